Context: an optimization exercise on an open-source flow, tuned for small area and few clock cycles. The choices shown serve that exercise and are no tape-out recipe.
RTL that was checked went through simulation tests only; none was proved equivalent to the original.
The runs stand in the order in which they began. Some may have run side by side, so a run need not build on the results above it, and the first need not be the original design.
The series may have gaps, and a smaller design here may also do less where the tests do not look.
No functional check of the RTL was part of runs 2 to 4 and 13.
Power figures rest on the tool's default switching activity, not on a simulated workload.

## flow/design.v

```verilog
`default_nettype none
package bmaq_pkg;
  localparam int PIX_W      = 8;
  localparam int SUM_W      = 13;
  localparam int ROW_W      = 12;
  localparam int CODE_W     = 7;
  localparam int WIDTH_W    = 10;
  localparam int HEIGHT_W   = 12;
  localparam int CFG_DATA_W = 12;
  localparam int CFG_IDX_W  = 1;
  localparam int IDX_W      = 4;
  localparam int RampLevels = 9;
  localparam int NumThr     = RampLevels - 1;
  localparam int MAX_WIDTH_DEF  = 512;
  localparam int BLOCK_ROWS_DEF = 6;
  localparam int BLOCK_COLS_DEF = 3;
  localparam int SUM_DEPTH_DEF  = (MAX_WIDTH_DEF + BLOCK_COLS_DEF - 1) / BLOCK_COLS_DEF;
  localparam logic [WIDTH_W-1:0]  WIDTH_RESET  = 10'd400;
  localparam logic [HEIGHT_W-1:0] HEIGHT_RESET = 12'd220;
  localparam logic [CODE_W-1:0]   CHAR_NEWLINE = 7'd10;
  typedef enum logic [CFG_IDX_W-1:0] {
    CFG_IMAGE_WIDTH  = 1'b0,
    CFG_IMAGE_HEIGHT = 1'b1
  } cfg_reg_e;
endpackage
`default_nettype wire
`default_nettype none
import bmaq_pkg::*;
module bmaq_sum_ram #(
  parameter int DEPTH  = bmaq_pkg::SUM_DEPTH_DEF,
  parameter int ADDR_W = (DEPTH > 1) ? $clog2(DEPTH) : 1
) (
  input  wire logic                       clk_i,
  input  wire logic                       rd_en_i,
  input  wire logic [ADDR_W-1:0]          rd_addr_i,
  output logic      [bmaq_pkg::SUM_W-1:0] rd_data_o,
  input  wire logic                       wr_en_i,
  input  wire logic [ADDR_W-1:0]          wr_addr_i,
  input  wire logic [bmaq_pkg::SUM_W-1:0] wr_data_i
);
  logic [SUM_W-1:0] mem [DEPTH];
  always_ff @(posedge clk_i) begin
    if (wr_en_i) begin
      mem[wr_addr_i] <= wr_data_i;
    end
    if (rd_en_i) begin
      rd_data_o <= mem[rd_addr_i];
    end
  end
endmodule
`default_nettype wire
`default_nettype none
import bmaq_pkg::*;
module block_mean_ascii_quantizer #(
  parameter int MAX_WIDTH  = bmaq_pkg::MAX_WIDTH_DEF,
  parameter int BLOCK_ROWS = bmaq_pkg::BLOCK_ROWS_DEF,
  parameter int BLOCK_COLS = bmaq_pkg::BLOCK_COLS_DEF
) (
  input  wire logic                            clk_i,
  input  wire logic                            rst_ni,
  input  wire logic                            cfg_we_i,
  input  wire logic [bmaq_pkg::CFG_IDX_W-1:0]  cfg_index_i,
  input  wire logic [bmaq_pkg::CFG_DATA_W-1:0] cfg_data_i,
  input  wire logic                            s_axis_tvalid_i,
  output logic                                 s_axis_tready_o,
  input  wire logic [7:0]                      s_axis_tdata_i,    
  output logic                                 m_axis_tvalid_o,
  input  wire logic                            m_axis_tready_i,
  output logic      [7:0]                      m_axis_tdata_o,    
  output logic                                 m_axis_tlast_o,
  output logic      [0:0]                      m_axis_tuser_o     
);
  localparam int SumDepth = (MAX_WIDTH + BLOCK_COLS - 1) / BLOCK_COLS;
  localparam int ColW     = $clog2(MAX_WIDTH);
  localparam int EffW     = ((ColW > WIDTH_W) ? ColW : WIDTH_W) + 1;
  localparam int BlkW     = (SumDepth > 1) ? $clog2(SumDepth) : 1;
  localparam int SubW     = (BLOCK_COLS > 1) ? $clog2(BLOCK_COLS) : 1;
  localparam int RibW     = (BLOCK_ROWS > 1) ? $clog2(BLOCK_ROWS) : 1;
  localparam int CntW     = $clog2(BLOCK_ROWS * BLOCK_COLS + 1);
  localparam int ThrW     = PIX_W + CntW;
  localparam int CmpW     = (ThrW > SUM_W) ? ThrW : SUM_W;
  logic [WIDTH_W-1:0]  width_q;
  logic [HEIGHT_W-1:0] height_q;
  always_ff @(posedge clk_i or negedge rst_ni) begin
    if (!rst_ni) begin
      width_q  <= WIDTH_RESET;
      height_q <= HEIGHT_RESET;
    end else if (cfg_we_i) begin
      case (cfg_index_i)
        CFG_IMAGE_WIDTH:  width_q  <= cfg_data_i[WIDTH_W-1:0];
        CFG_IMAGE_HEIGHT: height_q <= cfg_data_i[HEIGHT_W-1:0];
        default: ;
      endcase
    end
  end
  logic [ColW-1:0]  col_q, col_d;
  logic [SubW-1:0]  sub_q, sub_d;
  logic [BlkW-1:0]  blk_q, blk_d;
  logic [ROW_W-1:0] row_q, row_d;
  logic [RibW-1:0]  rib_q, rib_d;
  logic [EffW-1:0]  w_ext, w_sat, w_last;
  logic [ROW_W-1:0] h_last;
  logic             row_end, img_end, band_end, sub_last, block_end;
  logic             overwrite, emit;
  logic [CntW-1:0]  count;
  logic [ThrW-1:0]  thr [NumThr];
  logic accept, s1_adv;
  always_comb begin
    w_ext = EffW'(width_q);
    if (width_q == '0) begin
      w_sat = EffW'(1);
    end else if (w_ext > EffW'(MAX_WIDTH)) begin
      w_sat = EffW'(MAX_WIDTH);
    end else begin
      w_sat = w_ext;
    end
    w_last = w_sat - EffW'(1);
    h_last = (height_q == '0) ? '0 : height_q - ROW_W'(1);
    row_end   = EffW'(col_q) >= w_last;
    img_end   = row_q >= h_last;
    band_end  = img_end || (rib_q >= RibW'(BLOCK_ROWS - 1));
    sub_last  = sub_q == SubW'(BLOCK_COLS - 1);
    block_end = row_end || sub_last;
    overwrite = (rib_q == '0) && (sub_q == '0);
    emit      = band_end && block_end;
    count     = CntW'((RibW'(rib_q) + (RibW + 1)'(1)) * ((SubW + 1)'(sub_q) + (SubW + 1)'(1)));
  end
  always_comb begin
    for (int k = 0; k < NumThr; k++) begin
      thr[k] = ThrW'(ThrW'(((k + 1) * 256 + RampLevels - 1) / RampLevels) * ThrW'(count));
    end
  end
  always_comb begin
    col_d = col_q;
    sub_d = sub_q;
    blk_d = blk_q;
    row_d = row_q;
    rib_d = rib_q;
    if (accept) begin
      if (row_end) begin
        col_d = '0;
        sub_d = '0;
        blk_d = '0;
        if (img_end) begin
          row_d = '0;
          rib_d = '0;
        end else begin
          row_d = row_q + ROW_W'(1);
          rib_d = band_end ? '0 : rib_q + RibW'(1);
        end
      end else begin
        col_d = col_q + ColW'(1);
        if (sub_last) begin
          sub_d = '0;
          if (blk_q != BlkW'(SumDepth - 1)) begin
            blk_d = blk_q + BlkW'(1);
          end
        end else begin
          sub_d = sub_q + SubW'(1);
        end
      end
    end
  end
  always_ff @(posedge clk_i or negedge rst_ni) begin
    if (!rst_ni) begin
      col_q <= '0;
      sub_q <= '0;
      blk_q <= '0;
      row_q <= '0;
      rib_q <= '0;
    end else begin
      col_q <= col_d;
      sub_q <= sub_d;
      blk_q <= blk_d;
      row_q <= row_d;
      rib_q <= rib_d;
    end
  end
  logic             s1_valid_q;
  logic [PIX_W-1:0] s1_pix_q;
  logic [BlkW-1:0]  s1_blk_q;
  logic             s1_ovw_q, s1_emit_q, s1_row_end_q, s1_img_end_q;
  logic [ThrW-1:0]  s1_thr_q [NumThr];
  logic             fwd_hit_q, fwd_hit_d;
  logic [SUM_W-1:0] fwd_sum_q;
  logic [SUM_W-1:0] rd_data, operand, new_sum;
  logic [IDX_W-1:0] ramp_idx;
  logic [CODE_W-1:0] glyph;
  logic             out_valid_q, out_phase_q, out_nl_q, out_fe_q;
  logic [CODE_W-1:0] out_code_q;
  logic             out_fire, out_done;
  assign out_fire = m_axis_tvalid_o && m_axis_tready_i;
  assign out_done = out_fire && m_axis_tlast_o;
  assign s1_adv = s1_valid_q && (!s1_emit_q || !out_valid_q || out_done);
  assign s_axis_tready_o = !s1_valid_q || s1_adv;
  assign accept = s_axis_tvalid_i && s_axis_tready_o;
  bmaq_sum_ram #(
    .DEPTH  (SumDepth),
    .ADDR_W (BlkW)
  ) u_sum_ram (
    .clk_i     (clk_i),
    .rd_en_i   (accept),
    .rd_addr_i (blk_q),
    .rd_data_o (rd_data),
    .wr_en_i   (s1_adv),
    .wr_addr_i (s1_blk_q),
    .wr_data_i (new_sum)
  );
  assign operand = fwd_hit_q ? fwd_sum_q : rd_data;
  assign new_sum = s1_ovw_q ? SUM_W'(s1_pix_q) : operand + SUM_W'(s1_pix_q);
  always_comb begin
    ramp_idx = '0;
    for (int k = 0; k < NumThr; k++) begin
      if (CmpW'(new_sum) >= CmpW'(s1_thr_q[k])) begin
        ramp_idx = ramp_idx + IDX_W'(1);
      end
    end
  end
  always_comb begin
    case (ramp_idx)
      4'd0:    glyph = 7'h20;   
      4'd1:    glyph = 7'h2E;   
      4'd2:    glyph = 7'h3A;   
      4'd3:    glyph = 7'h2D;   
      4'd4:    glyph = 7'h3D;   
      4'd5:    glyph = 7'h2A;   
      4'd6:    glyph = 7'h23;   
      4'd7:    glyph = 7'h25;   
      default: glyph = 7'h40;   
    endcase
  end
  always_comb begin
    fwd_hit_d = fwd_hit_q;
    if (accept) begin
      fwd_hit_d = s1_valid_q && (s1_blk_q == blk_q);
    end else if (s1_adv) begin
      fwd_hit_d = 1'b0;
    end
  end
  always_ff @(posedge clk_i or negedge rst_ni) begin
    if (!rst_ni) begin
      s1_valid_q <= 1'b0;
      fwd_hit_q  <= 1'b0;
    end else begin
      fwd_hit_q <= fwd_hit_d;
      if (accept) begin
        s1_valid_q <= 1'b1;
      end else if (s1_adv) begin
        s1_valid_q <= 1'b0;
      end
    end
  end
  always_ff @(posedge clk_i) begin
    if (accept) begin
      s1_pix_q     <= s_axis_tdata_i[PIX_W-1:0];
      s1_blk_q     <= blk_q;
      s1_ovw_q     <= overwrite;
      s1_emit_q    <= emit;
      s1_row_end_q <= row_end;
      s1_img_end_q <= img_end;
      for (int k = 0; k < NumThr; k++) s1_thr_q[k] <= thr[k];
      fwd_sum_q    <= new_sum;
    end
  end
  always_ff @(posedge clk_i or negedge rst_ni) begin
    if (!rst_ni) begin
      out_valid_q <= 1'b0;
      out_phase_q <= 1'b0;
    end else if (s1_adv && s1_emit_q) begin
      out_valid_q <= 1'b1;
      out_phase_q <= 1'b0;
    end else if (out_fire) begin
      if (!out_phase_q && out_nl_q) begin
        out_phase_q <= 1'b1;
      end else begin
        out_valid_q <= 1'b0;
        out_phase_q <= 1'b0;
      end
    end
  end
  always_ff @(posedge clk_i) begin
    if (s1_adv && s1_emit_q) begin
      out_code_q <= glyph;
      out_nl_q   <= s1_row_end_q;
      out_fe_q   <= s1_img_end_q;
    end
  end
  assign m_axis_tvalid_o = out_valid_q;
  assign m_axis_tdata_o  = {1'b0, out_phase_q ? CHAR_NEWLINE : out_code_q};
  assign m_axis_tlast_o  = out_phase_q || !out_nl_q;
  assign m_axis_tuser_o  = out_phase_q && out_fe_q;
endmodule
`default_nettype wire
```

## flow/run.sh

```bash
#!/bin/bash
# synth_recipe.tcl (not shown) runs the flow's synth.tcl, then flattens the netlist and writes it again
# the make line also repeats each setting of config.mk as NAME=value (left out here)
make -C /OpenROAD-flow-scripts/flow DESIGN_CONFIG=/design/flow/config.mk WORK_HOME=/design/flow/orfs CLKGATE_MAP_FILE= SYNTH_SCRIPT=/design/flow/synth_recipe.tcl finish
```

## flow/config.mk

```make
export PLATFORM = sky130hd
export DESIGN_NAME = block_mean_ascii_quantizer
export DESIGN_NICKNAME = block_mean_ascii_quantizer
export VERILOG_FILES = /design/flow/design.v
export SDC_FILE = /design/flow/constraint.sdc
export NUM_CORES = 4
export LEC_CHECK = 0
export CAP_MARGIN = 20
export CORE_MARGIN = 2
export CORE_UTILIZATION = 45
export SLEW_MARGIN = 20
```

## flow/constraint.sdc

```tcl
create_clock -name core_clock -period 9.0 [get_ports {clk_i}]
set_input_delay 1.8000 -clock core_clock [delete_from_list [all_inputs] [get_ports {clk_i}]]
set_output_delay 1.8000 -clock core_clock [all_outputs]
set_load 0.01 [all_outputs]
```

==> results.toml, run 1 <==
[run_status]
run_status = "no timing/DRC/antenna violations"

[global_routing]
number_of_antenna_violations_at_the_first_check_in_global_routing = 7
first_pass_grt_wire_length_mm = 344
grt_start_max_net_pins = 179
grt.total_usage_pct = 21.3
first_global_vias = 47900
gr-total-overflow = 0

[floorplanning]
std_cell_rows = 171
top_level_ports = 38
dieHeight_um = 471
initial_core_util_pct = 45.3
fp.coreArea_um2 = 217000
die_width_um = 471
die_area_um2 = 222000

[setup_path]
path_common_cell = "a21o_1"
critPathCapture = "out_code_q[4]$_SDFFCE_PP0P_"
reg2reg_depth = 36
start_kind = "flip-flop"
critical_path_cell_with_the_highest_stage_delay = "dfrtp_2"
reg2reg_setup_slack_ns = 0.74
arrival_time_of_data_at_the_critical_path_endpoint_ns = 8.89
cp_max_fo = 8
cp_data_required_time_ns = 9.63
rr_startpoint = "fwd_hit_q$_DFFE_PN0P_"
cp-startpoint = "fwd_hit_q$_DFFE_PN0P_"
path_class = "reg2reg"
slowest_delay_ns = 0.48
cp-end-kind = "flip-flop"
worst_r2r_endpoint = "out_code_q[4]$_SDFFCE_PP0P_"

[clocking]
clock_tree.root_cell = "clkbuf_16"
postCtsHoldBufs = 0
h-tree-depth = 4
clock_insertion_delay_worst_skew_ns = 0.90
cts_tree = "done"
clk_pin_slew_ns = 0.06
ctsLongestPathBuffers = 3
cts_sinks = 2389
tritoncts.num_buffers = 237

[route]
detail_route.drc_violations = 0
routed_wirelength_mm = 236
drt_pass1_iterations = 6
avgViaCountPerCell = 5.90
detail_route.iter0.violations = 4997
route.antenna.remaining_nets = 0
post_drt_wl_per_cell_um = 29.3
vias_after_detailed_routing = 47600

[logic_synthesis]
synth-async-reset-ratio_pct = 2.51
yosys_warnings = 4
postSynthNetCount = 5026
yosys.cell_types.count = 79
netlist_instances = 4771
synth-edff-count = 2329
netlist_area_um2 = 98200
cell_with_the_most_instances_after_synthesis = "edfxtp_1"
synth_top_area_share_pct = 71.2
syn_avg_cell_area_um2 = 20.6
dominantRegCellSynth = "edfxtp_1"
ys_seq_elements = 2389
ys_top_cells_by_count = "edfxtp_1, mux4_2, ha_1"
yosysTopAreaCell = "edfxtp_1"
synth_seq_area_share_pct = 72.7
post_synth_main_area_contributors = "edfxtp_1, mux4_2, ha_1"

[cells_and_area]
layout-area-overhead-vs-synth_pct = 13.3
post_route_cells_drive_above_1_share_pct = 27.2
fillCellCount = 17100
nets = 5275
utilization_after_layout_pct = 51.3
finish.instance_area_um2 = 111000

[place]
dp_hpwl_mm = 141
gp_congestion = 0.825
place.port_buffers = 36
detailed_place.area_um2 = 104000

[timing]
post-route-min-period_ns = 8.26
rsz_0062_raised_after_global_routing = "no"
drv_slew = 0
setup_viol = 0
clock.fmax_mhz = 121
report.final.hold_viol_count = 0
clock-skew-final_ns = 0.0625
slew_headroom_pct = 23.9
worst_pin_slew_ns = 1.14
period_share_pct = 91.8

[worst_hold_path]
timing.hold.worst_path_depth = 0
min_from = "s1_row_end_q$_DFFE_PP_"
hold_path_class = "reg2reg"

[run]
max_cap_violations = 0
[metrics by stage]
stage	cells	hold WS, ns	setup TNS [ns]	worst slack (ns)
2_1_floorplan	4771	0.400	-0.0142	-0.00809
3_3_place_gp	7634	0.463	0	0.798
3_5_place_dp	7634	0.462	0	0.701
4_1_cts	8075	0.493	0	0.670
5_1_grt	8077	0.492	0	0.0556
6_report	8077	0.458	0	0.736
[logic make-up after synthesis]
family / after synthesis / synth area share (%)
flip-flops: 2389 / 72.7
multiplexers: 789 / 16.9
AND/OR/NAND/NOR: 563 / 2.68
buffers and inverters: 367 / 1.46
AO/OA/AOI/OAI: 334 / 2.23
adder cells (fa/ha/maj): 229 / 3.08
XOR/XNOR: 99 / 0.929
other: 1 / 0.00382
[worst min-delay path by stage]
stage / to
after floorplan: out_fe_q$_DFFE_PP_
after global placement: out_nl_q$_DFFE_PP_
after detailed placement: out_nl_q$_DFFE_PP_
after CTS: out_nl_q$_DFFE_PP_
after global routing: out_nl_q$_DFFE_PP_
final: out_nl_q$_DFFE_PP_
[layout by cell type, fill, tap and decap left out, types with 16 or more instances in the layout]
cell and n:
xor2_1 35, edfxtp_1 2329, bufinv_16 22, clkbuf_16 237, a21oi_1 65, fa_1 20
mux2i_1 51, nand2b_1 16, ha_1 206, clkinv_1 48, xnor2_1 59, inv_1 126
nor3_2 30, nor2_2 37, mux4_2 688, clkinv_2 41, o21ai_0 89, o211ai_1 31
nor2_1 151, dfrtp_1 45, nand3_1 41, buf_4 197, nand2_1 128, nor2b_1 42
clkdlybuf4s50_1 35, mux2_2 46, a21o_1 40, clkbuf_1 65, nor3_1 19
[worst max-delay path: cells and delay by family (launching register included)]
| family | cells | cell delay [ns] |
|---|---|---|
| xor+xnor | 3 | 0.74 |
| flops | 1 | 0.48 |
| simple gates | 4 | 0.45 |
| mux | 4 | 1.04 |
| fa+ha+maj | 7 | 2.13 |
| buf+inv | 3 | 0.19 |
| compound gates | 15 | 2.98 |
[routing by layer]
layer  track usage (%)  vias up  routed length, µm
li1                  -    20200                  -
met1              30.8    25500             101000
met2              34.0     1613             114000
met3              3.46      315              15500
met4              5.52        0               5490
met5                 0        -                  0
[flip-flops by register name, indices dropped and copies added (netlist names), 8 cells and up]
| name | count |
|---|---|
| u_sum_ram.mem | 2223 |
| s1_thr_q | 51 |
| fwd_sum_q | 13 |
| u_sum_ram.rd_data_o | 13 |
| height_q | 12 |
| row_q | 12 |
| width_q | 10 |
| col_q | 9 |
| blk_q | 8 |
| s1_blk_q | 8 |
| s1_pix_q | 8 |
[final cells by class]
cell class	count	area [µm²]	area share, %
clock buffers	304	6200	5.58
diodes	1	2.50	0.00225
multi-input cells	2015	25900	23.3
inverters	129	497	0.446
well taps	2854	3570	3.21
repair buffers	248	2140	1.93
clock inverters	137	1480	1.33
flip-flops and latches	2389	71500	64.2
[what timing repair did]
action,in CTS,in global routing
gates resized for setup,0,2
endpoints found under the hold margin,0,0
setup buffers,0,0
setup endpoints to repair,0,3
Testbench counts, summed over its fixed seeds: cycles 193,040.
Power of run 1 is not shown: the default activity estimate is doubtful for this run.
==> run 2, diff against run 1 <==
==> flow/design.v (replaced) <==
`default_nettype none
package bmaq_pkg;
  localparam int PIX_W      = 8;
  localparam int SUM_W      = 13;
  localparam int ROW_W      = 12;
  localparam int CODE_W     = 7;
  localparam int WIDTH_W    = 10;
  localparam int HEIGHT_W   = 12;
  localparam int CFG_DATA_W = 12;
  localparam int CFG_IDX_W  = 1;
  localparam int IDX_W      = 4;
  localparam int RampLevels = 9;
  localparam int NumThr     = RampLevels - 1;
  localparam int MAX_WIDTH_DEF  = 512;
  localparam int BLOCK_ROWS_DEF = 6;
  localparam int BLOCK_COLS_DEF = 3;
  localparam int SUM_DEPTH_DEF  = (MAX_WIDTH_DEF + BLOCK_COLS_DEF - 1) / BLOCK_COLS_DEF;
  localparam logic [WIDTH_W-1:0]  WIDTH_RESET  = 10'd400;
  localparam logic [HEIGHT_W-1:0] HEIGHT_RESET = 12'd220;
  localparam logic [CODE_W-1:0]   CHAR_NEWLINE = 7'd10;
  typedef enum logic [CFG_IDX_W-1:0] {
    CFG_IMAGE_WIDTH  = 1'b0,
    CFG_IMAGE_HEIGHT = 1'b1
  } cfg_reg_e;
endpackage
`default_nettype wire
`default_nettype none
module bmaq_sum_ram #(
  parameter int WIDTH = 4,
  parameter int LEN_W = 9
) (
  input  wire logic             clk_i,
  input  wire logic [LEN_W-1:0] len_i,
  input  wire logic [WIDTH-1:0] data_i,
  output logic      [WIDTH-1:0] data_o
);
  logic [WIDTH-1:0] link [LEN_W+1];
  assign link[0] = data_i;
  for (genvar s = 0; s < LEN_W; s++) begin : g_seg
    localparam int Len = 1 << s;
    logic [WIDTH-1:0] q [Len];
    always_ff @(posedge clk_i) begin
      q[0] <= link[s];
      for (int i = 1; i < Len; i++) q[i] <= q[i-1];
    end
    assign link[s+1] = len_i[s] ? q[Len-1] : link[s];
  end
  assign data_o = link[LEN_W];
endmodule
`default_nettype wire
`default_nettype none
import bmaq_pkg::*;
module block_mean_ascii_quantizer #(
  parameter int MAX_WIDTH  = bmaq_pkg::MAX_WIDTH_DEF,
  parameter int BLOCK_ROWS = bmaq_pkg::BLOCK_ROWS_DEF,
  parameter int BLOCK_COLS = bmaq_pkg::BLOCK_COLS_DEF
) (
  input  wire logic                            clk_i,
  input  wire logic                            rst_ni,
  input  wire logic                            cfg_we_i,
  input  wire logic [bmaq_pkg::CFG_IDX_W-1:0]  cfg_index_i,
  input  wire logic [bmaq_pkg::CFG_DATA_W-1:0] cfg_data_i,
  input  wire logic                            s_axis_tvalid_i,
  output logic                                 s_axis_tready_o,
  input  wire logic [7:0]                      s_axis_tdata_i,    
  output logic                                 m_axis_tvalid_o,
  input  wire logic                            m_axis_tready_i,
  output logic      [7:0]                      m_axis_tdata_o,    
  output logic                                 m_axis_tlast_o,
  output logic      [0:0]                      m_axis_tuser_o     
);
  localparam int ColW  = $clog2(MAX_WIDTH);
  localparam int EffW  = ((ColW > WIDTH_W) ? ColW : WIDTH_W) + 1;
  localparam int SubW  = (BLOCK_COLS > 1) ? $clog2(BLOCK_COLS) : 1;
  localparam int RibW  = (BLOCK_ROWS > 1) ? $clog2(BLOCK_ROWS) : 1;
  localparam int CntW  = $clog2(BLOCK_ROWS * BLOCK_COLS + 1);
  localparam int RowSW = $clog2(BLOCK_COLS * 255 + 1);
  localparam int AccW  = $clog2(BLOCK_ROWS * BLOCK_COLS * 255 + 1);
  localparam int NibW  = 4;
  localparam int StoW  = NibW * BLOCK_COLS;
  localparam int ThrW  = PIX_W + CntW;
  localparam int CmpW  = (ThrW > AccW) ? ThrW : AccW;
  logic [WIDTH_W-1:0]  width_q;
  logic [HEIGHT_W-1:0] height_q;
  always_ff @(posedge clk_i or negedge rst_ni) begin
    if (!rst_ni) begin
      width_q  <= WIDTH_RESET;
      height_q <= HEIGHT_RESET;
    end else if (cfg_we_i) begin
      case (cfg_index_i)
        CFG_IMAGE_WIDTH:  width_q  <= cfg_data_i[WIDTH_W-1:0];
        CFG_IMAGE_HEIGHT: height_q <= cfg_data_i[HEIGHT_W-1:0];
        default: ;
      endcase
    end
  end
  logic [ColW-1:0]  col_q;
  logic [SubW-1:0]  sub_q;
  logic [ROW_W-1:0] row_q;
  logic [RibW-1:0]  rib_q;
  logic [ColW-1:0]  lag_q, lag_d;
  logic [EffW-1:0]  w_ext, w_sat, w_last, ring_len;
  logic [ROW_W-1:0] h_last;
  logic             row_end, img_end, band_end, sub_last, block_end, first_row;
  logic             partial, band_start, aligned, emit, accept, out_free;
  always_comb begin
    w_ext = EffW'(width_q);
    if (width_q == '0) begin
      w_sat = EffW'(1);
    end else if (w_ext > EffW'(MAX_WIDTH)) begin
      w_sat = EffW'(MAX_WIDTH);
    end else begin
      w_sat = w_ext;
    end
    w_last   = w_sat - EffW'(1);
    ring_len = w_sat - EffW'(BLOCK_COLS);
    h_last   = (height_q == '0) ? '0 : height_q - ROW_W'(1);
    row_end    = col_q == w_last[ColW-1:0];
    img_end    = row_q == h_last;
    band_end   = img_end || (rib_q == RibW'(BLOCK_ROWS - 1));
    sub_last   = sub_q == SubW'(BLOCK_COLS - 1);
    block_end  = row_end || sub_last;
    partial    = !sub_last;
    first_row  = rib_q == '0;
    band_start = first_row && (col_q == '0);
    emit       = band_end && block_end;
    aligned    = band_start || (lag_q == '0);
  end
  assign s_axis_tready_o = aligned && (!emit || out_free);
  assign accept          = s_axis_tvalid_i && s_axis_tready_o;
  always_comb begin
    if (band_start) begin
      lag_d = '0;
    end else if (lag_q != '0) begin
      lag_d = lag_q - ColW'(1);
    end else if (accept) begin
      lag_d = '0;
    end else begin
      lag_d = w_last[ColW-1:0];
    end
  end
  always_ff @(posedge clk_i) begin
    lag_q <= lag_d;
  end
  always_ff @(posedge clk_i or negedge rst_ni) begin
    if (!rst_ni) begin
      col_q <= '0;
      sub_q <= '0;
      row_q <= '0;
      rib_q <= '0;
    end else if (accept) begin
      if (row_end) begin
        col_q <= '0;
        sub_q <= '0;
        if (img_end) begin
          row_q <= '0;
          rib_q <= '0;
        end else begin
          row_q <= row_q + ROW_W'(1);
          rib_q <= band_end ? '0 : rib_q + RibW'(1);
        end
      end else begin
        col_q <= col_q + ColW'(1);
        sub_q <= sub_last ? '0 : sub_q + SubW'(1);
      end
    end
  end
  logic [NibW-1:0]  ring_out;
  logic [NibW-1:0]  rd_q [BLOCK_COLS];
  logic [StoW-1:0]  ring_sum, side_q, above;
  logic [RowSW-1:0] acc_q, row_sum;
  logic [AccW-1:0]  sum;
  bmaq_sum_ram #(
    .WIDTH (NibW),
    .LEN_W (ColW)
  ) u_sum_ram (
    .clk_i  (clk_i),
    .len_i  (ring_len[ColW-1:0]),
    .data_i (rd_q[BLOCK_COLS-1]),
    .data_o (ring_out)
  );
  always_comb begin
    ring_sum[NibW-1:0] = ring_out;
    for (int i = 1; i < BLOCK_COLS; i++) ring_sum[i*NibW +: NibW] = rd_q[i-1];
  end
  always_comb begin
    row_sum = ((sub_q == '0) ? '0 : acc_q) + RowSW'(s_axis_tdata_i[PIX_W-1:0]);
    if (first_row) begin
      above = '0;
    end else if (partial) begin
      above = side_q;
    end else begin
      for (int i = 0; i < BLOCK_COLS; i++) above[i*NibW +: NibW] = ring_sum[(BLOCK_COLS-1-i)*NibW +: NibW];
    end
    sum = AccW'(above) + AccW'(row_sum);
  end
  always_ff @(posedge clk_i) begin
    if (accept) begin
      acc_q <= row_sum;
    end
    if (accept && block_end && partial) begin
      side_q <= sum[StoW-1:0];
    end
  end
  always_ff @(posedge clk_i) begin
    if (accept && block_end && !partial) begin
      for (int i = 0; i < BLOCK_COLS; i++) rd_q[i] <= sum[(BLOCK_COLS-1-i)*NibW +: NibW];
    end else begin
      rd_q[0] <= ring_out;
      for (int i = 1; i < BLOCK_COLS; i++) rd_q[i] <= rd_q[i-1];
    end
  end
  logic [CntW-1:0]  count;
  logic [IDX_W-1:0] level;
  always_comb begin
    count = CntW'((RibW'(rib_q) + (RibW + 1)'(1)) * ((SubW + 1)'(sub_q) + (SubW + 1)'(1)));
    level = '0;
    for (int k = 0; k < NumThr; k++) begin
      if (CmpW'(sum) >= CmpW'(ThrW'(((k + 1) * 256 + RampLevels - 1) / RampLevels) * ThrW'(count))) begin
        level = level + IDX_W'(1);
      end
    end
  end
  logic              out_valid_q, out_phase_q, out_nl_q, out_fe_q;
  logic [IDX_W-1:0]  out_level_q;
  logic [CODE_W-1:0] glyph;
  logic              out_fire;
  assign out_fire = m_axis_tvalid_o && m_axis_tready_i;
  assign out_free = !out_valid_q || (m_axis_tready_i && m_axis_tlast_o);
  always_ff @(posedge clk_i or negedge rst_ni) begin
    if (!rst_ni) begin
      out_valid_q <= 1'b0;
      out_phase_q <= 1'b0;
    end else if (accept && emit) begin
      out_valid_q <= 1'b1;
      out_phase_q <= 1'b0;
    end else if (out_fire) begin
      if (!out_phase_q && out_nl_q) begin
        out_phase_q <= 1'b1;
      end else begin
        out_valid_q <= 1'b0;
        out_phase_q <= 1'b0;
      end
    end
  end
  always_ff @(posedge clk_i) begin
    if (accept && emit) begin
      out_level_q <= level;
      out_nl_q    <= row_end;
      out_fe_q    <= img_end;
    end
  end
  always_comb begin
    case (out_level_q)
      4'd0:    glyph = 7'h20;   
      4'd1:    glyph = 7'h2E;   
      4'd2:    glyph = 7'h3A;   
      4'd3:    glyph = 7'h2D;   
      4'd4:    glyph = 7'h3D;   
      4'd5:    glyph = 7'h2A;   
      4'd6:    glyph = 7'h23;   
      4'd7:    glyph = 7'h25;   
      default: glyph = 7'h40;   
    endcase
  end
  assign m_axis_tvalid_o = out_valid_q;
  assign m_axis_tdata_o  = {1'b0, out_phase_q ? CHAR_NEWLINE : glyph};
  assign m_axis_tlast_o  = out_phase_q || !out_nl_q;
  assign m_axis_tuser_o  = out_phase_q && out_fe_q;
endmodule
`default_nettype wire
==> run 2 against run 1 <==
Compared with the run above:
- the layout now fails its checks (negative setup slack)
- sequential share of layout area increased by 4.5 points
- critical path depth increased by 11
- die area decreased by 46%
- largest cell class unchanged
==> results.toml, run 2 <==
[floorplanning]
fp.coreArea_um2 = 116000
initial_core_util_pct = 45.4
std_cell_rows = 125
die_width_um = 346
die_area_um2 = 120000
top_level_ports = 38
dieHeight_um = 346

[logic_synthesis]
synth-edff-count = 28
ys_seq_elements = 2148
ys_top_cells_by_count = "dfxtp_1, ha_1, inv_1"
netlist_instances = 3401
cell_with_the_most_instances_after_synthesis = "dfxtp_1"
syn_avg_cell_area_um2 = 15.5
dominantRegCellSynth = "dfxtp_1"
yosys.cell_types.count = 85
netlist_area_um2 = 52700
yosys_warnings = 14
yosysTopAreaCell = "dfxtp_1"
synth_top_area_share_pct = 78.7
synth_seq_area_share_pct = 82.7
synth-async-reset-ratio_pct = 2.33
postSynthNetCount = 3639
post_synth_main_area_contributors = "dfxtp_1, ha_1, dfrtp_1"

[global_routing]
number_of_antenna_violations_at_the_first_check_in_global_routing = 0
gr-total-overflow = 0
grt.total_usage_pct = 12.8
first_pass_grt_wire_length_mm = 125
first_global_vias = 23600
grt_start_max_net_pins = 51

[setup_path]
arrival_time_of_data_at_the_critical_path_endpoint_ns = 9.80
slowest_delay_ns = 0.56
start_kind = "flip-flop"
path_class = "reg2reg"
cp_data_required_time_ns = 9.67
critical_path_cell_with_the_highest_stage_delay = "fa_2"
cp_max_fo = 4
cp-end-kind = "flip-flop"

[route]
wl_met1_mm = 40.5
wl_met2_mm = 29.2
routed_wirelength_mm = 74.8
vias_after_detailed_routing = 23500
detail_route.iter0.violations = 1018
drt_pass1_iterations = 5
avgViaCountPerCell = 4.28
detail_route.drc_violations = 0
route.antenna.remaining_nets = 0
wl_met3_mm = 3.11
top_routing_layer_in_use = "met4"
post_drt_wl_per_cell_um = 13.6

[timing]
post-route-min-period_ns = 9.13
layout_setup_ws_ns = -0.131
rsz_0062_raised_after_global_routing = "yes"
worst_pin_slew_ns = 0.921
slew_headroom_pct = 38.1
setup_viol = 4
drv_slew = 0
period_share_pct = 101
clock-skew-final_ns = 0.0434
report.final.hold_viol_count = 0
clock.fmax_mhz = 110

[cells_and_area]
fillCellCount = 9380
layout-area-overhead-vs-synth_pct = 20.3
largest_register_ffs = 2044
mostFrequentLayoutCell = "dfxtp_1"
nets = 4045
post_route_cells_drive_above_1_share_pct = 17.2
antenna-diode-count = 0
registers.top_by_ff_count = "u_sum_ram.g_seg.q"
mostFrequentLayoutCells = "dfxtp_1, buf_4, clkbuf_16"
utilization_after_layout_pct = 54.6

[run_status]
failed_checks = "negative setup slack"
run_status = "failed layout checks"

[worst_hold_path]
hold_path_class = "reg2reg"

[place]
gp_congestion = 0.841
place.port_buffers = 36
dp_hpwl_mm = 45.0

[run]
max_cap_violations = 0

[clocking]
tritoncts.num_buffers = 189
ctsLongestPathBuffers = 3
h-tree-depth = 4
clock_insertion_delay_worst_skew_ns = 0.78
cts_tree = "done"
clk_pin_slew_ns = 0.06
cts_sinks = 2148
postCtsHoldBufs = 0
clock_tree.root_cell = "clkbuf_16"
==> run 2: changes by cell type after synthesis, sizes merged, moves of 21 or more <==
cell    change
nor3       -27
o211ai     -21
nand3      -22
mux4      -688
mux2i      -34
clkbuf    -113
nand2      -25
dfxtp    +2070
buf        -86
nor2       -84
edfxtp   -2301
==> run 2: logic make-up after synthesis <==
group / share of synthesized area (%)
mux: 1.23
xor+xnor: 2.01
simple gates: 3.80
other cells: 0.00712
buf+inv: 1.16
flops: 82.7
fa+ha+maj: 5.41
compound gates: 3.69
==> run 2: repair_timing <==
action                                  CTS  global route
resized for setup                        34            48
setup buffers                            15             5
endpoints found under the setup margin    5             8
pin swaps                                40            57
==> run 2: final cells by class <==
| type | count | area [µm²] | area share (%) |
|---|---|---|---|
| clock buffer | 268 | 5420 | 8.55 |
| timing repair buffer | 254 | 2000 | 3.16 |
| clock inverter | 78 | 1060 | 1.67 |
| tap | 1524 | 1910 | 3.01 |
| sequential | 2148 | 43500 | 68.7 |
| inverter | 120 | 450 | 0.711 |
| multi-input combinational | 1094 | 8960 | 14.1 |
==> run 2: stage by stage <==
| step | worst slack, ns | cells | hold WS (ns) | TNS (ns) | area [µm²] |
|---|---|---|---|---|---|
| 2_1_floorplan | 0.0107 | 3401 | 0.310 | 0 | 52800 |
| 3_3_place_gp | -0.389 | 5122 | 0.310 | -1.46 | 56400 |
| 3_5_place_dp | -0.503 | 5122 | 0.312 | -2.03 | 56400 |
| 4_1_cts | -0.134 | 5483 | 0.286 | -0.293 | 63100 |
| 5_1_grt | -0.644 | 5486 | 0.293 | -3.19 | 63300 |
| 6_report | -0.131 | 5486 | 0.291 | -0.307 | 63300 |
==> run 2: worst paths after layout <==
check,start,slack (ns),endpoint,cells after the start
max in group asynchronous,rst_ni,7.37,width_q[9]$_DFFE_PN0P_,2
min in group asynchronous,rst_ni,1.14,out_phase_q$_DFFE_PN0P_,2
hold reg to reg,u_sum_ram.g_seg[8].q[4][0]$_DFF_P_,0.29,u_sum_ram.g_seg[8].q[5][0]$_DFF_P_,0
setup / recovery,rib_q[0]$_DFFE_PN0P_,-0.13,flip-flop,47
hold / removal,u_sum_ram.g_seg[8].q[4][0]$_DFF_P_,0.29,u_sum_ram.g_seg[8].q[5][0]$_DFF_P_,0
setup reg to reg,rib_q[0]$_DFFE_PN0P_,-0.13,flip-flop,47
==> run 2: metal layers <==
metal / up-vias / GRT usage, %
li1: 11900 / -
met2: 313 / 17.5
met1: 11100 / 19.4
met3: 157 / 3.07
met4: 0 / 5.22
met5: - / 0
==> run 2: critical path, delay by kind of cell (launching register included) <==
kind	cells	cell delay (ns)
adder cells (fa/ha/maj)	13	3.78
AO/OA/AOI/OAI	8	1.20
XOR/XNOR	7	1.14
buffers and inverters	10	0.95
multiplexers	4	0.92
AND/OR/NAND/NOR	5	0.57
flip-flops	1	0.45
Power of run 2 is left out: the tool's default activity adds up to more than one toggle a clock period on the data nets, which glitch-free logic cannot reach.
==> run 3, diff against run 2 <==
--- a/flow/design.v
+++ b/flow/design.v
@@ -26,26 +26,73 @@
 `default_nettype wire
 `default_nettype none
 module bmaq_sum_ram #(
-  parameter int WIDTH = 4,
-  parameter int LEN_W = 9
+  parameter int NWIN   = 9,
+  parameter int NIB_W  = 4,
+  parameter int MAXLEN = 512 - 3 * NWIN,
+  parameter int LEN_W  = $clog2(MAXLEN + 1),
+  parameter int WIN_W = (NWIN > 1) ? $clog2(NWIN) : 1
 ) (
-  input  wire logic             clk_i,
-  input  wire logic [LEN_W-1:0] len_i,
-  input  wire logic [WIDTH-1:0] data_i,
-  output logic      [WIDTH-1:0] data_o
+  input  wire logic                 clk_i,
+  input  wire logic [LEN_W-1:0]     len_i,      
+  input  wire logic [NWIN-1:0]      win_on_i,   
+  input  wire logic [WIN_W-1:0]     win_i,      
+  input  wire logic                 wr_i,
+  input  wire logic [3*NIB_W-1:0]   wr_data_i,
+  output logic      [3*NIB_W-1:0]   rd_data_o
 );
-  logic [WIDTH-1:0] link [LEN_W+1];
-  assign link[0] = data_i;
-  for (genvar s = 0; s < LEN_W; s++) begin : g_seg
-    localparam int Len = 1 << s;
-    logic [WIDTH-1:0] q [Len];
+  localparam int NSlot = 3 * NWIN;
+  logic [NIB_W-1:0] tail;
+  logic [NIB_W-1:0] x [NSlot];
+  logic [NIB_W-1:0] win_in [NWIN+1];
+  assign win_in[0] = tail;
+  for (genvar m = 0; m < NWIN; m++) begin : g_win
+    logic wr;
+    assign wr = wr_i && (win_i == WIN_W'(m));
+    always_ff @(posedge clk_i) begin
+      x[3*m]   <= wr ? wr_data_i[3*NIB_W-1:2*NIB_W] : win_in[m];
+      x[3*m+1] <= wr ? wr_data_i[2*NIB_W-1:NIB_W]   : x[3*m];
+      x[3*m+2] <= wr ? wr_data_i[NIB_W-1:0]         : x[3*m+1];
+    end
+    if (m == 0) begin : g_first
+      assign win_in[m+1] = x[3*m+2];
+    end else begin : g_more
+      assign win_in[m+1] = win_on_i[m] ? x[3*m+2] : win_in[m];
+    end
+  end
+  always_comb begin
+    rd_data_o = '0;
+    for (int m = 0; m < NWIN; m++) begin
+      if (win_i == WIN_W'(m)) begin
+        rd_data_o = {(m == 0) ? tail : x[3*m-1], x[3*m], x[3*m+1]};
+      end
+    end
+  end
+  localparam int NPow = $clog2(MAXLEN + 2) - 1;
+  localparam int Rem  = MAXLEN - ((1 << NPow) - 1);
+  localparam int NSeg = (Rem > 0) ? NPow + 1 : NPow;
+  logic [NSeg-1:0]  use_seg;
+  logic [LEN_W-1:0] len_rest;
+  always_comb begin
+    len_rest = len_i;
+    use_seg  = '0;
+    if (Rem > 0 && len_i > LEN_W'((1 << NPow) - 1)) begin
+      len_rest           = len_i - LEN_W'(Rem);
+      use_seg[NSeg-1]    = 1'b1;
+    end
+    use_seg[NPow-1:0] = len_rest[NPow-1:0];
+  end
+  logic [NIB_W-1:0] link [NSeg+1];
+  assign link[0] = win_in[NWIN];
+  for (genvar s = 0; s < NSeg; s++) begin : g_seg
+    localparam int Len = (s < NPow) ? (1 << s) : Rem;
+    logic [NIB_W-1:0] q [Len];
     always_ff @(posedge clk_i) begin
       q[0] <= link[s];
       for (int i = 1; i < Len; i++) q[i] <= q[i-1];
     end
-    assign link[s+1] = len_i[s] ? q[Len-1] : link[s];
+    assign link[s+1] = use_seg[s] ? q[Len-1] : link[s];
   end
-  assign data_o = link[LEN_W];
+  assign tail = link[NSeg];
 endmodule
 `default_nettype wire
 `default_nettype none
@@ -69,6 +116,8 @@
   output logic                                 m_axis_tlast_o,
   output logic      [0:0]                      m_axis_tuser_o     
 );
+  localparam int NWin  = 9;
+  localparam int WinW  = $clog2(NWin);
   localparam int ColW  = $clog2(MAX_WIDTH);
   localparam int EffW  = ((ColW > WIDTH_W) ? ColW : WIDTH_W) + 1;
   localparam int SubW  = (BLOCK_COLS > 1) ? $clog2(BLOCK_COLS) : 1;
@@ -100,6 +149,9 @@
   logic [RibW-1:0]  rib_q;
   logic [ColW-1:0]  lag_q, lag_d;
   logic [EffW-1:0]  w_ext, w_sat, w_last, ring_len;
+  logic [NWin-1:0]  win_on;
+  logic [WinW-1:0]  win;
+  logic             tap_ok;
   logic [ROW_W-1:0] h_last;
   logic             row_end, img_end, band_end, sub_last, block_end, first_row;
   logic             partial, band_start, aligned, emit, accept, out_free;
@@ -113,7 +165,19 @@
       w_sat = w_ext;
     end
     w_last   = w_sat - EffW'(1);
-    ring_len = w_sat - EffW'(BLOCK_COLS);
+    ring_len = w_sat;
+    for (int m = 0; m < NWin; m++) begin
+      win_on[m] = (m == 0) || (w_sat >= EffW'(3 * (m + 1)));
+      if (w_sat >= EffW'(3 * (m + 1))) ring_len = w_sat - EffW'(3 * (m + 1));
+    end
+    tap_ok = 1'b0;
+    win    = '0;
+    for (int m = 0; m < NWin; m++) begin
+      if (lag_q == ColW'(3 * m) && win_on[m]) begin
+        tap_ok = 1'b1;
+        win    = WinW'(m);
+      end
+    end
     h_last   = (height_q == '0) ? '0 : height_q - ROW_W'(1);
     row_end    = col_q == w_last[ColW-1:0];
     img_end    = row_q == h_last;
@@ -124,19 +188,17 @@
     first_row  = rib_q == '0;
     band_start = first_row && (col_q == '0);
     emit       = band_end && block_end;
-    aligned    = band_start || (lag_q == '0);
+    aligned    = !block_end || partial || tap_ok;
   end
   assign s_axis_tready_o = aligned && (!emit || out_free);
   assign accept          = s_axis_tvalid_i && s_axis_tready_o;
   always_comb begin
-    if (band_start) begin
-      lag_d = '0;
-    end else if (lag_q != '0) begin
-      lag_d = lag_q - ColW'(1);
-    end else if (accept) begin
+    if (band_start || accept) begin
+      lag_d = band_start ? '0 : lag_q;
+    end else if (lag_q == w_last[ColW-1:0]) begin
       lag_d = '0;
     end else begin
-      lag_d = w_last[ColW-1:0];
+      lag_d = lag_q + ColW'(1);
     end
   end
   always_ff @(posedge clk_i) begin
@@ -165,32 +227,32 @@
       end
     end
   end
-  logic [NibW-1:0]  ring_out;
-  logic [NibW-1:0]  rd_q [BLOCK_COLS];
-  logic [StoW-1:0]  ring_sum, side_q, above;
+  logic [StoW-1:0]  above, ring_sum, side_q;
   logic [RowSW-1:0] acc_q, row_sum;
   logic [AccW-1:0]  sum;
+  logic             ring_wr;
+  assign ring_wr = accept && block_end && !partial;
   bmaq_sum_ram #(
-    .WIDTH (NibW),
-    .LEN_W (ColW)
+    .NWIN   (NWin),
+    .NIB_W  (NibW),
+    .MAXLEN (MAX_WIDTH - 3 * NWin)
   ) u_sum_ram (
-    .clk_i  (clk_i),
-    .len_i  (ring_len[ColW-1:0]),
-    .data_i (rd_q[BLOCK_COLS-1]),
-    .data_o (ring_out)
+    .clk_i     (clk_i),
+    .len_i     (ring_len[$clog2(MAX_WIDTH - 3 * NWin + 1)-1:0]),
+    .win_on_i  (win_on),
+    .win_i     (win),
+    .wr_i      (ring_wr),
+    .wr_data_i (sum[StoW-1:0]),
+    .rd_data_o (ring_sum)
   );
   always_comb begin
-    ring_sum[NibW-1:0] = ring_out;
-    for (int i = 1; i < BLOCK_COLS; i++) ring_sum[i*NibW +: NibW] = rd_q[i-1];
-  end
-  always_comb begin
     row_sum = ((sub_q == '0) ? '0 : acc_q) + RowSW'(s_axis_tdata_i[PIX_W-1:0]);
     if (first_row) begin
       above = '0;
     end else if (partial) begin
       above = side_q;
     end else begin
-      for (int i = 0; i < BLOCK_COLS; i++) above[i*NibW +: NibW] = ring_sum[(BLOCK_COLS-1-i)*NibW +: NibW];
+      above = ring_sum;
     end
     sum = AccW'(above) + AccW'(row_sum);
   end
@@ -202,21 +264,22 @@
       side_q <= sum[StoW-1:0];
     end
   end
-  always_ff @(posedge clk_i) begin
-    if (accept && block_end && !partial) begin
-      for (int i = 0; i < BLOCK_COLS; i++) rd_q[i] <= sum[(BLOCK_COLS-1-i)*NibW +: NibW];
-    end else begin
-      rd_q[0] <= ring_out;
-      for (int i = 1; i < BLOCK_COLS; i++) rd_q[i] <= rd_q[i-1];
-    end
-  end
-  logic [CntW-1:0]  count;
+  logic [ThrW-1:0]  thr [NumThr];
   logic [IDX_W-1:0] level;
   always_comb begin
-    count = CntW'((RibW'(rib_q) + (RibW + 1)'(1)) * ((SubW + 1)'(sub_q) + (SubW + 1)'(1)));
+    for (int k = 0; k < NumThr; k++) begin
+      thr[k] = '0;
+      for (int r = 0; r < BLOCK_ROWS; r++) begin
+        for (int c = 0; c < BLOCK_COLS; c++) begin
+          if (rib_q == RibW'(r) && sub_q == SubW'(c)) begin
+            thr[k] = ThrW'(((k + 1) * 256 + RampLevels - 1) / RampLevels * (r + 1) * (c + 1));
+          end
+        end
+      end
+    end
     level = '0;
     for (int k = 0; k < NumThr; k++) begin
-      if (CmpW'(sum) >= CmpW'(ThrW'(((k + 1) * 256 + RampLevels - 1) / RampLevels) * ThrW'(count))) begin
+      if (CmpW'(sum) >= CmpW'(thr[k])) begin
         level = level + IDX_W'(1);
       end
     end
--- a/flow/config.mk
+++ b/flow/config.mk
@@ -5,6 +5,7 @@
 export SDC_FILE = /design/flow/constraint.sdc
 export NUM_CORES = 4
 export LEC_CHECK = 0
+export ABC_AREA = 1
 export CAP_MARGIN = 20
 export CORE_MARGIN = 2
 export CORE_UTILIZATION = 45
==> run 3 against run 2 <==
Compared with the run above:
- still fails the layout checks on negative setup slack
- setup slack got worse by 0.64 ns
- cell area rose by 5.8%
- utilization rose by 1.2 points
- area after synthesis rose by 3.6%
- synthesized cell count rose by 24%
- clock skew rose by 0.0085 ns
- global-route usage rose by 2.0 points
- critical path type unchanged
- register-to-register slack got worse by 0.64 ns
- count of clock-buffer cells in the layout rose by 7
==> results.toml, run 3 <==
[run_status]
run_status = "failed layout checks"
failed_checks = "negative setup slack"

[global_routing]
gr-total-overflow = 0
first_global_vias = 28200
grt.total_usage_pct = 14.8
grt_start_max_net_pins = 51
number_of_antenna_violations_at_the_first_check_in_global_routing = 1
first_pass_grt_wire_length_mm = 148

[clocking]
cts_sinks = 2140
tritoncts.num_buffers = 187
clock_tree.root_cell = "clkbuf_16"
postCtsHoldBufs = 0
ctsLongestPathBuffers = 3
h-tree-depth = 4
cts_tree = "done"
clock_insertion_delay_worst_skew_ns = 0.80
clk_pin_slew_ns = 0.06

[place]
pre_cts_ws_ns = -1.44
placedCellCount = 6142
place.port_buffers = 36
detailed_place.area_um2 = 59500
gp_congestion = 0.873
dp_hpwl_mm = 59.8

[cells_and_area]
post_route_cells_drive_above_1_share_pct = 19.1
largest_register_ffs = 1940
nets = 4918
multi_input_comb_area_um2 = 10700
layout_top_registers = "u_sum_ram.g_seg.q x1940, u_sum_ram.x x108"
mostFrequentLayoutCells = "dfxtp_1, nand2_1, buf_4"
final_std_cells_w_o_fill = 6527
ff_latch_area_um2 = 43500
mostFrequentLayoutCell = "dfxtp_1"
registers.top_by_ff_count = "u_sum_ram.g_seg.q"
layout-area-overhead-vs-synth_pct = 22.9
finish.instance_area_um2 = 67000
fillCellCount = 9898

[route]
route.antenna.remaining_nets = 0
vias_after_detailed_routing = 28600
post_drt_wl_per_cell_um = 14.0
drt_pass1_iterations = 6
detail_route.drc_violations = 0
avgViaCountPerCell = 4.38
routed_wirelength_mm = 91.1
detail_route.iter0.violations = 1750

[logic_synthesis]
post_synth_main_area_contributors = "dfxtp_1, nand2_1, ha_1"
dominantRegCellSynth = "dfxtp_1"
ys_top_cells_by_count = "dfxtp_1, nand2_1, inv_1"
ys_seq_elements = 2140
postSynthNetCount = 4388
netlist_instances = 4222
synth_top_area_share_pct = 75.3
syn_avg_cell_area_um2 = 12.9
yosys.cell_types.count = 66
synth-async-reset-ratio_pct = 2.34
cell_with_the_most_instances_after_synthesis = "dfxtp_1"
synth_seq_area_share_pct = 79.7
synth-edff-count = 37
yosys_warnings = 15
netlist_area_um2 = 54600
yosysTopAreaCell = "dfxtp_1"

[setup_path]
cp_max_fo = 7
arrival_time_of_data_at_the_critical_path_endpoint_ns = 10.47
reg2reg_depth = 79
path_buf_inv = 14
worst_path_top_cell_family_by_delay = "simple AND/OR/NAND/NOR gates"
rr_startpoint = "width_q[4]$_DFFE_PN1P_"
path_class = "reg2reg"
start_kind = "flip-flop"
path_common_cell = "nand2_1"
cp-startpoint = "width_q[4]$_DFFE_PN1P_"
slowest_delay_ns = 0.54
critical_path_cell_with_the_highest_stage_delay = "dfstp_2"
cp-end-kind = "flip-flop"
worst_path_depth = 79
reg2reg_setup_slack_ns = -0.77
cp_data_required_time_ns = 9.70

[timing]
clock.fmax_mhz = 102
clock-skew-final_ns = 0.0519
report.final.hold_viol_count = 0
rsz_0062_raised_after_global_routing = "yes"
post-route-min-period_ns = 9.77
slew_headroom_pct = 29.4
layout_setup_ws_ns = -0.773
setup_viol = 8
period_share_pct = 109
drv_slew = 0
worst_pin_slew_ns = 1.05

[floorplanning]
std_cell_rows = 127
die_area_um2 = 124000
fp.coreArea_um2 = 120000
initial_core_util_pct = 45.4
die_width_um = 352
dieHeight_um = 352
top_level_ports = 38

[worst_hold_path]
whs_endpoint = "u_sum_ram.g_seg[7].q[99][0]$_DFF_P_"
timing.hold.worst_path_depth = 0
min_from = "u_sum_ram.g_seg[7].q[98][0]$_DFF_P_"
hold_path_class = "reg2reg"

[run]
max_cap_violations = 0
run 3: changes by cell type in the layout (fill, tap and decap cells not counted), moves of 28 or more:
cell	before	now
inv_1	107	244
nand2_1	103	574
mux2_2	35	1
buf_4	215	340
o21ai_0	73	192
xnor2_1	57	7
nor2b_1	32	0
nand3_1	20	133
ha_1	173	117
nand2_2	2	39
nor2_1	102	146
nand3_2	1	29
a21oi_1	74	106
run 3: cells by family after synthesis:
family	share of synthesized area (%)
and+or+nand+nor	8.75
other	0.00687
DFF	79.7
AOI/OAI and AO/OA	4.86
buffers and inverters	2.49
xor gates and xnor gates	0.897
muxes	0.0757
adders and majority gates	3.24
run 3: final cells by class:
class                      instances  area share [%]
clock buffer                     275            8.26
inverter                         295            1.72
clock inverter                    76            1.56
sequential                      2140            64.8
multi-input combinational       1733            15.9
tap                             1612            3.01
timing repair buffer             395            4.71
antenna                            1         0.00373
run 3: worst max-delay path by stage:
stage                            to  slack, ns
after CTS                 flip-flop      -1.10
after floorplan           flip-flop      -0.50
after global routing      flip-flop      -1.45
after detailed placement  flip-flop      -1.44
final                     flip-flop      -0.77
after global placement    flip-flop      -1.27
run 3: repair_timing:
| item | 4_1_cts | 5_1_grt |
|---|---|---|
| pin swaps | 18 | 90 |
| setup endpoints to repair | 9 | 9 |
| gates cloned | 0 | 0 |
| setup buffers | 8 | 26 |
| resized for setup | 22 | 142 |
run 3: per-layer routing:
metal  global-route usage, %  share of wire (%)
met1                    21.9                 52
met5                       0                  0
met4                    5.85                2.9
met3                    3.35                4.5
met2                    21.0                 41
run 3: through the flow:
stage / hold WS [ns] / setup TNS [ns] / utilization [%]
final: 0.273 / -4.55 / 55.8
after global routing: 0.271 / -9.95 / 55.8
after CTS: 0.263 / -7.06 / 55.1
after detailed placement: 0.312 / -9.88 / 49.5
after global placement: 0.310 / -8.50 / 49.5
after floorplan: 0.310 / -2.41 / -
Power of run 3 is not shown: the default activity estimate is doubtful for this run.
==> run 4, diff against run 3 <==
--- a/flow/config.mk
+++ b/flow/config.mk
@@ -5,7 +5,6 @@
 export SDC_FILE = /design/flow/constraint.sdc
 export NUM_CORES = 4
 export LEC_CHECK = 0
-export ABC_AREA = 1
 export CAP_MARGIN = 20
 export CORE_MARGIN = 2
 export CORE_UTILIZATION = 45
==> run 4 against run 3 <==
Compared with the run above:
- still fails the layout checks on negative setup slack
- largest cell class unchanged
- utilization is 0.10 points lower
- sequential cell count stayed put
- highest routed layer unchanged
- first-iteration DRC count is 1.2% lower
- cell count is 3.6% lower
==> results.toml, run 4 <==
[run_status]
run_status = "failed layout checks"
failed_checks = "negative setup slack"

[cells_and_area]
layout_top_registers = "u_sum_ram.g_seg.q x1940, u_sum_ram.x x108"
registers.top_by_ff_count = "u_sum_ram.g_seg.q"
largest_register_ffs = 1940
post_route_cells_drive_above_1_share_pct = 21.3
mostFrequentLayoutCells = "dfxtp_1, buf_4, nand2_1"
utilization_after_layout_pct = 55.7
mostFrequentLayoutCell = "dfxtp_1"
nets = 4681
layout-area-overhead-vs-synth_pct = 22.7

[timing]
layout_setup_ws_ns = -1.95
clock.fmax_mhz = 91.3
setup_total_negative_slack_ns = -14.01
drv_slew = 0
slew_headroom_pct = 28.4
report.final.hold_viol_count = 0
post-route-min-period_ns = 10.95
rsz_0062_raised_after_global_routing = "yes"
worst_pin_slew_ns = 1.07
clock-skew-final_ns = 0.0566
period_share_pct = 122
setup_viol = 9

[clocking]
clock_tree.root_cell = "clkbuf_16"
postCtsHoldBufs = 0
clock_insertion_delay_worst_skew_ns = 0.79
h-tree-depth = 4
ctsLongestPathBuffers = 3
clk_pin_slew_ns = 0.06
tritoncts.num_buffers = 187
cts_tree = "done"
cts_sinks = 2140

[global_routing]
number_of_antenna_violations_at_the_first_check_in_global_routing = 2
grt_start_max_net_pins = 51
gr-total-overflow = 0
first_pass_grt_wire_length_mm = 167
grt.total_usage_pct = 17.0
first_global_vias = 29500

[logic_synthesis]
synth-edff-count = 37
synth_seq_area_share_pct = 78.5
yosys_warnings = 15
postSynthNetCount = 4122
post_synth_main_area_contributors = "dfxtp_1, ha_1, edfxtp_1"
syn_avg_cell_area_um2 = 14.0
netlist_instances = 3956
ys_seq_elements = 2140
dominantRegCellSynth = "dfxtp_1"
synth-async-reset-ratio_pct = 2.34
netlist_area_um2 = 55400
yosys.cell_types.count = 112
yosysTopAreaCell = "dfxtp_1"
cell_with_the_most_instances_after_synthesis = "dfxtp_1"
synth_top_area_share_pct = 74.2
ys_top_cells_by_count = "dfxtp_1, nand2_1, nor2_1"

[place]
gp_congestion = 0.911
dp_hpwl_mm = 68.2
place.port_buffers = 36

[setup_path]
worst_path_top_cell_family_by_delay = "multiplexers"
path_class = "reg2reg"
path_buf_inv = 9
path_common_cell = "mux2_4"
slowest_delay_ns = 0.46
reg2reg_setup_slack_ns = -1.95
rr_startpoint = "width_q[9]$_DFFE_PN0P_"
reg2reg_depth = 54
cp-startpoint = "width_q[9]$_DFFE_PN0P_"
cp_data_required_time_ns = 9.68
arrival_time_of_data_at_the_critical_path_endpoint_ns = 11.63
cp_max_fo = 5
critical_path_cell_with_the_highest_stage_delay = "or4_1"
cp-end-kind = "flip-flop"
start_kind = "flip-flop"
worst_path_depth = 54

[route]
top_routing_layer_in_use = "met4"
avgViaCountPerCell = 4.66
detail_route.drc_violations = 0
drt_pass1_iterations = 6
vias_after_detailed_routing = 29300
wl_met2_mm = 46.0
route.antenna.remaining_nets = 0
wl_met1_mm = 51.2
post_drt_wl_per_cell_um = 16.8
detail_route.iter0.violations = 1729
wl_met3_mm = 5.49
routed_wirelength_mm = 106

[floorplanning]
std_cell_rows = 128
die_width_um = 355
top_level_ports = 38
fp.coreArea_um2 = 122000
die_area_um2 = 126000
dieHeight_um = 355
initial_core_util_pct = 45.4

[run]
max_cap_violations = 0

[worst_hold_path]
timing.hold.worst_path_depth = 0
hold_path_class = "reg2reg"
==> run 4: layer usage <==
| layer | up-vias | track usage [%] |
|---|---|---|
| met3 | 202 | 3.46 |
| met4 | 0 | 6.81 |
| li1 | 14500 | - |
| met1 | 13900 | 23.9 |
| met2 | 682 | 25.6 |
| met5 | - | 0 |
==> run 4: area by class of cell <==
cell class,instances,area (µm²)
multi-input cells,1644,12100
fillers,9768,54000
flip-flops and latches,2140,43500
clock buffers,265,5360
well taps,1625,2030
repair buffers,469,3720
inverters,73,283
diodes,2,5.00
clock inverters,74,927
==> run 4: worst min path at each step <==
| stage | from | endpoint |
|---|---|---|
| after CTS | u_sum_ram.g_seg[5].q[5][3]$_DFF_P_ | u_sum_ram.g_seg[5].q[6][3]$_DFF_P_ |
| after floorplan | u_sum_ram.g_seg[1].q[0][0]$_DFF_P_ | u_sum_ram.g_seg[1].q[1][0]$_DFF_P_ |
| final | u_sum_ram.g_seg[5].q[5][3]$_DFF_P_ | u_sum_ram.g_seg[5].q[6][3]$_DFF_P_ |
| after global placement | u_sum_ram.g_seg[5].q[15][1]$_DFF_P_ | u_sum_ram.g_seg[5].q[16][1]$_DFF_P_ |
| after detailed placement | u_sum_ram.g_seg[5].q[23][1]$_DFF_P_ | u_sum_ram.g_seg[5].q[24][1]$_DFF_P_ |
| after global routing | u_sum_ram.g_seg[7].q[27][0]$_DFF_P_ | u_sum_ram.g_seg[7].q[28][0]$_DFF_P_ |
==> run 4: what timing repair did <==
action,CTS,global route
gates resized for setup,46,87
pin swaps,50,44
setup buffers,24,28
endpoints found under the setup margin,9,9
==> run 4: through the flow <==
stage	hold WS (ns)	worst slack, ns	instance area (µm²)	cells
final	0.292	-1.95	67900	6292
after global routing	0.292	-2.41	67900	6290
after CTS	0.290	-2.21	67300	6268
after detailed placement	0.312	-2.36	60600	5905
after global placement	0.309	-2.26	60600	5905
after floorplan	0.310	-2.42	55700	3956
==> run 4: cells by family after synthesis <==
family / synth area share [%]
adders and majority gates: 3.19
and+or+nand+nor: 6.13
other: 0.00677
buffers and inverters: 1.25
DFF: 78.5
AOI/OAI and AO/OA: 7.50
xor gates and xnor gates: 1.53
muxes: 1.87
Power of run 4 is not shown: default switching activity piles up to over one toggle a cycle in this logic, so the estimate is an artifact.
==> run 5, diff against run 4 <==
--- a/flow/design.v
+++ b/flow/design.v
@@ -26,45 +26,42 @@
 `default_nettype wire
 `default_nettype none
 module bmaq_sum_ram #(
-  parameter int NWIN   = 9,
+  parameter int NWIN   = 8,
   parameter int NIB_W  = 4,
-  parameter int MAXLEN = 512 - 3 * NWIN,
+  parameter int MAXLEN = 511 - 3 * NWIN,
   parameter int LEN_W  = $clog2(MAXLEN + 1),
-  parameter int WIN_W = (NWIN > 1) ? $clog2(NWIN) : 1
+  parameter int WIN_W  = (NWIN > 1) ? $clog2(NWIN) : 1
 ) (
-  input  wire logic                 clk_i,
-  input  wire logic [LEN_W-1:0]     len_i,      
-  input  wire logic [NWIN-1:0]      win_on_i,   
-  input  wire logic [WIN_W-1:0]     win_i,      
-  input  wire logic                 wr_i,
-  input  wire logic [3*NIB_W-1:0]   wr_data_i,
-  output logic      [3*NIB_W-1:0]   rd_data_o
+  input  wire logic               clk_i,
+  input  wire logic [LEN_W-1:0]   len_i,      
+  input  wire logic [NWIN-1:0]    grp_on_i,   
+  input  wire logic [WIN_W-1:0]   win_i,      
+  input  wire logic               wr_i,
+  input  wire logic [3*NIB_W-1:0] wr_data_i,
+  output logic      [3*NIB_W-1:0] rd_data_o
 );
-  localparam int NSlot = 3 * NWIN;
+  localparam int NSlot = 3 * NWIN + 1;
   logic [NIB_W-1:0] tail;
   logic [NIB_W-1:0] x [NSlot];
-  logic [NIB_W-1:0] win_in [NWIN+1];
-  assign win_in[0] = tail;
-  for (genvar m = 0; m < NWIN; m++) begin : g_win
+  logic [NIB_W-1:0] grp_in [NWIN+1];
+  always_ff @(posedge clk_i) begin
+    x[0] <= tail;
+  end
+  assign grp_in[0] = x[0];
+  for (genvar g = 0; g < NWIN; g++) begin : g_grp
     logic wr;
-    assign wr = wr_i && (win_i == WIN_W'(m));
+    assign wr = wr_i && (win_i == WIN_W'(g));
     always_ff @(posedge clk_i) begin
-      x[3*m]   <= wr ? wr_data_i[3*NIB_W-1:2*NIB_W] : win_in[m];
-      x[3*m+1] <= wr ? wr_data_i[2*NIB_W-1:NIB_W]   : x[3*m];
-      x[3*m+2] <= wr ? wr_data_i[NIB_W-1:0]         : x[3*m+1];
-    end
-    if (m == 0) begin : g_first
-      assign win_in[m+1] = x[3*m+2];
-    end else begin : g_more
-      assign win_in[m+1] = win_on_i[m] ? x[3*m+2] : win_in[m];
+      x[3*g+1] <= wr ? wr_data_i[3*NIB_W-1:2*NIB_W] : grp_in[g];
+      x[3*g+2] <= wr ? wr_data_i[2*NIB_W-1:NIB_W]   : x[3*g+1];
+      x[3*g+3] <= wr ? wr_data_i[NIB_W-1:0]         : x[3*g+2];
     end
+    assign grp_in[g+1] = grp_on_i[g] ? x[3*g+3] : grp_in[g];
   end
   always_comb begin
     rd_data_o = '0;
     for (int m = 0; m < NWIN; m++) begin
-      if (win_i == WIN_W'(m)) begin
-        rd_data_o = {(m == 0) ? tail : x[3*m-1], x[3*m], x[3*m+1]};
-      end
+      if (win_i == WIN_W'(m)) rd_data_o = {x[3*m], x[3*m+1], x[3*m+2]};
     end
   end
   localparam int NPow = $clog2(MAXLEN + 2) - 1;
@@ -76,13 +73,13 @@
     len_rest = len_i;
     use_seg  = '0;
     if (Rem > 0 && len_i > LEN_W'((1 << NPow) - 1)) begin
-      len_rest           = len_i - LEN_W'(Rem);
-      use_seg[NSeg-1]    = 1'b1;
+      len_rest        = len_i - LEN_W'(Rem);
+      use_seg[NSeg-1] = 1'b1;
     end
     use_seg[NPow-1:0] = len_rest[NPow-1:0];
   end
   logic [NIB_W-1:0] link [NSeg+1];
-  assign link[0] = win_in[NWIN];
+  assign link[0] = grp_in[NWIN];
   for (genvar s = 0; s < NSeg; s++) begin : g_seg
     localparam int Len = (s < NPow) ? (1 << s) : Rem;
     logic [NIB_W-1:0] q [Len];
@@ -116,86 +113,90 @@
   output logic                                 m_axis_tlast_o,
   output logic      [0:0]                      m_axis_tuser_o     
 );
-  localparam int NWin  = 9;
+  localparam int NWin  = 8;
   localparam int WinW  = $clog2(NWin);
   localparam int ColW  = $clog2(MAX_WIDTH);
-  localparam int EffW  = ((ColW > WIDTH_W) ? ColW : WIDTH_W) + 1;
+  localparam int LenW  = $clog2(MAX_WIDTH - 3 * NWin);
   localparam int SubW  = (BLOCK_COLS > 1) ? $clog2(BLOCK_COLS) : 1;
   localparam int RibW  = (BLOCK_ROWS > 1) ? $clog2(BLOCK_ROWS) : 1;
-  localparam int CntW  = $clog2(BLOCK_ROWS * BLOCK_COLS + 1);
   localparam int RowSW = $clog2(BLOCK_COLS * 255 + 1);
   localparam int AccW  = $clog2(BLOCK_ROWS * BLOCK_COLS * 255 + 1);
   localparam int NibW  = 4;
   localparam int StoW  = NibW * BLOCK_COLS;
-  localparam int ThrW  = PIX_W + CntW;
+  localparam int ThrW  = $clog2(228 * BLOCK_ROWS * BLOCK_COLS + 1);
   localparam int CmpW  = (ThrW > AccW) ? ThrW : AccW;
-  logic [WIDTH_W-1:0]  width_q;
-  logic [HEIGHT_W-1:0] height_q;
+  logic [ColW-1:0]     wl_q;
+  logic [HEIGHT_W-1:0] hl_q;
+  logic [WIDTH_W-1:0]  cfg_w;
+  logic [HEIGHT_W-1:0] cfg_h;
+  assign cfg_w = cfg_data_i[WIDTH_W-1:0];
+  assign cfg_h = cfg_data_i[HEIGHT_W-1:0];
   always_ff @(posedge clk_i or negedge rst_ni) begin
     if (!rst_ni) begin
-      width_q  <= WIDTH_RESET;
-      height_q <= HEIGHT_RESET;
+      wl_q <= ColW'(WIDTH_RESET - 1);
+      hl_q <= HEIGHT_RESET - 1;
     end else if (cfg_we_i) begin
       case (cfg_index_i)
-        CFG_IMAGE_WIDTH:  width_q  <= cfg_data_i[WIDTH_W-1:0];
-        CFG_IMAGE_HEIGHT: height_q <= cfg_data_i[HEIGHT_W-1:0];
+        CFG_IMAGE_WIDTH: begin
+          if (cfg_w == '0) begin
+            wl_q <= '0;
+          end else if (cfg_w > WIDTH_W'(MAX_WIDTH)) begin
+            wl_q <= ColW'(MAX_WIDTH - 1);
+          end else begin
+            wl_q <= ColW'(cfg_w - WIDTH_W'(1));
+          end
+        end
+        CFG_IMAGE_HEIGHT: hl_q <= (cfg_h == '0) ? '0 : cfg_h - HEIGHT_W'(1);
         default: ;
       endcase
     end
   end
+  logic [NWin-1:0] grp_on;
+  logic [LenW-1:0] ring_len;
+  always_comb begin
+    ring_len = LenW'(wl_q);
+    for (int g = 0; g < NWin; g++) begin
+      grp_on[g] = wl_q >= ColW'(3 * g + 3);
+      if (wl_q >= ColW'(3 * g + 3)) ring_len = LenW'(wl_q - ColW'(3 * g + 3));
+    end
+  end
   logic [ColW-1:0]  col_q;
   logic [SubW-1:0]  sub_q;
   logic [ROW_W-1:0] row_q;
   logic [RibW-1:0]  rib_q;
   logic [ColW-1:0]  lag_q, lag_d;
-  logic [EffW-1:0]  w_ext, w_sat, w_last, ring_len;
-  logic [NWin-1:0]  win_on;
-  logic [WinW-1:0]  win;
-  logic             tap_ok;
-  logic [ROW_W-1:0] h_last;
   logic             row_end, img_end, band_end, sub_last, block_end, first_row;
-  logic             partial, band_start, aligned, emit, accept, out_free;
+  logic             band_start, use_ring, tap_ok, emit, accept, out_free;
+  logic [WinW-1:0]  win;
   always_comb begin
-    w_ext = EffW'(width_q);
-    if (width_q == '0) begin
-      w_sat = EffW'(1);
-    end else if (w_ext > EffW'(MAX_WIDTH)) begin
-      w_sat = EffW'(MAX_WIDTH);
-    end else begin
-      w_sat = w_ext;
-    end
-    w_last   = w_sat - EffW'(1);
-    ring_len = w_sat;
-    for (int m = 0; m < NWin; m++) begin
-      win_on[m] = (m == 0) || (w_sat >= EffW'(3 * (m + 1)));
-      if (w_sat >= EffW'(3 * (m + 1))) ring_len = w_sat - EffW'(3 * (m + 1));
-    end
-    tap_ok = 1'b0;
-    win    = '0;
-    for (int m = 0; m < NWin; m++) begin
-      if (lag_q == ColW'(3 * m) && win_on[m]) begin
-        tap_ok = 1'b1;
-        win    = WinW'(m);
-      end
-    end
-    h_last   = (height_q == '0) ? '0 : height_q - ROW_W'(1);
-    row_end    = col_q == w_last[ColW-1:0];
-    img_end    = row_q == h_last;
+    row_end    = col_q == wl_q;
+    img_end    = row_q == hl_q;
     band_end   = img_end || (rib_q == RibW'(BLOCK_ROWS - 1));
     sub_last   = sub_q == SubW'(BLOCK_COLS - 1);
     block_end  = row_end || sub_last;
-    partial    = !sub_last;
     first_row  = rib_q == '0;
     band_start = first_row && (col_q == '0);
+    use_ring   = sub_last && !row_end;
     emit       = band_end && block_end;
-    aligned    = !block_end || partial || tap_ok;
   end
-  assign s_axis_tready_o = aligned && (!emit || out_free);
+  always_comb begin
+    tap_ok = 1'b0;
+    win    = '0;
+    for (int m = 0; m < NWin; m++) begin
+      if (lag_q == ColW'(3 * m + 1)) begin
+        tap_ok = grp_on[m];
+        win    = WinW'(m);
+      end
+    end
+  end
+  assign s_axis_tready_o = (!use_ring || tap_ok) && (!emit || out_free);
   assign accept          = s_axis_tvalid_i && s_axis_tready_o;
   always_comb begin
-    if (band_start || accept) begin
-      lag_d = band_start ? '0 : lag_q;
-    end else if (lag_q == w_last[ColW-1:0]) begin
+    if (band_start) begin
+      lag_d = ColW'(1);
+    end else if (accept) begin
+      lag_d = lag_q;
+    end else if (lag_q == wl_q) begin
       lag_d = '0;
     end else begin
       lag_d = lag_q + ColW'(1);
@@ -228,39 +229,37 @@
     end
   end
   logic [StoW-1:0]  above, ring_sum, side_q;
-  logic [RowSW-1:0] acc_q, row_sum;
+  logic [RowSW-1:0] acc_q;
   logic [AccW-1:0]  sum;
-  logic             ring_wr;
-  assign ring_wr = accept && block_end && !partial;
   bmaq_sum_ram #(
     .NWIN   (NWin),
     .NIB_W  (NibW),
-    .MAXLEN (MAX_WIDTH - 3 * NWin)
+    .MAXLEN (MAX_WIDTH - 1 - 3 * NWin)
   ) u_sum_ram (
     .clk_i     (clk_i),
-    .len_i     (ring_len[$clog2(MAX_WIDTH - 3 * NWin + 1)-1:0]),
-    .win_on_i  (win_on),
+    .len_i     (ring_len),
+    .grp_on_i  (grp_on),
     .win_i     (win),
-    .wr_i      (ring_wr),
+    .wr_i      (accept && use_ring),
     .wr_data_i (sum[StoW-1:0]),
     .rd_data_o (ring_sum)
   );
   always_comb begin
-    row_sum = ((sub_q == '0) ? '0 : acc_q) + RowSW'(s_axis_tdata_i[PIX_W-1:0]);
     if (first_row) begin
       above = '0;
-    end else if (partial) begin
+    end else if (row_end) begin
       above = side_q;
     end else begin
       above = ring_sum;
     end
-    sum = AccW'(above) + AccW'(row_sum);
+    sum = AccW'(above) + AccW'((sub_q == '0) ? '0 : acc_q)
+        + AccW'(s_axis_tdata_i[PIX_W-1:0]);
   end
   always_ff @(posedge clk_i) begin
     if (accept) begin
-      acc_q <= row_sum;
+      acc_q <= RowSW'(((sub_q == '0) ? '0 : acc_q) + RowSW'(s_axis_tdata_i[PIX_W-1:0]));
     end
-    if (accept && block_end && partial) begin
+    if (accept && row_end) begin
       side_q <= sum[StoW-1:0];
     end
   end
==> run 5 against run 4 <==
Compared with the run above:
- still fails the layout checks on negative setup slack
- sequential cell count fell by 1
- synthesized cell count rose by 0.94%
- sequential share of layout area rose by 1.5 points
- first-iteration DRC count rose by 13%
- area after synthesis fell by 0.20%
- cell area fell by 2.6%
- count of clock-buffer cells in the layout fell by 5
- critical path depth fell by 9
- non-clock buffer count fell by 184
==> results.toml, run 5 <==
[timing]
rsz_0062_raised_after_global_routing = "yes"
slew_headroom_pct = 30.8
setup_total_negative_slack_ns = -0.831
period_share_pct = 103
post-route-min-period_ns = 9.26
worst_pin_slew_ns = 1.03
report.final.hold_viol_count = 0
clock-skew-final_ns = 0.0494
clock.fmax_mhz = 108
setup_viol = 4
layout_setup_ws_ns = -0.255
drv_slew = 0

[clocking]
clk_pin_slew_ns = 0.06
clock_tree.root_cell = "clkbuf_16"
ctsLongestPathBuffers = 3
postCtsHoldBufs = 0
clock_insertion_delay_worst_skew_ns = 0.80
cts_sinks = 2139
cts_tree = "done"
h-tree-depth = 4
tritoncts.num_buffers = 188

[setup_path]
path_buf_inv = 5
slowest_delay_ns = 0.55
worst_path_top_cell_family_by_delay = "simple AND/OR/NAND/NOR gates"
cp_data_required_time_ns = 9.66
path_common_cell = "ha_4"
start_kind = "flip-flop"
reg2reg_setup_slack_ns = -0.26
cp_max_fo = 7
reg2reg_depth = 45
path_class = "reg2reg"
critical_path_cell_with_the_highest_stage_delay = "or4_4"
cp-end-kind = "flip-flop"
rr_startpoint = "lag_q[1]$_SDFFE_PP0N_"
arrival_time_of_data_at_the_critical_path_endpoint_ns = 9.91

[logic_synthesis]
synth-async-reset-ratio_pct = 2.29
main_combinational_cell_family_by_area_after_synthesis = "compound AO/OA/AOI/OAI gates"
post_synth_main_area_contributors = "dfxtp_1, ha_1, o21ai_0"
yosysTopAreaCell = "dfxtp_1"
synth_seq_area_share_pct = 78.5
yosys.cell_types.count = 112
cell_with_the_most_instances_after_synthesis = "dfxtp_1"
postSynthNetCount = 4165
dominantRegCellSynth = "dfxtp_1"
ys_top_cells_by_count = "dfxtp_1, nand2_1, o21ai_0"
netlist_area_um2 = 55200
synth_compound_gate_area_share_pct = 8.16
synth.mux.area_fraction_pct = 0.958
synth_top_area_share_pct = 74.7
synth-edff-count = 28
netlist_instances = 3993
synthAdderAreaFrac_pct = 3.51
synthXorXnorAreaFrac_pct = 1.40
post_synth_and_or_nand_nor_area_fraction_pct = 5.97
ys_seq_elements = 2139
syn_avg_cell_area_um2 = 13.8
yosys_warnings = 15

[floorplanning]
std_cell_rows = 128
dieHeight_um = 354
top_level_ports = 38
initial_core_util_pct = 45.3
fp.coreArea_um2 = 122000
die_width_um = 354
die_area_um2 = 126000

[global_routing]
gr-total-overflow = 0
first_pass_grt_wire_length_mm = 156
first_global_vias = 28600
grt_use_met3_pct = 3.47
number_of_antenna_violations_at_the_first_check_in_global_routing = 2
grt_use_met1_pct = 22.7
busiest_layer = "met1"
grt_start_max_net_pins = 50
grtUsageMet2_pct = 22.2
grt.total_usage_pct = 15.5

[worst_hold_path]
min_from = "u_sum_ram.g_seg[6].q[19][3]$_DFF_P_"
whs_endpoint = "u_sum_ram.g_seg[6].q[20][3]$_DFF_P_"
timing.hold.worst_path_depth = 0
hold_path_class = "reg2reg"

[cells_and_area]
post_route_cells_drive_above_1_share_pct = 16.1
layout-area-overhead-vs-synth_pct = 19.8
antenna-diode-count = 0
largest_register_ffs = 1948
nets = 4526
layout_top_registers = "u_sum_ram.g_seg.q x1948, u_sum_ram.x x100"
mostFrequentLayoutCells = "dfxtp_1, nand2_1, buf_4"
registers.top_by_ff_count = "u_sum_ram.g_seg.q"
mostFrequentLayoutCell = "dfxtp_1"

[route]
vias_after_detailed_routing = 28700
detail_route.iter0.violations = 1954
post_drt_wl_per_cell_um = 15.7
drt_pass1_iterations = 5
avgViaCountPerCell = 4.69
detail_route.drc_violations = 0
route.antenna.remaining_nets = 0
routed_wirelength_mm = 96.4

[run_status]
failed_checks = "negative setup slack"
run_status = "failed layout checks"

[place]
dp_hpwl_mm = 60.4
place.port_buffers = 36
pre_cts_ws_ns = -0.636
gp_congestion = 0.915

[run]
max_cap_violations = 0
[run 5: metal layers]
metal  share of wire, %  wire (µm)
met1                 51      49000
met2                 41      39600
met3                5.2       5040
met4                2.9       2820
met5                  0          0
[run 5: area by class of cell]
class	instances	area, µm²
fillers	10100	55700
flip-flops and latches	2139	43400
multi-input cells	1647	11600
clock buffers	260	5420
repair buffers	285	2270
well taps	1625	2030
clock inverters	78	1160
inverters	93	349
[run 5: repair_timing]
action,in CTS,in global routing
setup buffers,12,10
gates resized for setup,43,45
setup endpoints to repair,6,7
pin swaps,15,41
[run 5: worst max path at each step]
stage / from / to / slack [ns] / cells after the start
after floorplan: lag_q[0]$_SDFFE_PP1N_ / flip-flop / 0.04 / 45
after global routing: lag_q[1]$_SDFFE_PP0N_ / flip-flop / -0.60 / 46
after global placement: s_axis_tdata_i[0] / flip-flop / -0.53 / 40
final: lag_q[1]$_SDFFE_PP0N_ / flip-flop / -0.26 / 45
after CTS: lag_q[1]$_SDFFE_PP0N_ / flip-flop / -0.19 / 45
after detailed placement: s_axis_tdata_i[0] / flip-flop / -0.64 / 40
[run 5: through the flow]
| step | instances | cell area (µm²) | hold slack, ns | util (%) |
|---|---|---|---|---|
| global route | 6127 | 66200 | 0.282 | 54.3 |
| global placement | 5769 | 59100 | 0.310 | 48.5 |
| finish | 6127 | 66200 | 0.279 | 54.3 |
| CTS | 6119 | 65900 | 0.277 | 54.1 |
| detailed placement | 5769 | 59100 | 0.312 | 48.5 |
| floorplan | 3993 | 55400 | 0.310 | - |
[run 5: logic make-up after synthesis]
family / count (synthesis)
simple gates: 676
xor+xnor: 85
fa+ha+maj: 150
mux: 50
other cells: 1
flops: 2139
buf+inv: 207
compound gates: 685
[run 5: worst register-to-register path: cells and delay by family (launching register included)]
family          cells  cell delay [ns]
fa+ha+maj           9             2.51
simple gates       14             2.54
mux                 1             0.31
flops               1             0.36
compound gates     12             2.03
xor+xnor            4             0.76
buf+inv             5             0.60
Testbench counts for the RTL of run 5, summed over its fixed seeds: cycles 192,960.
Power of run 5 is left out for the same reason.
==> run 6, diff against run 5 <==
--- a/flow/config.mk
+++ b/flow/config.mk
@@ -5,6 +5,7 @@
 export SDC_FILE = /design/flow/constraint.sdc
 export NUM_CORES = 4
 export LEC_CHECK = 0
+export ABC_AREA = 1
 export CAP_MARGIN = 20
 export CORE_MARGIN = 2
 export CORE_UTILIZATION = 45
==> run 6 against run 5 <==
Compared with the run above:
- cell count grew 1.7%
- count of clock-buffer cells in the layout increased by 9
- now clean on timing, DRC and antenna
- largest cell class unchanged
- sequential share of layout area is 2.0 points higher
- global-route usage is 0.79 points lower
- first-iteration DRC count down 13%
- worst hold slack gained 0.0054 ns
- sequential cell count unchanged
- register-to-register slack gained 0.90 ns
- area after synthesis down 1.5%
==> results.toml, run 6 <==
[run_status]
run_status = "no timing/DRC/antenna violations"

[place]
dp_hpwl_mm = 55.5
place.port_buffers = 36
gp_congestion = 0.889

[logic_synthesis]
synth-async-reset-ratio_pct = 2.29
syn_avg_cell_area_um2 = 13.1
netlist_instances = 4166
ys_seq_elements = 2139
netlist_area_um2 = 54400
yosys_warnings = 15
postSynthNetCount = 4338
synth_top_area_share_pct = 75.9
cell_with_the_most_instances_after_synthesis = "dfxtp_1"
yosysTopAreaCell = "dfxtp_1"
synth-edff-count = 28
post_synth_main_area_contributors = "dfxtp_1, nand2_1, ha_1"
yosys.cell_types.count = 70
ys_top_cells_by_count = "dfxtp_1, nand2_1, inv_1"
dominantRegCellSynth = "dfxtp_1"
synth_seq_area_share_pct = 79.7

[worst_hold_path]
timing.hold.worst_path_depth = 0
min_from = "u_sum_ram.g_seg[7].q[42][2]$_DFF_P_"
whs_endpoint = "u_sum_ram.g_seg[7].q[43][2]$_DFF_P_"
hold_path_class = "reg2reg"

[setup_path]
cp_max_fo = 7
reg2reg_setup_slack_ns = 0.65
start_kind = "flip-flop"
critical_path_cell_with_the_highest_stage_delay = "fa_1"
reg2reg_depth = 60
path_common_cell = "nand2_1"
cp-end-kind = "flip-flop"
arrival_time_of_data_at_the_critical_path_endpoint_ns = 9.10
path_class = "reg2reg"
cp_data_required_time_ns = 9.75
rr_startpoint = "lag_q[1]$_SDFFE_PP0N_"
slowest_delay_ns = 0.52

[timing]
setup_total_negative_slack_ns = 0
slew_headroom_pct = 35.8
post-route-min-period_ns = 8.35
worst_pin_slew_ns = 0.961
clock-skew-final_ns = 0.0555
report.final.hold_viol_count = 0
period_share_pct = 92.8
drv_slew = 0
clock.fmax_mhz = 120
setup_viol = 0

[cells_and_area]
layout-area-overhead-vs-synth_pct = 18.1
layout_top_registers = "u_sum_ram.g_seg.q x1948, u_sum_ram.x x100"
registers.top_by_ff_count = "u_sum_ram.g_seg.q"
largest_register_ffs = 1948
mostFrequentLayoutCells = "dfxtp_1, nand2_1, inv_1"
antenna-diode-count = 0
post_route_cells_drive_above_1_share_pct = 13.6
nets = 4630
mostFrequentLayoutCell = "dfxtp_1"

[global_routing]
first_global_vias = 27100
first_pass_grt_wire_length_mm = 144
grt.total_usage_pct = 14.7
gr-total-overflow = 0
number_of_antenna_violations_at_the_first_check_in_global_routing = 2
grt_start_max_net_pins = 50

[floorplanning]
fp.coreArea_um2 = 120000
std_cell_rows = 127
initial_core_util_pct = 45.3
dieHeight_um = 352
top_level_ports = 38
die_width_um = 352
die_area_um2 = 124000

[clocking]
clock_tree.root_cell = "clkbuf_16"
ctsLongestPathBuffers = 3
cts_tree = "done"
clk_pin_slew_ns = 0.07
postCtsHoldBufs = 0
cts_sinks = 2139
clock_insertion_delay_worst_skew_ns = 0.80
tritoncts.num_buffers = 188
h-tree-depth = 4

[run]
max_cap_violations = 0

[route]
drt_pass1_iterations = 5
detail_route.drc_violations = 0
vias_after_detailed_routing = 27600
route.antenna.remaining_nets = 0
routed_wirelength_mm = 89.1
detail_route.iter0.violations = 1705
post_drt_wl_per_cell_um = 14.3
avgViaCountPerCell = 4.42
run 6: cell types whose count changed after synthesis, sizes merged, moves of 28 or more:
cell | before | now
nand3 | 40 | 150
o21ai | 224 | 182
nand2 | 253 | 542
inv | 91 | 304
nor2 | 144 | 196
xnor2 | 50 | 13
nor2b | 28 | 0
a21o | 41 | 6
clkbuf | 81 | 33
run 6: area by class of cell:
type	count	area [µm²]
well taps	1612	2020
multi-input cells	1664	9820
inverters	312	1180
clock buffers	269	5480
repair buffers	153	1240
fillers	10000	55700
clock inverters	80	1140
flip-flops and latches	2139	43400
run 6: how the worst max path moves through the flow:
stage,startpoint,endpoint,slack [ns]
6_report,lag_q[1]$_SDFFE_PP0N_,flip-flop,0.65
5_1_grt,lag_q[1]$_SDFFE_PP0N_,flip-flop,-0.07
4_1_cts,lag_q[1]$_SDFFE_PP0N_,flip-flop,0.24
3_5_place_dp,s_axis_tdata_i[1],flip-flop,0.16
3_3_place_gp,s_axis_tdata_i[1],flip-flop,0.16
2_1_floorplan,lag_q[0]$_SDFFE_PP1N_,flip-flop,0.62
run 6: cell families (layout without fill, tap and decap cells):
kind of cell             count (synthesis)  after routing  synth area share, %
flip-flops                            2139           2139                 79.7
AND/OR/NAND/NOR                       1008           1008                 8.47
AO/OA/AOI/OAI                          457            457                 4.86
buffers and inverters                  363            814                 2.59
adder cells (fa/ha/maj)                146            146                 3.50
XOR/XNOR                                48             48                0.800
multiplexers                             4              4               0.0736
other                                    1              1              0.00689
run 6: what timing repair did:
action	in CTS	in global routing
setup buffers	0	13
setup endpoints to repair	0	8
resized for setup	0	52
run 6: worst max-delay path, delay by kind of cell, from the launching register on:
family | cells | cell delay, ns
flops | 1 | 0.37
simple gates | 32 | 3.14
xor+xnor | 1 | 0.26
compound gates | 9 | 1.34
fa+ha+maj | 8 | 2.30
buf+inv | 10 | 0.90
run 6: per-layer routing:
layer | track usage, % | vias up | routed length, µm
li1 | - | 14000 | -
met1 | 21.5 | 12800 | 45400
met2 | 20.7 | 591 | 36000
met3 | 3.48 | 195 | 4780
met4 | 6.29 | 0 | 2910
met5 | 0 | - | 0
run 6: through the flow:
| step | area, µm² | setup slack, ns | hold slack (ns) | util, % | cells |
|---|---|---|---|---|---|
| detailed placement | 57300 | 0.155 | 0.312 | 47.8 | 5867 |
| CTS | 64000 | 0.244 | 0.281 | 53.3 | 6216 |
| floorplan | 54400 | 0.621 | 0.310 | - | 4166 |
| global placement | 57300 | 0.158 | 0.310 | 47.8 | 5867 |
| finish | 64200 | 0.649 | 0.285 | 53.6 | 6229 |
| global route | 64200 | -0.0656 | 0.292 | 53.6 | 6229 |
Power of run 6 is left out for the same reason.
==> run 7, diff against run 6 <==
--- a/flow/design.v
+++ b/flow/design.v
@@ -154,10 +154,14 @@
   logic [NWin-1:0] grp_on;
   logic [LenW-1:0] ring_len;
   always_comb begin
-    ring_len = LenW'(wl_q);
-    for (int g = 0; g < NWin; g++) begin
-      grp_on[g] = wl_q >= ColW'(3 * g + 3);
-      if (wl_q >= ColW'(3 * g + 3)) ring_len = LenW'(wl_q - ColW'(3 * g + 3));
+    for (int g = 0; g < NWin; g++) grp_on[g] = wl_q >= ColW'(3 * g + 3);
+    if (grp_on[NWin-1]) begin
+      ring_len = LenW'(wl_q - ColW'(3 * NWin));
+    end else begin
+      ring_len = '0;
+      for (int v = 0; v < 3 * NWin; v++) begin
+        if (wl_q[$clog2(3 * NWin)-1:0] == $clog2(3 * NWin)'(v)) ring_len = LenW'(v % 3);
+      end
     end
   end
   logic [ColW-1:0]  col_q;
@@ -199,12 +203,32 @@
     end else if (lag_q == wl_q) begin
       lag_d = '0;
     end else begin
-      lag_d = lag_q + ColW'(1);
+      lag_d = lag_inc;
     end
   end
   always_ff @(posedge clk_i) begin
     lag_q <= lag_d;
   end
+  logic [ColW-1:0]  col_inc, lag_inc;
+  logic [ROW_W-1:0] row_inc;
+  always_comb begin
+    logic c;
+    c = 1'b1;
+    for (int i = 0; i < ColW; i++) begin
+      col_inc[i] = col_q[i] ^ c;
+      c          = c & col_q[i];
+    end
+    c = 1'b1;
+    for (int i = 0; i < ColW; i++) begin
+      lag_inc[i] = lag_q[i] ^ c;
+      c          = c & lag_q[i];
+    end
+    c = 1'b1;
+    for (int i = 0; i < ROW_W; i++) begin
+      row_inc[i] = row_q[i] ^ c;
+      c          = c & row_q[i];
+    end
+  end
   always_ff @(posedge clk_i or negedge rst_ni) begin
     if (!rst_ni) begin
       col_q <= '0;
@@ -219,11 +243,11 @@
           row_q <= '0;
           rib_q <= '0;
         end else begin
-          row_q <= row_q + ROW_W'(1);
+          row_q <= row_inc;
           rib_q <= band_end ? '0 : rib_q + RibW'(1);
         end
       end else begin
-        col_q <= col_q + ColW'(1);
+        col_q <= col_inc;
         sub_q <= sub_last ? '0 : sub_q + SubW'(1);
       end
     end
@@ -255,9 +279,21 @@
     sum = AccW'(above) + AccW'((sub_q == '0) ? '0 : acc_q)
         + AccW'(s_axis_tdata_i[PIX_W-1:0]);
   end
+  logic [RowSW-1:0] acc_in, acc_d;
+  logic             acc_c;
+  always_comb begin
+    acc_in = (sub_q == '0) ? '0 : acc_q;
+    acc_c  = 1'b0;
+    for (int i = 0; i < RowSW; i++) begin
+      logic p;
+      p        = (i < PIX_W) ? s_axis_tdata_i[i] : 1'b0;
+      acc_d[i] = acc_in[i] ^ p ^ acc_c;
+      acc_c    = (acc_in[i] & p) | (acc_c & (acc_in[i] ^ p));
+    end
+  end
   always_ff @(posedge clk_i) begin
     if (accept) begin
-      acc_q <= RowSW'(((sub_q == '0) ? '0 : acc_q) + RowSW'(s_axis_tdata_i[PIX_W-1:0]));
+      acc_q <= acc_d;
     end
     if (accept && row_end) begin
       side_q <= sum[StoW-1:0];
@@ -265,6 +301,7 @@
   end
   logic [ThrW-1:0]  thr [NumThr];
   logic [IDX_W-1:0] level;
+  logic [NumThr-1:0] ge;
   always_comb begin
     for (int k = 0; k < NumThr; k++) begin
       thr[k] = '0;
@@ -276,12 +313,16 @@
         end
       end
     end
-    level = '0;
     for (int k = 0; k < NumThr; k++) begin
-      if (CmpW'(sum) >= CmpW'(thr[k])) begin
-        level = level + IDX_W'(1);
+      ge[k] = 1'b1;
+      for (int i = 0; i < CmpW; i++) begin
+        ge[k] = (sum[i] & ~thr[k][i]) | ((sum[i] | ~thr[k][i]) & ge[k]);
       end
     end
+    level[3] = ge[7];
+    level[2] = ge[3] & ~ge[7];
+    level[1] = (ge[1] & ~ge[3]) | (ge[5] & ~ge[7]);
+    level[0] = (ge[0] & ~ge[1]) | (ge[2] & ~ge[3]) | (ge[4] & ~ge[5]) | (ge[6] & ~ge[7]);
   end
   logic              out_valid_q, out_phase_q, out_nl_q, out_fe_q;
   logic [IDX_W-1:0]  out_level_q;
==> run 7 against run 6 <==
Compared with the run above:
- cell area down 4.7%
- setup slack gained 0.75 ns
- routed wire length down 1.7%
==> results.toml, run 7 <==
[run_status]
run_status = "no timing/DRC/antenna violations"

[place]
gp_congestion = 0.939
pre_cts_ws_ns = 1.48
dp_hpwl_mm = 54.5
place.port_buffers = 36

[route]
vias_after_detailed_routing = 25600
route.antenna.remaining_nets = 0
routed_wirelength_mm = 87.5
drt_pass1_iterations = 6
detail_route.drc_violations = 0
post_drt_wl_per_cell_um = 15.1
detail_route.iter0.violations = 1770
avgViaCountPerCell = 4.41

[global_routing]
grt_start_max_net_pins = 50
first_global_vias = 25100
gr-total-overflow = 0
number_of_antenna_violations_at_the_first_check_in_global_routing = 4
first_pass_grt_wire_length_mm = 140
grt.total_usage_pct = 14.8

[clocking]
cts_tree = "done"
postCtsSetupBuffers = 0
clock_insertion_delay_worst_skew_ns = 0.77
postCtsHoldBufs = 0
h-tree-depth = 4
post_cts.resized_instances = 0
cts_sinks = 2139
tritoncts.num_buffers = 192
clk_pin_slew_ns = 0.06
clock_tree.root_cell = "clkbuf_16"
ctsLongestPathBuffers = 3

[timing]
setup_viol = 0
setup_total_negative_slack_ns = 0
slew_headroom_pct = 33.7
clock-skew-final_ns = 0.0540
worst_pin_slew_ns = 0.994
report.final.hold_viol_count = 0
drv_slew = 0
fin_worst_hold_slack_ns = 0.284
post-route-min-period_ns = 7.60
clock.fmax_mhz = 132
period_share_pct = 84.5
rsz_0062_raised_after_global_routing = "no"
layout_setup_ws_ns = 1.40

[logic_synthesis]
syn_avg_cell_area_um2 = 13.4
netlist_instances = 3924
ys_top_cells_by_count = "dfxtp_1, nand2_1, inv_1"
postSynthNetCount = 4023
synth_seq_area_share_pct = 82.7
post_synth_main_area_contributors = "dfxtp_1, nand2_1, dfrtp_1"
cell_with_the_most_instances_after_synthesis = "dfxtp_1"
yosys_warnings = 15
netlist_area_um2 = 52400
synth_top_area_share_pct = 78.8
synth-edff-count = 28
dominantRegCellSynth = "dfxtp_1"
yosysTopAreaCell = "dfxtp_1"
yosys.cell_types.count = 60
ys_seq_elements = 2139
synth-async-reset-ratio_pct = 2.29

[power_and_ir_drop]
pwr-share-seq_pct = 49.4
power.internal_mw = 17.7
report.power.total_mw = 24.8
switching_component_of_the_power_mw = 7.08
share_clk_of_total_power_pct = 33.1
power_per_cell_area_nw_per_um2 = 405
combinational_fraction_of_design_power_pct = 17.5
cellLeakagePower_nw = 26.2
ir_drop_v = 0.000208
power.share.switching_pct = 28.5

[cells_and_area]
antenna-diode-count = 0
registers.top_by_ff_count = "u_sum_ram.g_seg.q"
mostFrequentLayoutCells = "dfxtp_1, nand2_1, inv_1"
nets = 4210
layout-area-overhead-vs-synth_pct = 16.8
mostFrequentLayoutCell = "dfxtp_1"
post_route_cells_drive_above_1_share_pct = 10.2
layout_top_registers = "u_sum_ram.g_seg.q x1948, u_sum_ram.x x100"
largest_register_ffs = 1948

[setup_path]
path_common_cell = "nand2_1"
arrival_time_of_data_at_the_critical_path_endpoint_ns = 8.30
start_kind = "flip-flop"
slowest_delay_ns = 0.71
rr_startpoint = "lag_q[0]$_SDFFE_PP1N_"
path_class = "reg2reg"
reg2reg_depth = 46
reg2reg_setup_slack_ns = 1.40
critical_path_cell_with_the_highest_stage_delay = "xor2_1"
cp_data_required_time_ns = 9.70
cp_max_fo = 18
cp-end-kind = "flip-flop"

[run]
max_cap_violations = 0

[worst_hold_path]
min_from = "u_sum_ram.g_seg[7].q[66][3]$_DFF_P_"
whs_endpoint = "u_sum_ram.g_seg[7].q[67][3]$_DFF_P_"
timing.hold.worst_path_depth = 0
hold_path_class = "reg2reg"

[floorplanning]
dieHeight_um = 345
die_width_um = 345
initial_core_util_pct = 45.2
die_area_um2 = 119000
std_cell_rows = 125
top_level_ports = 38
fp.coreArea_um2 = 116000
-- run 7: worst max-delay path by stage --
stage / cells past startpoint / slack [ns] / from / to
6_report: 46 / 1.40 / lag_q[0]$_SDFFE_PP1N_ / flip-flop
5_1_grt: 46 / 0.60 / lag_q[0]$_SDFFE_PP1N_ / flip-flop
4_1_cts: 39 / 1.50 / lag_q[0]$_SDFFE_PP1N_ / flip-flop
3_5_place_dp: 39 / 1.48 / lag_q[0]$_SDFFE_PP1N_ / flip-flop
3_3_place_gp: 42 / 1.62 / lag_q[0]$_SDFFE_PP1N_ / flip-flop
2_1_floorplan: 41 / 3.28 / lag_q[0]$_SDFFE_PP1N_ / flip-flop
-- run 7: per-layer routing --
metal | vias to the layer above | global-route usage, % | share of wire [%]
met5 | - | 0 | 0.015
met4 | 2 | 6.08 | 2.7
met3 | 196 | 2.93 | 5.1
met2 | 578 | 19.9 | 39
met1 | 11900 | 23.0 | 53
li1 | 12900 | - | -
-- run 7: worst max-delay path, delay by kind of cell (launching register included) --
| kind | cells | cell delay (ns) |
|---|---|---|
| AO/OA/AOI/OAI | 6 | 1.08 |
| adder cells (fa/ha/maj) | 5 | 1.50 |
| AND/OR/NAND/NOR | 25 | 2.63 |
| XOR/XNOR | 1 | 0.71 |
| flip-flops | 1 | 0.34 |
| buffers and inverters | 9 | 1.29 |
-- run 7: power groups by stage --
stage | registers [mW] | logic [mW] | clock network (mW)
floorplan | 12.2 | 2.89 | 0
global placement | 12.4 | 4.34 | 0
detailed placement | 12.5 | 4.29 | 0
CTS | 12.3 | 4.31 | 8.47
global route | 12.5 | 4.82 | 8.85
finish | 12.3 | 4.33 | 8.22
-- run 7: cell families (layout without fill, tap and decap cells) --
| group | count (synthesis) | after routing | share of synthesized area (%) |
|---|---|---|---|
| and+or+nand+nor | 990 | 990 | 8.19 |
| AOI/OAI and AO/OA | 351 | 351 | 3.88 |
| other | 1 | 1 | 0.00716 |
| xor gates and xnor gates | 41 | 41 | 0.700 |
| DFF | 2139 | 2139 | 82.7 |
| muxes | 4 | 4 | 0.0764 |
| buffers and inverters | 325 | 672 | 2.43 |
| adders and majority gates | 73 | 73 | 1.97 |
-- run 7: stage by stage --
stage	instances	instance area, µm²	utilization [%]
floorplan	3924	52400	-
global placement	5441	54500	47.0
detailed placement	5441	54500	47.0
CTS	5795	61200	52.8
global route	5795	61200	52.8
finish	5795	61200	52.8
-- run 7: layout make-up --
cell class / count / area, µm²
clock buffer: 286 / 5730
clock inverter: 68 / 975
fill: 9693 / 54700
inverter: 267 / 1000
multi-input combinational: 1460 / 7780
sequential: 2139 / 43400
tap: 1524 / 1910
timing repair buffer: 51 / 468
Testbench counts for the RTL of run 7, summed over its fixed seeds: cycles 192,960.
==> run 8, diff against run 7 <==
--- a/flow/config.mk
+++ b/flow/config.mk
@@ -9,4 +9,6 @@
 export CAP_MARGIN = 20
 export CORE_MARGIN = 2
 export CORE_UTILIZATION = 45
+export CTS_BUF_LIST = sky130_fd_sc_hd__clkbuf_8
+export CTS_CLUSTER_SIZE = 30
 export SLEW_MARGIN = 20
==> run 8 against run 7 <==
Compared with the run above:
- via count increased by 3.0%
- utilization fell by 0.24 points
- sequential cell count did not move
- sequential share of layout area rose by 0.32 points
- sequential power barely moved
- synthesized cell count did not move
- largest power group unchanged
==> results.toml, run 8 <==
[run_status]
run_status = "no timing/DRC/antenna violations"

[cells_and_area]
multi_input_comb_area_um2 = 7780
mostFrequentLayoutCell = "dfxtp_1"
fillCellCount = 9826
post_route_cells_drive_above_1_share_pct = 12.9
mostFrequentLayoutCells = "dfxtp_1, nand2_1, clkbuf_8"
registers.top_by_ff_count = "u_sum_ram.g_seg.q"
final_std_cells_w_o_fill = 5981
largest_register_ffs = 1948
layout_top_registers = "u_sum_ram.g_seg.q x1948, u_sum_ram.x x100"
layout-area-overhead-vs-synth_pct = 16.3
ff_latch_area_um2 = 43400
nets = 4345
finish.instance_area_um2 = 60900

[timing]
clock.fmax_mhz = 132
setup_total_negative_slack_ns = 0
worst_pin_slew_ns = 1.00
post-route-min-period_ns = 7.58
drv_slew = 0
period_share_pct = 84.3
slew_headroom_pct = 33.2
setup_viol = 0
clock-skew-final_ns = 0.106
fin_worst_hold_slack_ns = 0.273
rsz_0062_raised_after_global_routing = "no"
report.final.hold_viol_count = 0

[clocking]
cts_sinks = 2139
cts_tree = "done"
post_cts.resized_instances = 0
postCtsSetupBuffers = 0
tritoncts.num_buffers = 327
h-tree-depth = 5
clock_tree.root_cell = "clkbuf_8"
clock_insertion_delay_worst_skew_ns = 0.96
clk_pin_slew_ns = 0.06
ctsLongestPathBuffers = 4
postCtsHoldBufs = 0

[route]
post_drt_wl_per_cell_um = 14.9
detail_route.drc_violations = 0
avgViaCountPerCell = 4.41
drt_pass1_iterations = 6
routed_wirelength_mm = 89.1
vias_after_detailed_routing = 26400
route.antenna.remaining_nets = 0
detail_route.iter0.violations = 1721

[logic_synthesis]
synth-edff-count = 28
cell_with_the_most_instances_after_synthesis = "dfxtp_1"
synth_seq_area_share_pct = 82.7
syn_avg_cell_area_um2 = 13.4
ys_seq_elements = 2139
yosys.cell_types.count = 60
netlist_area_um2 = 52400
ys_top_cells_by_count = "dfxtp_1, nand2_1, inv_1"
netlist_instances = 3924
dominantRegCellSynth = "dfxtp_1"
yosys_warnings = 15
synth_top_area_share_pct = 78.8
yosysTopAreaCell = "dfxtp_1"
synth-async-reset-ratio_pct = 2.29
postSynthNetCount = 4023
post_synth_main_area_contributors = "dfxtp_1, nand2_1, dfrtp_1"

[setup_path]
arrival_time_of_data_at_the_critical_path_endpoint_ns = 8.45
cp-end-kind = "flip-flop"
path_common_cell = "nand2_1"
path_class = "reg2reg"
slowest_delay_ns = 0.70
critical_path_cell_with_the_highest_stage_delay = "xor2_1"
start_kind = "flip-flop"
cp_max_fo = 18
cp_data_required_time_ns = 9.86

[global_routing]
grtUsageMet2_pct = 20.1
gr-total-overflow = 0
grt_use_met3_pct = 3.53
first_pass_grt_wire_length_mm = 143
busiest_layer = "met1"
number_of_antenna_violations_at_the_first_check_in_global_routing = 4
grt_use_met1_pct = 22.7
grt.total_usage_pct = 15.1
grt_start_max_net_pins = 50
first_global_vias = 26200

[power_and_ir_drop]
cellLeakagePower_nw = 26.6
power_per_cell_area_nw_per_um2 = 398
report.power.total_mw = 24.3
ir_drop_v = 0.000219

[place]
placedCellCount = 5441
gp_congestion = 0.939
detailed_place.area_um2 = 54500
dp_hpwl_mm = 54.5
place.port_buffers = 36

[floorplanning]
top_level_ports = 38
fp.coreArea_um2 = 116000
die_width_um = 345
std_cell_rows = 125
die_area_um2 = 119000
dieHeight_um = 345
initial_core_util_pct = 45.2

[worst_hold_path]
hold_path_class = "reg2reg"

[run]
max_cap_violations = 0
[run 8: cell counts after synthesis]
Identical to the previous run, type by type.
[run 8: worst max-delay path: cells and delay by family, from the launching register on]
kind	cells	cell delay, ns
DFF	1	0.34
AOI/OAI and AO/OA	6	1.08
and+or+nand+nor	25	2.64
buffers and inverters	9	1.29
xor gates and xnor gates	1	0.70
adders and majority gates	5	1.49
[run 8: layout make-up]
cell class	count	share of cell area, %
clock inverter	127	1.26
multi-input combinational	1460	12.8
antenna	2	0.00821
clock buffer	411	9.28
inverter	267	1.64
timing repair buffer	51	0.768
tap	1524	3.13
sequential	2139	71.1
[run 8: final timing paths]
path	to	startpoint	slack, ns	cells past startpoint
min in group asynchronous	rib_q[0]$_DFFE_PN0P_	rst_ni	1.01	2
max reg2reg	flip-flop	lag_q[0]$_SDFFE_PP1N_	1.42	46
min	u_sum_ram.g_seg[8].q[224][1]$_DFF_P_	u_sum_ram.g_seg[8].q[223][1]$_DFF_P_	0.27	0
max in group asynchronous	wl_q[6]$_DFFE_PN0P_	rst_ni	7.47	2
min reg2reg	u_sum_ram.g_seg[8].q[224][1]$_DFF_P_	u_sum_ram.g_seg[8].q[223][1]$_DFF_P_	0.27	0
max	flip-flop	lag_q[0]$_SDFFE_PP1N_	1.42	46
[run 8: logic make-up (layout without fill, tap and decap cells)]
logic type / count (synthesis) / in the layout / synth area share (%)
and+or+nand+nor: 990 / 990 / 8.19
adders and majority gates: 73 / 73 / 1.97
other: 1 / 3 / 0.00716
DFF: 2139 / 2139 / 82.7
buffers and inverters: 325 / 856 / 2.43
muxes: 4 / 4 / 0.0764
xor gates and xnor gates: 41 / 41 / 0.700
AOI/OAI and AO/OA: 351 / 351 / 3.88
[run 8: layer usage]
metal  up-vias  share of wire, %
li1      13200                 -
met4         2               3.3
met5         -             0.015
met1     12300                52
met3       231               5.1
met2       686                39
[run 8: where the power goes]
| part | internal (mW) | switching, mW |
|---|---|---|
| Clock | 4.31 | 3.34 |
| Combinational | 1.31 | 3.03 |
| Sequential | 11.6 | 0.633 |
[run 8: stage by stage]
| stage | setup slack [ns] | util (%) |
|---|---|---|
| final | 1.42 | 52.6 |
| after global routing | 0.613 | 52.6 |
| after CTS | 1.51 | 52.6 |
| after detailed placement | 1.48 | 47.0 |
| after global placement | 1.62 | 47.0 |
| after floorplan | 3.28 | - |
==> run 9, diff against run 8 <==
--- a/flow/config.mk
+++ b/flow/config.mk
@@ -8,7 +8,5 @@
 export ABC_AREA = 1
 export CAP_MARGIN = 20
 export CORE_MARGIN = 2
-export CORE_UTILIZATION = 45
-export CTS_BUF_LIST = sky130_fd_sc_hd__clkbuf_8
-export CTS_CLUSTER_SIZE = 30
+export CORE_UTILIZATION = 60
 export SLEW_MARGIN = 20
==> run 9 against run 8 <==
Compared with the run above:
- critical path type unchanged
- via count is 1.1% higher
- still clean
- critical path depth rose by 2
- global-route usage grew 9.1 points
- sequential cell count is the same
- die area is 25% lower
- setup slack better by 0.026 ns
- non-clock buffer count shrank 1
- combinational power shrank 0.9%
- cell area is 1.2% lower
- sequential power about the same
==> results.toml, run 9 <==
[run_status]
run_status = "no timing/DRC/antenna violations"

[clocking]
post_cts.resized_instances = 0
ctsLongestPathBuffers = 3
cts_tree = "done"
postCtsHoldBufs = 0
clock_tree.root_cell = "clkbuf_16"
postCtsSetupBuffers = 0
h-tree-depth = 4
clock_insertion_delay_worst_skew_ns = 0.79
clk_pin_slew_ns = 0.07
cts_sinks = 2139
tritoncts.num_buffers = 180

[logic_synthesis]
synth-async-reset-ratio_pct = 2.29
netlist_area_um2 = 52400
yosysTopAreaCell = "dfxtp_1"
post_synth_main_area_contributors = "dfxtp_1, nand2_1, dfrtp_1"
synth.mux.area_fraction_pct = 0.0764
yosys_warnings = 15
ys_seq_elements = 2139
postSynthNetCount = 4023
main_combinational_cell_family_by_area_after_synthesis = "simple AND/OR/NAND/NOR gates"
cell_with_the_most_instances_after_synthesis = "dfxtp_1"
synth-edff-count = 28
netlist_instances = 3924
synth_top_area_share_pct = 78.8
synthAdderAreaFrac_pct = 1.97
synth_seq_area_share_pct = 82.7
synth_compound_gate_area_share_pct = 3.88
post_synth_and_or_nand_nor_area_fraction_pct = 8.19
ys_top_cells_by_count = "dfxtp_1, nand2_1, inv_1"
synthXorXnorAreaFrac_pct = 0.700
dominantRegCellSynth = "dfxtp_1"
yosys.cell_types.count = 60
syn_avg_cell_area_um2 = 13.4

[timing]
clock.fmax_mhz = 132
setup_total_negative_slack_ns = 0
drv_slew = 0
post-route-min-period_ns = 7.56
rsz_0062_raised_after_global_routing = "no"
slew_headroom_pct = 29.5
period_share_pct = 84.0
report.final.hold_viol_count = 0
setup_viol = 0
worst_pin_slew_ns = 1.06
clock-skew-final_ns = 0.0487

[setup_path]
path_common_cell = "nand2_1"
cp_data_required_time_ns = 9.69
cp_max_fo = 18
arrival_time_of_data_at_the_critical_path_endpoint_ns = 8.25
cp-end-kind = "flip-flop"
critical_path_cell_with_the_highest_stage_delay = "clkinv_1"
slowest_delay_ns = 0.73
path_class = "reg2reg"
start_kind = "flip-flop"

[route]
detail_route.drc_violations = 0
vias_after_detailed_routing = 26700
avgViaCountPerCell = 4.94
post_drt_wl_per_cell_um = 19.6
routed_wirelength_mm = 106
detail_route.iter0.violations = 1794
route.antenna.remaining_nets = 0
drt_pass1_iterations = 5

[worst_hold_path]
hold_path_class = "reg2reg"

[power_and_ir_drop]
cellLeakagePower_nw = 25.9
power_per_cell_area_nw_per_um2 = 410
report.power.total_mw = 24.7
ir_drop_v = 0.000293

[place]
dp_hpwl_mm = 58.2
gp_congestion = 0.940
place.port_buffers = 36
detailed_place.area_um2 = 54100

[cells_and_area]
multi_input_comb_area_um2 = 7780
registers.top_by_ff_count = "u_sum_ram.g_seg.q"
ff_latch_area_um2 = 43400
mostFrequentLayoutCells = "dfxtp_1, nand2_1, inv_1"
layout_top_registers = "u_sum_ram.g_seg.q x1948, u_sum_ram.x x100"
largest_register_ffs = 1948
post_route_cells_drive_above_1_share_pct = 9.57
antenna-diode-count = 0
finish.instance_area_um2 = 60200
layout-area-overhead-vs-synth_pct = 14.9
fillCellCount = 5458
mostFrequentLayoutCell = "dfxtp_1"
utilization_after_layout_pct = 69.5
nets = 4197

[floorplanning]
die_width_um = 300
fp.coreArea_um2 = 86600
die_area_um2 = 89700
top_level_ports = 38
initial_core_util_pct = 60.5
dieHeight_um = 300
std_cell_rows = 108

[global_routing]
grt.total_usage_pct = 24.2
grt_start_max_net_pins = 50
first_global_vias = 28300
gr-total-overflow = 0
number_of_antenna_violations_at_the_first_check_in_global_routing = 0
first_pass_grt_wire_length_mm = 167

[run]
max_cap_violations = 0
==> run 9: cell count changes in the layout (fill, tap and decap cells not counted), sizes merged <==
cell,before,now
buf,16,15
clkbuf,411,266
bufinv,8,9
diode,2,0
clkinvlp,4,5
clkinv,27,41
inv,355,274
==> run 9: area by class of cell <==
class	instances	area share (%)
repair buffers	50	0.765
flip-flops and latches	2139	72.0
clock buffers	266	8.81
multi-input cells	1460	12.9
clock inverters	62	1.40
well taps	1155	2.40
inverters	267	1.66
==> run 9: per-layer routing <==
layer	vias up	part of all wire (%)	GRT usage, %
met1	12900	45	32.7
met2	737	48	39.9
met3	174	4.8	4.29
met5	-	0	0
li1	12800	-	-
met4	0	2.2	7.65
==> run 9: logic make-up (layout without fill, tap and decap cells) <==
| group | Yosys count | in the layout |
|---|---|---|
| AOI/OAI and AO/OA | 351 | 351 |
| xor gates and xnor gates | 41 | 41 |
| adders and majority gates | 73 | 73 |
| buffers and inverters | 325 | 645 |
| DFF | 2139 | 2139 |
| muxes | 4 | 4 |
| other | 1 | 1 |
| and+or+nand+nor | 990 | 990 |
==> run 9: critical path: cells and delay by family, from the launching register on <==
kind	cells	cell delay [ns]
simple gates	29	2.73
buf+inv	9	1.76
fa+ha+maj	5	1.50
compound gates	4	0.64
xor+xnor	1	0.54
flops	1	0.35
==> run 9: report_power, final <==
group / switching [mW] / internal [mW] / total [mW]
logic: 3.02 / 1.28 / 4.30
clock network: 3.55 / 4.41 / 7.96
registers: 0.785 / 11.6 / 12.4
==> run 9: path summary, 6_finish.rpt <==
kind | startpoint | slack [ns] | end | cells after the start
worst min register to register | u_sum_ram.g_seg[7].q[36][1]$_DFF_P_ | 0.28 | u_sum_ram.g_seg[7].q[37][1]$_DFF_P_ | 0
max in group asynchronous | rst_ni | 7.40 | wl_q[4]$_DFFE_PN0P_ | 2
worst max register to register | lag_q[0]$_SDFFE_PP1N_ | 1.44 | flip-flop | 48
worst max-delay path | lag_q[0]$_SDFFE_PP1N_ | 1.44 | flip-flop | 48
worst min-delay path | u_sum_ram.g_seg[7].q[36][1]$_DFF_P_ | 0.28 | u_sum_ram.g_seg[7].q[37][1]$_DFF_P_ | 0
min in group asynchronous | rst_ni | 1.13 | row_q[11]$_DFFE_PN0P_ | 2
==> run 9: through the flow <==
stage	hold WS, ns	std cells	worst slack (ns)
final	0.277	5399	1.44
after global routing	0.289	5399	0.575
after CTS	0.276	5399	1.52
after detailed placement	0.312	5071	1.55
after global placement	0.310	5071	1.86
after floorplan	0.310	3924	3.28
==> run 10, diff against run 9 <==
--- a/flow/config.mk
+++ b/flow/config.mk
@@ -9,4 +9,6 @@
 export CAP_MARGIN = 20
 export CORE_MARGIN = 2
 export CORE_UTILIZATION = 60
+export CTS_CLUSTER_DIAMETER = 120
+export CTS_CLUSTER_SIZE = 24
 export SLEW_MARGIN = 20
==> run 10 against run 9 <==
Compared with the run above:
- clock power is about 40% lower
- cell count is 3.9% lower
- still clean on timing, DRC and antenna
- count of clock-buffer cells in the layout is 159 lower
- total power is 13% lower
- critical path depth stayed put
==> results.toml, run 10 <==
[worst_hold_path]
whs_endpoint = "u_sum_ram.g_seg[6].q[54][2]$_DFF_P_"
min_from = "u_sum_ram.g_seg[6].q[53][2]$_DFF_P_"
timing.hold.worst_path_depth = 0
hold_path_class = "reg2reg"

[logic_synthesis]
ys_top_cells_by_count = "dfxtp_1, nand2_1, inv_1"
syn_avg_cell_area_um2 = 13.4
synth_top_area_share_pct = 78.8
yosysTopAreaCell = "dfxtp_1"
synthAdderAreaFrac_pct = 1.97
yosys.cell_types.count = 60
ys_seq_elements = 2139
synth-edff-count = 28
netlist_instances = 3924
synth_seq_area_share_pct = 82.7
dominantRegCellSynth = "dfxtp_1"
yosys_warnings = 15
main_combinational_cell_family_by_area_after_synthesis = "simple AND/OR/NAND/NOR gates"
netlist_area_um2 = 52400
post_synth_main_area_contributors = "dfxtp_1, nand2_1, dfrtp_1"
post_synth_and_or_nand_nor_area_fraction_pct = 8.19
synth.mux.area_fraction_pct = 0.0764
synthXorXnorAreaFrac_pct = 0.700
postSynthNetCount = 4023
synth_compound_gate_area_share_pct = 3.88
cell_with_the_most_instances_after_synthesis = "dfxtp_1"
synth-async-reset-ratio_pct = 2.29

[power_and_ir_drop]
power_per_cell_area_nw_per_um2 = 377
power.internal_mw = 14.9
cellLeakagePower_nw = 24.2
share_clk_of_total_power_pct = 22.3
ir_drop_v = 0.000337
report.power.total_mw = 21.4
combinational_fraction_of_design_power_pct = 19.9
switching_component_of_the_power_mw = 6.44
pwr-share-seq_pct = 57.8
power.share.switching_pct = 30.2

[cells_and_area]
layout-area-overhead-vs-synth_pct = 8.18
fillCellCount = 6030
ff_latch_area_um2 = 43400
final_std_cells_w_o_fill = 5187
mostFrequentLayoutCell = "dfxtp_1"
antenna-diode-count = 0
utilization_after_layout_pct = 65.4
mostFrequentLayoutCells = "dfxtp_1, nand2_1, inv_1"
largest_register_ffs = 1948
finish.instance_area_um2 = 56700
nets = 4116
layout_top_registers = "u_sum_ram.g_seg.q x1948, u_sum_ram.x x100"
post_route_cells_drive_above_1_share_pct = 5.65
multi_input_comb_area_um2 = 7780
registers.top_by_ff_count = "u_sum_ram.g_seg.q"

[global_routing]
first_pass_grt_wire_length_mm = 152
number_of_antenna_violations_at_the_first_check_in_global_routing = 0
grt.total_usage_pct = 21.6
gr-total-overflow = 0
first_global_vias = 26400
grt_start_max_net_pins = 50

[place]
gp_congestion = 0.940
placedCellCount = 5071
detailed_place.area_um2 = 54100
pre_cts_ws_ns = 1.55
dp_hpwl_mm = 58.2
place.port_buffers = 36

[floorplanning]
top_level_ports = 38
die_area_um2 = 89700
initial_core_util_pct = 60.5
dieHeight_um = 300
die_width_um = 300
fp.coreArea_um2 = 86600
std_cell_rows = 108

[clocking]
cts_sinks = 2139
post_cts.resized_instances = 0
h-tree-depth = 3
clock_insertion_delay_worst_skew_ns = 0.71
tritoncts.num_buffers = 99
clk_pin_slew_ns = 0.11
ctsLongestPathBuffers = 3
postCtsHoldBufs = 0
clock_tree.root_cell = "clkbuf_16"
cts_tree = "done"
postCtsSetupBuffers = 0

[setup_path]
start_kind = "flip-flop"
cp_max_fo = 18
rr_startpoint = "lag_q[0]$_SDFFE_PP1N_"
reg2reg_depth = 48
reg2reg_setup_slack_ns = 1.43
cp_data_required_time_ns = 9.66
path_common_cell = "nand2_1"
critical_path_cell_with_the_highest_stage_delay = "clkinv_1"
cp-end-kind = "flip-flop"
path_class = "reg2reg"
arrival_time_of_data_at_the_critical_path_endpoint_ns = 8.23
slowest_delay_ns = 0.73

[route]
detail_route.iter0.violations = 1753
detail_route.drc_violations = 0
post_drt_wl_per_cell_um = 18.3
route.antenna.remaining_nets = 0
routed_wirelength_mm = 94.9
vias_after_detailed_routing = 25600
drt_pass1_iterations = 6
avgViaCountPerCell = 4.94

[timing]
slew_headroom_pct = 30.2
worst_pin_slew_ns = 1.05
report.final.hold_viol_count = 0
clock.fmax_mhz = 132
post-route-min-period_ns = 7.57
fin_worst_hold_slack_ns = 0.313
clock-skew-final_ns = 0.0306
layout_setup_ws_ns = 1.43
setup_viol = 0
period_share_pct = 84.1
drv_slew = 0
rsz_0062_raised_after_global_routing = "no"
setup_total_negative_slack_ns = 0

[run]
max_cap_violations = 0

[run_status]
run_status = "no timing/DRC/antenna violations"
## run 10: worst max path at each step
| stage | startpoint | endpoint | slack (ns) | depth (start not counted) |
|---|---|---|---|---|
| global route | lag_q[0]$_SDFFE_PP1N_ | flip-flop | 0.55 | 48 |
| finish | lag_q[0]$_SDFFE_PP1N_ | flip-flop | 1.43 | 48 |
| floorplan | lag_q[0]$_SDFFE_PP1N_ | flip-flop | 3.28 | 41 |
| CTS | lag_q[0]$_SDFFE_PP1N_ | flip-flop | 1.50 | 48 |
| global placement | lag_q[0]$_SDFFE_PP1N_ | flip-flop | 1.86 | 48 |
| detailed placement | lag_q[0]$_SDFFE_PP1N_ | flip-flop | 1.55 | 48 |
## run 10: layout make-up
cell class	instances	share of cell area (%)
clock inverter	9	0.225
tap	1155	2.55
multi-input combinational	1460	13.7
inverter	267	1.77
sequential	2139	76.5
timing repair buffer	50	0.812
clock buffer	107	4.42
## run 10: cell families after synthesis
family                   after synthesis
XOR/XNOR                              41
AND/OR/NAND/NOR                      990
other                                  1
adder cells (fa/ha/maj)               73
multiplexers                           4
flip-flops                          2139
AO/OA/AOI/OAI                        351
buffers and inverters                325
## run 10: worst max-delay path, delay by kind of cell, from the launching register on
family	cells	cell delay (ns)
flops	1	0.37
fa+ha+maj	5	1.51
buf+inv	9	1.75
compound gates	4	0.64
simple gates	29	2.73
xor+xnor	1	0.52
## run 10: per-layer routing
layer  up-vias  routed length, µm  GRT usage (%)  part of all wire (%)
met4         0               2000           5.42                   2.1
met5         -                  0              0                     0
met2       592              43200           34.2                    45
li1      12500                  -              -                     -
met1     12300              45400           31.4                    48
met3       138               4370           3.39                   4.6
## run 10: power groups by stage
stage                     clock (mW)  combinational (mW)  sequential, mW
after floorplan                    0                2.89            12.2
after global placement             0                4.16            12.4
after detailed placement           0                4.17            12.5
after CTS                       4.89                4.21            12.4
after global routing            5.22                4.73            12.5
final                           4.76                4.26            12.3
==> run 11, diff against run 10 <==
--- a/flow/config.mk
+++ b/flow/config.mk
@@ -9,6 +9,6 @@
 export CAP_MARGIN = 20
 export CORE_MARGIN = 2
 export CORE_UTILIZATION = 60
-export CTS_CLUSTER_DIAMETER = 120
-export CTS_CLUSTER_SIZE = 24
+export CTS_CLUSTER_DIAMETER = 100
+export CTS_CLUSTER_SIZE = 28
 export SLEW_MARGIN = 20
==> run 11 against run 10 <==
Compared with the run above:
- setup slack worse by 0.082 ns
- fmax down 1.1%
- via count down 0.37%
- critical path type unchanged
==> results.toml, run 11 <==
[run]
max_cap_violations = 0

[power_and_ir_drop]
ir_drop_v = 0.000265
cellLeakagePower_nw = 24.1
power_per_cell_area_nw_per_um2 = 374

[timing]
slew_headroom_pct = 27.8
fin_worst_hold_slack_ns = 0.314
setup_total_negative_slack_ns = 0
setup_viol = 0
period_share_pct = 85.0
report.final.hold_viol_count = 0
post-route-min-period_ns = 7.65
clock.fmax_mhz = 131
rsz_0062_raised_after_global_routing = "no"
clock-skew-final_ns = 0.0278
drv_slew = 0
worst_pin_slew_ns = 1.08

[worst_hold_path]
timing.hold.worst_path_depth = 0
whs_endpoint = "u_sum_ram.g_seg[6].q[62][3]$_DFF_P_"
min_from = "u_sum_ram.g_seg[6].q[61][3]$_DFF_P_"
hold_path_class = "reg2reg"

[logic_synthesis]
post_synth_main_area_contributors = "dfxtp_1, nand2_1, dfrtp_1"
ys_top_cells_by_count = "dfxtp_1, nand2_1, inv_1"
yosys_warnings = 15
syn_avg_cell_area_um2 = 13.4
synth-async-reset-ratio_pct = 2.29
netlist_instances = 3924
cell_with_the_most_instances_after_synthesis = "dfxtp_1"
yosysTopAreaCell = "dfxtp_1"
synth_top_area_share_pct = 78.8
ys_seq_elements = 2139
postSynthNetCount = 4023
dominantRegCellSynth = "dfxtp_1"
netlist_area_um2 = 52400
synth_seq_area_share_pct = 82.7
synth-edff-count = 28
yosys.cell_types.count = 60

[floorplanning]
top_level_ports = 38
fp.coreArea_um2 = 86600
std_cell_rows = 108
dieHeight_um = 300
die_width_um = 300
initial_core_util_pct = 60.5
die_area_um2 = 89700

[setup_path]
start_kind = "flip-flop"
cp-end-kind = "flip-flop"
reg2reg_setup_slack_ns = 1.35
path_buf_inv = 9
reg2reg_depth = 48
slowest_delay_ns = 0.73
rr_startpoint = "lag_q[0]$_SDFFE_PP1N_"
path_common_cell = "nand2_1"
path_class = "reg2reg"
cp_max_fo = 18
critical_path_cell_with_the_highest_stage_delay = "clkinv_1"
worst_path_top_cell_family_by_delay = "simple AND/OR/NAND/NOR gates"
cp_data_required_time_ns = 9.64
arrival_time_of_data_at_the_critical_path_endpoint_ns = 8.29

[cells_and_area]
registers.top_by_ff_count = "u_sum_ram.g_seg.q"
post_route_cells_drive_above_1_share_pct = 5.50
antenna-diode-count = 0
finish.instance_area_um2 = 56500
largest_register_ffs = 1948
mostFrequentLayoutCell = "dfxtp_1"
final_std_cells_w_o_fill = 5176
layout_top_registers = "u_sum_ram.g_seg.q x1948, u_sum_ram.x x100"
layout-area-overhead-vs-synth_pct = 7.79
mostFrequentLayoutCells = "dfxtp_1, nand2_1, inv_1"
utilization_after_layout_pct = 65.2
nets = 4105

[route]
route.antenna.remaining_nets = 0
avgViaCountPerCell = 4.93
drt_pass1_iterations = 8
vias_after_detailed_routing = 25500
detail_route.iter0.violations = 1583
post_drt_wl_per_cell_um = 18.2
routed_wirelength_mm = 94.3
detail_route.drc_violations = 0

[clocking]
cts_tree = "done"
ctsLongestPathBuffers = 3
postCtsSetupBuffers = 0
post_cts.resized_instances = 0
clk_pin_slew_ns = 0.12
clock_tree.root_cell = "clkbuf_16"
postCtsHoldBufs = 0
tritoncts.num_buffers = 88
cts_sinks = 2139
h-tree-depth = 3
clock_insertion_delay_worst_skew_ns = 0.71

[place]
placedCellCount = 5071
dp_hpwl_mm = 58.2
place.port_buffers = 36
gp_congestion = 0.940
detailed_place.area_um2 = 54100

[global_routing]
number_of_antenna_violations_at_the_first_check_in_global_routing = 0
grt.total_usage_pct = 21.4
gr-total-overflow = 0
first_global_vias = 26100
first_pass_grt_wire_length_mm = 150
grt_start_max_net_pins = 50

[run_status]
run_status = "no timing/DRC/antenna violations"
## run 11: cell counts after synthesis
No cell type changed its count.
## run 11: layout make-up
class	instances	area, µm²
Fill cell	6063	30100
Sequential cell	2139	43400
Multi-Input combinational cell	1460	7780
Clock inverter	11	166
Timing Repair Buffer	50	460
Clock buffer	94	2270
Tap cell	1155	1450
Inverter	267	1000
## run 11: how the worst max path moves through the flow
stage                                     start        end  slack [ns]  cells after the start
after floorplan           lag_q[0]$_SDFFE_PP1N_  flip-flop        3.28                     41
after global placement    lag_q[0]$_SDFFE_PP1N_  flip-flop        1.86                     48
after detailed placement  lag_q[0]$_SDFFE_PP1N_  flip-flop        1.55                     48
after CTS                 lag_q[0]$_SDFFE_PP1N_  flip-flop        1.48                     48
after global routing      lag_q[0]$_SDFFE_PP1N_  flip-flop        0.55                     48
final                     lag_q[0]$_SDFFE_PP1N_  flip-flop        1.35                     48
## run 11: metrics by stage
step,total power [mW],worst slack [ns]
4_1_cts,21.3,1.48
3_3_place_gp,16.6,1.86
6_report,21.1,1.35
3_5_place_dp,16.6,1.55
5_1_grt,22.3,0.546
2_1_floorplan,15.0,3.28
## run 11: report_power, final
group | total, mW | switching, mW | internal, mW
clock | 4.57 | 2.73 | 1.85
combinational | 4.25 | 2.96 | 1.28
sequential | 12.3 | 0.710 | 11.6
## run 11: metal layers
metal | up-vias | GRT usage (%) | routed length [µm]
met5 | - | 0 | 0
met4 | 0 | 5.62 | 2180
met3 | 158 | 3.32 | 4170
met2 | 580 | 33.6 | 42500
met1 | 12300 | 31.4 | 45500
li1 | 12500 | - | -
## run 11: cells by family (layout without fill, tap and decap cells)
kind of cell / after synthesis / count (layout) / share of synthesized area, %
flops: 2139 / 2139 / 82.7
simple gates: 990 / 990 / 8.19
compound gates: 351 / 351 / 3.88
buf+inv: 325 / 422 / 2.43
fa+ha+maj: 73 / 73 / 1.97
xor+xnor: 41 / 41 / 0.700
mux: 4 / 4 / 0.0764
other cells: 1 / 1 / 0.00716
==> run 12, diff against run 11 <==
--- a/flow/design.v
+++ b/flow/design.v
@@ -268,7 +268,9 @@
     .wr_data_i (sum[StoW-1:0]),
     .rd_data_o (ring_sum)
   );
+  logic [RowSW-1:0] acc_in, acc_d;
   always_comb begin
+    logic c;
     if (first_row) begin
       above = '0;
     end else if (row_end) begin
@@ -276,19 +278,21 @@
     end else begin
       above = ring_sum;
     end
-    sum = AccW'(above) + AccW'((sub_q == '0) ? '0 : acc_q)
-        + AccW'(s_axis_tdata_i[PIX_W-1:0]);
-  end
-  logic [RowSW-1:0] acc_in, acc_d;
-  logic             acc_c;
-  always_comb begin
     acc_in = (sub_q == '0) ? '0 : acc_q;
-    acc_c  = 1'b0;
+    c      = 1'b0;
     for (int i = 0; i < RowSW; i++) begin
       logic p;
       p        = (i < PIX_W) ? s_axis_tdata_i[i] : 1'b0;
-      acc_d[i] = acc_in[i] ^ p ^ acc_c;
-      acc_c    = (acc_in[i] & p) | (acc_c & (acc_in[i] ^ p));
+      acc_d[i] = acc_in[i] ^ p ^ c;
+      c        = (acc_in[i] & p) | (c & (acc_in[i] ^ p));
+    end
+    c = 1'b0;
+    for (int i = 0; i < AccW; i++) begin
+      logic x, y;
+      x      = (i < StoW) ? above[i] : 1'b0;
+      y      = (i < RowSW) ? acc_d[i] : 1'b0;
+      sum[i] = x ^ y ^ c;
+      c      = (x & y) | (c & (x ^ y));
     end
   end
   always_ff @(posedge clk_i) begin
==> run 12 against run 11 <==
Compared with the run above:
- still clean
- worst hold slack lost 0.012 ns
- sequential power hardly changed
- die area is 0.62% lower
- cell count down 1.5%
- combinational power is 4.9% higher
- first-iteration DRC count is 5.4% higher
- setup slack lost 0.44 ns
- critical path type unchanged
- highest routed layer unchanged
==> results.toml, run 12 <==
[run_status]
run_status = "no timing/DRC/antenna violations"

[logic_synthesis]
ys_seq_elements = 2139
synth_compound_gate_area_share_pct = 3.84
main_combinational_cell_family_by_area_after_synthesis = "simple AND/OR/NAND/NOR gates"
synth_top_area_share_pct = 79.3
synth.mux.area_fraction_pct = 0
postSynthNetCount = 3934
yosysTopAreaCell = "dfxtp_1"
yosys.cell_types.count = 64
synth-edff-count = 28
dominantRegCellSynth = "dfxtp_1"
synthXorXnorAreaFrac_pct = 0.553
ys_top_cells_by_count = "dfxtp_1, nand2_1, inv_1"
syn_avg_cell_area_um2 = 13.5
synthAdderAreaFrac_pct = 1.79
yosys_warnings = 15
netlist_instances = 3843
cell_with_the_most_instances_after_synthesis = "dfxtp_1"
synth-async-reset-ratio_pct = 2.29
netlist_area_um2 = 52100
post_synth_main_area_contributors = "dfxtp_1, nand2_1, dfrtp_1"
synth_seq_area_share_pct = 83.3
post_synth_and_or_nand_nor_area_fraction_pct = 8.11

[power_and_ir_drop]
cellLeakagePower_nw = 23.8
report.power.total_mw = 21.1
ir_drop_v = 0.000300
power_per_cell_area_nw_per_um2 = 376

[setup_path]
worst_path_top_cell_family_by_delay = "adder cells"
cp_data_required_time_ns = 9.57
critical_path_cell_with_the_highest_stage_delay = "fa_1"
cp_max_fo = 13
start_kind = "flip-flop"
path_buf_inv = 12
rr_startpoint = "lag_q[0]$_SDFFE_PP1N_"
reg2reg_setup_slack_ns = 0.91
path_class = "reg2reg"
arrival_time_of_data_at_the_critical_path_endpoint_ns = 8.66
reg2reg_depth = 45
slowest_delay_ns = 0.42
path_common_cell = "inv_1"
cp-end-kind = "flip-flop"

[timing]
worst_pin_slew_ns = 1.03
report.final.hold_viol_count = 0
period_share_pct = 89.9
clock.fmax_mhz = 124
clock-skew-final_ns = 0.0519
slew_headroom_pct = 30.6
setup_viol = 0
post-route-min-period_ns = 8.09
setup_total_negative_slack_ns = 0
rsz_0062_raised_after_global_routing = "no"
drv_slew = 0

[clocking]
ctsLongestPathBuffers = 3
postCtsSetupBuffers = 0
clk_pin_slew_ns = 0.10
postCtsHoldBufs = 0
tritoncts.num_buffers = 88
post_cts.resized_instances = 0
clock_insertion_delay_worst_skew_ns = 0.68
h-tree-depth = 3
cts_sinks = 2139
clock_tree.root_cell = "clkbuf_16"
cts_tree = "done"

[place]
gp_congestion = 0.872
dp_hpwl_mm = 55.6
place.port_buffers = 36

[route]
detail_route.iter0.violations = 1669
drt_pass1_iterations = 6
detail_route.drc_violations = 0
vias_after_detailed_routing = 24700
wl_met3_mm = 3.05
top_routing_layer_in_use = "met4"
post_drt_wl_per_cell_um = 17.4
routed_wirelength_mm = 88.8
route.antenna.remaining_nets = 0
avgViaCountPerCell = 4.84
wl_met1_mm = 42.1
wl_met2_mm = 41.2

[floorplanning]
dieHeight_um = 299
initial_core_util_pct = 60.3
die_width_um = 299
top_level_ports = 38
std_cell_rows = 108
die_area_um2 = 89200
fp.coreArea_um2 = 86300

[global_routing]
grt_start_max_net_pins = 50
gr-total-overflow = 0
number_of_antenna_violations_at_the_first_check_in_global_routing = 0
first_pass_grt_wire_length_mm = 143
first_global_vias = 25800
grt.total_usage_pct = 20.3

[worst_hold_path]
timing.hold.worst_path_depth = 0
whs_endpoint = "u_sum_ram.g_seg[7].q[18][1]$_DFF_P_"
min_from = "u_sum_ram.g_seg[7].q[17][1]$_DFF_P_"
hold_path_class = "reg2reg"

[cells_and_area]
registers.top_by_ff_count = "u_sum_ram.g_seg.q"
layout_top_registers = "u_sum_ram.g_seg.q x1948, u_sum_ram.x x100"
layout-area-overhead-vs-synth_pct = 7.99
post_route_cells_drive_above_1_share_pct = 6.14
antenna-diode-count = 0
mostFrequentLayoutCells = "dfxtp_1, nand2_1, inv_1"
mostFrequentLayoutCell = "dfxtp_1"
largest_register_ffs = 1948
nets = 4021

[run]
max_cap_violations = 0
## run 12: cell types whose count changed after synthesis, moves of 8 or more
cell      previous run  this run
a21oi_1             95        61
a221oi_1             2        10
o21ai_0            139       123
a22oi_1              7        15
o21ai_1              6        28
xor2_1              32        21
ha_1                57        49
nand3_1            163       178
nand2_1            554       534
nor2_1             141       108
and2_1              13        21
clkbuf_1            32        40
inv_1              244       225
## run 12: area by class of cell
cell class / count / area, µm²
well taps: 1155 / 1450
multi-input cells: 1388 / 7450
clock buffers: 93 / 2260
inverters: 252 / 960
clock inverters: 10 / 209
flip-flops and latches: 2139 / 43400
repair buffers: 61 / 546
fillers: 6023 / 30100
## run 12: worst reg2reg max path: cells and delay by family, from the launching register on
family	cells	cell delay [ns]
AOI/OAI and AO/OA	6	0.85
DFF	1	0.40
adders and majority gates	13	4.21
buffers and inverters	12	1.14
and+or+nand+nor	14	1.38
## run 12: worst max-delay path by stage
stage | to | cells after the start | startpoint | slack, ns
floorplan | flip-flop | 29 | s_axis_tdata_i[0] | 1.39
global placement | flip-flop | 30 | s_axis_tdata_i[0] | 0.55
detailed placement | flip-flop | 30 | s_axis_tdata_i[0] | 0.53
CTS | flip-flop | 47 | lag_q[0]$_SDFFE_PP1N_ | 0.94
global route | flip-flop | 47 | lag_q[0]$_SDFFE_PP1N_ | 0.26
finish | flip-flop | 45 | lag_q[0]$_SDFFE_PP1N_ | 0.91
## run 12: cell families after synthesis
family,count (synthesis)
simple gates,956
fa+ha+maj,65
flops,2139
compound gates,334
other cells,1
buf+inv,316
xor+xnor,32
## run 12: through the flow
step / cells / utilization [%] / instance area (µm²) / hold WS (ns) / worst slack, ns
detailed placement: 4995 / 62.3 / 53800 / 0.312 / 0.532
finish: 5098 / 65.1 / 56200 / 0.302 / 0.912
CTS: 5098 / 65.1 / 56200 / 0.301 / 0.944
global placement: 4995 / 62.3 / 53800 / 0.310 / 0.549
floorplan: 3843 / - / 52100 / 0.310 / 1.39
global route: 5098 / 65.1 / 56200 / 0.299 / 0.259
## run 12: report_power, final
group	switching [mW]	internal (mW)	leakage, nW	total (mW)
clock	2.70	1.85	1.20	4.55
combinational	3.09	1.37	4.82	4.46
sequential	0.622	11.5	17.7	12.1
total	6.41	14.7	23.8	21.1
## run 12: metal layers
metal	track usage, %	up-vias
li1	-	12300
met1	28.8	11800
met2	33.1	491
met3	2.52	144
met4	6.08	0
met5	0	-
Testbench counts for the RTL of run 12, summed over its fixed seeds: cycles 192,960.
==> run 13, diff against run 12 <==
--- a/flow/design.v
+++ b/flow/design.v
@@ -113,7 +113,7 @@
   output logic                                 m_axis_tlast_o,
   output logic      [0:0]                      m_axis_tuser_o     
 );
-  localparam int NWin  = 8;
+  localparam int NWin  = 7;
   localparam int WinW  = $clog2(NWin);
   localparam int ColW  = $clog2(MAX_WIDTH);
   localparam int LenW  = $clog2(MAX_WIDTH - 3 * NWin);
==> run 13 against run 12 <==
Compared with the run above:
- via count rose by 0.35%
- global-route usage is 0.90 points higher
- utilization fell by 0.085 points
- routed wire length grew 4.9%
- die area is essentially flat
- synthesized cell count unchanged
- area after synthesis hardly changed
- cell count about the same
- fmax rose by 4.2%
- critical path depth shrank 15
- worst hold slack improved by 0.013 ns
- clock skew decreased by 0.012 ns
- largest cell class unchanged
==> results.toml, run 13 <==
[cells_and_area]
layout_top_registers = "u_sum_ram.g_seg.q x1960, u_sum_ram.x x88"
mostFrequentLayoutCells = "dfxtp_1, nand2_1, inv_1"
registers.top_by_ff_count = "u_sum_ram.g_seg.q"
largest_register_ffs = 1960
layout-area-overhead-vs-synth_pct = 7.79
mostFrequentLayoutCell = "dfxtp_1"
antenna-diode-count = 0
nets = 4015
fillCellCount = 5877
post_route_cells_drive_above_1_share_pct = 6.72

[clocking]
tritoncts.num_buffers = 88
clk_pin_slew_ns = 0.10
clock_tree.root_cell = "clkbuf_16"
cts_tree = "done"
cts_sinks = 2139
post_cts.resized_instances = 0
ctsLongestPathBuffers = 3
postCtsSetupBuffers = 0
h-tree-depth = 3
postCtsHoldBufs = 0
clock_insertion_delay_worst_skew_ns = 0.68

[logic_synthesis]
dominantRegCellSynth = "dfxtp_1"
synth_seq_area_share_pct = 83.2
synth-async-reset-ratio_pct = 2.29
postSynthNetCount = 3933
ys_top_cells_by_count = "dfxtp_1, nand2_1, inv_1"
yosysTopAreaCell = "dfxtp_1"
synth-edff-count = 28
netlist_area_um2 = 52100
post_synth_main_area_contributors = "dfxtp_1, nand2_1, dfrtp_1"
netlist_instances = 3843
yosys.cell_types.count = 63
syn_avg_cell_area_um2 = 13.6
synth_top_area_share_pct = 79.2
yosys_warnings = 15
cell_with_the_most_instances_after_synthesis = "dfxtp_1"
ys_seq_elements = 2139

[timing]
period_share_pct = 86.3
fin_worst_hold_slack_ns = 0.314
report.final.hold_viol_count = 0
worst_pin_slew_ns = 1.11
setup_viol = 0
clock-skew-final_ns = 0.0396
setup_total_negative_slack_ns = 0
drv_slew = 0
slew_headroom_pct = 25.7
post-route-min-period_ns = 7.77
clock.fmax_mhz = 129
rsz_0062_raised_after_global_routing = "no"

[place]
place.port_buffers = 36
gp_congestion = 0.887
dp_hpwl_mm = 55.8

[route]
vias_after_detailed_routing = 24800
route.antenna.remaining_nets = 0
avgViaCountPerCell = 4.86
post_drt_wl_per_cell_um = 18.3
detail_route.drc_violations = 0
routed_wirelength_mm = 93.1
drt_pass1_iterations = 5
detail_route.iter0.violations = 1702

[setup_path]
cp_data_required_time_ns = 9.59
critical_path_cell_with_the_highest_stage_delay = "clkdlybuf4s50_1"
reg2reg_setup_slack_ns = 1.40
cp-end-kind = "flip-flop"
cp-startpoint = "s_axis_tdata_i[0]"
cp_max_fo = 11
slowest_delay_ns = 0.48
path_class = "in2reg"
arrival_time_of_data_at_the_critical_path_endpoint_ns = 8.36
reg2reg_depth = 45
rr_startpoint = "lag_q[0]$_SDFFE_PP1N_"
start_kind = "input pin"
path_common_cell = "fa_1"

[floorplanning]
die_width_um = 299
dieHeight_um = 299
std_cell_rows = 108
fp.coreArea_um2 = 86300
die_area_um2 = 89200
top_level_ports = 38
initial_core_util_pct = 60.3

[power_and_ir_drop]
ir_drop_v = 0.000237
cellLeakagePower_nw = 23.6
power_per_cell_area_nw_per_um2 = 371
report.power.total_mw = 20.8

[global_routing]
first_global_vias = 25700
grt.total_usage_pct = 21.2
grt_start_max_net_pins = 50
first_pass_grt_wire_length_mm = 147
number_of_antenna_violations_at_the_first_check_in_global_routing = 0
gr-total-overflow = 0

[run]
max_cap_violations = 0

[worst_hold_path]
hold_path_class = "reg2reg"

[run_status]
run_status = "no timing/DRC/antenna violations"
-- run 13: layout make-up --
type                    instances  area, µm²  area share [%]
clock buffers                  92       2220            3.95
clock inverters                14        180           0.321
repair buffers                 54        493           0.878
inverters                     261        995            1.77
well taps                    1155       1450            2.57
flip-flops and latches       2139      43400            77.2
multi-input cells            1381       7460            13.3
-- run 13: power by group --
part           total (mW)  switching, mW  internal [mW]
logic                4.14           2.86           1.28
registers            12.2          0.674           11.5
clock network        4.54           2.72           1.82
total                20.8           6.25           14.6
-- run 13: per-layer routing --
layer  wire (µm)  GRT usage, %  part of all wire (%)
met1       42500          29.0                    46
met2       44300          35.3                    48
met3        3580          3.03                   3.8
met4        2800          6.69                   3.0
met5           0             0                     0
-- run 13: through the flow --
step | worst slack [ns] | std cells | instance area (µm²) | utilization (%)
final | 1.23 | 5096 | 56200 | 65.0
after detailed placement | 0.581 | 4990 | 53800 | 62.3
after floorplan | 1.55 | 3843 | 52100 | -
after global routing | 0.698 | 5096 | 56200 | 65.0
after global placement | 0.632 | 4990 | 53800 | 62.3
after CTS | 1.25 | 5096 | 56200 | 65.0
-- run 13: how the worst min path moves through the flow --
| stage | from | to | depth (start not counted) |
|---|---|---|---|
| 6_report | u_sum_ram.g_seg[6].q[19][0]$_DFF_P_ | u_sum_ram.g_seg[6].q[20][0]$_DFF_P_ | 0 |
| 5_1_grt | u_sum_ram.g_seg[6].q[19][0]$_DFF_P_ | u_sum_ram.g_seg[6].q[20][0]$_DFF_P_ | 0 |
| 4_1_cts | u_sum_ram.g_seg[6].q[19][0]$_DFF_P_ | u_sum_ram.g_seg[6].q[20][0]$_DFF_P_ | 0 |
| 3_5_place_dp | u_sum_ram.g_seg[5].q[10][0]$_DFF_P_ | u_sum_ram.g_seg[5].q[11][0]$_DFF_P_ | 0 |
| 3_3_place_gp | u_sum_ram.g_seg[8].q[165][3]$_DFF_P_ | u_sum_ram.g_seg[8].q[166][3]$_DFF_P_ | 0 |
| 2_1_floorplan | u_sum_ram.g_seg[1].q[0][0]$_DFF_P_ | u_sum_ram.g_seg[1].q[1][0]$_DFF_P_ | 0 |
-- run 13: worst max-delay path: cells and delay by family --
family	cells	cell delay [ns]
AOI/OAI and AO/OA	3	0.42
and+or+nand+nor	5	0.63
adders and majority gates	14	4.41
buffers and inverters	8	1.09
-- run 13: logic make-up (layout without fill, tap and decap cells) --
family / Yosys count / after routing / synth area share [%]
adder cells (fa/ha/maj): 64 / 64 / 1.77
XOR/XNOR: 34 / 34 / 0.586
multiplexers: 1 / 1 / 0.0192
flip-flops: 2139 / 2139 / 83.2
AO/OA/AOI/OAI: 324 / 324 / 3.73
other: 1 / 1 / 0.00720
buffers and inverters: 323 / 421 / 2.45
AND/OR/NAND/NOR: 957 / 957 / 8.21
==> run 14, diff against run 13 <==
--- a/flow/design.v
+++ b/flow/design.v
@@ -113,7 +113,7 @@
   output logic                                 m_axis_tlast_o,
   output logic      [0:0]                      m_axis_tuser_o     
 );
-  localparam int NWin  = 7;
+  localparam int NWin  = 8;
   localparam int WinW  = $clog2(NWin);
   localparam int ColW  = $clog2(MAX_WIDTH);
   localparam int LenW  = $clog2(MAX_WIDTH - 3 * NWin);
--- a/flow/config.mk
+++ b/flow/config.mk
@@ -9,6 +9,6 @@
 export CAP_MARGIN = 20
 export CORE_MARGIN = 2
 export CORE_UTILIZATION = 60
-export CTS_CLUSTER_DIAMETER = 100
-export CTS_CLUSTER_SIZE = 28
+export CTS_CLUSTER_DIAMETER = 110
+export CTS_CLUSTER_SIZE = 32
 export SLEW_MARGIN = 20
==> run 14 against run 13 <==
Compared with the run above:
- largest power group unchanged
- synthesized cell count unchanged
- still clean on timing, DRC and antenna
- combinational power rose by 7.7%
- worst hold slack lost 0.011 ns
- sequential cell count unchanged
- utilization down 0.12 points
- critical path type is now reg2reg
- cell count shrank 0.12%
==> results.toml, run 14 <==
[cells_and_area]
fillCellCount = 6060
layout-area-overhead-vs-synth_pct = 7.64
mostFrequentLayoutCells = "dfxtp_1, nand2_1, inv_1"
largest_register_ffs = 1948
finish.instance_area_um2 = 56000
ff_latch_area_um2 = 43400
post_route_cells_drive_above_1_share_pct = 6.02
multi_input_comb_area_um2 = 7450
mostFrequentLayoutCell = "dfxtp_1"
utilization_after_layout_pct = 64.9
registers.top_by_ff_count = "u_sum_ram.g_seg.q"
layout_top_registers = "u_sum_ram.g_seg.q x1948, u_sum_ram.x x100"
nets = 4012
antenna-diode-count = 0

[timing]
post-route-min-period_ns = 8.04
drv_slew = 0
clock-skew-final_ns = 0.0366
period_share_pct = 89.4
clock.fmax_mhz = 124
layout_setup_ws_ns = 0.958
slew_headroom_pct = 32.0
rsz_0062_raised_after_global_routing = "no"
worst_pin_slew_ns = 1.02
setup_viol = 0
report.final.hold_viol_count = 0
setup_total_negative_slack_ns = 0

[clocking]
clk_pin_slew_ns = 0.11
cts_tree = "done"
tritoncts.num_buffers = 79
postCtsHoldBufs = 0
post_cts.resized_instances = 0
h-tree-depth = 3
cts_sinks = 2139
postCtsSetupBuffers = 0
clock_tree.root_cell = "clkbuf_16"
ctsLongestPathBuffers = 3
clock_insertion_delay_worst_skew_ns = 0.68

[place]
gp_congestion = 0.872
dp_hpwl_mm = 55.6
place.port_buffers = 36
pre_cts_ws_ns = 0.532
detailed_place.area_um2 = 53800

[route]
routed_wirelength_mm = 87.6
detail_route.iter0.violations = 1487
route.antenna.remaining_nets = 0
post_drt_wl_per_cell_um = 17.2
detail_route.drc_violations = 0
avgViaCountPerCell = 4.84
drt_pass1_iterations = 7
vias_after_detailed_routing = 24600

[setup_path]
reg2reg_setup_slack_ns = 0.96
cp_data_required_time_ns = 9.59
path_class = "reg2reg"
cp-end-kind = "flip-flop"
rr_startpoint = "lag_q[0]$_SDFFE_PP1N_"
worst_path_top_cell_family_by_delay = "adder cells"
reg2reg_depth = 45
cp_max_fo = 13
start_kind = "flip-flop"
critical_path_cell_with_the_highest_stage_delay = "fa_1"
slowest_delay_ns = 0.42
arrival_time_of_data_at_the_critical_path_endpoint_ns = 8.63
path_buf_inv = 12
path_common_cell = "inv_1"

[floorplanning]
die_area_um2 = 89200
std_cell_rows = 108
die_width_um = 299
fp.coreArea_um2 = 86300
top_level_ports = 38
dieHeight_um = 299
initial_core_util_pct = 60.3

[worst_hold_path]
hold_path_class = "reg2reg"
timing.hold.worst_path_depth = 0
min_from = "u_sum_ram.g_seg[8].q[73][1]$_DFF_P_"
whs_endpoint = "u_sum_ram.g_seg[8].q[74][1]$_DFF_P_"

[logic_synthesis]
postSynthNetCount = 3934
yosysTopAreaCell = "dfxtp_1"
post_synth_main_area_contributors = "dfxtp_1, nand2_1, dfrtp_1"
netlist_area_um2 = 52100
ys_top_cells_by_count = "dfxtp_1, nand2_1, inv_1"
syn_avg_cell_area_um2 = 13.5
yosys.cell_types.count = 64
netlist_instances = 3843
cell_with_the_most_instances_after_synthesis = "dfxtp_1"
yosys_warnings = 15
ys_seq_elements = 2139
synth_seq_area_share_pct = 83.3
synth-async-reset-ratio_pct = 2.29
synth-edff-count = 28
dominantRegCellSynth = "dfxtp_1"
synth_top_area_share_pct = 79.3

[power_and_ir_drop]
report.power.total_mw = 20.9
ir_drop_v = 0.000266
cellLeakagePower_nw = 23.7
power_per_cell_area_nw_per_um2 = 374

[global_routing]
grt.total_usage_pct = 20.0
first_pass_grt_wire_length_mm = 142
number_of_antenna_violations_at_the_first_check_in_global_routing = 2
first_global_vias = 25300
gr-total-overflow = 0
grt_start_max_net_pins = 50

[run_status]
run_status = "no timing/DRC/antenna violations"

[run]
max_cap_violations = 0
## run 14: cell count changes in the layout (fill, tap and decap cells not counted), moves of 8 or more
cell,before,now
inv_2,30,19
nor2_2,20,11
a21oi_1,51,61
o21ai_0,145,123
clkbuf_16,88,80
o21ai_1,17,28
or2_2,14,25
nand3_2,12,1
nand3_1,144,178
nor2_1,129,108
## run 14: through the flow
stage	std cells	hold WS [ns]
2_1_floorplan	3843	0.310
3_3_place_gp	4995	0.310
3_5_place_dp	4995	0.312
4_1_cts	5090	0.303
5_1_grt	5090	0.308
6_report	5090	0.304
## run 14: layer usage
| layer | global-route usage (%) | vias to the layer above | routed length (µm) |
|---|---|---|---|
| li1 | - | 12200 | - |
| met3 | 2.34 | 160 | 2830 |
| met2 | 32.3 | 473 | 40300 |
| met1 | 28.8 | 11700 | 42200 |
| met5 | 0 | - | 0 |
| met4 | 5.83 | 0 | 2260 |
## run 14: power by group
group	switching, mW	internal [mW]	leakage (nW)
sequential	0.615	11.5	17.7
clock	2.69	1.68	1.10
combinational	3.08	1.37	4.82
total	6.39	14.6	23.7
## run 14: final cells by class
class,count,area share [%]
Clock buffer,81,3.58
Clock inverter,14,0.500
Inverter,252,1.71
Multi-Input combinational cell,1388,13.3
Sequential cell,2139,77.4
Tap cell,1155,2.58
Timing Repair Buffer,61,0.973
## run 14: worst max path at each step
stage | from | endpoint | slack, ns | cells past startpoint
final | lag_q[0]$_SDFFE_PP1N_ | flip-flop | 0.96 | 45
after global routing | lag_q[0]$_SDFFE_PP1N_ | flip-flop | 0.28 | 47
after CTS | lag_q[0]$_SDFFE_PP1N_ | flip-flop | 0.97 | 47
after detailed placement | s_axis_tdata_i[0] | flip-flop | 0.53 | 30
after global placement | s_axis_tdata_i[0] | flip-flop | 0.55 | 30
after floorplan | s_axis_tdata_i[0] | flip-flop | 1.39 | 29
## run 14: cell families (layout without fill, tap and decap cells)
family	count (synthesis)	in the layout	share of synthesized area [%]
buffers and inverters	316	408	2.43
adders and majority gates	65	65	1.79
and+or+nand+nor	956	956	8.11
AOI/OAI and AO/OA	334	334	3.84
DFF	2139	2139	83.3
other	1	1	0.00720
xor gates and xnor gates	32	32	0.553
## run 14: worst register-to-register path, delay by kind of cell (launching register included)
family | cells | cell delay [ns]
fa+ha+maj | 13 | 4.19
simple gates | 14 | 1.36
buf+inv | 12 | 1.14
compound gates | 6 | 0.84
flops | 1 | 0.40
Testbench counts for the RTL of run 14, summed over its fixed seeds: cycles 192,960.
==> run 15, diff against run 14 <==
--- a/flow/config.mk
+++ b/flow/config.mk
@@ -11,4 +11,5 @@
 export CORE_UTILIZATION = 60
 export CTS_CLUSTER_DIAMETER = 110
 export CTS_CLUSTER_SIZE = 32
+export GPL_TIMING_DRIVEN = 0
 export SLEW_MARGIN = 20
==> run 15 against run 14 <==
Compared with the run above:
- cell area increased by 0.27%
- setup slack got worse by 0.41 ns
- largest power group unchanged
- critical path type unchanged
- non-clock buffer count is 44 higher
- area after synthesis did not move
- die area unchanged
- synthesized cell count stayed put
- highest routed layer unchanged
- combinational power is 9.0% higher
- global-route usage rose by 1.2 points
- largest cell class unchanged
- total power up 1.9%
- clock skew increased by 0.021 ns
==> results.toml, run 15 <==
[run_status]
run_status = "no timing/DRC/antenna violations"

[worst_hold_path]
hold_path_class = "reg2reg"
timing.hold.worst_path_depth = 0
min_from = "u_sum_ram.g_seg[8].q[16][0]$_DFF_P_"
whs_endpoint = "u_sum_ram.g_seg[8].q[17][0]$_DFF_P_"

[timing]
clock.fmax_mhz = 118
report.final.hold_viol_count = 0
worst_pin_slew_ns = 1.04
setup_viol = 0
clock-skew-final_ns = 0.0580
rsz_0062_raised_after_global_routing = "no"
post-route-min-period_ns = 8.45
drv_slew = 0
slew_headroom_pct = 30.5
layout_setup_ws_ns = 0.552
period_share_pct = 93.9
fin_worst_hold_slack_ns = 0.319

[cells_and_area]
nets = 4056
largest_register_ffs = 1948
fillCellCount = 5909
mostFrequentLayoutCells = "dfxtp_1, nand2_1, inv_1"
mostFrequentLayoutCell = "dfxtp_1"
layout-area-overhead-vs-synth_pct = 7.93
post_route_cells_drive_above_1_share_pct = 6.34
layout_top_registers = "u_sum_ram.g_seg.q x1948, u_sum_ram.x x100"
registers.top_by_ff_count = "u_sum_ram.g_seg.q"

[logic_synthesis]
netlist_instances = 3843
yosysTopAreaCell = "dfxtp_1"
synthAdderAreaFrac_pct = 1.79
main_combinational_cell_family_by_area_after_synthesis = "simple AND/OR/NAND/NOR gates"
syn_avg_cell_area_um2 = 13.5
synth_seq_area_share_pct = 83.3
dominantRegCellSynth = "dfxtp_1"
postSynthNetCount = 3934
synth_top_area_share_pct = 79.3
synth-async-reset-ratio_pct = 2.29
cell_with_the_most_instances_after_synthesis = "dfxtp_1"
synthXorXnorAreaFrac_pct = 0.553
ys_top_cells_by_count = "dfxtp_1, nand2_1, inv_1"
synth-edff-count = 28
synth.mux.area_fraction_pct = 0
post_synth_and_or_nand_nor_area_fraction_pct = 8.11
ys_seq_elements = 2139
yosys_warnings = 15
post_synth_main_area_contributors = "dfxtp_1, nand2_1, dfrtp_1"
netlist_area_um2 = 52100
synth_compound_gate_area_share_pct = 3.84
yosys.cell_types.count = 64

[place]
dp_hpwl_mm = 57.1
gp_congestion = 0.942
pre_cts_ws_ns = -0.593
place.port_buffers = 36

[route]
route.antenna.remaining_nets = 0
routed_wirelength_mm = 93.3
avgViaCountPerCell = 4.85
post_drt_wl_per_cell_um = 18.2
drt_pass1_iterations = 6
vias_after_detailed_routing = 24900
detail_route.drc_violations = 0
detail_route.iter0.violations = 1607

[setup_path]
cp_data_required_time_ns = 9.57
cp-end-kind = "flip-flop"
reg2reg_setup_slack_ns = 0.55
rr_startpoint = "lag_q[6]$_SDFFE_PP0N_"
path_buf_inv = 8
reg2reg_depth = 40
cp_max_fo = 10
worst_path_top_cell_family_by_delay = "adder cells"
path_common_cell = "nand2_1"
slowest_delay_ns = 0.55
path_class = "reg2reg"
arrival_time_of_data_at_the_critical_path_endpoint_ns = 9.02
critical_path_cell_with_the_highest_stage_delay = "fa_2"
start_kind = "flip-flop"

[global_routing]
first_pass_grt_wire_length_mm = 148
gr-total-overflow = 0
grt_start_max_net_pins = 34
grt.total_usage_pct = 21.3
first_global_vias = 25700
number_of_antenna_violations_at_the_first_check_in_global_routing = 0

[power_and_ir_drop]
ir_drop_v = 0.000307
report.power.total_mw = 21.3
cellLeakagePower_nw = 23.7
power_per_cell_area_nw_per_um2 = 380

[floorplanning]
die_area_um2 = 89200
initial_core_util_pct = 60.3
std_cell_rows = 108
die_width_um = 299
dieHeight_um = 299
fp.coreArea_um2 = 86300
top_level_ports = 38

[clocking]
clk_pin_slew_ns = 0.11
tritoncts.num_buffers = 79
clock_insertion_delay_worst_skew_ns = 0.69
cts_tree = "done"
clock_tree.root_cell = "clkbuf_16"
cts_sinks = 2139
h-tree-depth = 3
ctsLongestPathBuffers = 3

[run]
max_cap_violations = 0
[run 15: cell counts after synthesis]
No cell type changed its count.
[run 15: metrics by stage]
step	util, %	setup TNS (ns)	cell area (µm²)	instances
5_1_grt	65.1	0	56200	5131
6_report	65.1	0	56200	5132
3_3_place_gp	62.4	-1.33	53900	5034
2_1_floorplan	-	0	52100	3843
4_1_cts	65.0	0	56100	5128
3_5_place_dp	62.4	-2.21	53900	5035
[run 15: worst max-delay path by stage]
stage                                      from   endpoint  slack, ns  cells after the start
after detailed placement  lag_q[6]$_SDFFE_PP0N_  flip-flop      -0.59                     41
after global placement    lag_q[6]$_SDFFE_PP0N_  flip-flop      -0.42                     41
after floorplan               s_axis_tdata_i[0]  flip-flop       1.39                     29
after CTS                 lag_q[6]$_SDFFE_PP0N_  flip-flop       0.03                     38
final                     lag_q[6]$_SDFFE_PP0N_  flip-flop       0.55                     40
after global routing      lag_q[0]$_SDFFE_PP1N_  flip-flop      0.008                     47
[run 15: where the power goes]
part           internal, mW  switching [mW]
Sequential             11.5           0.606
Clock                  1.66            2.72
Combinational          1.42            3.44
Total                  14.6            6.77
[run 15: routing by layer]
metal	wire length, µm	vias up	global-route usage [%]
met2	43500	493	34.8
met3	3770	167	3.09
li1	-	12300	-
met5	0	-	0
met4	1880	0	5.10
met1	44200	11900	30.2
[run 15: kinds of logic (layout without fill, tap and decap cells)]
group                    after synthesis  in the layout
adder cells (fa/ha/maj)               65             65
flip-flops                          2139           2139
buffers and inverters                316            449
other                                  1              2
AND/OR/NAND/NOR                      956            956
AO/OA/AOI/OAI                        334            334
XOR/XNOR                              32             32
[run 15: repair_timing]
action,CTS,global route
hold buffers,0,0
resized for setup,4,24
gates cloned,0,0
setup buffers,1,3
endpoints found under the setup margin,6,6
pin swaps,0,1
[run 15: final cells by class]
cell class                 instances  area (µm²)  share of cell area (%)
inverter                         252         971                    1.73
sequential                      2139       43400                    77.2
timing repair buffer              42         410                   0.730
multi-input combinational       1388        7470                    13.3
tap                             1155        1450                    2.57
clock inverter                    12         246                   0.439
buffer                            63         314                   0.559
clock buffer                      80        1980                    3.52
antenna                            1        2.50                 0.00445
==> run 16, diff against run 15 <==
--- a/flow/design.v
+++ b/flow/design.v
@@ -82,12 +82,13 @@
   assign link[0] = grp_in[NWIN];
   for (genvar s = 0; s < NSeg; s++) begin : g_seg
     localparam int Len = (s < NPow) ? (1 << s) : Rem;
-    logic [NIB_W-1:0] q [Len];
-    always_ff @(posedge clk_i) begin
-      q[0] <= link[s];
-      for (int i = 1; i < Len; i++) q[i] <= q[i-1];
+    logic [NIB_W*Len-1:0] q;
+    if (Len == 1) begin : g_one
+      always_ff @(posedge clk_i) q <= link[s];
+    end else begin : g_many
+      always_ff @(posedge clk_i) q <= {q[NIB_W*(Len-1)-1:0], link[s]};
     end
-    assign link[s+1] = use_seg[s] ? q[Len-1] : link[s];
+    assign link[s+1] = use_seg[s] ? q[NIB_W*Len-1 -: NIB_W] : link[s];
   end
   assign tail = link[NSeg];
 endmodule
@@ -113,7 +114,7 @@
   output logic                                 m_axis_tlast_o,
   output logic      [0:0]                      m_axis_tuser_o     
 );
-  localparam int NWin  = 8;
+  localparam int NWin  = 12;
   localparam int WinW  = $clog2(NWin);
   localparam int ColW  = $clog2(MAX_WIDTH);
   localparam int LenW  = $clog2(MAX_WIDTH - 3 * NWin);
--- a/flow/config.mk
+++ b/flow/config.mk
@@ -11,5 +11,4 @@
 export CORE_UTILIZATION = 60
 export CTS_CLUSTER_DIAMETER = 110
 export CTS_CLUSTER_SIZE = 32
-export GPL_TIMING_DRIVEN = 0
 export SLEW_MARGIN = 20
==> run 16 against run 15 <==
Compared with the run above:
- fmax grew 0.89%
- critical path depth grew 6
- cell area grew 2.2%
==> results.toml, run 16 <==
[timing]
rsz_0062_raised_after_global_routing = "no"
post-route-min-period_ns = 8.37
period_share_pct = 93.0
drv_slew = 0
setup_total_negative_slack_ns = 0
slew_headroom_pct = 29.9
fin_worst_hold_slack_ns = 0.309
setup_viol = 0
clock.fmax_mhz = 119
worst_pin_slew_ns = 1.05
clock-skew-final_ns = 0.0493
report.final.hold_viol_count = 0

[cells_and_area]
utilization_after_layout_pct = 65.1
largest_register_ffs = 1900
ff_latch_area_um2 = 43400
nets = 4327
layout-area-overhead-vs-synth_pct = 7.53
mostFrequentLayoutCells = "dfxtp_1, nand2_1, inv_1"
registers.top_by_ff_count = "u_sum_ram.g_seg.q"
mostFrequentLayoutCell = "dfxtp_1"
antenna-diode-count = 0
layout_top_registers = "u_sum_ram.g_seg.q x1900, u_sum_ram.x x148"
multi_input_comb_area_um2 = 8560
fillCellCount = 6670
post_route_cells_drive_above_1_share_pct = 6.71

[floorplanning]
fp.coreArea_um2 = 88200
initial_core_util_pct = 60.5
die_area_um2 = 91400
std_cell_rows = 109
dieHeight_um = 302
die_width_um = 302
top_level_ports = 38

[worst_hold_path]
timing.hold.worst_path_depth = 0
min_from = "u_sum_ram.g_seg[3].q[27]$_DFF_P_"
hold_path_class = "reg2reg"
whs_endpoint = "u_sum_ram.g_seg[3].q[31]$_DFF_P_"

[clocking]
clock_insertion_delay_worst_skew_ns = 0.69
ctsLongestPathBuffers = 3
cts_sinks = 2139
clock_tree.root_cell = "clkbuf_16"
postCtsHoldBufs = 0
postCtsSetupBuffers = 0
h-tree-depth = 3
tritoncts.num_buffers = 78
post_cts.resized_instances = 0
clk_pin_slew_ns = 0.12
cts_tree = "done"

[route]
detail_route.iter0.violations = 1841
routed_wirelength_mm = 88.4
vias_after_detailed_routing = 26300
drt_pass1_iterations = 5
post_drt_wl_per_cell_um = 16.3
avgViaCountPerCell = 4.86
route.antenna.remaining_nets = 0
detail_route.drc_violations = 0

[logic_synthesis]
cell_with_the_most_instances_after_synthesis = "dfxtp_1"
yosys_warnings = 6
netlist_instances = 4152
synth-async-reset-ratio_pct = 2.29
ys_top_cells_by_count = "dfxtp_1, nand2_1, inv_1"
post_synth_main_area_contributors = "dfxtp_1, nand2_1, dfrtp_1"
yosys.cell_types.count = 60
postSynthNetCount = 4242
ys_seq_elements = 2139
syn_avg_cell_area_um2 = 12.9
synth_compound_gate_area_share_pct = 4.79
yosysTopAreaCell = "dfxtp_1"
dominantRegCellSynth = "dfxtp_1"
synth_seq_area_share_pct = 81.2
synthAdderAreaFrac_pct = 1.74
post_synth_and_or_nand_nor_area_fraction_pct = 8.93
synth_top_area_share_pct = 77.3
netlist_area_um2 = 53400
main_combinational_cell_family_by_area_after_synthesis = "simple AND/OR/NAND/NOR gates"
synth.mux.area_fraction_pct = 0
synth-edff-count = 28
synthXorXnorAreaFrac_pct = 0.541

[run_status]
run_status = "no timing/DRC/antenna violations"

[setup_path]
reg2reg_depth = 46
cp_max_fo = 12
arrival_time_of_data_at_the_critical_path_endpoint_ns = 9.01
critical_path_cell_with_the_highest_stage_delay = "fa_1"
cp_data_required_time_ns = 9.64
cp-end-kind = "flip-flop"
worst_path_top_cell_family_by_delay = "adder cells"
reg2reg_setup_slack_ns = 0.63
path_class = "reg2reg"
slowest_delay_ns = 0.56
path_common_cell = "fa_1"
path_buf_inv = 12
start_kind = "flip-flop"
rr_startpoint = "lag_q[4]$_SDFFE_PP0N_"

[global_routing]
number_of_antenna_violations_at_the_first_check_in_global_routing = 2
first_pass_grt_wire_length_mm = 138
grt.total_usage_pct = 19.4
gr-total-overflow = 0
busiest_layer = "met1"
grt_use_met1_pct = 30.0
first_global_vias = 24900
grtUsageMet2_pct = 27.8
grt_use_met3_pct = 2.87
grt_start_max_net_pins = 50

[place]
gp_congestion = 0.989
place.port_buffers = 36
dp_hpwl_mm = 58.1

[run]
max_cap_violations = 0
## run 16: cell count changes after synthesis, sizes merged, moves of 14 or more
| cell | previous run | this run |
|---|---|---|
| a21oi | 64 | 121 |
| buf | 23 | 37 |
| inv | 248 | 290 |
| nand2 | 553 | 583 |
| nor2 | 128 | 202 |
| o21ai | 152 | 188 |
## run 16: logic make-up after synthesis
kind of cell             after synthesis
AND/OR/NAND/NOR                     1090
buffers and inverters                380
XOR/XNOR                              33
AO/OA/AOI/OAI                        444
flip-flops                          2139
other                                  1
adder cells (fa/ha/maj)               65
## run 16: per-stage QoR
stage                     worst slack [ns]  std cells  cell area [µm²]
after CTS                            0.672       5415            57400
after global placement               0.620       5322            55200
final                                0.626       5415            57400
after global routing                0.0111       5415            57400
after floorplan                       1.43       4152            53400
after detailed placement             0.590       5322            55200
## run 16: metal layers
layer	vias to the layer above	part of all wire, %
met5	-	0
met2	641	40
li1	13300	-
met1	12200	51
met4	0	3.5
met3	165	5.2
## run 16: layout make-up
class                           count  share of cell area (%)
Clock buffer                       82                    3.48
Clock inverter                     11                   0.316
Inverter                          297                    1.95
Multi-Input combinational cell   1633                    14.9
Sequential cell                  2139                    75.5
Tap cell                         1165                    2.54
Timing Repair Buffer               88                    1.30
## run 16: how the worst max path moves through the flow
| stage | endpoint | from | cells after the start | slack [ns] |
|---|---|---|---|---|
| after global routing | flip-flop | lag_q[7]$_SDFFE_PP0N_ | 47 | 0.01 |
| final | flip-flop | lag_q[4]$_SDFFE_PP0N_ | 46 | 0.63 |
| after global placement | flip-flop | s_axis_tdata_i[0] | 29 | 0.62 |
| after CTS | flip-flop | lag_q[4]$_SDFFE_PP0N_ | 46 | 0.67 |
| after floorplan | flip-flop | s_axis_tdata_i[0] | 28 | 1.43 |
| after detailed placement | flip-flop | s_axis_tdata_i[0] | 29 | 0.59 |
Testbench counts for the RTL of run 16, summed over its fixed seeds: cycles 192,960.
Power of run 16 is not shown: the default activity estimate is doubtful for this run.
==> run 17, diff against run 16 <==
--- a/flow/design.v
+++ b/flow/design.v
@@ -114,7 +114,7 @@
   output logic                                 m_axis_tlast_o,
   output logic      [0:0]                      m_axis_tuser_o     
 );
-  localparam int NWin  = 12;
+  localparam int NWin  = 10;
   localparam int WinW  = $clog2(NWin);
   localparam int ColW  = $clog2(MAX_WIDTH);
   localparam int LenW  = $clog2(MAX_WIDTH - 3 * NWin);
==> run 17 against run 16 <==
Compared with the run above:
- clock skew about the same
- fmax decreased by 0.14%
- cell count decreased by 3.5%
- global-route usage increased by 3.0 points
- cell area decreased by 0.95%
- count of clock-buffer cells in the layout increased by 2
- routed wire length increased by 12%
- die area decreased by 1.1%
- setup slack got worse by 0.012 ns
- critical path type unchanged
- highest routed layer unchanged
==> results.toml, run 17 <==
[route]
drt_pass1_iterations = 5
detail_route.drc_violations = 0
post_drt_wl_per_cell_um = 18.9
route.antenna.remaining_nets = 0
routed_wirelength_mm = 98.9
vias_after_detailed_routing = 25800
avgViaCountPerCell = 4.94
detail_route.iter0.violations = 1709

[logic_synthesis]
syn_avg_cell_area_um2 = 13.3
postSynthNetCount = 4063
synth-edff-count = 28
post_synth_main_area_contributors = "dfxtp_1, nand2_1, dfrtp_1"
yosys_warnings = 6
yosys.cell_types.count = 60
ys_seq_elements = 2139
yosysTopAreaCell = "dfxtp_1"
netlist_area_um2 = 52800
synth_top_area_share_pct = 78.2
synth-async-reset-ratio_pct = 2.29
dominantRegCellSynth = "dfxtp_1"
cell_with_the_most_instances_after_synthesis = "dfxtp_1"
netlist_instances = 3973
ys_top_cells_by_count = "dfxtp_1, nand2_1, inv_1"
synth_seq_area_share_pct = 82.2

[floorplanning]
die_area_um2 = 90400
top_level_ports = 38
std_cell_rows = 108
fp.coreArea_um2 = 87000
dieHeight_um = 301
die_width_um = 301
initial_core_util_pct = 60.7

[run]
max_cap_violations = 0

[clocking]
clk_pin_slew_ns = 0.11
h-tree-depth = 3
clock_insertion_delay_worst_skew_ns = 0.72
cts_tree = "done"
cts_sinks = 2139
tritoncts.num_buffers = 81
clock_tree.root_cell = "clkbuf_16"
ctsLongestPathBuffers = 3
postCtsSetupBuffers = 0

[timing]
clock-skew-final_ns = 0.0498
clock.fmax_mhz = 119
rsz_0062_raised_after_global_routing = "no"
setup_viol = 0
report.final.hold_viol_count = 0
slew_headroom_pct = 30.9
drv_slew = 0
post-route-min-period_ns = 8.39
setup_total_negative_slack_ns = 0
worst_pin_slew_ns = 1.03
period_share_pct = 93.2

[global_routing]
grt_use_met1_pct = 31.7
grtUsageMet2_pct = 36.1
busiest_layer = "met2"
gr-total-overflow = 0
grt.total_usage_pct = 22.5
first_pass_grt_wire_length_mm = 156
number_of_antenna_violations_at_the_first_check_in_global_routing = 1
grt_start_max_net_pins = 50
grt_use_met3_pct = 3.32
first_global_vias = 26700

[cells_and_area]
mostFrequentLayoutCells = "dfxtp_1, nand2_1, inv_1"
mostFrequentLayoutCell = "dfxtp_1"
fillCellCount = 6056
post_route_cells_drive_above_1_share_pct = 7.50
multi_input_comb_area_um2 = 8010
layout_top_registers = "u_sum_ram.g_seg.q x1924, u_sum_ram.x x124"
layout-area-overhead-vs-synth_pct = 7.76
ff_latch_area_um2 = 43400
nets = 4143
registers.top_by_ff_count = "u_sum_ram.g_seg.q"
largest_register_ffs = 1924

[worst_hold_path]
hold_path_class = "reg2reg"

[place]
gp_congestion = 0.908
dp_hpwl_mm = 61.1
place.port_buffers = 36

[run_status]
run_status = "no timing/DRC/antenna violations"

[setup_path]
cp_data_required_time_ns = 9.62
path_common_cell = "nand2_1"
cp_max_fo = 6
arrival_time_of_data_at_the_critical_path_endpoint_ns = 9.01
cp-end-kind = "flip-flop"
path_class = "reg2reg"
critical_path_cell_with_the_highest_stage_delay = "fa_2"
start_kind = "flip-flop"
slowest_delay_ns = 0.51
==> run 17: final cells by class <==
| cell class | count | area share [%] |
|---|---|---|
| tap | 1155 | 2.54 |
| inverter | 269 | 1.79 |
| clock buffer | 84 | 3.62 |
| multi-input combinational | 1484 | 14.1 |
| timing repair buffer | 78 | 1.18 |
| antenna | 1 | 0.00440 |
| sequential | 2139 | 76.2 |
| clock inverter | 14 | 0.543 |
==> run 17: timing repair <==
action,4_1_cts,5_1_grt
gates resized for setup,0,2
setup endpoints to repair,0,1
hold buffers,0,0
==> run 17: cell families (layout without fill, tap and decap cells) <==
kind of cell | after synthesis | count (layout) | share of synthesized area, %
simple gates | 975 | 975 | 8.35
buf+inv | 350 | 445 | 2.70
compound gates | 411 | 411 | 4.49
fa+ha+maj | 64 | 64 | 1.74
xor+xnor | 33 | 33 | 0.562
flops | 2139 | 2139 | 82.2
other cells | 1 | 2 | 0.00710
==> run 17: final timing paths <==
check                      slack [ns]                           endpoint                               from  cells past startpoint
setup / recovery                 0.61                          flip-flop              lag_q[0]$_SDFFE_PP1N_                     45
hold / removal                   0.32  u_sum_ram.g_seg[8].q[524]$_DFF_P_  u_sum_ram.g_seg[8].q[520]$_DFF_P_                      0
setup reg to reg                 0.61                          flip-flop              lag_q[0]$_SDFFE_PP1N_                     45
hold reg to reg                  0.32  u_sum_ram.g_seg[8].q[524]$_DFF_P_  u_sum_ram.g_seg[8].q[520]$_DFF_P_                      0
max in group asynchronous        7.44               col_q[3]$_DFFE_PN0P_                             rst_ni                      1
min in group asynchronous        1.11               rib_q[2]$_DFFE_PN0P_                             rst_ni                      1
==> run 17: layer usage <==
layer / vias up / share of wire (%)
met4: 0 / 2.6
li1: 12700 / -
met5: - / 0
met2: 528 / 46
met1: 12400 / 47
met3: 149 / 4.1
==> run 17: worst max-delay path, delay by kind of cell, from the launching register on <==
family / cells / cell delay [ns]
and+or+nand+nor: 16 / 1.73
adders and majority gates: 11 / 3.96
buffers and inverters: 8 / 0.82
DFF: 1 / 0.42
AOI/OAI and AO/OA: 10 / 1.37
==> run 17: through the flow <==
stage | worst slack (ns) | hold slack (ns) | utilization (%) | area, µm² | std cells
6_report | 0.615 | 0.317 | 65.4 | 56900 | 5224
5_1_grt | 0.0414 | 0.323 | 65.4 | 56900 | 5223
4_1_cts | 0.561 | 0.319 | 65.4 | 56900 | 5223
3_5_place_dp | 0.417 | 0.312 | 62.6 | 54500 | 5125
3_3_place_gp | 0.500 | 0.310 | 62.6 | 54500 | 5125
2_1_floorplan | 1.29 | 0.310 | - | 52800 | 3973
Testbench counts for the RTL of run 17, summed over its fixed seeds: cycles 192,960.
Power of run 17 is not shown: the default activity estimate is doubtful for this run.

[separate check: timing with driven ports]
Ports are ideal in the flow. The routed layouts listed here were re-timed in OpenROAD. Step 1 sets driving cells, clkbuf_16 on the clock port and buf_2 on the other inputs (assumed; they add their load-dependent delay and slew). Step 2, shift: input delay + t, output delay - t, t = (earliest + latest rising clock arrival at the registers) / 2. This alone moves slack from input paths to output paths. a / b / c = ideal / step 1 / step 2; a / b = the first two.
run | shift t [ns] | setup WS [ns] | hold WS [ns] | worst setup path after step 2 | pins driven straight from the clock port
run 1 | 0.969 | 0.736 / 0.736 / 0.736 | 0.458 / 0.458 / 0.458 | register to register | 1
run 2 | 0.830 | -0.131 / -0.131 / -0.441 | 0.291 / 0.291 / 0.291 | input to register | 1
run 3 | 0.840 | -0.773 / -0.773 / -0.773 | 0.273 / 0.273 / 0.273 | register to register | 1
run 4 | 0.830 | -1.954 / -1.954 / -1.954 | 0.292 / 0.292 / 0.292 | register to register | 1
run 5 | 0.852 | -0.255 / -0.255 / -0.703 | 0.279 / 0.279 / 0.279 | input to register | 1
run 6 | 0.836 | 0.649 / 0.649 / 0.417 | 0.285 / 0.285 / 0.285 | input to register | 1
run 7 | 0.816 | 1.399 / 1.399 / 1.399 | 0.284 / 0.284 / 0.284 | register to register | 1
run 8 | 0.967 | 1.417 / 1.417 / 1.417 | 0.273 / 0.273 / 0.273 | register to register | 1
run 9 | 0.832 | 1.443 / 1.443 / 1.443 | 0.277 / 0.277 / 0.277 | register to register | 1
run 10 | 0.761 | 1.431 / 1.431 / 1.431 | 0.313 / 0.313 / 0.313 | register to register | 1
run 11 | 0.756 | 1.349 / 1.349 / 1.349 | 0.314 / 0.314 / 0.314 | register to register | 1
run 12 | 0.721 | 0.912 / 0.912 / 0.506 | 0.302 / 0.302 / 0.302 | input to register | 1
run 13 | 0.730 | 1.234 / 1.275 / 0.545 | 0.314 / 0.314 / 0.314 | input to register | 1
run 14 | 0.729 | 0.958 / 0.958 / 0.556 | 0.304 / 0.304 / 0.304 | input to register | 1
run 15 | 0.724 | 0.552 / 0.552 / 0.352 | 0.319 / 0.319 / 0.319 | input to register | 1
run 16 | 0.724 | 0.626 / 0.626 / 0.626 | 0.309 / 0.309 / 0.309 | register to register | 1
run 17 | 0.763 | 0.615 / 0.615 / 0.376 | 0.317 / 0.317 / 0.317 | input to register | 1
For run 13, which loses most, drivers alone change the setup slack by +0.041 ns; drivers and shift together by -0.689 ns.
